Context: an optimization exercise on an open-source flow, tuned for small area. The choices shown serve that exercise and are no tape-out recipe.
The RTL was checked by simulation tests, not by an equivalence proof against the original design.
The runs stand in the order in which they began. Some may have run side by side, so a run need not build on the results above it, and the first need not be the original design.
Some runs may be left out. An edit can pass the tests and still lose a function that they never use.
Power and IR drop assume default switching activity.

$ cat design/flow/config.mk
export PLATFORM = sky130hd
export DESIGN_NAME = mc51_cu
export DESIGN_NICKNAME = mc51_cu
export VERILOG_FILES = /design/flow/design.v
export SDC_FILE = /design/flow/constraint.sdc
export NUM_CORES = 4
export LEC_CHECK = 0
export CAP_MARGIN = 20
export CORE_MARGIN = 2
export CORE_UTILIZATION = 40
export SLEW_MARGIN = 20
$ cat design/flow/constraint.sdc
create_clock -name core_clock -period 8.0 [get_ports {clk}]
set_input_delay 1.6000 -clock core_clock [delete_from_list [all_inputs] [get_ports {clk}]]
set_output_delay 1.6000 -clock core_clock [all_outputs]
set_load 0.01 [all_outputs]
$ cat design/flow/design.v
`timescale 1ns/1ps
`default_nettype none
package mc51_sfr_pkg;
	localparam logic [7:0] SFR_ACC = 8'hE0;
	localparam logic [7:0] SFR_B   = 8'hF0;
	localparam logic [7:0] SFR_SP  = 8'h81;
	localparam logic [7:0] SFR_DPL = 8'h82;
	localparam logic [7:0] SFR_DPH = 8'h83;
	localparam logic [7:0] SFR_PSW = 8'hD0;
	localparam logic [7:0] IRAM_UPPER_BASE = 8'h80;
	localparam logic [15:0] PC_RESET  = 16'h0000;
	localparam logic [7:0]  SP_RESET  = 8'h07;
	localparam logic [7:0]  PSW_RESET = 8'h00;
	typedef enum logic [2:0] {
		TO_ACC,
		TO_B,
		TO_SP,
		TO_DPH,
		TO_DPL,
		TO_IDLE
	} reg_tar_e;
	typedef enum logic [2:0] {
		FROM_NULL,
		FROM_S2,
		FROM_S3,
		FROM_A_TEMP,
		FROM_B_TEMP
	} reg_sor_e;
	typedef struct packed {
		logic [7:0] acc;
		logic [7:0] b;
		logic [7:0] sp;
		logic [7:0] dpl;
		logic [7:0] dph;
		logic [7:0] psw;
	} core_regs_t;
endpackage
`default_nettype wire
`timescale 1ns/1ps
`default_nettype none
package mc51_cycle_pkg;
	typedef enum logic [3:0] {
		S1_0,
		S1_1,
		S2_0,
		S2_1,
		S3_0,
		S3_1,
		S4_0,
		S4_1,
		S5_0,
		S5_1,
		S6_0,
		HALT_LOOP
	} mc_state_e;
	typedef enum logic [2:0] {
		DISCARD,
		IND_EXROM,
		IND_EXRAM,
		IND_IRAM,
		DIR_IRAM
	} fetch_mode_e;
	typedef enum logic [2:0] {
		WR_DISCARD,
		WR_IND_IRAM,
		WR_DIR_IRAM,
		WR_EXRAM
	} write_mode_e;
	typedef enum logic [2:0] {
		PC_NUL,
		PC_11B,
		PC_REL2,
		PC_REL3,
		PC_IND,
		PC_16B
	} pc_reload_e;
	typedef enum logic [1:0] {
		SRC_MEM,
		SRC_IRAM,
		SRC_SFR
	} buf_src_e;
	typedef struct packed {
		fetch_mode_e              s2_mode;
		fetch_mode_e              s3_mode;
		write_mode_e              wr_mode;
		logic                     s2_upd_pc;
		logic                     s3_upd_pc;
		logic [2:0]               reg_tar;   
		logic [2:0]               reg_sor;   
		pc_reload_e               pc_mode;
		logic                     jp_active;
	} decode_t;
	typedef struct packed {
		logic [15:0] s2;
		logic [15:0] s3;
		logic [15:0] s5;
	} addr_t;
	typedef struct packed {
		logic [7:0] o1;
		logic [7:0] o2;
		logic [7:0] psw;
		logic       ready;
	} alu_t;
	typedef struct packed {
		logic rd_n;
		logic psen_n;
		logic we_n;
	} bus_t;
	typedef struct packed {
		logic     ld_instr;
		logic     ld_s2;
		logic     ld_s3;
		buf_src_e src;
	} buf_ctrl_t;
	typedef struct packed {
		logic [7:0] instr;
		logic [7:0] s2;
		logic [7:0] s3;
	} bufs_t;
endpackage
`default_nettype wire
`timescale 1ns/1ps
`default_nettype none
module mc51_cycle_ctrl (
	input  wire                        clk,
	input  wire                        reset_n,
	input  mc51_cycle_pkg::decode_t    i_dec,
	input  wire                        i_addr_hi_s2,
	input  wire                        i_addr_hi_s3,
	input  wire                        i_addr_hi_s5,
	input  wire                        i_data_rdy,
	input  wire                        i_alu_ready,
	output mc51_cycle_pkg::mc_state_e  o_state,
	output mc51_cycle_pkg::bus_t       o_bus,
	output mc51_cycle_pkg::buf_ctrl_t  o_buf,
	output logic                       o_pc_inc,
	output logic                       o_pc_reload,
	output logic                       o_alu_load,
	output logic                       o_sfr_wr,
	output logic                       o_iram_we,
	output logic                       o_err_halt
);
	mc51_cycle_pkg::mc_state_e state_q;
	mc51_cycle_pkg::mc_state_e state_d;
	mc51_cycle_pkg::mc_state_e s2_next;
	always_ff @(posedge clk or negedge reset_n) begin
		if (!reset_n) begin
			state_q <= mc51_cycle_pkg::S1_0;
		end else begin
			state_q <= state_d;
		end
	end
	assign s2_next = (i_dec.s3_mode == mc51_cycle_pkg::DISCARD) ?
		mc51_cycle_pkg::S4_0 : mc51_cycle_pkg::S3_0;
	always_comb begin
		state_d     = state_q;
		o_bus       = '1;
		o_buf       = '0;
		o_buf.src   = mc51_cycle_pkg::SRC_MEM;
		o_pc_inc    = 1'b0;
		o_pc_reload = 1'b0;
		o_alu_load  = 1'b0;
		o_sfr_wr    = 1'b0;
		o_iram_we   = 1'b0;
		case (state_q)
			mc51_cycle_pkg::S1_0: begin
				o_bus.rd_n   = 1'b0;
				o_bus.psen_n = 1'b0;
				state_d      = mc51_cycle_pkg::S1_1;
			end
			mc51_cycle_pkg::S1_1: begin
				o_bus.rd_n   = 1'b0;
				o_bus.psen_n = 1'b0;
				if (i_data_rdy) begin
					o_buf.ld_instr = 1'b1;
					o_pc_inc       = 1'b1;
					state_d        = mc51_cycle_pkg::S2_0;
				end
			end
			mc51_cycle_pkg::S2_0: begin
				case (i_dec.s2_mode)
					mc51_cycle_pkg::DISCARD: state_d = mc51_cycle_pkg::S4_0;
					mc51_cycle_pkg::IND_EXROM, mc51_cycle_pkg::IND_EXRAM: begin
						o_bus.rd_n   = 1'b0;
						o_bus.psen_n = (i_dec.s2_mode == mc51_cycle_pkg::IND_EXRAM);
						state_d      = mc51_cycle_pkg::S2_1;
					end
					mc51_cycle_pkg::IND_IRAM, mc51_cycle_pkg::DIR_IRAM: begin
						if (i_addr_hi_s2 && i_dec.s2_mode == mc51_cycle_pkg::IND_IRAM) begin
							state_d = mc51_cycle_pkg::HALT_LOOP;
						end else begin
							o_buf.ld_s2 = 1'b1;
							o_buf.src   = i_addr_hi_s2 ? mc51_cycle_pkg::SRC_SFR :
								mc51_cycle_pkg::SRC_IRAM;
							state_d     = s2_next;
						end
					end
					default: state_d = mc51_cycle_pkg::HALT_LOOP;
				endcase
			end
			mc51_cycle_pkg::S2_1: begin
				o_bus.rd_n   = 1'b0;
				o_bus.psen_n = (i_dec.s2_mode == mc51_cycle_pkg::IND_EXRAM);
				if (i_data_rdy) begin
					o_buf.ld_s2 = 1'b1;
					o_pc_inc    = i_dec.s2_upd_pc;
					state_d     = s2_next;
				end
			end
			mc51_cycle_pkg::S3_0: begin
				case (i_dec.s3_mode)
					mc51_cycle_pkg::DISCARD: state_d = mc51_cycle_pkg::S4_0;
					mc51_cycle_pkg::IND_EXROM, mc51_cycle_pkg::IND_EXRAM: begin
						o_bus.rd_n   = 1'b0;
						o_bus.psen_n = (i_dec.s3_mode == mc51_cycle_pkg::IND_EXRAM);
						state_d      = mc51_cycle_pkg::S3_1;
					end
					mc51_cycle_pkg::IND_IRAM, mc51_cycle_pkg::DIR_IRAM: begin
						if (i_addr_hi_s3 && i_dec.s3_mode == mc51_cycle_pkg::IND_IRAM) begin
							state_d = mc51_cycle_pkg::HALT_LOOP;
						end else begin
							o_buf.ld_s3 = 1'b1;
							o_buf.src   = i_addr_hi_s3 ? mc51_cycle_pkg::SRC_SFR :
								mc51_cycle_pkg::SRC_IRAM;
							state_d     = mc51_cycle_pkg::S4_0;
						end
					end
					default: state_d = mc51_cycle_pkg::HALT_LOOP;
				endcase
			end
			mc51_cycle_pkg::S3_1: begin
				o_bus.rd_n   = 1'b0;
				o_bus.psen_n = (i_dec.s3_mode == mc51_cycle_pkg::IND_EXRAM);
				if (i_data_rdy) begin
					o_buf.ld_s3 = 1'b1;
					o_pc_inc    = i_dec.s3_upd_pc;
					state_d     = mc51_cycle_pkg::S4_0;
				end
			end
			mc51_cycle_pkg::S4_0: begin
				if (i_alu_ready) begin
					state_d = mc51_cycle_pkg::S4_1;
				end
			end
			mc51_cycle_pkg::S4_1: begin
				o_alu_load = 1'b1;
				state_d    = mc51_cycle_pkg::S5_0;
			end
			mc51_cycle_pkg::S5_0: begin
				case (i_dec.wr_mode)
					mc51_cycle_pkg::WR_DISCARD: state_d = mc51_cycle_pkg::S6_0;
					mc51_cycle_pkg::WR_IND_IRAM, mc51_cycle_pkg::WR_DIR_IRAM: begin
						if (!i_addr_hi_s5) begin
							o_iram_we = 1'b1;
							state_d   = mc51_cycle_pkg::S6_0;
						end else if (i_dec.wr_mode == mc51_cycle_pkg::WR_DIR_IRAM) begin
							o_sfr_wr = 1'b1;
							state_d  = mc51_cycle_pkg::S6_0;
						end else begin
							state_d = mc51_cycle_pkg::HALT_LOOP;
						end
					end
					mc51_cycle_pkg::WR_EXRAM: begin
						o_bus.we_n = 1'b0;
						state_d    = mc51_cycle_pkg::S5_1;
					end
					default: state_d = mc51_cycle_pkg::HALT_LOOP;
				endcase
			end
			mc51_cycle_pkg::S5_1: begin
				o_bus.we_n = 1'b0;
				if (i_data_rdy) begin
					state_d = mc51_cycle_pkg::S6_0;
				end
			end
			mc51_cycle_pkg::S6_0: begin
				o_pc_reload = i_dec.jp_active;
				state_d     = mc51_cycle_pkg::S1_0;
			end
			default: state_d = mc51_cycle_pkg::HALT_LOOP;
		endcase
		if (!reset_n) begin
			o_bus = '1;
		end
	end
	assign o_state    = state_q;
	assign o_err_halt = (state_q == mc51_cycle_pkg::HALT_LOOP);
endmodule
`default_nettype wire
`timescale 1ns/1ps
`default_nettype none
module mc51_operand_buf (
	input  wire                        clk,
	input  wire                        reset_n,
	input  mc51_cycle_pkg::buf_ctrl_t  i_ctrl,
	input  wire  [7:0]                 i_mem_rdata,
	input  wire  [7:0]                 i_iram_rd2,
	input  wire  [7:0]                 i_iram_rd3,
	input  wire  [7:0]                 i_sfr_rd2,
	input  wire  [7:0]                 i_sfr_rd3,
	output mc51_cycle_pkg::bufs_t      o_bufs
);
	logic [7:0] s2_src;
	logic [7:0] s3_src;
	always_comb begin
		case (i_ctrl.src)
			mc51_cycle_pkg::SRC_IRAM: begin
				s2_src = i_iram_rd2;
				s3_src = i_iram_rd3;
			end
			mc51_cycle_pkg::SRC_SFR: begin
				s2_src = i_sfr_rd2;
				s3_src = i_sfr_rd3;
			end
			default: begin
				s2_src = i_mem_rdata;
				s3_src = i_mem_rdata;
			end
		endcase
	end
	always_ff @(posedge clk or negedge reset_n) begin
		if (!reset_n) begin
			o_bufs <= '0;
		end else begin
			if (i_ctrl.ld_instr) begin
				o_bufs.instr <= i_mem_rdata;
			end
			if (i_ctrl.ld_s2) begin
				o_bufs.s2 <= s2_src;
			end
			if (i_ctrl.ld_s3) begin
				o_bufs.s3 <= s3_src;
			end
		end
	end
endmodule
`default_nettype wire
`timescale 1ns/1ps
`default_nettype none
module mc51_pc_unit (
	input  wire                         clk,
	input  wire                         reset_n,
	input  wire                         i_inc,
	input  wire                         i_reload,
	input  mc51_cycle_pkg::pc_reload_e  i_mode,
	input  mc51_cycle_pkg::bufs_t       i_bufs,
	input  mc51_sfr_pkg::core_regs_t    i_regs,
	output logic [15:0]                 o_pc
);
	logic [15:0] pc_d;
	always_comb begin
		pc_d = o_pc;
		if (i_inc) begin
			pc_d = o_pc + 16'd1;
		end else if (i_reload) begin
			case (i_mode)
				mc51_cycle_pkg::PC_11B: pc_d = {o_pc[15:11], i_bufs.instr[7:5], i_bufs.s2};
				mc51_cycle_pkg::PC_REL2: pc_d = o_pc + {{8{i_bufs.s2[7]}}, i_bufs.s2};
				mc51_cycle_pkg::PC_REL3: pc_d = o_pc + {{8{i_bufs.s3[7]}}, i_bufs.s3};
				mc51_cycle_pkg::PC_IND: pc_d = {8'h00, i_regs.acc} + {i_regs.dph, i_regs.dpl};
				mc51_cycle_pkg::PC_16B: pc_d = {i_bufs.s3, i_bufs.s2};
				default: pc_d = o_pc;
			endcase
		end
	end
	always_ff @(posedge clk or negedge reset_n) begin
		if (!reset_n) begin
			o_pc <= mc51_sfr_pkg::PC_RESET;
		end else begin
			o_pc <= pc_d;
		end
	end
endmodule
`default_nettype wire
`timescale 1ns/1ps
`default_nettype none
module mc51_core_regs (
	input  wire                        clk,
	input  wire                        reset_n,
	input  wire                        i_alu_load,
	input  wire                        i_sfr_wr,
	input  mc51_sfr_pkg::reg_tar_e     i_tar,
	input  mc51_sfr_pkg::reg_sor_e     i_sor,
	input  mc51_cycle_pkg::alu_t       i_alu,
	input  mc51_cycle_pkg::bufs_t      i_bufs,
	input  mc51_cycle_pkg::addr_t      i_addr,
	input  wire  [7:0]                 i_mem_wdata,
	output mc51_sfr_pkg::core_regs_t   o_regs,
	output logic [7:0]                 o_sfr_rd2,
	output logic [7:0]                 o_sfr_rd3
);
	logic [7:0] reg_wdata;
	function automatic logic [7:0] sfr_read(
		input logic [7:0]               addr,
		input mc51_sfr_pkg::core_regs_t regs
	);
		case (addr)
			mc51_sfr_pkg::SFR_ACC: sfr_read = regs.acc;
			mc51_sfr_pkg::SFR_B:   sfr_read = regs.b;
			mc51_sfr_pkg::SFR_SP:  sfr_read = regs.sp;
			mc51_sfr_pkg::SFR_DPL: sfr_read = regs.dpl;
			mc51_sfr_pkg::SFR_DPH: sfr_read = regs.dph;
			mc51_sfr_pkg::SFR_PSW: sfr_read = regs.psw;
			default:               sfr_read = 8'h00;
		endcase
	endfunction
	assign o_sfr_rd2 = sfr_read(i_addr.s2[7:0], o_regs);
	assign o_sfr_rd3 = sfr_read(i_addr.s3[7:0], o_regs);
	always_comb begin
		case (i_sor)
			mc51_sfr_pkg::FROM_S2:     reg_wdata = i_bufs.s2;
			mc51_sfr_pkg::FROM_S3:     reg_wdata = i_bufs.s3;
			mc51_sfr_pkg::FROM_A_TEMP: reg_wdata = i_alu.o1;
			mc51_sfr_pkg::FROM_B_TEMP: reg_wdata = i_alu.o2;
			default:                   reg_wdata = 8'h00;
		endcase
	end
	always_ff @(posedge clk or negedge reset_n) begin
		if (!reset_n) begin
			o_regs.acc <= 8'h00;
			o_regs.b   <= 8'h00;
			o_regs.sp  <= mc51_sfr_pkg::SP_RESET;
			o_regs.dpl <= 8'h00;
			o_regs.dph <= 8'h00;
			o_regs.psw <= mc51_sfr_pkg::PSW_RESET;
		end else if (i_alu_load) begin
			o_regs.psw <= i_alu.psw;
			case (i_tar)
				mc51_sfr_pkg::TO_ACC: o_regs.acc <= reg_wdata;
				mc51_sfr_pkg::TO_B:   o_regs.b   <= reg_wdata;
				mc51_sfr_pkg::TO_SP:  o_regs.sp  <= reg_wdata;
				mc51_sfr_pkg::TO_DPH: o_regs.dph <= reg_wdata;
				mc51_sfr_pkg::TO_DPL: o_regs.dpl <= reg_wdata;
				default: ;
			endcase
		end else if (i_sfr_wr) begin
			case (i_addr.s5[7:0])
				mc51_sfr_pkg::SFR_ACC: o_regs.acc <= i_mem_wdata;
				mc51_sfr_pkg::SFR_B:   o_regs.b   <= i_mem_wdata;
				mc51_sfr_pkg::SFR_SP:  o_regs.sp  <= i_mem_wdata;
				mc51_sfr_pkg::SFR_DPL: o_regs.dpl <= i_mem_wdata;
				mc51_sfr_pkg::SFR_DPH: o_regs.dph <= i_mem_wdata;
				mc51_sfr_pkg::SFR_PSW: o_regs.psw <= i_mem_wdata;
				default: ;
			endcase
		end
	end
endmodule
`default_nettype wire
`timescale 1ns/1ps
`default_nettype none
module mc51_iram #(
	parameter int IRAM_DEPTH = 128
) (
	input  wire                    clk,
	input  wire                    i_we,
	input  mc51_cycle_pkg::addr_t  i_addr,
	input  wire  [7:0]             i_wdata,
	output logic [7:0]             o_rd2,
	output logic [7:0]             o_rd3
);
	localparam int AW = $clog2(IRAM_DEPTH);
	logic [7:0] mem [IRAM_DEPTH];
	always_ff @(posedge clk) begin
		if (i_we) begin
			mem[i_addr.s5[AW-1:0]] <= i_wdata;
		end
	end
	assign o_rd2 = mem[i_addr.s2[AW-1:0]];
	assign o_rd3 = mem[i_addr.s3[AW-1:0]];
endmodule
`default_nettype wire
`timescale 1ns/1ps
`default_nettype none
module mc51_cu #(
	parameter int IRAM_DEPTH = 128
) (
	input  wire                        clk,
	input  wire                        reset_n,
	input  wire  [20:0]                i_dec_flat,
	input  wire  [47:0]                i_addr_flat,
	input  wire  [24:0]                i_alu_flat,
	input  wire  [7:0]                 i_mem_wdata,
	input  wire  [7:0]                 i_mem_rdata,
	input  wire                        i_data_rdy,
	output logic [2:0]                 o_bus,
	output logic [3:0]                 o_state,
	output logic [15:0]                o_pc,
	output logic [23:0]                o_bufs,
	output logic [47:0]                o_regs,
	output logic                       o_err_halt
);
	mc51_cycle_pkg::decode_t    i_dec;
	mc51_cycle_pkg::addr_t      i_addr;
	mc51_cycle_pkg::alu_t       i_alu;
	mc51_cycle_pkg::bus_t       bus;
	mc51_cycle_pkg::mc_state_e  state;
	mc51_cycle_pkg::bufs_t      bufs;
	mc51_sfr_pkg::core_regs_t   regs;
	assign i_dec   = i_dec_flat;
	assign i_addr  = i_addr_flat;
	assign i_alu   = i_alu_flat;
	assign o_bus   = bus;
	assign o_state = state;
	assign o_bufs  = bufs;
	assign o_regs  = regs;
	mc51_cycle_pkg::buf_ctrl_t buf_ctrl;
	logic       pc_inc;
	logic       pc_reload;
	logic       alu_load;
	logic       sfr_wr;
	logic       iram_we;
	logic [7:0] iram_rd2;
	logic [7:0] iram_rd3;
	logic [7:0] sfr_rd2;
	logic [7:0] sfr_rd3;
	mc51_cycle_ctrl mc51_cycle_ctrl_inst (
		.clk          (clk),
		.reset_n      (reset_n),
		.i_dec        (i_dec),
		.i_addr_hi_s2 (i_addr.s2[7]),
		.i_addr_hi_s3 (i_addr.s3[7]),
		.i_addr_hi_s5 (i_addr.s5[7]),
		.i_data_rdy   (i_data_rdy),
		.i_alu_ready  (i_alu.ready),
		.o_state      (state),
		.o_bus        (bus),
		.o_buf        (buf_ctrl),
		.o_pc_inc     (pc_inc),
		.o_pc_reload  (pc_reload),
		.o_alu_load   (alu_load),
		.o_sfr_wr     (sfr_wr),
		.o_iram_we    (iram_we),
		.o_err_halt   (o_err_halt)
	);
	mc51_operand_buf mc51_operand_buf_inst (
		.clk         (clk),
		.reset_n     (reset_n),
		.i_ctrl      (buf_ctrl),
		.i_mem_rdata (i_mem_rdata),
		.i_iram_rd2  (iram_rd2),
		.i_iram_rd3  (iram_rd3),
		.i_sfr_rd2   (sfr_rd2),
		.i_sfr_rd3   (sfr_rd3),
		.o_bufs      (bufs)
	);
	mc51_pc_unit mc51_pc_unit_inst (
		.clk      (clk),
		.reset_n  (reset_n),
		.i_inc    (pc_inc),
		.i_reload (pc_reload),
		.i_mode   (i_dec.pc_mode),
		.i_bufs   (bufs),
		.i_regs   (regs),
		.o_pc     (o_pc)
	);
	mc51_core_regs mc51_core_regs_inst (
		.clk         (clk),
		.reset_n     (reset_n),
		.i_alu_load  (alu_load),
		.i_sfr_wr    (sfr_wr),
		.i_tar       (i_dec.reg_tar),
		.i_sor       (i_dec.reg_sor),
		.i_alu       (i_alu),
		.i_bufs      (bufs),
		.i_addr      (i_addr),
		.i_mem_wdata (i_mem_wdata),
		.o_regs      (regs),
		.o_sfr_rd2   (sfr_rd2),
		.o_sfr_rd3   (sfr_rd3)
	);
	mc51_iram #(
		.IRAM_DEPTH (IRAM_DEPTH)
	) mc51_iram_inst (
		.clk     (clk),
		.i_we    (iram_we),
		.i_addr  (i_addr),
		.i_wdata (i_mem_wdata),
		.o_rd2   (iram_rd2),
		.o_rd3   (iram_rd3)
	);
endmodule
`default_nettype wire
$ cat design/flow/run.sh
#!/bin/bash
# synth_recipe.tcl (not shown) runs the flow's synth.tcl, then flattens the netlist and writes it again
# the make line also repeats each setting of config.mk as NAME=value (left out here)
make -C /OpenROAD-flow-scripts/flow DESIGN_CONFIG=/design/flow/config.mk WORK_HOME=/design/flow/orfs CLKGATE_MAP_FILE= SYNTH_SCRIPT=/design/flow/synth_recipe.tcl finish
==> impl_metrics.tcl, run 1 <==
set metrics [dict create \
    port_buffers 184 \
    syn_inst 3524 \
    p_sw_share_pct 28.7 \
    finalSetupViolations 0 \
    start_kind "primary input" \
    ir_drop_mv 0.183 \
    gp_congestion 0.995 \
    finClkSkew_ns 0.0550 \
    synth_nets 3668 \
    clock_power_share_pct 36.4 \
    die_y_um 378 \
    ys_seq_area_share_pct 59.0 \
    finalCritPeriodShare_pct 71.3 \
    cts_sinks 1116 \
    period_needed_ns 5.70 \
    register_area_mm2 0.0331 \
    worstPathCellList "clkdlybuf4s50_1 > nor3b_1 > a21oi_1 > o32ai_1 > ha_1 > nand2_1 > a21oi_1 > nand2_1 > a2111oi_1 > a221oi_1 > a21oi_1" \
    grt_pass1_vias 35600 \
    fillers 12100 \
    clkTransAtPathRegs_ns 0.07 \
    remaining_drc_errors 0 \
    async_flop_share_pct 8.24 \
    worstPathMaxFanout 12 \
    core_mm2 0.139 \
    drtAntennaViolNets 0 \
    worst_setup_path_end_kind "flip-flop" \
    layout.nets 3798 \
    ys.warnings.count 5 \
    synth_area_leaders "edfxtp_1 55%, mux4_2 18%, dfrtp_1 4.0%, mux2i_1 3.6%, nor2_1 1.8%" \
    fp.dieW_um 378 \
    synth_most_common_cell "edfxtp_1" \
    cts_tree "built" \
    synth_top_area_share_pct 54.9 \
    cellLeakagePower_uw 0.0204 \
    arrival_ns 6.38 \
    grt_pass1_wl_um 274000 \
    crit_required_ns 8.68 \
    status "no timing/DRC/antenna violations" \
    clockBufferDepth 3 \
    post-cts-setup-buffers 0 \
    post-route-util_pct 45.5 \
    cpMostUsedCell "a21oi_1" \
    via_per_inst 6.56 \
    synth.cell_area_mm2 0.0560 \
    synth-edff-count 1024 \
    seqPwrFrac_pct 45.7 \
    crit_buf_inv 1 \
    gr-total-overflow 0 \
    ys_types 85 \
    multi_input_area_mm2 0.0215 \
    yosys_most_used_dff "edfxtp_1" \
    drive_gt1_share_pct 21.9 \
    drtIter0Drc 5053 \
    dpl.hpwl_um 132000 \
    antenna_found_initial 11 \
    htree_levels 3 \
    rows 137 \
    hold_viol 0 \
    vias 36900 \
    critical_path.top_delay_family "compound AO/OA/AOI/OAI gates" \
    internal_power_uw 11000 \
    crit_type "in2reg" \
    worst_slew_pin_slew_ns 1.26 \
    hp-class "reg2reg" \
    floorplan.initialDensity_pct 40.2 \
    yosys.area.top_type "edfxtp_1" \
    syn2layout_area_growth_pct 13.1 \
    drv_cap 0 \
    p_comb_share_pct 17.9 \
    powerDensity_mw_per_mm2 243 \
    drtPass1Iterations 7 \
    grt_max_degree 98 \
    ys_ff_latch 1116 \
    dieArea_mm2 0.143 \
    clock_latency_ns 0.76 \
    synth_area_per_cell_um2 15.9 \
    rsz0062_at_grt "false" \
    routedWlPerCell_um 35.0 \
    io_pins 209 \
    numCtsBuffers 117 \
    tns_ns 0 \
    slowest_delay_ns 0.88 \
    cts-resized-gates 0 \
    switchingPower_uw 4430 \
    root_buffer "clkbuf_16" \
    cts_hold_buf 0 \
    relSlewSlack_pct 15.7 \
    grt_usage_pct 27.3 \
    finalWirelength_um 197000 \
    maxSlewViolCount 0 \
    critPathSlowestCell "a2111oi_1" \
    fmax_mhz 175 \
    synth_commonest_cells "1024 x edfxtp_1, 448 x mux4_2, 263 x nor2_1" \
]
[layer usage]
layer	global-route usage, %	part of all wire (%)	vias up
met5	0	0.036	-
met4	12.2	5.1	12
met3	8.16	12	502
met2	41.0	44	2426
met1	36.6	38	19200
li1	-	-	14800
[final timing paths]
kind | start | endpoint | slack (ns) | depth (start not counted)
min reg2reg | mc51_operand_buf_inst.o_bufs[17] | mc51_operand_buf_inst.o_bufs[17] | 0.51 | 1
max reg2reg | mc51_cycle_ctrl_inst.state_q[2] | mc51_operand_buf_inst.o_bufs[3] | 3.25 | 11
min in group asynchronous | reset_n | mc51_core_regs_inst.o_regs[46] | 0.88 | 1
max in group asynchronous | reset_n | mc51_operand_buf_inst.o_bufs[12] | 5.87 | 2
max | i_dec_flat[19] | mc51_operand_buf_inst.o_bufs[3] | 2.30 | 11
min | mc51_operand_buf_inst.o_bufs[17] | mc51_operand_buf_inst.o_bufs[17] | 0.51 | 1
[area by class of cell]
| class | instances | share of cell area (%) |
|---|---|---|
| Antenna cell | 3 | 0.0119 |
| Tap cell | 1876 | 3.71 |
| Clock inverter | 74 | 1.32 |
| Sequential cell | 1116 | 52.2 |
| Multi-Input combinational cell | 2139 | 33.9 |
| Clock buffer | 146 | 4.83 |
| Inverter | 23 | 0.138 |
| Timing Repair Buffer | 257 | 3.88 |
[stage by stage]
step	power [µW]	hold WS [ns]	cell area [µm²]	cells	setup slack [ns]
after CTS	15400	0.516	63300	5630	2.37
after global placement	9830	0.493	59400	5410	1.54
after detailed placement	9860	0.502	59400	5410	1.63
final	15400	0.513	63300	5634	2.30
after global routing	15900	0.532	63300	5631	2.25
after floorplan	8510	0.551	56000	3524	3.68
[sequential cells by signal, summed over array words and instances, names as in the netlist]
name and flops:
mc51_operand_buf_inst.o_bufs 24, mc51_cycle_ctrl_inst.state_q 4, mc51_core_regs_inst.o_regs 48, mc51_pc_unit_inst.o_pc 16
mc51_iram_inst.mem 1024
[layout by cell type, fill, tap and decap left out, types with 16 or more instances in the layout]
master           synthesis  routed
a211oi_1                25      25
a21oi_1                169     169
a221oi_1                18      18
a22oi_1                 98      98
a31oi_1                 28      28
and2_1                  19      18
buf_4                   39      75
bufinv_16                0      16
clkbuf_1                97      28
clkbuf_16                0     118
clkdlybuf4s50_1          0     165
clkinv_1                 2      25
clkinv_2                 0      18
dfrtp_1                 89      89
edfxtp_1              1024    1024
ha_1                    29      29
inv_1                   21      20
mux2_2                  82      82
mux2i_1                204     204
mux4_2                 448     448
nand2_1                159     153
nand2b_1                26      26
nand3_1                 57      57
nor2_1                 263     261
nor2b_1                 46      45
nor3_1                  37      37
o211ai_1                32      32
o21ai_0                 73      73
o22ai_1                 58      58
[cell families after synthesis]
group / synth area share (%)
compound gates: 7.60
flops: 59.0
simple gates: 5.94
buf+inv: 2.72
xor+xnor: 0.422
fa+ha+maj: 0.720
mux: 23.6
[power by group through the flow]
stage	Sequential [µW]	Combinational, µW	Clock, µW
6_report	7050	2760	5610
5_1_grt	7060	2940	5860
4_1_cts	7030	2720	5640
3_5_place_dp	7150	2710	0
3_3_place_gp	7150	2690	0
2_1_floorplan	6950	1560	0
==> run 2, diff against run 1 <==
--- a/design/flow/design.v
+++ b/design/flow/design.v
@@ -292,45 +292,20 @@
 module mc51_operand_buf (
 	input  wire                        clk,
 	input  wire                        reset_n,
-	input  mc51_cycle_pkg::buf_ctrl_t  i_ctrl,
+	input  wire                        i_ld_instr,
+	input  wire                        i_ld_s2,
+	input  wire                        i_ld_s3,
 	input  wire  [7:0]                 i_mem_rdata,
-	input  wire  [7:0]                 i_iram_rd2,
-	input  wire  [7:0]                 i_iram_rd3,
-	input  wire  [7:0]                 i_sfr_rd2,
-	input  wire  [7:0]                 i_sfr_rd3,
+	input  wire  [7:0]                 i_rd,
 	output mc51_cycle_pkg::bufs_t      o_bufs
 );
-	logic [7:0] s2_src;
-	logic [7:0] s3_src;
-	always_comb begin
-		case (i_ctrl.src)
-			mc51_cycle_pkg::SRC_IRAM: begin
-				s2_src = i_iram_rd2;
-				s3_src = i_iram_rd3;
-			end
-			mc51_cycle_pkg::SRC_SFR: begin
-				s2_src = i_sfr_rd2;
-				s3_src = i_sfr_rd3;
-			end
-			default: begin
-				s2_src = i_mem_rdata;
-				s3_src = i_mem_rdata;
-			end
-		endcase
-	end
 	always_ff @(posedge clk or negedge reset_n) begin
 		if (!reset_n) begin
 			o_bufs <= '0;
 		end else begin
-			if (i_ctrl.ld_instr) begin
-				o_bufs.instr <= i_mem_rdata;
-			end
-			if (i_ctrl.ld_s2) begin
-				o_bufs.s2 <= s2_src;
-			end
-			if (i_ctrl.ld_s3) begin
-				o_bufs.s3 <= s3_src;
-			end
+			if (i_ld_instr) o_bufs.instr <= i_mem_rdata;
+			if (i_ld_s2)    o_bufs.s2    <= i_rd;
+			if (i_ld_s3)    o_bufs.s3    <= i_rd;
 		end
 	end
 endmodule
@@ -342,24 +317,39 @@
 	input  wire                         reset_n,
 	input  wire                         i_inc,
 	input  wire                         i_reload,
-	input  mc51_cycle_pkg::pc_reload_e  i_mode,
+	input  wire  [2:0]                  i_mode,
 	input  mc51_cycle_pkg::bufs_t       i_bufs,
 	input  mc51_sfr_pkg::core_regs_t    i_regs,
 	output logic [15:0]                 o_pc
 );
+	logic [15:0] add_a;
+	logic [15:0] add_b;
+	logic [15:0] sum;
 	logic [15:0] pc_d;
+	logic        ind;
+	assign ind = i_reload && (i_mode == 3'd4);
 	always_comb begin
-		pc_d = o_pc;
+		add_a = ind ? {i_regs.dph, i_regs.dpl} : o_pc;
+		add_b = 16'd0;
 		if (i_inc) begin
-			pc_d = o_pc + 16'd1;
+			add_b = 16'd1;
 		end else if (i_reload) begin
 			case (i_mode)
-				mc51_cycle_pkg::PC_11B: pc_d = {o_pc[15:11], i_bufs.instr[7:5], i_bufs.s2};
-				mc51_cycle_pkg::PC_REL2: pc_d = o_pc + {{8{i_bufs.s2[7]}}, i_bufs.s2};
-				mc51_cycle_pkg::PC_REL3: pc_d = o_pc + {{8{i_bufs.s3[7]}}, i_bufs.s3};
-				mc51_cycle_pkg::PC_IND: pc_d = {8'h00, i_regs.acc} + {i_regs.dph, i_regs.dpl};
-				mc51_cycle_pkg::PC_16B: pc_d = {i_bufs.s3, i_bufs.s2};
-				default: pc_d = o_pc;
+				3'd2: add_b = {{8{i_bufs.s2[7]}}, i_bufs.s2};
+				3'd3: add_b = {{8{i_bufs.s3[7]}}, i_bufs.s3};
+				3'd4: add_b = {8'h00, i_regs.acc};
+				default: add_b = 16'd0;
+			endcase
+		end
+	end
+	assign sum = add_a + add_b;
+	always_comb begin
+		pc_d = sum;
+		if (!i_inc && i_reload) begin
+			case (i_mode)
+				3'd1: pc_d = {o_pc[15:11], i_bufs.instr[7:5], i_bufs.s2};
+				3'd5: pc_d = {i_bufs.s3, i_bufs.s2};
+				default: pc_d = sum;
 			endcase
 		end
 	end
@@ -379,40 +369,33 @@
 	input  wire                        reset_n,
 	input  wire                        i_alu_load,
 	input  wire                        i_sfr_wr,
-	input  mc51_sfr_pkg::reg_tar_e     i_tar,
-	input  mc51_sfr_pkg::reg_sor_e     i_sor,
+	input  wire  [2:0]                 i_tar,
+	input  wire  [2:0]                 i_sor,
 	input  mc51_cycle_pkg::alu_t       i_alu,
 	input  mc51_cycle_pkg::bufs_t      i_bufs,
-	input  mc51_cycle_pkg::addr_t      i_addr,
+	input  wire  [7:0]                 i_addr,
 	input  wire  [7:0]                 i_mem_wdata,
 	output mc51_sfr_pkg::core_regs_t   o_regs,
-	output logic [7:0]                 o_sfr_rd2,
-	output logic [7:0]                 o_sfr_rd3
+	output logic [7:0]                 o_sfr_rd
 );
 	logic [7:0] reg_wdata;
-	function automatic logic [7:0] sfr_read(
-		input logic [7:0]               addr,
-		input mc51_sfr_pkg::core_regs_t regs
-	);
-		case (addr)
-			mc51_sfr_pkg::SFR_ACC: sfr_read = regs.acc;
-			mc51_sfr_pkg::SFR_B:   sfr_read = regs.b;
-			mc51_sfr_pkg::SFR_SP:  sfr_read = regs.sp;
-			mc51_sfr_pkg::SFR_DPL: sfr_read = regs.dpl;
-			mc51_sfr_pkg::SFR_DPH: sfr_read = regs.dph;
-			mc51_sfr_pkg::SFR_PSW: sfr_read = regs.psw;
-			default:               sfr_read = 8'h00;
-		endcase
-	endfunction
-	assign o_sfr_rd2 = sfr_read(i_addr.s2[7:0], o_regs);
-	assign o_sfr_rd3 = sfr_read(i_addr.s3[7:0], o_regs);
+	logic a_acc, a_b, a_sp, a_dpl, a_dph, a_psw;
+	assign a_acc = (i_addr == mc51_sfr_pkg::SFR_ACC);
+	assign a_b   = (i_addr == mc51_sfr_pkg::SFR_B);
+	assign a_sp  = (i_addr == mc51_sfr_pkg::SFR_SP);
+	assign a_dpl = (i_addr == mc51_sfr_pkg::SFR_DPL);
+	assign a_dph = (i_addr == mc51_sfr_pkg::SFR_DPH);
+	assign a_psw = (i_addr == mc51_sfr_pkg::SFR_PSW);
+	assign o_sfr_rd = ({8{a_acc}} & o_regs.acc) | ({8{a_b}} & o_regs.b) |
+		({8{a_sp}} & o_regs.sp) | ({8{a_dpl}} & o_regs.dpl) |
+		({8{a_dph}} & o_regs.dph) | ({8{a_psw}} & o_regs.psw);
 	always_comb begin
 		case (i_sor)
-			mc51_sfr_pkg::FROM_S2:     reg_wdata = i_bufs.s2;
-			mc51_sfr_pkg::FROM_S3:     reg_wdata = i_bufs.s3;
-			mc51_sfr_pkg::FROM_A_TEMP: reg_wdata = i_alu.o1;
-			mc51_sfr_pkg::FROM_B_TEMP: reg_wdata = i_alu.o2;
-			default:                   reg_wdata = 8'h00;
+			3'd1:    reg_wdata = i_bufs.s2;
+			3'd2:    reg_wdata = i_bufs.s3;
+			3'd3:    reg_wdata = i_alu.o1;
+			3'd4:    reg_wdata = i_alu.o2;
+			default: reg_wdata = 8'h00;
 		endcase
 	end
 	always_ff @(posedge clk or negedge reset_n) begin
@@ -426,23 +409,20 @@
 		end else if (i_alu_load) begin
 			o_regs.psw <= i_alu.psw;
 			case (i_tar)
-				mc51_sfr_pkg::TO_ACC: o_regs.acc <= reg_wdata;
-				mc51_sfr_pkg::TO_B:   o_regs.b   <= reg_wdata;
-				mc51_sfr_pkg::TO_SP:  o_regs.sp  <= reg_wdata;
-				mc51_sfr_pkg::TO_DPH: o_regs.dph <= reg_wdata;
-				mc51_sfr_pkg::TO_DPL: o_regs.dpl <= reg_wdata;
+				3'd0: o_regs.acc <= reg_wdata;
+				3'd1: o_regs.b   <= reg_wdata;
+				3'd2: o_regs.sp  <= reg_wdata;
+				3'd3: o_regs.dph <= reg_wdata;
+				3'd4: o_regs.dpl <= reg_wdata;
 				default: ;
 			endcase
 		end else if (i_sfr_wr) begin
-			case (i_addr.s5[7:0])
-				mc51_sfr_pkg::SFR_ACC: o_regs.acc <= i_mem_wdata;
-				mc51_sfr_pkg::SFR_B:   o_regs.b   <= i_mem_wdata;
-				mc51_sfr_pkg::SFR_SP:  o_regs.sp  <= i_mem_wdata;
-				mc51_sfr_pkg::SFR_DPL: o_regs.dpl <= i_mem_wdata;
-				mc51_sfr_pkg::SFR_DPH: o_regs.dph <= i_mem_wdata;
-				mc51_sfr_pkg::SFR_PSW: o_regs.psw <= i_mem_wdata;
-				default: ;
-			endcase
+			if (a_acc) o_regs.acc <= i_mem_wdata;
+			if (a_b)   o_regs.b   <= i_mem_wdata;
+			if (a_sp)  o_regs.sp  <= i_mem_wdata;
+			if (a_dpl) o_regs.dpl <= i_mem_wdata;
+			if (a_dph) o_regs.dph <= i_mem_wdata;
+			if (a_psw) o_regs.psw <= i_mem_wdata;
 		end
 	end
 endmodule
@@ -454,20 +434,24 @@
 ) (
 	input  wire                    clk,
 	input  wire                    i_we,
-	input  mc51_cycle_pkg::addr_t  i_addr,
+	input  wire  [6:0]             i_addr,
 	input  wire  [7:0]             i_wdata,
-	output logic [7:0]             o_rd2,
-	output logic [7:0]             o_rd3
+	output logic [7:0]             o_rd
 );
-	localparam int AW = $clog2(IRAM_DEPTH);
 	logic [7:0] mem [IRAM_DEPTH];
+	logic [IRAM_DEPTH-1:0] sel;
+	always_comb begin
+		for (int i = 0; i < IRAM_DEPTH; i++) sel[i] = (i_addr == 7'(i));
+	end
 	always_ff @(posedge clk) begin
-		if (i_we) begin
-			mem[i_addr.s5[AW-1:0]] <= i_wdata;
+		for (int i = 0; i < IRAM_DEPTH; i++) begin
+			if (i_we && sel[i]) mem[i] <= i_wdata;
 		end
 	end
-	assign o_rd2 = mem[i_addr.s2[AW-1:0]];
-	assign o_rd3 = mem[i_addr.s3[AW-1:0]];
+	always_comb begin
+		o_rd = '0;
+		for (int i = 0; i < IRAM_DEPTH; i++) o_rd = o_rd | ({8{sel[i]}} & mem[i]);
+	end
 endmodule
 `default_nettype wire
 `timescale 1ns/1ps
@@ -510,10 +494,12 @@
 	logic       alu_load;
 	logic       sfr_wr;
 	logic       iram_we;
-	logic [7:0] iram_rd2;
-	logic [7:0] iram_rd3;
-	logic [7:0] sfr_rd2;
-	logic [7:0] sfr_rd3;
+	logic [7:0] addr;
+	logic [7:0] iram_rd;
+	logic [7:0] sfr_rd;
+	logic [7:0] rd;
+	assign addr = state[3] ? i_addr.s5[7:0] : (state[2] ? i_addr.s3[7:0] : i_addr.s2[7:0]);
+	assign rd = state[0] ? i_mem_rdata : (addr[7] ? sfr_rd : iram_rd);
 	mc51_cycle_ctrl mc51_cycle_ctrl_inst (
 		.clk          (clk),
 		.reset_n      (reset_n),
@@ -536,12 +522,11 @@
 	mc51_operand_buf mc51_operand_buf_inst (
 		.clk         (clk),
 		.reset_n     (reset_n),
-		.i_ctrl      (buf_ctrl),
+		.i_ld_instr  (buf_ctrl.ld_instr),
+		.i_ld_s2     (buf_ctrl.ld_s2),
+		.i_ld_s3     (buf_ctrl.ld_s3),
 		.i_mem_rdata (i_mem_rdata),
-		.i_iram_rd2  (iram_rd2),
-		.i_iram_rd3  (iram_rd3),
-		.i_sfr_rd2   (sfr_rd2),
-		.i_sfr_rd3   (sfr_rd3),
+		.i_rd        (rd),
 		.o_bufs      (bufs)
 	);
 	mc51_pc_unit mc51_pc_unit_inst (
@@ -563,21 +548,19 @@
 		.i_sor       (i_dec.reg_sor),
 		.i_alu       (i_alu),
 		.i_bufs      (bufs),
-		.i_addr      (i_addr),
+		.i_addr      (addr),
 		.i_mem_wdata (i_mem_wdata),
 		.o_regs      (regs),
-		.o_sfr_rd2   (sfr_rd2),
-		.o_sfr_rd3   (sfr_rd3)
+		.o_sfr_rd    (sfr_rd)
 	);
 	mc51_iram #(
 		.IRAM_DEPTH (IRAM_DEPTH)
 	) mc51_iram_inst (
 		.clk     (clk),
 		.i_we    (iram_we),
-		.i_addr  (i_addr),
+		.i_addr  (addr[6:0]),
 		.i_wdata (i_mem_wdata),
-		.o_rd2   (iram_rd2),
-		.o_rd3   (iram_rd3)
+		.o_rd    (iram_rd)
 	);
 endmodule
 `default_nettype wire
==> run 2 against run 1 <==
Against the previous run:
- sequential share of layout area grew 8.4 points
- sequential cell count unchanged
- largest cell class unchanged
- non-clock buffer count grew 137
- combinational power increased by 110%
- core utilization grew 2.3 points
- die area shrank 18%
- via count is 1.7% lower
- register-to-register slack got worse by 1.3 ns
- first-iteration DRC count increased by 45%
- hold slack got worse by 0.0059 ns
- setup slack lost 0.57 ns
==> impl_metrics.tcl, run 2 <==
set metrics [dict create \
    status "no timing/DRC/antenna violations" \
    powerDensity_mw_per_mm2 328 \
    vias 36300 \
    cts_sinks 1116 \
    final_cell_mix "1024 x edfxtp_1, 349 x nand3_1, 207 x a22oi_1" \
    syn_inst 3224 \
    numCtsBuffers 112 \
    finalCritPeriodShare_pct 78.3 \
    post-route-util_pct 47.8 \
    cts_tree "built" \
    worst_slew_pin_slew_ns 1.39 \
    yosys.area.top_type "edfxtp_1" \
    htree_levels 3 \
    relSlewSlack_pct 6.71 \
    drtAntennaViolNets 0 \
    syn2layout_area_growth_pct 18.7 \
    fp.dieW_um 343 \
    ir_drop_mv 0.214 \
    finClkSkew_ns 0.0408 \
    core_mm2 0.114 \
    yosys_most_used_dff "edfxtp_1" \
    cts-resized-gates 0 \
    power.total_uw 17900 \
    crit_required_ns 8.55 \
    worstPathMaxFanout 24 \
    largest_reg_flops 1024 \
    dieArea_mm2 0.118 \
    rsz0062_at_grt "false" \
    maxSlewViolCount 0 \
    register_area_mm2 0.0331 \
    synth-edff-count 1024 \
    period_needed_ns 6.27 \
    fillers 9973 \
    grt_pass1_vias 32600 \
    root_buffer "clkbuf_16" \
    routedWlPerCell_um 42.7 \
    grt_usage_pct 36.3 \
    finalSetupViolations 0 \
    drv_cap 0 \
    gr-total-overflow 0 \
    post-cts-setup-buffers 0 \
    arrival_ns 6.81 \
    clkTransAtPathRegs_ns 0.06 \
    grt_max_degree 87 \
    io_pins 209 \
    synth_area_per_cell_um2 14.3 \
    drive_gt1_share_pct 16.9 \
    async_flop_share_pct 8.24 \
    finalWirelength_um 218000 \
    remaining_drc_errors 0 \
    layout_commonest_cell "edfxtp_1" \
    fmax_mhz 160 \
    clock_latency_ns 0.75 \
    ys_ff_latch 1116 \
    ys.warnings.count 6 \
    postLayoutSetupSlackWorst_ns 1.73 \
    hp-class "reg2reg" \
    drtIter0Drc 7305 \
    pre_cts_slack_ns 1.50 \
    drtPass1Iterations 7 \
    gp_congestion 1.05 \
    synth.cell_area_mm2 0.0460 \
    cellLeakagePower_uw 0.0174 \
    crit_type "in2reg" \
    hold_viol 0 \
    grt_pass1_wl_um 288000 \
    synth_top_area_share_pct 66.9 \
    floorplan.initialDensity_pct 40.3 \
    start_kind "primary input" \
    synth_nets 3353 \
    cts_hold_buf 0 \
    ys_types 79 \
    antenna_found_initial 22 \
    dpl.hpwl_um 140000 \
    ys_seq_area_share_pct 71.9 \
    worst_setup_path_end_kind "flip-flop" \
    clockBufferDepth 3 \
    port_buffers 184 \
    synth_area_leaders "edfxtp_1 67%, dfrtp_1 4.8%, nand3_1 3.8%, a22oi_1 3.4%, mux2_2 2.4%" \
    synth_commonest_cells "1024 x edfxtp_1, 351 x nand3_1, 248 x nor2_1" \
    tns_ns 0 \
    multi_input_area_mm2 0.0124 \
    rows 124 \
    die_y_um 343 \
    via_per_inst 7.09 \
    synth_most_common_cell "edfxtp_1" \
    layout.nets 3630 \
]
-- run 2: layout make-up --
type	count	area share (%)
tap	1512	3.47
clock buffer	143	5.44
antenna	10	0.0459
multi-input combinational	1870	22.7
inverter	7	0.0482
clock inverter	64	1.11
timing repair buffer	394	6.64
sequential	1116	60.6
-- run 2: final timing paths --
path	from	to	slack, ns	cells after the start
worst max-delay path	i_addr_flat[18]	mc51_operand_buf_inst.o_bufs[11]	1.73	12
worst min-delay path	mc51_operand_buf_inst.o_bufs[19]	mc51_operand_buf_inst.o_bufs[19]	0.51	1
worst max register to register	mc51_cycle_ctrl_inst.state_q[2]	mc51_operand_buf_inst.o_bufs[11]	1.92	11
worst min register to register	mc51_operand_buf_inst.o_bufs[19]	mc51_operand_buf_inst.o_bufs[19]	0.51	1
max in group asynchronous	reset_n	mc51_core_regs_inst.o_regs[12]	5.96	2
min in group asynchronous	reset_n	mc51_cycle_ctrl_inst.state_q[2]	0.82	1
-- run 2: logic make-up (layout without fill, tap and decap cells) --
group           after synthesis  after routing  synth area share (%)
fa+ha+maj                    16             16                 0.452
xor+xnor                     15             15                 0.286
mux                         135            135                  3.23
simple gates               1031           1031                  11.3
compound gates              673            673                  10.5
flops                      1116           1116                  71.9
other cells                   0             10                     0
buf+inv                     238            608                  2.33
-- run 2: critical path: stages --
cell and delay [ns]:
clkdlybuf4s50_1 0.43, mux2_2 0.32, o21ai_4 0.66, buf_4 0.45, nor4_2 0.11, buf_4 0.32, a22o_1 0.25, a221oi_1 0.62
o22ai_1 0.52, or4_1 0.61, nor4_1 0.74, a211oi_1 0.11
-- run 2: routing by layer --
layer  GRT usage [%]  part of all wire [%]  vias up
met5            1.32                  0.17        -
met4            23.5                   8.5       24
met3            17.3                    17      982
met2            50.6                    40     3874
met1            44.8                    33    17900
li1                -                     -    13500
-- run 2: where the power goes --
part / internal [µW] / total, µW / switching, µW
logic: 1570 / 5760 / 4190
registers: 6550 / 6860 / 312
clock network: 2910 / 5250 / 2340
-- run 2: per-stage QoR --
step / hold WS (ns) / cells / cell area (µm²)
final: 0.507 / 5116 / 54600
after global routing: 0.534 / 5107 / 54500
after CTS: 0.509 / 5103 / 54400
after detailed placement: 0.495 / 4896 / 50800
after global placement: 0.490 / 4895 / 50800
after floorplan: 0.550 / 3224 / 46000
==> run 3, diff against run 2 <==
==> design/flow/design.v (replaced) <==
`timescale 1ns/1ps
`default_nettype none
package mc51_sfr_pkg;
	localparam logic [7:0] SFR_ACC = 8'hE0;
	localparam logic [7:0] SFR_B   = 8'hF0;
	localparam logic [7:0] SFR_SP  = 8'h81;
	localparam logic [7:0] SFR_DPL = 8'h82;
	localparam logic [7:0] SFR_DPH = 8'h83;
	localparam logic [7:0] SFR_PSW = 8'hD0;
	localparam logic [7:0] IRAM_UPPER_BASE = 8'h80;
	localparam logic [15:0] PC_RESET  = 16'h0000;
	localparam logic [7:0]  SP_RESET  = 8'h07;
	localparam logic [7:0]  PSW_RESET = 8'h00;
	typedef enum logic [2:0] {
		TO_ACC,
		TO_B,
		TO_SP,
		TO_DPH,
		TO_DPL,
		TO_IDLE
	} reg_tar_e;
	typedef enum logic [2:0] {
		FROM_NULL,
		FROM_S2,
		FROM_S3,
		FROM_A_TEMP,
		FROM_B_TEMP
	} reg_sor_e;
	typedef struct packed {
		logic [7:0] acc;
		logic [7:0] b;
		logic [7:0] sp;
		logic [7:0] dpl;
		logic [7:0] dph;
		logic [7:0] psw;
	} core_regs_t;
endpackage
`default_nettype wire
`timescale 1ns/1ps
`default_nettype none
package mc51_cycle_pkg;
	typedef enum logic [3:0] {
		S1_0,
		S1_1,
		S2_0,
		S2_1,
		S3_0,
		S3_1,
		S4_0,
		S4_1,
		S5_0,
		S5_1,
		S6_0,
		HALT_LOOP
	} mc_state_e;
	typedef enum logic [2:0] {
		DISCARD,
		IND_EXROM,
		IND_EXRAM,
		IND_IRAM,
		DIR_IRAM
	} fetch_mode_e;
	typedef enum logic [2:0] {
		WR_DISCARD,
		WR_IND_IRAM,
		WR_DIR_IRAM,
		WR_EXRAM
	} write_mode_e;
	typedef enum logic [2:0] {
		PC_NUL,
		PC_11B,
		PC_REL2,
		PC_REL3,
		PC_IND,
		PC_16B
	} pc_reload_e;
	typedef enum logic [1:0] {
		SRC_MEM,
		SRC_IRAM,
		SRC_SFR
	} buf_src_e;
	typedef struct packed {
		fetch_mode_e              s2_mode;
		fetch_mode_e              s3_mode;
		write_mode_e              wr_mode;
		logic                     s2_upd_pc;
		logic                     s3_upd_pc;
		logic [2:0]               reg_tar;   
		logic [2:0]               reg_sor;   
		pc_reload_e               pc_mode;
		logic                     jp_active;
	} decode_t;
	typedef struct packed {
		logic [15:0] s2;
		logic [15:0] s3;
		logic [15:0] s5;
	} addr_t;
	typedef struct packed {
		logic [7:0] o1;
		logic [7:0] o2;
		logic [7:0] psw;
		logic       ready;
	} alu_t;
	typedef struct packed {
		logic rd_n;
		logic psen_n;
		logic we_n;
	} bus_t;
	typedef struct packed {
		logic     ld_instr;
		logic     ld_s2;
		logic     ld_s3;
		buf_src_e src;
	} buf_ctrl_t;
	typedef struct packed {
		logic [7:0] instr;
		logic [7:0] s2;
		logic [7:0] s3;
	} bufs_t;
endpackage
`default_nettype wire
`timescale 1ns/1ps
`default_nettype none
module mc51_iram #(
	parameter int IRAM_DEPTH = 128
) (
	input  wire                    clk,
	input  wire                    i_we,
	input  wire  [6:0]             i_addr,
	input  wire  [7:0]             i_wdata,
	output logic [7:0]             o_rd
);
	localparam int L  = 4;                
	localparam int NR = IRAM_DEPTH / L;   
	localparam int NS = NR * L;           
	logic [2:0] phase;
	logic [7:0] ring [NR][L];
	logic       p_valid;
	logic [6:0] p_addr;
	logic [7:0] p_data;
	logic [2:0] a_u;
	logic [2:0] p_u;
	logic       a_entry;
	logic       p_entry;
	logic       a_direct;
	logic [NR-1:0] ins;
	logic [7:0] ins_n;
	logic [7:0] ring_d0 [NR];
	logic [NR-1:0] rsel;
	logic [L-1:0]  ssel;
	logic [NS-1:0] seln;
	logic [NS/2-1:0] hit0 [8];
	logic [7:0] ring_rd;
	assign a_u      = {1'b0, i_addr[1:0]} + phase;
	assign p_u      = {1'b0, p_addr[1:0]} + phase;
	assign a_entry  = (a_u[1:0] == 2'(L-1));
	assign p_entry  = (p_u[1:0] == 2'(L-1));
	assign a_direct = i_we && a_entry;
	always_comb begin
		for (int r = 0; r < NR; r++) begin
			ins[r] = (a_direct && i_addr[6:2] == 5'(r)) ||
				(p_valid && p_entry && p_addr[6:2] == 5'(r));
		end
	end
	assign ins_n = i_we ? (i_wdata ^ {8{a_u[2]}}) : (p_data ^ {8{p_u[2]}});
	for (genvar r = 0; r < NR; r++) begin : g_ins
		for (genvar b = 0; b < 8; b++) begin : g_b
			mc51_mux2i u_mux (
				.i_s  (ins[r]),
				.i_a  (ring[r][L-1][b]),
				.i_b  (ins_n[b]),
				.o_yn (ring_d0[r][b])
			);
		end
	end
	always_ff @(posedge clk) begin
		phase <= phase + 3'd1;
		for (int r = 0; r < NR; r++) begin
			for (int s = 1; s < L; s++) ring[r][s] <= ring[r][s-1];
			ring[r][0] <= ring_d0[r];
		end
	end
	always_ff @(posedge clk) begin
		if (i_we && !a_entry) begin
			p_valid <= 1'b1;
			p_addr  <= i_addr;
			p_data  <= i_wdata;
		end else if (p_entry) begin
			p_valid <= 1'b0;
		end
	end
	always_comb begin
		for (int r = 0; r < NR; r++) rsel[r] = (i_addr[6:2] == 5'(r));
		for (int s = 0; s < L; s++) ssel[s] = (a_u[1:0] == 2'(s));
		for (int r = 0; r < NR; r++)
			for (int s = 0; s < L; s++)
				seln[r*L+s] = ~(rsel[r] & ssel[s]);
	end
	for (genvar b = 0; b < 8; b++) begin : g_bit
		for (genvar i = 0; i < NS/2; i++) begin : g_pair
			mc51_rd2 u_rd2 (
				.i_seln0 (seln[2*i]),
				.i_d0    (ring[(2*i)/L][(2*i)%L][b]),
				.i_seln1 (seln[2*i+1]),
				.i_d1    (ring[(2*i+1)/L][(2*i+1)%L][b]),
				.o_hit0  (hit0[b][i])
			);
		end
		assign ring_rd[b] = ~(|hit0[b]);
	end
	assign o_rd = (p_valid && p_addr == i_addr) ? p_data : (ring_rd ^ {8{a_u[2]}});
endmodule
module mc51_rd2 (
	input  wire  i_seln0,
	input  wire  i_d0,
	input  wire  i_seln1,
	input  wire  i_d1,
	output logic o_hit0
);
	assign o_hit0 = ~((i_seln0 | i_d0) & (i_seln1 | i_d1));
endmodule
module mc51_mux2i (
	input  wire  i_s,
	input  wire  i_a,
	input  wire  i_b,
	output logic o_yn
);
	assign o_yn = ~(i_s ? i_b : i_a);
endmodule
`default_nettype wire
`timescale 1ns/1ps
`default_nettype none
module mc51_cu #(
	parameter int IRAM_DEPTH = 128
) (
	input  wire                        clk,
	input  wire                        reset_n,
	input  wire  [20:0]                i_dec_flat,
	input  wire  [47:0]                i_addr_flat,
	input  wire  [24:0]                i_alu_flat,
	input  wire  [7:0]                 i_mem_wdata,
	input  wire  [7:0]                 i_mem_rdata,
	input  wire                        i_data_rdy,
	output logic [2:0]                 o_bus,
	output logic [3:0]                 o_state,
	output logic [15:0]                o_pc,
	output logic [23:0]                o_bufs,
	output logic [47:0]                o_regs,
	output logic                       o_err_halt
);
	mc51_cycle_pkg::decode_t                    i_dec;
	mc51_cycle_pkg::addr_t                      i_addr;
	mc51_cycle_pkg::alu_t                       i_alu;
	mc51_cycle_pkg::bus_t                       bus;
	mc51_cycle_pkg::mc_state_e                  state_q;
	mc51_cycle_pkg::mc_state_e                  state_d;
	mc51_cycle_pkg::mc_state_e                  s2_next;
	mc51_cycle_pkg::bufs_t                      bufs;
	mc51_sfr_pkg::core_regs_t   regs;
	assign i_dec      = i_dec_flat;
	assign i_addr     = i_addr_flat;
	assign i_alu      = i_alu_flat;
	assign o_bus      = bus;
	assign o_state    = state_q;
	assign o_bufs     = bufs;
	assign o_regs     = regs;
	assign o_err_halt = (state_q == mc51_cycle_pkg::HALT_LOOP);
	logic       ld_instr;
	logic       ld_s2;
	logic       ld_s3;
	logic       pc_inc;
	logic       pc_reload;
	logic       alu_load;
	logic       sfr_wr;
	logic       iram_we;
	logic [7:0] addr;
	logic [7:0] iram_rd;
	logic [7:0] sfr_rd;
	logic [7:0] rd;
	always_ff @(posedge clk or negedge reset_n) begin
		if (!reset_n) begin
			state_q <= mc51_cycle_pkg::S1_0;
		end else begin
			state_q <= state_d;
		end
	end
	assign s2_next = (i_dec.s3_mode == mc51_cycle_pkg::DISCARD) ? mc51_cycle_pkg::S4_0 : mc51_cycle_pkg::S3_0;
	always_comb begin
		state_d   = state_q;
		bus       = '1;
		ld_instr  = 1'b0;
		ld_s2     = 1'b0;
		ld_s3     = 1'b0;
		pc_inc    = 1'b0;
		pc_reload = 1'b0;
		alu_load  = 1'b0;
		sfr_wr    = 1'b0;
		iram_we   = 1'b0;
		case (state_q)
			mc51_cycle_pkg::S1_0: begin
				bus.rd_n   = 1'b0;
				bus.psen_n = 1'b0;
				state_d    = mc51_cycle_pkg::S1_1;
			end
			mc51_cycle_pkg::S1_1: begin
				bus.rd_n   = 1'b0;
				bus.psen_n = 1'b0;
				if (i_data_rdy) begin
					ld_instr = 1'b1;
					pc_inc   = 1'b1;
					state_d  = mc51_cycle_pkg::S2_0;
				end
			end
			mc51_cycle_pkg::S2_0: begin
				case (i_dec.s2_mode)
					mc51_cycle_pkg::DISCARD: state_d = mc51_cycle_pkg::S4_0;
					mc51_cycle_pkg::IND_EXROM, mc51_cycle_pkg::IND_EXRAM: begin
						bus.rd_n   = 1'b0;
						bus.psen_n = (i_dec.s2_mode == mc51_cycle_pkg::IND_EXRAM);
						state_d    = mc51_cycle_pkg::S2_1;
					end
					mc51_cycle_pkg::IND_IRAM, mc51_cycle_pkg::DIR_IRAM: begin
						if (i_addr.s2[7] && i_dec.s2_mode == mc51_cycle_pkg::IND_IRAM) begin
							state_d = mc51_cycle_pkg::HALT_LOOP;
						end else begin
							ld_s2   = 1'b1;
							state_d = s2_next;
						end
					end
					default: state_d = mc51_cycle_pkg::HALT_LOOP;
				endcase
			end
			mc51_cycle_pkg::S2_1: begin
				bus.rd_n   = 1'b0;
				bus.psen_n = (i_dec.s2_mode == mc51_cycle_pkg::IND_EXRAM);
				if (i_data_rdy) begin
					ld_s2   = 1'b1;
					pc_inc  = i_dec.s2_upd_pc;
					state_d = s2_next;
				end
			end
			mc51_cycle_pkg::S3_0: begin
				case (i_dec.s3_mode)
					mc51_cycle_pkg::DISCARD: state_d = mc51_cycle_pkg::S4_0;
					mc51_cycle_pkg::IND_EXROM, mc51_cycle_pkg::IND_EXRAM: begin
						bus.rd_n   = 1'b0;
						bus.psen_n = (i_dec.s3_mode == mc51_cycle_pkg::IND_EXRAM);
						state_d    = mc51_cycle_pkg::S3_1;
					end
					mc51_cycle_pkg::IND_IRAM, mc51_cycle_pkg::DIR_IRAM: begin
						if (i_addr.s3[7] && i_dec.s3_mode == mc51_cycle_pkg::IND_IRAM) begin
							state_d = mc51_cycle_pkg::HALT_LOOP;
						end else begin
							ld_s3   = 1'b1;
							state_d = mc51_cycle_pkg::S4_0;
						end
					end
					default: state_d = mc51_cycle_pkg::HALT_LOOP;
				endcase
			end
			mc51_cycle_pkg::S3_1: begin
				bus.rd_n   = 1'b0;
				bus.psen_n = (i_dec.s3_mode == mc51_cycle_pkg::IND_EXRAM);
				if (i_data_rdy) begin
					ld_s3   = 1'b1;
					pc_inc  = i_dec.s3_upd_pc;
					state_d = mc51_cycle_pkg::S4_0;
				end
			end
			mc51_cycle_pkg::S4_0: begin
				if (i_alu.ready) begin
					state_d = mc51_cycle_pkg::S4_1;
				end
			end
			mc51_cycle_pkg::S4_1: begin
				alu_load = 1'b1;
				state_d  = mc51_cycle_pkg::S5_0;
			end
			mc51_cycle_pkg::S5_0: begin
				case (i_dec.wr_mode)
					mc51_cycle_pkg::WR_DISCARD: state_d = mc51_cycle_pkg::S6_0;
					mc51_cycle_pkg::WR_IND_IRAM, mc51_cycle_pkg::WR_DIR_IRAM: begin
						if (!i_addr.s5[7]) begin
							iram_we = 1'b1;
							state_d = mc51_cycle_pkg::S6_0;
						end else if (i_dec.wr_mode == mc51_cycle_pkg::WR_DIR_IRAM) begin
							sfr_wr  = 1'b1;
							state_d = mc51_cycle_pkg::S6_0;
						end else begin
							state_d = mc51_cycle_pkg::HALT_LOOP;
						end
					end
					mc51_cycle_pkg::WR_EXRAM: begin
						bus.we_n = 1'b0;
						state_d  = mc51_cycle_pkg::S5_1;
					end
					default: state_d = mc51_cycle_pkg::HALT_LOOP;
				endcase
			end
			mc51_cycle_pkg::S5_1: begin
				bus.we_n = 1'b0;
				if (i_data_rdy) begin
					state_d = mc51_cycle_pkg::S6_0;
				end
			end
			mc51_cycle_pkg::S6_0: begin
				pc_reload = i_dec.jp_active;
				state_d   = mc51_cycle_pkg::S1_0;
			end
			default: state_d = mc51_cycle_pkg::HALT_LOOP;
		endcase
		if (!reset_n) begin
			bus = '1;
		end
	end
	assign addr = state_q[3] ? i_addr.s5[7:0] : (state_q[2] ? i_addr.s3[7:0] : i_addr.s2[7:0]);
	assign rd = state_q[0] ? i_mem_rdata : (addr[7] ? sfr_rd : iram_rd);
	always_ff @(posedge clk or negedge reset_n) begin
		if (!reset_n) begin
			bufs <= '0;
		end else begin
			if (ld_instr) bufs.instr <= i_mem_rdata;
			if (ld_s2)    bufs.s2    <= rd;
			if (ld_s3)    bufs.s3    <= rd;
		end
	end
	logic [15:0] add_a;
	logic [15:0] add_b;
	logic [15:0] sum;
	logic [15:0] pc_d;
	logic        pc_ind;
	assign pc_ind = pc_reload && (i_dec.pc_mode == mc51_cycle_pkg::PC_IND);
	always_comb begin
		add_a = pc_ind ? {regs.dph, regs.dpl} : o_pc;
		add_b = 16'd0;
		if (pc_inc) begin
			add_b = 16'd1;
		end else if (pc_reload) begin
			case (i_dec.pc_mode)
				mc51_cycle_pkg::PC_REL2: add_b = {{8{bufs.s2[7]}}, bufs.s2};
				mc51_cycle_pkg::PC_REL3: add_b = {{8{bufs.s3[7]}}, bufs.s3};
				mc51_cycle_pkg::PC_IND:  add_b = {8'h00, regs.acc};
				default: add_b = 16'd0;
			endcase
		end
	end
	assign sum = add_a + add_b;
	always_comb begin
		pc_d = sum;
		if (!pc_inc && pc_reload) begin
			case (i_dec.pc_mode)
				mc51_cycle_pkg::PC_11B:  pc_d = {o_pc[15:11], bufs.instr[7:5], bufs.s2};
				mc51_cycle_pkg::PC_16B:  pc_d = {bufs.s3, bufs.s2};
				default: pc_d = sum;
			endcase
		end
	end
	always_ff @(posedge clk or negedge reset_n) begin
		if (!reset_n) begin
			o_pc <= mc51_sfr_pkg::PC_RESET;
		end else begin
			o_pc <= pc_d;
		end
	end
	logic [7:0] wd;
	logic a_acc, a_b, a_sp, a_dpl, a_dph, a_psw;
	logic e_acc, e_b, e_sp, e_dpl, e_dph, e_psw;
	assign a_acc = (addr == mc51_sfr_pkg::SFR_ACC);
	assign a_b   = (addr == mc51_sfr_pkg::SFR_B);
	assign a_sp  = (addr == mc51_sfr_pkg::SFR_SP);
	assign a_dpl = (addr == mc51_sfr_pkg::SFR_DPL);
	assign a_dph = (addr == mc51_sfr_pkg::SFR_DPH);
	assign a_psw = (addr == mc51_sfr_pkg::SFR_PSW);
	assign sfr_rd = ({8{a_acc}} & regs.acc) | ({8{a_b}} & regs.b) |
		({8{a_sp}} & regs.sp) | ({8{a_dpl}} & regs.dpl) |
		({8{a_dph}} & regs.dph) | ({8{a_psw}} & regs.psw);
	always_comb begin
		wd = i_mem_wdata;
		if (alu_load) begin
			case (i_dec.reg_sor)
				3'd1:    wd = bufs.s2;
				3'd2:    wd = bufs.s3;
				3'd3:    wd = i_alu.o1;
				3'd4:    wd = i_alu.o2;
				default: wd = 8'h00;
			endcase
		end
	end
	assign e_acc = alu_load ? (i_dec.reg_tar == 3'd0) : (sfr_wr && a_acc);
	assign e_b   = alu_load ? (i_dec.reg_tar == 3'd1) : (sfr_wr && a_b);
	assign e_sp  = alu_load ? (i_dec.reg_tar == 3'd2) : (sfr_wr && a_sp);
	assign e_dph = alu_load ? (i_dec.reg_tar == 3'd3) : (sfr_wr && a_dph);
	assign e_dpl = alu_load ? (i_dec.reg_tar == 3'd4) : (sfr_wr && a_dpl);
	assign e_psw = alu_load || (sfr_wr && a_psw);
	always_ff @(posedge clk or negedge reset_n) begin
		if (!reset_n) begin
			regs.acc <= 8'h00;
			regs.b   <= 8'h00;
			regs.sp  <= mc51_sfr_pkg::SP_RESET;
			regs.dpl <= 8'h00;
			regs.dph <= 8'h00;
			regs.psw <= mc51_sfr_pkg::PSW_RESET;
		end else begin
			if (e_acc) regs.acc <= wd;
			if (e_b)   regs.b   <= wd;
			if (e_sp)  regs.sp  <= wd;
			if (e_dpl) regs.dpl <= wd;
			if (e_dph) regs.dph <= wd;
			if (e_psw) regs.psw <= alu_load ? i_alu.psw : i_mem_wdata;
		end
	end
	mc51_iram #(
		.IRAM_DEPTH (IRAM_DEPTH)
	) mc51_iram_inst (
		.clk     (clk),
		.i_we    (iram_we),
		.i_addr  (addr[6:0]),
		.i_wdata (i_mem_wdata),
		.o_rd    (iram_rd)
	);
endmodule
`default_nettype wire
--- a/design/flow/config.mk
+++ b/design/flow/config.mk
@@ -9,3 +9,5 @@
 export CORE_MARGIN = 2
 export CORE_UTILIZATION = 40
 export SLEW_MARGIN = 20
+export SYNTH_HIERARCHICAL = 1
+export SYNTH_MINIMUM_KEEP_SIZE = 0
==> run 3 against run 2 <==
Against the previous run:
- area after synthesis shrank 21%
- final area decreased by 19%
- critical endpoint is now bufs[7]
- sequential share of layout area decreased by 7.6 points
- hold slack lost 0.20 ns
- largest power group unchanged
- die area down 20%
- via count decreased by 27%
- still clean
==> impl_metrics.tcl, run 3 <==
set metrics [dict create \
    status "no timing/DRC/antenna violations" \
    fillers 8074 \
    clock_latency_ns 0.70 \
    rows 110 \
    core_mm2 0.0901 \
    cts_tree "built" \
    hp-class "reg2reg" \
    fmax_mhz 149 \
    syn2layout_area_growth_pct 20.8 \
    postLayoutSetupSlackWorst_ns 1.30 \
    hp-start "mc51_iram_inst.ring[98][6]" \
    finalCritPeriodShare_pct 83.8 \
    ys_seq_area_share_pct 64.0 \
    antenna_cells 0 \
    synth_commonest_cells "1028 x dfxtp_1, 528 x o22ai_1, 308 x mux2i_1" \
    worstRegToRegCells 18 \
    seqPwrFrac_pct 42.2 \
    layout.nets 3473 \
    cts_sinks 1135 \
    syn_inst 3038 \
    synth_adder_area_share_pct 0.782 \
    rsz0062_at_grt "false" \
    crit_required_ns 8.55 \
    synth_nets 3172 \
    cts_hold_buf 0 \
    layout.cells.non_filler 4600 \
    worst_slew_pin_slew_ns 1.14 \
    switchingPower_uw 4720 \
    ys_ff_latch 1135 \
    relSlewSlack_pct 24.2 \
    synth_compound_area_share_pct 13.6 \
    rr_endpoint "bufs[7]" \
    min_to "mc51_iram_inst.ring[99][6]" \
    gr-total-overflow 0 \
    synth-xor-area-share_pct 1.28 \
    hold_path_depth 0 \
    clkTransAtPathRegs_ns 0.07 \
    arrival_ns 7.25 \
    floorplan.initialDensity_pct 40.5 \
    synth_most_common_cell "dfxtp_1" \
    maxSlewViolCount 0 \
    synth_top_area_share_pct 56.4 \
    grt_pass1_wl_um 169000 \
    final_cell_mix "1028 x dfxtp_1, 528 x o22ai_1, 308 x mux2i_1" \
    synth.cell_area_mm2 0.0365 \
    reg2reg_from "state_q[2]" \
    numCtsBuffers 109 \
    vias 26300 \
    synth-edff-count 15 \
    grt_pass1_vias 26600 \
    layout_commonest_cell "dfxtp_1" \
    drv_cap 0 \
    pre_cts_slack_ns 0.741 \
    fp.dieW_um 306 \
    drive_gt1_share_pct 11.4 \
    finalWirelength_um 114000 \
    drtAntennaViolNets 0 \
    period_needed_ns 6.70 \
    crit_type "in2reg" \
    synthMuxAreaShare_pct 10.7 \
    root_buffer "clkbuf_16" \
    ir_drop_mv 0.190 \
    cellLeakagePower_uw 0.0164 \
    synth_area_per_cell_um2 12.0 \
    dp_cells 4403 \
    finalSetupViolations 0 \
    gp_congestion 0.906 \
    routedWlPerCell_um 24.8 \
    yosys.area.top_type "dfxtp_1" \
    synth_comb_area_leader "compound AO/OA/AOI/OAI gates" \
    worstPathMaxFanout 20 \
    grt_max_degree 53 \
    start_kind "primary input" \
    htree_levels 3 \
    dieArea_mm2 0.0936 \
    via_per_inst 5.72 \
    antenna_found_initial 0 \
    r2r_slack_ns 1.73 \
    cts-resized-gates 0 \
    drtPass1Iterations 6 \
    powerDensity_mw_per_mm2 335 \
    largest_reg_flops 1024 \
    port_buffers 184 \
    finClkSkew_ns 0.0607 \
    tns_ns 0 \
    remaining_drc_errors 0 \
    p_sw_share_pct 32.0 \
    die_y_um 306 \
    async_flop_share_pct 8.11 \
    yosys_most_used_dff "dfxtp_1" \
    dpl.hpwl_um 79600 \
    holdWs_ns 0.304 \
    io_pins 209 \
    grt_usage_pct 23.8 \
    synth_area_leaders "dfxtp_1 56%, o22ai_1 9.1%, mux2i_1 8.5%, dfrtp_1 6.1%, nor4_1 2.2%" \
    drtIter0Drc 2186 \
    internal_power_uw 10000 \
    p_comb_share_pct 22.9 \
    clockBufferDepth 3 \
    hold_viol 0 \
    post-cts-setup-buffers 0 \
    ys_types 84 \
    ys.warnings.count 12 \
    worst_setup_path_end_kind "flip-flop" \
    yosys.area_share.simple_pct 8.55 \
    clock_power_share_pct 34.9 \
]
## run 3: logic make-up after synthesis
family / count (synthesis)
muxes: 377
AOI/OAI and AO/OA: 760
and+or+nand+nor: 595
buffers and inverters: 99
xor gates and xnor gates: 51
adders and majority gates: 21
DFF: 1135
## run 3: Yosys stat by module, one instance, submodules excluded, excerpt
module	cell area, µm²	times used	flops+latches	cells
mc51_mux2i	10.0	256	0	1
mc51_cu	6660	1	92	708
mc51_rd2	6.26	512	0	1
## run 3: worst max-delay path, cell delays in order
cell and delay [ns]:
clkdlybuf4s50_1 0.40, mux2i_1 0.32, o21a_1 0.32, inv_1 0.21
fa_1 0.63, and2_2 0.49, buf_4 0.35, nand2_1 0.38
o22ai_1 0.13, nor4_1 0.51, nand4_1 0.31, nor4_2 0.48
xor2_1 0.23, o21ai_1 0.10, nand2_1 0.09, nand2_1 0.07
a221oi_1 0.34, buf_4 0.20, o21ai_0 0.08
## run 3: power groups by stage
stage	combinational [µW]	clock (µW)	sequential, µW
final	3380	5150	6220
after floorplan	1680	0	6230
after CTS	3320	5210	6210
after global placement	3290	0	6340
after detailed placement	3300	0	6330
after global routing	3520	5470	6230
## run 3: worst max path at each step
stage,cells past startpoint,slack [ns],from,endpoint
floorplan,13,3.03,i_dec_flat[1],o_pc[15]
global placement,18,0.77,i_addr_flat[17],bufs[6]
detailed placement,19,0.74,i_addr_flat[17],bufs[0]
CTS,19,1.42,i_addr_flat[17],bufs[8]
global route,19,1.26,i_addr_flat[17],bufs[8]
finish,19,1.30,i_addr_flat[17],bufs[7]
## run 3: metal layers
metal	global-route usage, %	up-vias	wire length, µm
met5	0	-	0
met4	8.27	0	3700
met3	4.30	185	7160
met2	37.6	893	51900
met1	32.6	13100	51400
li1	-	12200	-
## run 3: layout make-up
class	instances	area (µm²)	share of cell area, %
Sequential cell	1135	23300	53.0
Multi-Input combinational cell	1804	13100	29.7
Clock buffer	169	3310	7.52
Timing Repair Buffer	260	2420	5.49
Tap cell	1176	1470	3.34
Clock inverter	27	338	0.767
Inverter	29	109	0.247
## run 3: through the flow
step                cell area (µm²)  utilization (%)  power [µW]
global route                  44100             48.9       15200
floorplan                     36500                -        7910
CTS                           44000             48.8       14700
finish                        44100             48.9       14800
global placement              40300             44.7        9630
detailed placement            40300             44.7        9630
==> run 4, diff against run 3 <==
--- a/design/flow/design.v
+++ b/design/flow/design.v
@@ -130,19 +130,48 @@
 	input  wire  [7:0]             i_wdata,
 	output logic [7:0]             o_rd
 );
-	localparam int L  = 4;                
-	localparam int NR = IRAM_DEPTH / L;   
-	localparam int NS = NR * L;           
+	localparam int L  = 6;    
+	localparam int NR = 21;   
+	localparam int NS = NR * L;
+	function automatic logic [8:0] map_addr(input logic [6:0] a);
+		logic [4:0] v;
+		logic [4:0] ring;
+		logic [2:0] slot;
+		logic       fixed;
+		v     = {a[6:3], a[0]};
+		fixed = 1'b0;
+		if (a[2:0] < 3'd6) begin
+			ring = {1'b0, a[6:3]};
+			slot = a[2:0];
+		end else if (v < 5'd30) begin
+			ring = 5'd16 + 5'(v / 5'd6);
+			slot = 3'(v % 5'd6);
+		end else begin
+			ring  = 5'd0;
+			slot  = 3'd0;
+			fixed = 1'b1;
+		end
+		map_addr = {fixed, ring, slot};
+	endfunction
 	logic [2:0] phase;
+	logic       lap;
 	logic [7:0] ring [NR][L];
+	logic [7:0] fixed_q [2];
 	logic       p_valid;
-	logic [6:0] p_addr;
+	logic [4:0] p_ring;
+	logic [2:0] p_slot;
 	logic [7:0] p_data;
-	logic [2:0] a_u;
-	logic [2:0] p_u;
+	logic       a_fixed;
+	logic [4:0] a_ring;
+	logic [2:0] a_slot;
+	logic [3:0] a_u;
+	logic [3:0] p_u;
+	logic [2:0] a_stage;
+	logic       a_inv;
+	logic       p_inv;
 	logic       a_entry;
 	logic       p_entry;
-	logic       a_direct;
+	logic       a_ring_we;
 	logic [NR-1:0] ins;
 	logic [7:0] ins_n;
 	logic [7:0] ring_d0 [NR];
@@ -151,18 +180,26 @@
 	logic [NS-1:0] seln;
 	logic [NS/2-1:0] hit0 [8];
 	logic [7:0] ring_rd;
-	assign a_u      = {1'b0, i_addr[1:0]} + phase;
-	assign p_u      = {1'b0, p_addr[1:0]} + phase;
-	assign a_entry  = (a_u[1:0] == 2'(L-1));
-	assign p_entry  = (p_u[1:0] == 2'(L-1));
-	assign a_direct = i_we && a_entry;
+	logic [8:0] a_map;
+	assign a_map   = map_addr(i_addr);
+	assign a_fixed = a_map[8];
+	assign a_ring  = a_map[7:3];
+	assign a_slot  = a_map[2:0];
+	assign a_u     = {1'b0, a_slot} + {1'b0, phase};
+	assign p_u     = {1'b0, p_slot} + {1'b0, phase};
+	assign a_stage = (a_u >= 4'(L)) ? 3'(a_u - 4'(L)) : a_u[2:0];
+	assign a_inv   = lap ^ (a_u >= 4'(L));
+	assign p_inv   = lap ^ (p_u >= 4'(L));
+	assign a_entry = (a_u == 4'(L-1));
+	assign p_entry = (p_u == 4'(L-1));
+	assign a_ring_we = i_we && !a_fixed;
 	always_comb begin
 		for (int r = 0; r < NR; r++) begin
-			ins[r] = (a_direct && i_addr[6:2] == 5'(r)) ||
-				(p_valid && p_entry && p_addr[6:2] == 5'(r));
+			ins[r] = (a_ring_we && a_entry && a_ring == 5'(r)) ||
+				(p_valid && p_entry && p_ring == 5'(r));
 		end
 	end
-	assign ins_n = i_we ? (i_wdata ^ {8{a_u[2]}}) : (p_data ^ {8{p_u[2]}});
+	assign ins_n = i_we ? (i_wdata ^ {8{a_inv}}) : (p_data ^ {8{p_inv}});
 	for (genvar r = 0; r < NR; r++) begin : g_ins
 		for (genvar b = 0; b < 8; b++) begin : g_b
 			mc51_mux2i u_mux (
@@ -174,24 +211,34 @@
 		end
 	end
 	always_ff @(posedge clk) begin
-		phase <= phase + 3'd1;
+		if (phase >= 3'(L-1)) begin
+			phase <= 3'd0;
+			lap   <= ~lap;
+		end else begin
+			phase <= phase + 3'd1;
+		end
 		for (int r = 0; r < NR; r++) begin
 			for (int s = 1; s < L; s++) ring[r][s] <= ring[r][s-1];
 			ring[r][0] <= ring_d0[r];
 		end
 	end
 	always_ff @(posedge clk) begin
-		if (i_we && !a_entry) begin
+		if (i_we && a_fixed && !i_addr[0]) fixed_q[0] <= i_wdata;
+		if (i_we && a_fixed &&  i_addr[0]) fixed_q[1] <= i_wdata;
+	end
+	always_ff @(posedge clk) begin
+		if (a_ring_we && !a_entry) begin
 			p_valid <= 1'b1;
-			p_addr  <= i_addr;
+			p_ring  <= a_ring;
+			p_slot  <= a_slot;
 			p_data  <= i_wdata;
 		end else if (p_entry) begin
 			p_valid <= 1'b0;
 		end
 	end
 	always_comb begin
-		for (int r = 0; r < NR; r++) rsel[r] = (i_addr[6:2] == 5'(r));
-		for (int s = 0; s < L; s++) ssel[s] = (a_u[1:0] == 2'(s));
+		for (int r = 0; r < NR; r++) rsel[r] = (a_ring == 5'(r));
+		for (int s = 0; s < L; s++) ssel[s] = (a_stage == 3'(s));
 		for (int r = 0; r < NR; r++)
 			for (int s = 0; s < L; s++)
 				seln[r*L+s] = ~(rsel[r] & ssel[s]);
@@ -208,7 +255,15 @@
 		end
 		assign ring_rd[b] = ~(|hit0[b]);
 	end
-	assign o_rd = (p_valid && p_addr == i_addr) ? p_data : (ring_rd ^ {8{a_u[2]}});
+	always_comb begin
+		if (a_fixed) begin
+			o_rd = fixed_q[i_addr[0]];
+		end else if (p_valid && p_ring == a_ring && p_slot == a_slot) begin
+			o_rd = p_data;
+		end else begin
+			o_rd = ring_rd ^ {8{a_inv}};
+		end
+	end
 endmodule
 module mc51_rd2 (
 	input  wire  i_seln0,
==> design/flow/config.mk (replaced) <==
export PLATFORM = sky130hd
export DESIGN_NAME = mc51_cu
export DESIGN_NICKNAME = mc51_cu
export VERILOG_FILES = /design/flow/design.v
export SDC_FILE = /design/flow/constraint.sdc
export NUM_CORES = 4
export LEC_CHECK = 0
export CAP_MARGIN = 5
export CORE_MARGIN = 2
export CORE_UTILIZATION = 60
export CTS_BUF_LIST = sky130_fd_sc_hd__clkbuf_8
export CTS_CLUSTER_SIZE = 30
export SLEW_MARGIN = 5
export SYNTH_HIERARCHICAL = 1
export SYNTH_MINIMUM_KEEP_SIZE = 0
==> run 4 against run 3 <==
Against the previous run:
- still clean
- count of clock-buffer cells in the layout up 34
- power grew 14%
- combinational power increased by 78%
- sequential share of layout area decreased by 1.4 points
- die area is 33% lower
- clock skew shrank 0.018 ns
- hold slack improved by 0.028 ns
- via count rose by 9.1%
- sequential power about the same
- first-iteration DRC count rose by 24%
- final area up 3.7%
- critical path depth up 14
==> impl_metrics.tcl, run 4 <==
set metrics [dict create \
    rsz0062_at_grt "true" \
    layout.nets 3873 \
    via_per_inst 6.19 \
    clockBufferDepth 3 \
    ys.warnings.count 14 \
    drive_gt1_share_pct 20.5 \
    synth-xor-area-share_pct 1.18 \
    vias 28700 \
    arrival_ns 8.38 \
    critPathSlowestCell "nor3_4" \
    cts_sinks 1137 \
    yosys.area_share.simple_pct 9.02 \
    clock_latency_ns 0.83 \
    hp-class "reg2reg" \
    dp_cells 4344 \
    period_needed_ns 7.68 \
    grt_usage_pct 36.6 \
    cellLeakagePower_uw 0.0182 \
    synthMuxAreaShare_pct 8.56 \
    synth_area_per_cell_um2 12.0 \
    syn_inst 3026 \
    layout_commonest_cell "dfxtp_1" \
    slowest_delay_ns 0.75 \
    synth_commonest_cells "1012 x dfxtp_1, 525 x o22ai_1, 230 x mux2i_1" \
    drtPass1Iterations 6 \
    drtAntennaViolNets 0 \
    synth-edff-count 33 \
    powerDensity_mw_per_mm2 369 \
    dpl.hpwl_um 83200 \
    grt_max_degree 57 \
    synth_top_area_share_pct 55.8 \
    io_pins 209 \
    ys_types 96 \
    ys_seq_area_share_pct 64.9 \
    seqPwrFrac_pct 37.0 \
    cpMostUsedCell "buf_4" \
    final_cell_mix "1012 x dfxtp_1, 525 x o22ai_1, 412 x buf_4" \
    drtIter0Drc 2711 \
    internal_power_uw 10900 \
    maxSlewViolCount 0 \
    dieArea_mm2 0.0625 \
    post-route-util_pct 76.0 \
    p_comb_share_pct 35.6 \
    async_flop_share_pct 8.09 \
    yosys.area.top_type "dfxtp_1" \
    synth_nets 3167 \
    routedWlPerCell_um 25.0 \
    crit_buf_inv 7 \
    synth_adder_area_share_pct 1.03 \
    hold_viol 0 \
    grt_pass1_wl_um 174000 \
    ys_ff_latch 1137 \
    finalCritPeriodShare_pct 96.1 \
    finClkSkew_ns 0.0424 \
    rows 90 \
    gp_congestion 0.963 \
    antenna_found_initial 2 \
    p_sw_share_pct 35.1 \
    remaining_drc_errors 0 \
    layout.cells.non_filler 4638 \
    grt_pass1_vias 29100 \
    crit_type "in2reg" \
    floorplan.initialDensity_pct 60.4 \
    start_kind "primary input" \
    cts_tree "built" \
    worst_setup_path_end_kind "flip-flop" \
    largest_reg_flops 1008 \
    yosys_most_used_dff "dfxtp_1" \
    synth_most_common_cell "dfxtp_1" \
    core_mm2 0.0601 \
    synth_comb_area_leader "compound AO/OA/AOI/OAI gates" \
    port_buffers 184 \
    fp.dieW_um 250 \
    synth_area_leaders "dfxtp_1 56%, o22ai_1 9.0%, mux2i_1 6.3%, dfrtp_1 6.1%, edfxtp_1 2.7%" \
    switchingPower_uw 5910 \
    syn2layout_area_growth_pct 25.8 \
    finalWirelength_um 116000 \
    gr-total-overflow 0 \
    synth.cell_area_mm2 0.0363 \
    clkTransAtPathRegs_ns 0.07 \
    worst_slew_pin_slew_ns 1.23 \
    worstPathMaxFanout 11 \
    finalSetupViolations 0 \
    ir_drop_mv 0.282 \
    critical_path.top_delay_family "simple AND/OR/NAND/NOR gates" \
    numCtsBuffers 168 \
    crit_required_ns 8.69 \
    drv_cap 0 \
    status "no timing/DRC/antenna violations" \
    root_buffer "clkbuf_8" \
    die_y_um 250 \
    synth_compound_area_share_pct 14.0 \
    htree_levels 4 \
    fmax_mhz 130 \
    relSlewSlack_pct 17.0 \
    clock_power_share_pct 27.4 \
    cts_hold_buf 0 \
    holdWs_ns 0.332 \
]
## run 4: power groups by stage
stage          Sequential (µW)  Clock, µW  Combinational, µW
6_report                  6230       4610               6000
3_5_place_dp              6350          0               5730
3_3_place_gp              6340          0               5670
4_1_cts                   6230       4650               5750
5_1_grt                   6250       4910               6270
2_1_floorplan             6240          0               2690
## run 4: modules after synthesis, one instance, submodules excluded, a selection
module | area (µm²) | times used | flip-flops and latches
mc51_mux2i | 10.0 | 168 | 0
mc51_rd2 | 6.26 | 504 | 0
mc51_cu | 6660 | 1 | 92
## run 4: cells by family (layout without fill, tap and decap cells)
kind of cell	Yosys count	in the layout
flops	1137	1137
compound gates	773	773
simple gates	635	635
mux	299	299
buf+inv	107	936
xor+xnor	47	47
fa+ha+maj	28	28
other cells	0	1
## run 4: worst register-to-register path: cells and delay by family, from the launching register on
| family | cells | cell delay (ns) |
|---|---|---|
| and+or+nand+nor | 10 | 2.36 |
| AOI/OAI and AO/OA | 10 | 2.07 |
| DFF | 1 | 0.90 |
| buffers and inverters | 6 | 0.83 |
| adders and majority gates | 3 | 0.72 |
| xor gates and xnor gates | 2 | 0.35 |
## run 4: final timing paths
path	slack, ns	depth (start not counted)	end	start
setup / recovery	0.32	33	bufs[2]	i_addr_flat[21]
hold / removal	0.33	0	mc51_iram_inst.ring[123][1]	mc51_iram_inst.ring[122][1]
setup reg to reg	0.65	31	bufs[2]	state_q[3]
hold reg to reg	0.33	0	mc51_iram_inst.ring[123][1]	mc51_iram_inst.ring[122][1]
max in group asynchronous	6.07	2	regs[41]	reset_n
min in group asynchronous	0.77	1	o_pc[12]	reset_n
## run 4: repair_timing
item	4_1_cts	5_1_grt
resized for setup	0	26
endpoints found under the setup margin	0	16
setup buffers	0	0
endpoints found under the hold margin	0	0
## run 4: area by class of cell
class	count	area [µm²]
Fill cell	4008	14500
Clock inverter	90	544
Antenna cell	1	2.50
Clock buffer	203	2790
Multi-Input combinational cell	1782	12600
Timing Repair Buffer	601	5040
Tap cell	782	978
Sequential cell	1137	23600
Inverter	42	158
## run 4: stage by stage
stage	setup TNS, ns	instance area (µm²)	setup WS [ns]	power (µW)
5_1_grt	-0.0483	45700	-0.0251	17400
2_1_floorplan	0	36300	0.711	8930
3_3_place_gp	-7.42	42200	-0.554	12000
4_1_cts	0	45500	0.198	16600
3_5_place_dp	-9.88	42200	-0.708	12100
6_report	0	45700	0.315	16800
## run 4: metal layers
| layer | up-vias | wire, µm | track usage (%) |
|---|---|---|---|
| met5 | - | 12 | 0 |
| met4 | 2 | 6050 | 18.9 |
| met3 | 343 | 9890 | 8.57 |
| met2 | 1397 | 52300 | 57.0 |
| met1 | 14000 | 47700 | 47.8 |
| li1 | 13000 | - | - |
==> run 5, diff against run 4 <==
==> design/flow/config.mk (replaced) <==
export PLATFORM = sky130hd
export DESIGN_NAME = mc51_cu
export DESIGN_NICKNAME = mc51_cu
export VERILOG_FILES = /design/flow/design.v
export SDC_FILE = /design/flow/constraint.sdc
export NUM_CORES = 4
export LEC_CHECK = 0
export CAP_MARGIN = 20
export CORE_MARGIN = 2
export CORE_UTILIZATION = 40
export CTS_CLUSTER_DIAMETER = 120
export CTS_CLUSTER_SIZE = 25
export SLEW_MARGIN = 20
export SYNTH_HIERARCHICAL = 1
export SYNTH_MINIMUM_KEEP_SIZE = 0
==> run 5 against run 4 <==
Against the previous run:
- still clean on timing, DRC and antenna
- first-iteration DRC count down 22%
- count of clock-buffer cells in the layout fell by 145
- global-route usage is 14 points lower
- cell count up 3.0%
- critical path type unchanged
==> impl_metrics.tcl, run 5 <==
set metrics [dict create \
    yosys.area.top_type "dfxtp_1" \
    clockBufferDepth 3 \
    remaining_drc_errors 0 \
    critPathSlowestCell "clkdlybuf4s50_1" \
    arrival_ns 8.26 \
    yosys_most_used_dff "dfxtp_1" \
    worst_setup_path_end_kind "flip-flop" \
    drtPass1Iterations 5 \
    clkTransAtPathRegs_ns 0.10 \
    gr-total-overflow 0 \
    via_per_inst 5.54 \
    finalCritPeriodShare_pct 96.8 \
    htree_levels 2 \
    status "no timing/DRC/antenna violations" \
    ir_drop_mv 0.225 \
    worstRegToRegCells 37 \
    cts_hold_buf 0 \
    relSlewSlack_pct 32.0 \
    start_kind "primary input" \
    cts_tree "built" \
    worst_slew_pin_slew_ns 1.01 \
    period_needed_ns 7.74 \
    cpMostUsedCell "buf_4" \
    die_y_um 305 \
    syn_inst 3026 \
    finalWirelength_um 111000 \
    grt_max_degree 66 \
    antenna_found_initial 1 \
    layout.cells.non_filler 4779 \
    synth_commonest_cells "1012 x dfxtp_1, 525 x o22ai_1, 230 x mux2i_1" \
    finalSetupViolations 0 \
    synth_area_per_cell_um2 12.0 \
    synth_top_area_share_pct 55.8 \
    port_buffers 184 \
    fp.dieW_um 305 \
    synth_most_common_cell "dfxtp_1" \
    synth_nets 3167 \
    powerDensity_mw_per_mm2 343 \
    cellLeakagePower_uw 0.0169 \
    ys_ff_latch 1137 \
    crit_required_ns 8.52 \
    dpl.hpwl_um 83600 \
    dieArea_mm2 0.0932 \
    grt_pass1_vias 26000 \
    drive_gt1_share_pct 17.1 \
    slowest_delay_ns 0.45 \
    cts_sinks 1137 \
    numCtsBuffers 51 \
    vias 26500 \
    drv_cap 0 \
    layout_commonest_cell "dfxtp_1" \
    grt_pass1_wl_um 163000 \
    async_flop_share_pct 8.09 \
    r2r_slack_ns 0.89 \
    final_cell_mix "1012 x dfxtp_1, 525 x o22ai_1, 387 x buf_4" \
    tns_ns 0 \
    clock_latency_ns 0.65 \
    ys.warnings.count 14 \
    core_mm2 0.0900 \
    ys_seq_area_share_pct 64.9 \
    finClkSkew_ns 0.0355 \
    maxSlewViolCount 0 \
    worstPathMaxFanout 7 \
    crit_type "in2reg" \
    drtAntennaViolNets 0 \
    pre_cts_slack_ns -0.729 \
    synth-edff-count 33 \
    postLayoutSetupSlackWorst_ns 0.255 \
    ys_types 96 \
    synth.cell_area_mm2 0.0363 \
    fmax_mhz 129 \
    rows 110 \
    largest_reg_flops 1008 \
    hp-class "reg2reg" \
    routedWlPerCell_um 23.2 \
    io_pins 209 \
    syn2layout_area_growth_pct 21.8 \
    drtIter0Drc 2128 \
    hold_path_depth 0 \
    grt_usage_pct 23.0 \
    floorplan.initialDensity_pct 40.3 \
    hold_viol 0 \
    layout.nets 3733 \
    gp_congestion 0.914 \
    synth_area_leaders "dfxtp_1 56%, o22ai_1 9.0%, mux2i_1 6.3%, dfrtp_1 6.1%, edfxtp_1 2.7%" \
    dp_cells 4711 \
    root_buffer "clkbuf_16" \
]
run 5: changes by cell type in the layout (fill, tap and decap cells not counted), moves of 5 or more:
cell | before | now
clkbuf_8 | 203 | 1
inv_1 | 100 | 38
clkbuf_16 | 0 | 51
buf_4 | 412 | 387
clkinv_2 | 10 | 1
nor4_1 | 120 | 113
clkbuf_1 | 0 | 6
nor4_2 | 13 | 19
inv_12 | 5 | 0
run 5: worst paths after layout:
check	from	end
max	i_addr_flat[21]	bufs[1]
min reg2reg	mc51_iram_inst.ring[74][1]	mc51_iram_inst.ring[75][1]
min in group asynchronous	reset_n	o_pc[12]
max reg2reg	state_q[2]	bufs[1]
min	mc51_iram_inst.ring[74][1]	mc51_iram_inst.ring[75][1]
max in group asynchronous	reset_n	regs[34]
run 5: repair_timing:
item	4_1_cts	5_1_grt
pin swaps	0	11
resized for setup	1	50
setup buffers	0	4
setup endpoints to repair	2	16
cloned	0	0
run 5: worst max-delay path: cells and delay by family:
family | cells | cell delay [ns]
buffers and inverters | 11 | 1.91
and+or+nand+nor | 11 | 1.93
adders and majority gates | 3 | 0.68
muxes | 2 | 0.36
AOI/OAI and AO/OA | 10 | 1.53
xor gates and xnor gates | 2 | 0.23
run 5: per-module statistics from Yosys (local to each module, per instance), excerpt:
module / times used / area, µm² / flops+latches / cells inside
mc51_rd2: 504 / 6.26 / 0 / 1
mc51_cu: 1 / 6660 / 92 / 708
mc51_mux2i: 168 / 10.0 / 0 / 1
run 5: stage by stage:
step / power, µW / hold slack, ns / utilization (%) / instance area (µm²)
after floorplan: 8930 / 0.331 / - / 36300
after detailed placement: 12000 / 0.335 / 47.3 / 42500
final: 15200 / 0.321 / 49.1 / 44200
after CTS: 14900 / 0.314 / 48.8 / 43900
after global placement: 12000 / 0.332 / 47.3 / 42500
after global routing: 15700 / 0.323 / 49.1 / 44200
run 5: per-layer routing:
metal / part of all wire, % / wire length [µm] / global-route usage, %
met1: 45 / 50300 / 32.2
met2: 46 / 50400 / 36.9
met3: 5.7 / 6290 / 2.72
met4: 3.4 / 3750 / 7.62
met5: 0 / 0 / 0
run 5: kinds of logic (layout without fill, tap and decap cells):
family | Yosys count | after routing | synth area share (%)
buffers and inverters | 107 | 683 | 1.31
muxes | 299 | 299 | 8.56
other | 0 | 1 | 0
and+or+nand+nor | 635 | 635 | 9.02
adders and majority gates | 28 | 28 | 1.03
AOI/OAI and AO/OA | 773 | 773 | 14.0
xor gates and xnor gates | 47 | 47 | 1.18
DFF | 1137 | 1137 | 64.9
run 5: cell type report:
class,count,area (µm²)
Timing Repair Buffer,578,4890
Multi-Input combinational cell,1782,12800
Inverter,42,158
Sequential cell,1137,23600
Clock inverter,5,61.3
Tap cell,1176,1470
Clock buffer,58,1310
Fill cell,8191,45800
Antenna cell,1,2.50
run 5: power by group:
part	switching [µW]	internal, µW	leakage, µW
Sequential	280	5900	0.00983
Clock	1740	1180	0.000672
Combinational	3440	2620	0.00641
==> run 6, diff against run 5 <==
==> design/flow/flow/run.sh (new file) <==
#!/bin/bash
# Own layout flow: the standard ORFS flow (standard.sh, its synthesis
# unchanged) with three changes to how the layout is built:
#  - ports get 1x buffers (sky130_fd_sc_hd__buf_1) instead of delay buffers,
#  - clock tree: sink clusters of up to 25 within 120 um, no dummy loads,
#  - power recovery after global routing (downsizes non-critical cells).
# The make output goes to standard.log; every ORFS step keeps its own log
# under orfs/logs/.
set -euo pipefail
export BUFFER_PORTS_ARGS="-buffer_cell sky130_fd_sc_hd__buf_1"
export CTS_ARGS="-sink_clustering_enable -repair_clock_nets -sink_clustering_size 25 -sink_clustering_max_diameter 120 -dont_use_dummy_load"
export RECOVER_POWER=100
bash standard.sh > standard.log 2>&1
==> design/flow/standard.sh (new file) <==
#!/bin/bash
# synth_recipe.tcl (not shown) runs the flow's synth.tcl, then flattens the netlist and writes it again
# the make line also repeats each setting of config.mk as NAME=value (left out here)
make -C /OpenROAD-flow-scripts/flow DESIGN_CONFIG=/design/flow/config.mk WORK_HOME=/design/flow/orfs CLKGATE_MAP_FILE= SYNTH_SCRIPT=/design/flow/synth_recipe.tcl "${@:-finish}"
removed: design/flow/run.sh
==> run 6 against run 5 <==
Against the previous run:
- setup slack better by 0.058 ns
- the layout now fails its checks (capacitance limit, slew limit)
- highest routed layer unchanged
- count of clock-buffer cells in the layout down 7
- routed wire length down 0.85%
- global-route usage down 0.18 points
==> impl_metrics.tcl, run 6 <==
set metrics [dict create \
    status "finished with violations" \
    so_faults "capacitance limit, slew limit" \
    hold_path_depth 0 \
    start_kind "primary input" \
    synth_most_common_cell "dfxtp_1" \
    hold_viol 0 \
    dpl.hpwl_um 81300 \
    critPathSlowestCell "nor4_2" \
    drtAntennaViolNets 0 \
    synth_commonest_cells "1012 x dfxtp_1, 525 x o22ai_1, 230 x mux2i_1" \
    floorplan.initialDensity_pct 40.3 \
    ys_types 96 \
    fp.dieW_um 305 \
    syn2layout_area_growth_pct 15.3 \
    cts_sinks 1137 \
    gp_congestion 0.981 \
    dr_wl_met2_um 49000 \
    dieArea_mm2 0.0932 \
    yosys.area.top_type "dfxtp_1" \
    finalSetupViolations 0 \
    clock_latency_ns 0.66 \
    async_flop_share_pct 8.09 \
    powerDensity_mw_per_mm2 348 \
    fillers 8414 \
    cts_hold_buf 0 \
    synth-edff-count 33 \
    cpMostUsedCell "buf_4" \
    arrival_ns 8.16 \
    largest_reg_flops 1008 \
    port_buffers 184 \
    synth_area_leaders "dfxtp_1 56%, o22ai_1 9.0%, mux2i_1 6.3%, dfrtp_1 6.1%, edfxtp_1 2.7%" \
    wl_met1_um 50200 \
    crit_type "in2reg" \
    rows 110 \
    drtPass1Iterations 5 \
    drtIter0Drc 2412 \
    drv_cap 11 \
    via_per_inst 5.63 \
    postLayoutSetupSlackWorst_ns 0.313 \
    io_pins 209 \
    ys_seq_area_share_pct 64.9 \
    finalWirelength_um 110000 \
    finClkSkew_ns 0.0838 \
    worstRegToRegCells 38 \
    crit_required_ns 8.47 \
    gr-total-overflow 0 \
    clkTransAtPathRegs_ns 0.10 \
    root_buffer "clkbuf_16" \
    relSlewSlack_pct -120 \
    ys_ff_latch 1137 \
    final_cell_area_mm2 0.0419 \
    syn_inst 3026 \
    yosys_most_used_dff "dfxtp_1" \
    cts_tree "built" \
    drive_gt1_share_pct 12.7 \
    grt_pass1_vias 25400 \
    numCtsBuffers 51 \
    worst_setup_path_end_kind "flip-flop" \
    top_layer "met4" \
    placed_cell_area_mm2 0.0407 \
    vias 26300 \
    layout.nets 3637 \
    power.total_uw 14600 \
    cellLeakagePower_uw 0.0158 \
    worst_slew_pin_slew_ns 3.30 \
    core_mm2 0.0900 \
    ys.warnings.count 14 \
    clockBufferDepth 3 \
    hp-class "reg2reg" \
    die_y_um 305 \
    remaining_drc_errors 0 \
    grt_usage_pct 22.8 \
    slowest_delay_ns 0.48 \
    routedWlPerCell_um 23.5 \
    fmax_mhz 130 \
    grt_max_degree 61 \
    period_needed_ns 7.69 \
    synth_area_per_cell_um2 12.0 \
    layout_commonest_cell "dfxtp_1" \
    final_cell_mix "1012 x dfxtp_1, 525 x o22ai_1, 268 x buf_4" \
    htree_levels 2 \
    finalCritPeriodShare_pct 96.1 \
    synth.cell_area_mm2 0.0363 \
    ir_drop_mv 0.299 \
    synth_top_area_share_pct 55.8 \
    pre_cts_slack_ns -0.377 \
    maxSlewViolCount 200 \
    worstPathMaxFanout 7 \
    grt_pass1_wl_um 161000 \
    wl_met3_um 6350 \
    synth_nets 3167 \
    antenna_found_initial 3 \
]
run 6: cell counts after synthesis:
No cell type changed its count.
run 6: metrics by stage:
stage          util, %  hold WS, ns  TNS (ns)  instances
5_1_grt           46.5        0.300   -0.0208       4673
3_5_place_dp      45.2        0.335     -3.26       4619
6_report          46.5        0.307         0       4674
3_3_place_gp      45.2        0.332     -2.74       4619
4_1_cts           46.6        0.313         0       4670
2_1_floorplan        -        0.331         0       3026
run 6: worst paths after layout:
kind / slack, ns / startpoint / end
hold reg to reg: 0.31 / mc51_iram_inst.ring[6][4] / mc51_iram_inst.ring[7][4]
setup reg to reg: 0.66 / state_q[2] / bufs[7]
hold / removal: 0.31 / mc51_iram_inst.ring[6][4] / mc51_iram_inst.ring[7][4]
setup / recovery: 0.31 / i_addr_flat[21] / bufs[7]
max in group asynchronous: 2.45 / reset_n / regs[37]
min in group asynchronous: 1.57 / reset_n / o_pc[13]
run 6: Yosys stat by module (local to each module, per instance), excerpt:
module	copies in the design	cells inside
mc51_rd2	504	1
mc51_cu	1	708
mc51_mux2i	168	1
run 6: logic make-up after synthesis:
group,share of synthesized area (%)
AOI/OAI and AO/OA,14.0
xor gates and xnor gates,1.18
adders and majority gates,1.03
buffers and inverters,1.31
DFF,64.9
muxes,8.56
and+or+nand+nor,9.02
run 6: worst max-delay path, delay by kind of cell:
| kind | cells | cell delay (ns) |
|---|---|---|
| AOI/OAI and AO/OA | 9 | 1.45 |
| xor gates and xnor gates | 2 | 0.29 |
| adders and majority gates | 3 | 0.80 |
| buffers and inverters | 11 | 1.56 |
| muxes | 2 | 0.31 |
| and+or+nand+nor | 12 | 2.13 |
run 6: layout make-up:
type	count	area, µm²	area share, %
Multi-Input combinational cell	1782	12500	29.8
Clock buffer	51	1280	3.05
Inverter	42	158	0.377
Timing Repair Buffer	482	2930	7.00
Antenna cell	4	10.0	0.0239
Sequential cell	1137	23600	56.3
Tap cell	1176	1470	3.51
run 6: power by group:
group | leakage (µW) | switching, µW | internal [µW]
clock | 0.000629 | 1680 | 1140
combinational | 0.00531 | 3390 | 2190
sequential | 0.00983 | 286 | 5900
total | 0.0158 | 5360 | 9230
run 6: repair_timing:
action / in CTS / in global routing
resized for setup: 0 / 14
endpoints found under the setup margin: 0 / 8
hold endpoints to repair: 0 / 0
setup buffers: 0 / 0
run 6: layer usage:
layer,GRT usage (%),up-vias
li1,-,12400
met4,8.53,0
met2,35.8,845
met5,0,-
met1,32.1,12900
met3,2.84,192
==> run 7, diff against run 6 <==
--- a/design/flow/design.v
+++ b/design/flow/design.v
@@ -134,25 +134,46 @@
 	localparam int NR = 21;   
 	localparam int NS = NR * L;
 	function automatic logic [8:0] map_addr(input logic [6:0] a);
-		logic [4:0] v;
 		logic [4:0] ring;
 		logic [2:0] slot;
 		logic       fixed;
-		v     = {a[6:3], a[0]};
+		ring  = {1'b0, a[6:3]};
+		slot  = a[2:0];
 		fixed = 1'b0;
-		if (a[2:0] < 3'd6) begin
-			ring = {1'b0, a[6:3]};
-			slot = a[2:0];
-		end else if (v < 5'd30) begin
-			ring = 5'd16 + 5'(v / 5'd6);
-			slot = 3'(v % 5'd6);
-		end else begin
-			ring  = 5'd0;
-			slot  = 3'd0;
-			fixed = 1'b1;
+		if (a[2:1] == 2'b11) begin
+			for (int w = 0; w < 32; w++) begin
+				if ({a[6:3], a[0]} == 5'(w)) begin
+					if (w < 30) begin
+						ring = 5'(16 + w / 6);
+						slot = 3'(w % 6);
+					end else begin
+						ring  = 5'd0;
+						slot  = 3'd0;
+						fixed = 1'b1;
+					end
+				end
+			end
 		end
 		map_addr = {fixed, ring, slot};
 	endfunction
+	function automatic logic [L+1:0] place(input logic [2:0] k, input logic [2:0] ph);
+		logic [L-1:0] stage;
+		logic         wrap;
+		logic         entry;
+		stage = '0;
+		wrap  = 1'b0;
+		entry = 1'b0;
+		for (int i = 0; i < L; i++) begin
+			for (int j = 0; j < L; j++) begin
+				if (k == 3'(i) && ph == 3'(j)) begin
+					stage[(i + j) % L] = 1'b1;
+					wrap  = (i + j >= L);
+					entry = (i + j == L - 1);
+				end
+			end
+		end
+		place = {wrap, entry, stage};
+	endfunction
 	logic [2:0] phase;
 	logic       lap;
 	logic [7:0] ring [NR][L];
@@ -164,11 +185,7 @@
 	logic       a_fixed;
 	logic [4:0] a_ring;
 	logic [2:0] a_slot;
-	logic [3:0] a_u;
-	logic [3:0] p_u;
-	logic [2:0] a_stage;
 	logic       a_inv;
-	logic       p_inv;
 	logic       a_entry;
 	logic       p_entry;
 	logic       a_ring_we;
@@ -185,13 +202,13 @@
 	assign a_fixed = a_map[8];
 	assign a_ring  = a_map[7:3];
 	assign a_slot  = a_map[2:0];
-	assign a_u     = {1'b0, a_slot} + {1'b0, phase};
-	assign p_u     = {1'b0, p_slot} + {1'b0, phase};
-	assign a_stage = (a_u >= 4'(L)) ? 3'(a_u - 4'(L)) : a_u[2:0];
-	assign a_inv   = lap ^ (a_u >= 4'(L));
-	assign p_inv   = lap ^ (p_u >= 4'(L));
-	assign a_entry = (a_u == 4'(L-1));
-	assign p_entry = (p_u == 4'(L-1));
+	logic [L+1:0] a_place;
+	logic [L+1:0] p_place;
+	assign a_place = place(a_slot, phase);
+	assign p_place = place(p_slot, phase);
+	assign a_inv   = lap ^ a_place[L+1];
+	assign a_entry = a_place[L];
+	assign p_entry = p_place[L];
 	assign a_ring_we = i_we && !a_fixed;
 	always_comb begin
 		for (int r = 0; r < NR; r++) begin
@@ -199,7 +216,7 @@
 				(p_valid && p_entry && p_ring == 5'(r));
 		end
 	end
-	assign ins_n = i_we ? (i_wdata ^ {8{a_inv}}) : (p_data ^ {8{p_inv}});
+	assign ins_n = (i_we ? i_wdata : p_data) ^ {8{lap}};
 	for (genvar r = 0; r < NR; r++) begin : g_ins
 		for (genvar b = 0; b < 8; b++) begin : g_b
 			mc51_mux2i u_mux (
@@ -238,7 +255,7 @@
 	end
 	always_comb begin
 		for (int r = 0; r < NR; r++) rsel[r] = (a_ring == 5'(r));
-		for (int s = 0; s < L; s++) ssel[s] = (a_stage == 3'(s));
+		ssel = a_place[L-1:0];
 		for (int r = 0; r < NR; r++)
 			for (int s = 0; s < L; s++)
 				seln[r*L+s] = ~(rsel[r] & ssel[s]);
==> design/flow/flow/run.sh (replaced) <==
#!/bin/bash
# Own layout flow: the standard ORFS flow (standard.sh, its synthesis
# unchanged) with two changes to how the layout is built:
#  - ports get 1x buffers (sky130_fd_sc_hd__buf_1) instead of delay buffers,
#  - clock tree: sink clusters of up to 25 within 120 um, no dummy loads,
# The make output goes to standard.log; every ORFS step keeps its own log
# under orfs/logs/.
set -euo pipefail
export BUFFER_PORTS_ARGS="-buffer_cell sky130_fd_sc_hd__buf_1"
export CTS_ARGS="-sink_clustering_enable -repair_clock_nets -sink_clustering_size 25 -sink_clustering_max_diameter 120 -dont_use_dummy_load"
bash standard.sh > standard.log 2>&1
==> run 7 against run 6 <==
Against the previous run:
- the run now finishes clean
- highest routed layer unchanged
- combinational power fell by about 30%
- fmax rose by 11%
- die area rose by 0.25%
- register-to-register slack improved by 0.57 ns
- largest power group unchanged
- clock skew rose by 0.0038 ns
- routed wire length rose by 2.7%
- critical path type unchanged
==> impl_metrics.tcl, run 7 <==
set metrics [dict create \
    holdWs_ns 0.284 \
    floorplan.initialDensity_pct 40.4 \
    hold_path_depth 0 \
    async_flop_share_pct 8.09 \
    root_buffer "clkbuf_16" \
    worst_slew_pin_slew_ns 1.16 \
    hp-class "reg2reg" \
    port_buffers 184 \
    fillers 8407 \
    drtIter0Drc 2496 \
    internal_power_uw 8400 \
    syn_inst 3049 \
    reg2reg_from "state_q[3]" \
    drv_cap 0 \
    fp.dieW_um 306 \
    switchingPower_uw 4500 \
    placed_cell_area_mm2 0.0390 \
    clkTransAtPathRegs_ns 0.11 \
    synth.cell_area_mm2 0.0364 \
    grt_max_degree 61 \
    numCtsBuffers 51 \
    r2r_slack_ns 1.23 \
    cellLeakagePower_uw 0.0148 \
    fmax_mhz 144 \
    gr-total-overflow 0 \
    drive_gt1_share_pct 8.01 \
    tns_ns 0 \
    worstRegToRegCells 21 \
    final_cell_area_mm2 0.0403 \
    ys_seq_area_share_pct 64.7 \
    ys_types 95 \
    register_area_mm2 0.0236 \
    multi_input_area_mm2 0.0125 \
    hp-start "mc51_iram_inst.ring[88][4]" \
    grt_usage_pct 23.3 \
    start_kind "primary input" \
    crit_required_ns 8.54 \
    finalCritPeriodShare_pct 86.6 \
    clockBufferDepth 3 \
    synth_area_per_cell_um2 11.9 \
    rows 110 \
    arrival_ns 7.46 \
    seqPwrFrac_pct 47.7 \
    final_cell_mix "1012 x dfxtp_1, 532 x o22ai_1, 241 x mux2i_1" \
    via_per_inst 5.78 \
    power.total_uw 12900 \
    p_sw_share_pct 34.9 \
    clock_power_share_pct 22.0 \
    syn2layout_area_growth_pct 10.7 \
    cts_sinks 1137 \
    crit_type "in2reg" \
    drtAntennaViolNets 0 \
    routedWlPerCell_um 25.2 \
    gp_congestion 0.922 \
    relSlewSlack_pct 22.9 \
    grt_pass1_wl_um 164000 \
    rr_endpoint "bufs[13]" \
    synth_area_leaders "dfxtp_1 56%, o22ai_1 9.3%, mux2i_1 6.6%, dfrtp_1 6.1%, edfxtp_1 2.7%" \
    io_pins 209 \
    finalSetupViolations 0 \
    p_comb_share_pct 30.3 \
    dp_cells 4422 \
    post-cts-setup-buffers 0 \
    dpl.hpwl_um 80000 \
    htree_levels 2 \
    synth-edff-count 33 \
    cts_hold_buf 0 \
    antenna_found_initial 1 \
    layout_commonest_cell "dfxtp_1" \
    drtPass1Iterations 5 \
    cts_tree "built" \
    core_mm2 0.0901 \
    finalWirelength_um 113000 \
    ys.warnings.count 14 \
    die_y_um 306 \
    remaining_drc_errors 0 \
    layout.nets 3433 \
    dieArea_mm2 0.0934 \
    cts-resized-gates 0 \
    worstPathMaxFanout 18 \
    min_to "mc51_iram_inst.ring[89][4]" \
    rsz0062_at_grt "false" \
    vias 25900 \
    yosys_most_used_dff "dfxtp_1" \
    synth_most_common_cell "dfxtp_1" \
    period_needed_ns 6.92 \
    finClkSkew_ns 0.0876 \
    powerDensity_mw_per_mm2 320 \
    grt_pass1_vias 24900 \
    status "no timing/DRC/antenna violations" \
    clock_latency_ns 0.69 \
    worst_setup_path_end_kind "flip-flop" \
    synth_commonest_cells "1012 x dfxtp_1, 539 x o22ai_1, 241 x mux2i_1" \
    synth_top_area_share_pct 55.7 \
    synth_nets 3183 \
    ir_drop_mv 0.184 \
    hold_viol 0 \
    largest_reg_flops 1008 \
    ys_ff_latch 1137 \
    layout.cells.non_filler 4474 \
    maxSlewViolCount 0 \
    yosys.area.top_type "dfxtp_1" \
]
[run 7: changes by cell type after synthesis, moves of 7 or more]
| cell | previous run | this run |
|---|---|---|
| o221a_1 | 8 | 0 |
| mux2i_1 | 230 | 241 |
| nand2_1 | 218 | 198 |
| o21ai_0 | 40 | 49 |
| o32ai_1 | 18 | 8 |
| a31oi_1 | 3 | 10 |
| o22ai_1 | 525 | 539 |
[run 7: power by group through the flow]
| stage | clock, µW | sequential (µW) | combinational [µW] |
|---|---|---|---|
| 3_3_place_gp | 0 | 6270 | 3810 |
| 6_report | 2840 | 6150 | 3910 |
| 5_1_grt | 3080 | 6170 | 4090 |
| 3_5_place_dp | 0 | 6270 | 3830 |
| 2_1_floorplan | 0 | 6210 | 2070 |
| 4_1_cts | 2890 | 6140 | 3840 |
[run 7: kinds of logic (layout without fill, tap and decap cells)]
group	count (synthesis)	count (layout)	share of synthesized area (%)
AO/OA/AOI/OAI	792	792	14.2
XOR/XNOR	44	44	1.06
adder cells (fa/ha/maj)	21	21	0.743
buffers and inverters	119	367	1.42
flip-flops	1137	1137	64.7
multiplexers	313	313	8.95
other	0	1	0
AND/OR/NAND/NOR	623	623	8.92
[run 7: worst max path at each step]
stage | from | endpoint | slack, ns | cells after the start
6_report | i_addr_flat[36] | bufs[13] | 1.08 | 21
4_1_cts | i_addr_flat[20] | bufs[7] | 1.13 | 24
5_1_grt | i_addr_flat[36] | bufs[7] | 0.58 | 24
2_1_floorplan | i_addr_flat[20] | bufs[0] | 2.39 | 26
3_5_place_dp | i_addr_flat[20] | bufs[7] | 0.50 | 24
3_3_place_gp | i_addr_flat[35] | bufs[15] | 0.49 | 23
[run 7: per-module statistics from Yosys (local to each module, per instance), a selection]
module / copies in the design / area [µm²] / cells inside
mc51_mux2i: 168 / 10.0 / 1
mc51_rd2: 504 / 6.26 / 1
mc51_cu: 1 / 6660 / 708
[run 7: worst max-delay path, cell delays in order]
cell and delay [ns]:
buf_1 0.07, mux2i_1 0.06, o21a_1 0.31, inv_1 0.48
mux2i_1 0.23, o311ai_2 0.63, inv_2 0.19, a21oi_1 0.20
o21ai_2 0.31, buf_4 0.36, nand2_1 0.27, o22ai_1 0.15
nor4_1 0.57, nand4_1 0.37, nor4_1 0.59, buf_4 0.21
xnor2_1 0.12, xnor2_1 0.09, o21ai_1 0.29, nor2_1 0.12
o31ai_1 0.20
[run 7: metrics by stage]
step                      utilization, %  setup slack (ns)
after floorplan                        -              2.39
after global placement              43.3             0.486
after detailed placement            43.3             0.500
after CTS                           44.7              1.13
after global routing                44.7             0.577
final                               44.7              1.08
[run 7: metal layers]
layer,vias to the layer above,part of all wire [%],track usage (%)
met2,911,45,36.6
met5,-,0,0
met4,0,3.5,8.11
met3,176,6.4,2.90
met1,12700,45,33.2
li1,12000,-,-
[run 7: area by class of cell]
type	count	area share [%]
Antenna cell	1	0.00621
Tap cell	1176	3.65
Sequential cell	1137	58.5
Multi-Input combinational cell	1793	31.0
Timing Repair Buffer	267	3.27
Clock buffer	51	3.17
Inverter	49	0.463
==> run 8, diff against run 7 <==
==> design/flow/flow/run.sh (replaced) <==
#!/bin/bash
# Own layout flow: the standard ORFS flow (standard.sh, its synthesis
# unchanged) with two changes to how the layout is built:
#  - ports get 1x buffers (sky130_fd_sc_hd__buf_1) instead of delay buffers,
#  - clock tree: sink clusters of up to 30 within 90 um, no dummy loads,
# The make output goes to standard.log; every ORFS step keeps its own log
# under orfs/logs/.
set -euo pipefail
export BUFFER_PORTS_ARGS="-buffer_cell sky130_fd_sc_hd__buf_1"
export CTS_ARGS="-sink_clustering_enable -repair_clock_nets -sink_clustering_size 30 -sink_clustering_max_diameter 90 -dont_use_dummy_load"
bash standard.sh > standard.log 2>&1
==> run 8 against run 7 <==
Against the previous run:
- routed wire length down 0.30%
- die area unchanged
- first-iteration DRC count down 0.48%
- critical path depth up 3
- clock power down 5%
- sequential share of layout area up 0.18 points
- via count up 0.38%
- highest routed layer unchanged
- global-route usage down 0.088 points
- register-to-register slack worse by 0.17 ns
- still clean
==> impl_metrics.tcl, run 8 <==
set metrics [dict create \
    drtAntennaViolNets 0 \
    via_per_inst 5.81 \
    post-cts-setup-buffers 0 \
    largest_reg_flops 1008 \
    layout.cells.non_filler 4469 \
    floorplan.initialDensity_pct 40.4 \
    relSlewSlack_pct 21.9 \
    yosys.area.top_type "dfxtp_1" \
    layout.nets 3428 \
    drtIter0Drc 2484 \
    switchingPower_uw 4480 \
    wl_met1_um 51200 \
    clock_latency_ns 0.66 \
    ys_ff_latch 1137 \
    drv_cap 0 \
    vias 26000 \
    yosys_most_used_dff "dfxtp_1" \
    grt_max_degree 61 \
    worst_setup_path_end_kind "flip-flop" \
    grt_pass1_wl_um 163000 \
    htree_levels 2 \
    register_area_mm2 0.0236 \
    finalWirelength_um 112000 \
    crit_type "in2reg" \
    post-route-util_pct 44.6 \
    synth_most_common_cell "dfxtp_1" \
    start_kind "primary input" \
    fillers 8428 \
    synth-edff-count 33 \
    async_flop_share_pct 8.09 \
    dpl.hpwl_um 80000 \
    top_layer "met4" \
    rsz0062_at_grt "false" \
    rows 110 \
    multi_input_area_mm2 0.0125 \
    seqPwrFrac_pct 48.1 \
    worstPathCellList "buf_1 > mux2i_1 > o21a_1 > inv_1 > mux2i_1 > o311ai_2 > o22ai_1 > a21oi_1 > o21ai_2 > buf_4 > nand2_1 > o22ai_1 > nor4_1 > nand4_1 > nor4_1 > buf_4 > xnor2_1 > xnor2_1 > o21ai_1 > nand2_1 > nand2_1 > a221oi_1 > buf_4 > o21ai_0" \
    cts_tree "built" \
    dp_cells 4422 \
    drive_gt1_share_pct 7.87 \
    clkTransAtPathRegs_ns 0.11 \
    io_pins 209 \
    maxSlewViolCount 0 \
    fmax_mhz 142 \
    syn2layout_area_growth_pct 10.4 \
    synth_commonest_cells "1012 x dfxtp_1, 539 x o22ai_1, 241 x mux2i_1" \
    tns_ns 0 \
    worstPathMaxFanout 18 \
    gp_congestion 0.922 \
    slowest_delay_ns 0.91 \
    fp.dieW_um 306 \
    hp-class "reg2reg" \
    syn_inst 3049 \
    synth.cell_area_mm2 0.0364 \
    synth_area_per_cell_um2 11.9 \
    synth_top_area_share_pct 55.7 \
    ys_seq_area_share_pct 64.7 \
    wl_met3_um 6960 \
    root_buffer "clkbuf_16" \
    synth_area_leaders "dfxtp_1 56%, o22ai_1 9.3%, mux2i_1 6.6%, dfrtp_1 6.1%, edfxtp_1 2.7%" \
    drtPass1Iterations 8 \
    cts_hold_buf 0 \
    remaining_drc_errors 0 \
    port_buffers 184 \
    finalCritPeriodShare_pct 88.2 \
    status "no timing/DRC/antenna violations" \
    cellLeakagePower_uw 0.0147 \
    numCtsBuffers 46 \
    cts_sinks 1137 \
    finClkSkew_ns 0.0698 \
    synth_nets 3183 \
    period_needed_ns 7.05 \
    dr_wl_met2_um 50300 \
    final_cell_mix "1012 x dfxtp_1, 532 x o22ai_1, 241 x mux2i_1" \
    grt_usage_pct 23.2 \
    p_comb_share_pct 30.6 \
    cts-resized-gates 0 \
    grt_pass1_vias 24800 \
    hold_viol 0 \
    layout_commonest_cell "dfxtp_1" \
    finalSetupViolations 0 \
    routedWlPerCell_um 25.2 \
    p_sw_share_pct 35.0 \
    dieArea_mm2 0.0934 \
    holdWs_ns 0.312 \
    gr-total-overflow 0 \
    ir_drop_mv 0.185 \
    ys_types 95 \
    r2r_slack_ns 1.06 \
    powerDensity_mw_per_mm2 318 \
    arrival_ns 7.54 \
    worst_slew_pin_slew_ns 1.17 \
    internal_power_uw 8300 \
    core_mm2 0.0901 \
    clock_power_share_pct 21.2 \
    die_y_um 306 \
    antenna_found_initial 2 \
    critPathSlowestCell "nor4_1" \
    clockBufferDepth 3 \
    ys.warnings.count 14 \
    crit_required_ns 8.49 \
]
-- run 8: final cells by class --
class / instances / share of cell area (%)
Tap cell: 1176 / 3.66
Timing Repair Buffer: 267 / 3.28
Inverter: 49 / 0.464
Antenna cell: 1 / 0.00623
Multi-Input combinational cell: 1793 / 31.1
Clock buffer: 46 / 2.87
Sequential cell: 1137 / 58.6
-- run 8: routing by layer --
metal / vias to the layer above / track usage (%)
met2: 878 / 36.3
met1: 12900 / 33.1
met4: 0 / 7.97
met5: - / 0
met3: 190 / 3.11
li1: 12000 / -
-- run 8: Yosys stat by module, one instance, submodules excluded, a selection --
module      cells inside  times used  cell area, µm²
mc51_cu              708           1            6660
mc51_mux2i             1         168            10.0
mc51_rd2               1         504            6.26
-- run 8: power groups by stage --
stage | Sequential [µW] | Clock (µW) | Combinational, µW
2_1_floorplan | 6210 | 0 | 2070
3_3_place_gp | 6270 | 0 | 3810
3_5_place_dp | 6270 | 0 | 3830
4_1_cts | 6140 | 2750 | 3840
5_1_grt | 6170 | 2950 | 4090
6_report | 6150 | 2710 | 3910
-- run 8: per-stage QoR --
step | total power [µW] | area (µm²) | worst slack, ns
after CTS | 12700 | 40100 | 1.12
after detailed placement | 10100 | 39000 | 0.500
after global routing | 13200 | 40200 | 0.567
after global placement | 10100 | 39000 | 0.486
final | 12800 | 40200 | 0.947
after floorplan | 8280 | 36400 | 2.39
-- run 8: path summary, 6_finish.rpt --
path / from / endpoint / cells after the start
max: i_addr_flat[20] / bufs[7] / 24
min: mc51_iram_inst.ring[88][4] / mc51_iram_inst.ring[89][4] / 0
max reg2reg: state_q[3] / bufs[7] / 24
min reg2reg: mc51_iram_inst.ring[88][4] / mc51_iram_inst.ring[89][4] / 0
max in group asynchronous: reset_n / regs[40] / 2
min in group asynchronous: reset_n / o_pc[3] / 1
-- run 8: kinds of logic (layout without fill, tap and decap cells) --
| family | count (synthesis) | after routing | share of synthesized area, % |
|---|---|---|---|
| and+or+nand+nor | 623 | 623 | 8.92 |
| DFF | 1137 | 1137 | 64.7 |
| AOI/OAI and AO/OA | 792 | 792 | 14.2 |
| xor gates and xnor gates | 44 | 44 | 1.06 |
| other | 0 | 1 | 0 |
| buffers and inverters | 119 | 362 | 1.42 |
| muxes | 313 | 313 | 8.95 |
| adders and majority gates | 21 | 21 | 0.743 |
-- run 8: critical path, delay by kind of cell --
| family | cells | cell delay (ns) |
|---|---|---|
| XOR/XNOR | 2 | 0.27 |
| buffers and inverters | 5 | 1.12 |
| AO/OA/AOI/OAI | 9 | 2.26 |
| multiplexers | 2 | 0.38 |
| AND/OR/NAND/NOR | 6 | 1.90 |
==> run 9, diff against run 8 <==
--- a/design/flow/design.v
+++ b/design/flow/design.v
@@ -190,6 +190,7 @@
 	logic       p_entry;
 	logic       a_ring_we;
 	logic [NR-1:0] ins;
+	logic [NR-1:0] ins_b;
 	logic [7:0] ins_n;
 	logic [7:0] ring_d0 [NR];
 	logic [NR-1:0] rsel;
@@ -217,10 +218,17 @@
 		end
 	end
 	assign ins_n = (i_we ? i_wdata : p_data) ^ {8{lap}};
+	for (genvar r = 0; r < NR; r++) begin : g_insb
+		mc51_inv u_inv (
+			.i_a  (ins[r]),
+			.o_yn (ins_b[r])
+		);
+	end
 	for (genvar r = 0; r < NR; r++) begin : g_ins
 		for (genvar b = 0; b < 8; b++) begin : g_b
-			mc51_mux2i u_mux (
+			mc51_ent u_ent (
 				.i_s  (ins[r]),
+				.i_sn (ins_b[r]),
 				.i_a  (ring[r][L-1][b]),
 				.i_b  (ins_n[b]),
 				.o_yn (ring_d0[r][b])
@@ -291,13 +299,20 @@
 );
 	assign o_hit0 = ~((i_seln0 | i_d0) & (i_seln1 | i_d1));
 endmodule
-module mc51_mux2i (
+module mc51_inv (
+	input  wire  i_a,
+	output logic o_yn
+);
+	assign o_yn = ~i_a;
+endmodule
+module mc51_ent (
 	input  wire  i_s,
+	input  wire  i_sn,
 	input  wire  i_a,
 	input  wire  i_b,
 	output logic o_yn
 );
-	assign o_yn = ~(i_s ? i_b : i_a);
+	assign o_yn = ~((i_sn | i_b) & (i_s | i_a));
 endmodule
 `default_nettype wire
 `timescale 1ns/1ps
@@ -487,13 +502,19 @@
 	end
 	assign addr = state_q[3] ? i_addr.s5[7:0] : (state_q[2] ? i_addr.s3[7:0] : i_addr.s2[7:0]);
 	assign rd = state_q[0] ? i_mem_rdata : (addr[7] ? sfr_rd : iram_rd);
+	logic [7:0] instr_d;
+	logic [7:0] s2_d;
+	logic [7:0] s3_d;
+	mc51_hold8 u_h_instr (.i_s(ld_instr), .i_a(bufs.instr), .i_b(i_mem_rdata), .o_y(instr_d));
+	mc51_hold8 u_h_s2    (.i_s(ld_s2),    .i_a(bufs.s2),    .i_b(rd),          .o_y(s2_d));
+	mc51_hold8 u_h_s3    (.i_s(ld_s3),    .i_a(bufs.s3),    .i_b(rd),          .o_y(s3_d));
 	always_ff @(posedge clk or negedge reset_n) begin
 		if (!reset_n) begin
 			bufs <= '0;
 		end else begin
-			if (ld_instr) bufs.instr <= i_mem_rdata;
-			if (ld_s2)    bufs.s2    <= rd;
-			if (ld_s3)    bufs.s3    <= rd;
+			bufs.instr <= instr_d;
+			bufs.s2    <= s2_d;
+			bufs.s3    <= s3_d;
 		end
 	end
 	logic [15:0] add_a;
@@ -564,6 +585,13 @@
 	assign e_dph = alu_load ? (i_dec.reg_tar == 3'd3) : (sfr_wr && a_dph);
 	assign e_dpl = alu_load ? (i_dec.reg_tar == 3'd4) : (sfr_wr && a_dpl);
 	assign e_psw = alu_load || (sfr_wr && a_psw);
+	logic [7:0] acc_d, b_d, sp_d, dpl_d, dph_d, psw_d;
+	mc51_hold8 u_h_acc (.i_s(e_acc), .i_a(regs.acc), .i_b(wd), .o_y(acc_d));
+	mc51_hold8 u_h_b   (.i_s(e_b),   .i_a(regs.b),   .i_b(wd), .o_y(b_d));
+	mc51_hold8 u_h_sp  (.i_s(e_sp),  .i_a(regs.sp),  .i_b(wd), .o_y(sp_d));
+	mc51_hold8 u_h_dpl (.i_s(e_dpl), .i_a(regs.dpl), .i_b(wd), .o_y(dpl_d));
+	mc51_hold8 u_h_dph (.i_s(e_dph), .i_a(regs.dph), .i_b(wd), .o_y(dph_d));
+	mc51_hold8 u_h_psw (.i_s(e_psw), .i_a(regs.psw), .i_b(alu_load ? i_alu.psw : i_mem_wdata), .o_y(psw_d));
 	always_ff @(posedge clk or negedge reset_n) begin
 		if (!reset_n) begin
 			regs.acc <= 8'h00;
@@ -573,12 +601,12 @@
 			regs.dph <= 8'h00;
 			regs.psw <= mc51_sfr_pkg::PSW_RESET;
 		end else begin
-			if (e_acc) regs.acc <= wd;
-			if (e_b)   regs.b   <= wd;
-			if (e_sp)  regs.sp  <= wd;
-			if (e_dpl) regs.dpl <= wd;
-			if (e_dph) regs.dph <= wd;
-			if (e_psw) regs.psw <= alu_load ? i_alu.psw : i_mem_wdata;
+			regs.acc <= acc_d;
+			regs.b   <= b_d;
+			regs.sp  <= sp_d;
+			regs.dpl <= dpl_d;
+			regs.dph <= dph_d;
+			regs.psw <= psw_d;
 		end
 	end
 	mc51_iram #(
@@ -591,4 +619,25 @@
 		.o_rd    (iram_rd)
 	);
 endmodule
+module mc51_hold8 (
+	input  wire        i_s,
+	input  wire  [7:0] i_a,
+	input  wire  [7:0] i_b,
+	output logic [7:0] o_y
+);
+	logic sn;
+	mc51_inv u_inv (.i_a(i_s), .o_yn(sn));
+	for (genvar b = 0; b < 8; b++) begin : g_b
+		mc51_hold u_hold (.i_s(i_s), .i_sn(sn), .i_a(i_a[b]), .i_b(i_b[b]), .o_y(o_y[b]));
+	end
+endmodule
+module mc51_hold (
+	input  wire  i_s,
+	input  wire  i_sn,
+	input  wire  i_a,
+	input  wire  i_b,
+	output logic o_y
+);
+	assign o_y = (i_s & i_b) | (i_sn & i_a);
+endmodule
 `default_nettype wire
==> run 9 against run 8 <==
Against the previous run:
- power fell by 2.0%
- non-clock buffer count increased by 9
- register-to-register slack improved by 0.07 ns
- combinational power is about 10% lower
- global-route usage grew 0.96 points
- final area fell by 1.8%
- critical path type unchanged
- sequential cell count is the same
- critical path depth is 2 higher
- die area shrank 2.3%
==> impl_metrics.tcl, run 9 <==
set metrics [dict create \
    status "no timing/DRC/antenna violations" \
    synth_most_common_cell "dfxtp_1" \
    multi_input_area_mm2 0.0116 \
    fmax_mhz 140 \
    grt_pass1_wl_um 165000 \
    ys_ff_latch 1137 \
    start_kind "primary input" \
    internal_power_uw 8250 \
    clock_latency_ns 0.67 \
    gr-total-overflow 0 \
    synth_adder_area_share_pct 0.760 \
    final_cell_mix "1012 x dfxtp_1, 694 x o22ai_1, 212 x nand2_1" \
    synth.cell_area_mm2 0.0356 \
    drv_cap 0 \
    layout.nets 3440 \
    routedWlPerCell_um 25.5 \
    io_pins 209 \
    grt_max_degree 52 \
    cellLeakagePower_uw 0.0148 \
    via_per_inst 5.94 \
    remaining_drc_errors 0 \
    ys_types 88 \
    switchingPower_uw 4280 \
    p_comb_share_pct 27.9 \
    yosys_most_used_dff "dfxtp_1" \
    drive_gt1_share_pct 6.81 \
    register_area_mm2 0.0236 \
    die_y_um 302 \
    postLayoutSetupSlackWorst_ns 0.845 \
    finalWirelength_um 114000 \
    worst_slew_pin_slew_ns 1.19 \
    worstRegToRegCells 25 \
    post-cts-setup-buffers 0 \
    dpl.hpwl_um 81700 \
    clkTransAtPathRegs_ns 0.11 \
    powerDensity_mw_per_mm2 318 \
    hold_viol 0 \
    fillers 8184 \
    layout_commonest_cell "dfxtp_1" \
    syn2layout_area_growth_pct 10.9 \
    synth-edff-count 33 \
    core_mm2 0.0882 \
    synth_area_leaders "dfxtp_1 57%, o22ai_1 12%, dfrtp_1 6.3%, edfxtp_1 2.8%, nor4_1 2.4%" \
    post-route-util_pct 44.7 \
    synth_top_area_share_pct 57.0 \
    crit_type "in2reg" \
    synth_comb_area_leader "compound AO/OA/AOI/OAI gates" \
    root_buffer "clkbuf_16" \
    cpMostUsedCell "a21oi_1" \
    floorplan.initialDensity_pct 40.3 \
    cts_sinks 1137 \
    hold_path_depth 0 \
    clockBufferDepth 3 \
    antenna_found_initial 5 \
    synthMuxAreaShare_pct 2.68 \
    synth_commonest_cells "1012 x dfxtp_1, 694 x o22ai_1, 212 x nand2_1" \
    maxSlewViolCount 0 \
    arrival_ns 7.66 \
    rows 109 \
    critPathSlowestCell "nor4_1" \
    p_sw_share_pct 34.2 \
    drtIter0Drc 2589 \
    worst_setup_path_end_kind "flip-flop" \
    finalCritPeriodShare_pct 89.4 \
    vias 26600 \
    async_flop_share_pct 8.09 \
    seqPwrFrac_pct 50.2 \
    synth_area_per_cell_um2 11.7 \
    period_needed_ns 7.15 \
    drtPass1Iterations 5 \
    placed_cell_area_mm2 0.0383 \
    r2r_slack_ns 1.13 \
    ir_drop_mv 0.225 \
    grt_usage_pct 24.2 \
    largest_reg_flops 1008 \
    hp-class "reg2reg" \
    cts_tree "built" \
    rsz0062_at_grt "false" \
    port_buffers 184 \
    cts-resized-gates 0 \
    crit_required_ns 8.51 \
    dieArea_mm2 0.0913 \
    drtAntennaViolNets 0 \
    synth_compound_area_share_pct 18.7 \
    syn_inst 3048 \
    fp.dieW_um 302 \
    relSlewSlack_pct 19.9 \
    htree_levels 2 \
    ys_seq_area_share_pct 66.3 \
    final_cell_area_mm2 0.0394 \
    cts_hold_buf 0 \
    clock_power_share_pct 21.9 \
    yosys.area.top_type "dfxtp_1" \
    slowest_delay_ns 0.68 \
    ys.warnings.count 14 \
    finClkSkew_ns 0.103 \
    worstPathMaxFanout 17 \
    finalSetupViolations 0 \
    numCtsBuffers 47 \
    grt_pass1_vias 25000 \
    synth-xor-area-share_pct 1.18 \
    pre_cts_slack_ns 0.344 \
    yosys.area_share.simple_pct 8.86 \
    synth_nets 3182 \
    tns_ns 0 \
    gp_congestion 0.930 \
    holdWs_ns 0.249 \
]
run 9: critical path: cells and delay by family:
family / cells / cell delay [ns]
AOI/OAI and AO/OA: 9 / 1.57
xor gates and xnor gates: 2 / 0.30
buffers and inverters: 5 / 1.16
muxes: 2 / 0.68
and+or+nand+nor: 8 / 2.32
run 9: cell type report:
type / instances / area share (%)
Tap cell: 1165 / 3.70
Multi-Input combinational cell: 1775 / 29.3
Sequential cell: 1137 / 59.7
Clock buffer: 47 / 2.98
Inverter: 69 / 0.663
Timing Repair Buffer: 276 / 3.62
Antenna cell: 1 / 0.00634
run 9: through the flow:
| step | instances | total power (µW) |
|---|---|---|
| floorplan | 3048 | 8200 |
| global placement | 4421 | 9800 |
| detailed placement | 4422 | 9810 |
| CTS | 4469 | 12500 |
| global route | 4470 | 12900 |
| finish | 4470 | 12500 |
run 9: cells by family (layout without fill, tap and decap cells):
kind of cell,after synthesis,in the layout
muxes,91,91
adders and majority gates,21,21
other,0,1
DFF,1137,1137
AOI/OAI and AO/OA,1004,1004
xor gates and xnor gates,48,48
and+or+nand+nor,611,611
buffers and inverters,136,392
run 9: power by group through the flow:
| stage | Sequential, µW | Clock, µW | Combinational (µW) |
|---|---|---|---|
| finish | 6280 | 2750 | 3500 |
| global route | 6290 | 2970 | 3680 |
| global placement | 6390 | 0 | 3410 |
| floorplan | 6300 | 0 | 1900 |
| detailed placement | 6380 | 0 | 3420 |
| CTS | 6260 | 2770 | 3440 |
run 9: per-module statistics from Yosys (local to each module, per instance), a selection:
module,area (µm²),copies in the design
mc51_cu,5710,1
mc51_ent,6.26,168
mc51_hold,8.76,72
mc51_inv,3.75,30
mc51_rd2,6.26,504
run 9: per-layer routing:
layer  vias up  share of wire (%)  track usage (%)
met5         -              0.056                0
met4         8                3.1             6.74
met3       196                6.5             3.25
met2      1039                 45             37.8
met1     13100                 46             35.2
li1      12200                  -                -
run 9: final timing paths:
kind                                                    to                  startpoint
worst min-delay path            mc51_iram_inst.ring[86][2]  mc51_iram_inst.ring[85][2]
min in group asynchronous                         regs[30]                     reset_n
worst max register to register                     bufs[4]                  state_q[2]
max in group asynchronous                          o_pc[7]                     reset_n
worst max-delay path                               bufs[4]             i_addr_flat[35]
worst min register to register  mc51_iram_inst.ring[86][2]  mc51_iram_inst.ring[85][2]
==> run 10, diff against run 9 <==
--- a/design/flow/design.v
+++ b/design/flow/design.v
@@ -500,8 +500,18 @@
 			bus = '1;
 		end
 	end
-	assign addr = state_q[3] ? i_addr.s5[7:0] : (state_q[2] ? i_addr.s3[7:0] : i_addr.s2[7:0]);
-	assign rd = state_q[0] ? i_mem_rdata : (addr[7] ? sfr_rd : iram_rd);
+	mc51_mux3x8 u_addr (
+		.i_s0 (~state_q[3] & ~state_q[2]), .i_a0 (i_addr.s2[7:0]),
+		.i_s1 (~state_q[3] &  state_q[2]), .i_a1 (i_addr.s3[7:0]),
+		.i_s2 ( state_q[3]),               .i_a2 (i_addr.s5[7:0]),
+		.o_y  (addr)
+	);
+	mc51_mux3x8 u_rd (
+		.i_s0 ( state_q[0]),             .i_a0 (i_mem_rdata),
+		.i_s1 (~state_q[0] &  addr[7]),  .i_a1 (sfr_rd),
+		.i_s2 (~state_q[0] & ~addr[7]),  .i_a2 (iram_rd),
+		.o_y  (rd)
+	);
 	logic [7:0] instr_d;
 	logic [7:0] s2_d;
 	logic [7:0] s3_d;
@@ -619,6 +629,35 @@
 		.o_rd    (iram_rd)
 	);
 endmodule
+module mc51_mux3x8 (
+	input  wire        i_s0,
+	input  wire  [7:0] i_a0,
+	input  wire        i_s1,
+	input  wire  [7:0] i_a1,
+	input  wire        i_s2,
+	input  wire  [7:0] i_a2,
+	output logic [7:0] o_y
+);
+	for (genvar b = 0; b < 8; b++) begin : g_b
+		mc51_mux3 u_mux (
+			.i_s0 (i_s0), .i_a0 (i_a0[b]),
+			.i_s1 (i_s1), .i_a1 (i_a1[b]),
+			.i_s2 (i_s2), .i_a2 (i_a2[b]),
+			.o_y  (o_y[b])
+		);
+	end
+endmodule
+module mc51_mux3 (
+	input  wire  i_s0,
+	input  wire  i_a0,
+	input  wire  i_s1,
+	input  wire  i_a1,
+	input  wire  i_s2,
+	input  wire  i_a2,
+	output logic o_y
+);
+	assign o_y = (i_s0 & i_a0) | (i_s1 & i_a1) | (i_s2 & i_a2);
+endmodule
 module mc51_hold8 (
 	input  wire        i_s,
 	input  wire  [7:0] i_a,
--- a/design/flow/config.mk
+++ b/design/flow/config.mk
@@ -10,6 +10,7 @@
 export CORE_UTILIZATION = 40
 export CTS_CLUSTER_DIAMETER = 120
 export CTS_CLUSTER_SIZE = 25
+export GPL_TIMING_DRIVEN = 0
 export SLEW_MARGIN = 20
 export SYNTH_HIERARCHICAL = 1
 export SYNTH_MINIMUM_KEEP_SIZE = 0
==> run 10 against run 9 <==
Against the previous run:
- register-to-register slack worse by 0.99 ns
- hold slack better by 0.034 ns
- count of clock-buffer cells in the layout is 1 lower
- first-iteration DRC count is 22% higher
- highest routed layer unchanged
- cell count is 0.51% lower
- critical endpoint is now bufs[1]
- largest power group unchanged
- global-route usage is 0.46 points higher
==> impl_metrics.tcl, run 10 <==
set metrics [dict create \
    status "no timing/DRC/antenna violations" \
    finalSetupViolations 0 \
    reg2reg_from "state_q[2]" \
    final_cell_area_mm2 0.0392 \
    final_cell_mix "1012 x dfxtp_1, 689 x o22ai_1, 247 x nand2_1" \
    period_needed_ns 7.86 \
    post-cts-setup-buffers 0 \
    layout.nets 3428 \
    cts_hold_buf 0 \
    crit_start "state_q[2]" \
    syn2layout_area_growth_pct 11.5 \
    ir_drop_mv 0.214 \
    syn_inst 3032 \
    port_buffers 183 \
    fp.dieW_um 301 \
    placed_cell_area_mm2 0.0378 \
    drtAntennaViolNets 0 \
    start_kind "flip-flop" \
    cellLeakagePower_uw 0.0147 \
    finalCritPeriodShare_pct 98.3 \
    rsz0062_at_grt "true" \
    finClkSkew_ns 0.0704 \
    synth_commonest_cells "1012 x dfxtp_1, 691 x o22ai_1, 253 x nand2_1" \
    synth.cell_area_mm2 0.0352 \
    drtIter0Drc 3163 \
    cts_tree "built" \
    worstPathMaxFanout 10 \
    synth-edff-count 33 \
    grt_usage_pct 24.7 \
    gp_congestion 0.988 \
    clock_latency_ns 0.64 \
    antenna_cells 0 \
    async_flop_share_pct 8.09 \
    root_buffer "clkbuf_16" \
    fmax_mhz 127 \
    layout_commonest_cell "dfxtp_1" \
    gr-total-overflow 0 \
    ys_types 90 \
    p_comb_share_pct 27.9 \
    ys_ff_latch 1137 \
    routedWlPerCell_um 26.1 \
    numCtsBuffers 46 \
    floorplan.initialDensity_pct 40.4 \
    dieArea_mm2 0.0904 \
    yosys_most_used_dff "dfxtp_1" \
    cts_sinks 1137 \
    arrival_ns 8.39 \
    clock_power_share_pct 21.8 \
    relSlewSlack_pct 20.7 \
    antenna_found_initial 1 \
    synth_area_leaders "dfxtp_1 58%, o22ai_1 12%, dfrtp_1 6.3%, edfxtp_1 2.8%, nand2_1 2.7%" \
    htree_levels 2 \
    seqPwrFrac_pct 50.2 \
    core_mm2 0.0870 \
    p_sw_share_pct 34.9 \
    worst_slew_pin_slew_ns 1.18 \
    grt_pass1_vias 24800 \
    hp-class "reg2reg" \
    drv_cap 0 \
    maxSlewViolCount 0 \
    synth_top_area_share_pct 57.6 \
    post-route-util_pct 45.1 \
    dpl.hpwl_um 86000 \
    worstRegToRegCells 23 \
    vias 27000 \
    synth_nets 3166 \
    rr_endpoint "bufs[1]" \
    drtPass1Iterations 8 \
    ys_seq_area_share_pct 66.9 \
    die_y_um 301 \
    clockBufferDepth 3 \
    powerDensity_mw_per_mm2 315 \
    synth_area_per_cell_um2 11.6 \
    remaining_drc_errors 0 \
    clkTransAtPathRegs_ns 0.11 \
    finalWirelength_um 116000 \
    largest_reg_flops 1008 \
    worstSetupEndpoint "bufs[1]" \
    crit_required_ns 8.53 \
    ys.warnings.count 14 \
    crit_type "reg2reg" \
    r2r_slack_ns 0.14 \
    drive_gt1_share_pct 5.65 \
    io_pins 209 \
    switchingPower_uw 4320 \
    via_per_inst 6.07 \
    worst_setup_path_end_kind "flip-flop" \
    hold_viol 0 \
    grt_max_degree 31 \
    synth_most_common_cell "dfxtp_1" \
    rows 108 \
    grt_pass1_wl_um 167000 \
    internal_power_uw 8050 \
    yosys.area.top_type "dfxtp_1" \
]
run 10: area by class of cell:
class / count / area (µm²)
Timing Repair Buffer: 214 / 1070
Tap cell: 1155 / 1450
Inverter: 80 / 303
Sequential cell: 1137 / 23600
Clock buffer: 46 / 1150
Fill cell: 8264 / 47800
Multi-Input combinational cell: 1754 / 11400
Buffer: 61 / 274
run 10: logic make-up (layout without fill, tap and decap cells):
group / after synthesis / after routing / share of synthesized area, %
muxes: 48 / 48 / 1.40
AOI/OAI and AO/OA: 1005 / 1005 / 19.1
and+or+nand+nor: 633 / 633 / 9.00
adders and majority gates: 21 / 21 / 0.768
buffers and inverters: 141 / 401 / 1.63
DFF: 1137 / 1137 / 66.9
xor gates and xnor gates: 47 / 47 / 1.17
run 10: worst max-delay path, stage by stage (launching register included):
cell and delay, ns:
dfrtp_1 0.37, buf_2 0.18, clkbuf_1 0.39, nor2_2 0.20
a222oi_1 0.71, inv_1 0.23, buf_4 0.23, xor2_1 0.23
o221ai_1 0.14, a21oi_1 0.50, o32a_1 0.22, o21ai_0 0.23
clkbuf_1 0.53, nand2_1 0.51, o22ai_1 0.12, nor4_1 0.79
nand4_1 0.48, nor4_2 0.56, xnor2_1 0.19, xnor2_1 0.16
o21ai_1 0.12, a222oi_1 0.33, inv_1 0.11, a22o_1 0.21
run 10: worst min path at each step:
stage,startpoint,to,slack (ns),cells after the start
after floorplan,mc51_iram_inst.ring[100][0],mc51_iram_inst.ring[101][0],0.33,0
after global placement,mc51_iram_inst.ring[98][6],mc51_iram_inst.ring[99][6],0.33,0
after CTS,mc51_iram_inst.ring[30][1],mc51_iram_inst.ring[31][1],0.28,0
after global routing,mc51_iram_inst.ring[30][1],mc51_iram_inst.ring[31][1],0.28,0
after detailed placement,mc51_iram_inst.ring[0][6],mc51_iram_inst.ring[1][6],0.34,0
final,mc51_iram_inst.ring[33][7],mc51_iram_inst.ring[34][7],0.28,0
run 10: per-module statistics from Yosys (local to each module, per instance), excerpt:
module     area [µm²]  flip-flops and latches
mc51_cu          5110                      92
mc51_ent         6.26                       0
mc51_hold        8.76                       0
mc51_inv         3.75                       0
mc51_mux3        13.8                       0
mc51_rd2         6.26                       0
run 10: metrics by stage:
step                setup TNS [ns]  cells  setup WS [ns]  hold slack (ns)  power, µW
CTS                              0   4447        0.00121            0.283      12200
finish                           0   4447          0.137            0.283      12400
global placement            -15.27   4370          -1.24            0.331       9490
detailed placement          -10.22   4401         -0.920            0.336       9530
floorplan                        0   3032           2.54            0.331       8060
global route                     0   4447        0.00212            0.275      12800
run 10: power groups by stage:
stage	Combinational [µW]	Sequential, µW	Clock [µW]
after floorplan	1790	6270	0
after detailed placement	3200	6330	0
after global routing	3600	6230	2930
after CTS	3280	6200	2750
after global placement	3170	6330	0
final	3450	6220	2700
run 10: routing by layer:
| layer | track usage (%) | share of wire (%) |
|---|---|---|
| met2 | 37.1 | 43 |
| met1 | 36.1 | 45 |
| met5 | 0 | 0.010 |
| met3 | 3.30 | 7.8 |
| met4 | 9.13 | 4.1 |
run 10: timing repair:
item | 4_1_cts | 5_1_grt
gates resized for setup | 14 | 30
pin swaps | 0 | 1
endpoints found under the setup margin | 16 | 16
==> run 11, diff against run 10 <==
--- a/design/flow/config.mk
+++ b/design/flow/config.mk
@@ -11,6 +11,7 @@
 export CTS_CLUSTER_DIAMETER = 120
 export CTS_CLUSTER_SIZE = 25
 export GPL_TIMING_DRIVEN = 0
+export SETUP_SLACK_MARGIN = 0.3
 export SLEW_MARGIN = 20
 export SYNTH_HIERARCHICAL = 1
 export SYNTH_MINIMUM_KEEP_SIZE = 0
==> run 11 against run 10 <==
Against the previous run:
- cell count stayed put
- synthesized cell count did not move
- final area increased by 0.47%
- register-to-register slack better by 0.47 ns
- critical path type unchanged
==> impl_metrics.tcl, run 11 <==
set metrics [dict create \
    hp-class "reg2reg" \
    placed_cell_area_mm2 0.0378 \
    ir_drop_mv 0.215 \
    yosys_most_used_dff "dfxtp_1" \
    largest_reg_flops 1008 \
    core_mm2 0.0870 \
    synth-xor-area-share_pct 1.17 \
    routedWlPerCell_um 26.1 \
    io_pins 209 \
    drtIter0Drc 3102 \
    powerDensity_mw_per_mm2 316 \
    power.total_uw 12500 \
    fp.dieW_um 301 \
    clkTransAtPathRegs_ns 0.11 \
    worstRegToRegCells 26 \
    rows 108 \
    period_needed_ns 7.39 \
    status "no timing/DRC/antenna violations" \
    synthMuxAreaShare_pct 1.40 \
    via_per_inst 6.09 \
    drtAntennaViolNets 0 \
    vias 27100 \
    antenna_cells 0 \
    layout.cells.non_filler 4447 \
    drtPass1Iterations 6 \
    final_cell_mix "1012 x dfxtp_1, 682 x o22ai_1, 227 x nand2_1" \
    antenna_found_initial 0 \
    fmax_mhz 135 \
    htree_levels 2 \
    synth_compound_area_share_pct 19.1 \
    synth_comb_area_leader "compound AO/OA/AOI/OAI gates" \
    die_y_um 301 \
    ys_seq_area_share_pct 66.9 \
    synth_most_common_cell "dfxtp_1" \
    crit_required_ns 8.50 \
    crit_start "state_q[2]" \
    drv_cap 0 \
    clock_latency_ns 0.64 \
    holdWs_ns 0.280 \
    finalSetupViolations 0 \
    hold_viol 0 \
    cts_sinks 1137 \
    synth_area_leaders "dfxtp_1 58%, o22ai_1 12%, dfrtp_1 6.3%, edfxtp_1 2.8%, nand2_1 2.7%" \
    rr_endpoint "bufs[12]" \
    cp.depth 26 \
    arrival_ns 7.89 \
    yosys.area_share.simple_pct 9.00 \
    cellLeakagePower_uw 0.0148 \
    grt_usage_pct 24.7 \
    crit_buf_inv 8 \
    layout.nets 3428 \
    gr-total-overflow 0 \
    synth_nets 3166 \
    fillers 8253 \
    dieArea_mm2 0.0904 \
    yosys.area.top_type "dfxtp_1" \
    ys.warnings.count 14 \
    port_buffers 183 \
    finClkSkew_ns 0.0680 \
    synth_adder_area_share_pct 0.768 \
    syn2layout_area_growth_pct 12.0 \
    drive_gt1_share_pct 6.83 \
    grt_pass1_wl_um 167000 \
    ys_ff_latch 1137 \
    finalWirelength_um 116000 \
    numCtsBuffers 46 \
    gp_congestion 0.988 \
    post-cts-setup-buffers 0 \
    async_flop_share_pct 8.09 \
    remaining_drc_errors 0 \
    postLayoutSetupSlackWorst_ns 0.611 \
    synth.cell_area_mm2 0.0352 \
    worst_setup_path_end_kind "flip-flop" \
    start_kind "flip-flop" \
    r2r_slack_ns 0.61 \
    cts_tree "built" \
    synth_area_per_cell_um2 11.6 \
    grt_pass1_vias 24900 \
    grt_max_degree 31 \
    dp_cells 4401 \
    crit_type "reg2reg" \
    worst_slew_pin_slew_ns 1.41 \
    synth-edff-count 33 \
    rsz0062_at_grt "false" \
    syn_inst 3032 \
    floorplan.initialDensity_pct 40.4 \
    finalCritPeriodShare_pct 92.4 \
    synth_top_area_share_pct 57.6 \
    reg2reg_from "state_q[2]" \
    maxSlewViolCount 0 \
    worstSetupEndpoint "bufs[12]" \
    root_buffer "clkbuf_16" \
    clockBufferDepth 3 \
    final_cell_area_mm2 0.0394 \
    ys_types 90 \
    dpl.hpwl_um 86000 \
    pre_cts_slack_ns -0.920 \
    layout_commonest_cell "dfxtp_1" \
    synth_commonest_cells "1012 x dfxtp_1, 691 x o22ai_1, 253 x nand2_1" \
    critical_path.top_delay_family "simple AND/OR/NAND/NOR gates" \
    critPathSlowestCell "nor4_2" \
    slowest_delay_ns 0.61 \
    worstPathMaxFanout 10 \
    relSlewSlack_pct 5.51 \
]
run 11: changes by cell type in the layout (fill, tap and decap cells not counted), sizes merged:
cell,delta
buf,+1
clkbuf,-2
dlygate4sd1,+1
run 11: per-module statistics from Yosys (local to each module, per instance), excerpt:
module,cells inside,copies in the design
mc51_ent,1,168
mc51_rd2,1,504
mc51_mux3,2,16
mc51_cu,557,1
mc51_hold,1,72
mc51_inv,1,30
run 11: routing by layer:
layer / up-vias / share of wire, % / wire length (µm) / GRT usage (%)
li1: 12200 / - / - / -
met1: 13400 / 45 / 52100 / 36.2
met2: 1328 / 43 / 50200 / 37.1
met3: 236 / 7.7 / 8920 / 3.26
met4: 0 / 4.1 / 4800 / 9.36
met5: - / 0 / 0 / 0
run 11: worst reg2reg max path: stages, from the launching register on:
cell and delay (ns):
dfrtp_1 0.40, buf_2 0.16, clkbuf_2 0.21, nor2_2 0.41, a222oi_1 0.28, inv_1 0.23, buf_4 0.22, buf_2 0.23
or2_2 0.14, clkbuf_1 0.38, o32ai_1 0.20, a21oi_1 0.24, o22ai_1 0.17, a21oi_1 0.14, o21ai_0 0.24, clkbuf_4 0.36
nand2_1 0.35, o22ai_1 0.14, nor4_2 0.48, nand4_1 0.48, nor4_2 0.61, xnor2_1 0.19, xnor2_1 0.16, o21ai_1 0.13
a222oi_1 0.33, inv_1 0.13, a22o_1 0.23
run 11: cells by family (layout without fill, tap and decap cells):
family	Yosys count	in the layout
muxes	48	48
DFF	1137	1137
buffers and inverters	141	401
AOI/OAI and AO/OA	1005	1005
xor gates and xnor gates	47	47
adders and majority gates	21	21
and+or+nand+nor	633	633
run 11: final cells by class:
class	instances	area, µm²	area share [%]
Buffer	61	292	0.740
Timing Repair Buffer	214	1070	2.71
Multi-Input combinational cell	1754	11600	29.4
Sequential cell	1137	23600	59.8
Tap cell	1155	1450	3.67
Inverter	80	303	0.768
Clock buffer	46	1150	2.92
run 11: power by group:
| part | switching [µW] | internal [µW] | total [µW] | leakage (µW) |
|---|---|---|---|---|
| Sequential | 293 | 5920 | 6220 | 0.00986 |
| Clock | 1670 | 1040 | 2710 | 0.000567 |
| Combinational | 2400 | 1130 | 3530 | 0.00432 |
| Total | 4360 | 8090 | 12500 | 0.0148 |
run 11: how the worst min path moves through the flow:
stage,from,slack (ns),end,depth (start not counted)
6_report,mc51_iram_inst.ring[33][7],0.28,mc51_iram_inst.ring[34][7],0
5_1_grt,mc51_iram_inst.ring[30][1],0.28,mc51_iram_inst.ring[31][1],0
4_1_cts,mc51_iram_inst.ring[30][1],0.28,mc51_iram_inst.ring[31][1],0
3_5_place_dp,mc51_iram_inst.ring[0][6],0.34,mc51_iram_inst.ring[1][6],0
3_3_place_gp,mc51_iram_inst.ring[98][6],0.33,mc51_iram_inst.ring[99][6],0
2_1_floorplan,mc51_iram_inst.ring[100][0],0.33,mc51_iram_inst.ring[101][0],0
run 11: timing repair:
item                                    in CTS  in global routing
pin swaps                                    1                  5
resized for setup                           25                 89
endpoints found under the hold margin        0                  0
hold buffers                                 0                  0
endpoints found under the setup margin      16                 16
run 11: through the flow:
stage / TNS (ns) / utilization [%]
2_1_floorplan: 0 / -
3_5_place_dp: -10.22 / 43.5
4_1_cts: 0 / 45.0
3_3_place_gp: -15.27 / 42.9
6_report: 0 / 45.3
5_1_grt: 0 / 45.3

## static timing again, ports no longer ideal
The results above use ideal ports. As a check the final layouts listed here were re-extracted and re-timed, cells and wires unchanged.
Step 1: set_driving_cell puts a clkbuf_16 on clk and a buf_2 on each other input, an assumption about the parent block.
Step 2, shift: input delay + t, output delay - t, t = (earliest + latest rising clock arrival at the registers) / 2. This alone moves slack from input paths to output paths.
Slacks: ideal ports / drivers / drivers and shift; pairs: ideal ports / drivers.
run	t, ns	setup WS [ns]	worst data-port slew with drivers (ns)	pins driven straight from the clock port
run 1	0.811	2.299 / 2.355 / 1.543	0.13	1
run 2	0.798	1.733 / 1.789 / 0.990	0.10	1
run 3	0.744	1.298 / 1.347 / 0.603	0.06	1
run 4	0.883	0.315 / 0.357 / -0.526	0.08	1
run 5	0.700	0.255 / 0.295 / -0.404	0.12	1
run 6	0.681	0.313 / 0.358 / -0.323	0.10	1
run 7	0.713	1.075 / 1.122 / 0.409	0.09	1
run 8	0.689	0.947 / 0.993 / 0.304	0.08	1
run 9	0.689	0.845 / 0.888 / 0.199	0.16	1
run 10	0.669	0.137 / 0.137 / -0.341	0.12	1
run 11	0.668	0.611 / 0.611 / 0.020	0.11	1
For run 4, which loses most, drivers alone change the setup slack by +0.042 ns; drivers and shift together by -0.841 ns.
